Source: an optimization exercise on an open RTL-to-GDS flow (aim: small area). Production flows keep margins and buffers that such runs may drop. At most, simulation tests tie the RTL to the original design; equivalence was not proved. Runs are listed by start time; runs that overlapped did not see each other's results, and the first one shown may already differ from the original design. The series may have gaps, and a smaller design here may also do less where the tests do not look. For runs 11 and 13, only the layout was checked, not whether the RTL still works. Power and IR drop assume default switching activity.

$ cat config.mk
export PLATFORM = sky130hd
export DESIGN_NAME = page_pool_free_list_allocator_core
export DESIGN_NICKNAME = page_pool_free_list_allocator_core
export VERILOG_FILES = /design/flow/design.v
export SDC_FILE = /design/flow/constraint.sdc
export NUM_CORES = 4
export LEC_CHECK = 0
export CAP_MARGIN = 20
export CORE_MARGIN = 2
export CORE_UTILIZATION = 40
export SLEW_MARGIN = 20
$ cat constraint.sdc
create_clock -name core_clock -period 6.0 [get_ports {clk}]
set_input_delay 1.2000 -clock core_clock [delete_from_list [all_inputs] [get_ports {clk}]]
set_output_delay 1.2000 -clock core_clock [all_outputs]
set_load 0.01 [all_outputs]
$ cat design.v
`default_nettype none
package ppfl_pkg;
  localparam int PAGE_COUNT = 64;
  localparam int PTR_W      = (PAGE_COUNT > 1) ? $clog2(PAGE_COUNT) : 1;
  localparam int CNT_W      = $clog2(PAGE_COUNT + 1);
  localparam int PAGE_W    = 8;
  localparam int CMD_W     = 2;
  localparam int STATUS_W  = 2;
  localparam int INUSE_W   = 9;
  typedef enum logic [CMD_W-1:0] {
    CMD_ALLOC  = 2'd0,
    CMD_FREE   = 2'd1,
    CMD_REINIT = 2'd2,
    CMD_RSVD   = 2'd3
  } cmd_t;
  typedef enum logic [STATUS_W-1:0] {
    ST_OK        = 2'd0,
    ST_FULL      = 2'd1,
    ST_NONE_USED = 2'd2,
    ST_NOT_USED  = 2'd3
  } status_t;
  typedef struct packed {
    logic [CMD_W-1:0]  cmd;
    logic [PAGE_W-1:0] page_index;
  } in_item_t;
  typedef struct packed {
    logic [PAGE_W-1:0]   granted_page;
    logic [STATUS_W-1:0] status;
    logic [INUSE_W-1:0]  pages_in_use;
  } out_item_t;
  typedef struct packed {
    logic             pop;
    logic             push;
    logic             clear;
    logic [PTR_W-1:0] push_page;
  } ring_ctl_t;
  typedef struct packed {
    logic             set;
    logic             clr;
    logic             clear;
    logic [PTR_W-1:0] idx;
  } umap_ctl_t;
endpackage
`default_nettype wire
`default_nettype none
import ppfl_pkg::*;
module ppfl_ring
(
  input  logic             clk,
  input  logic             rst_n,
  input  ppfl_pkg::ring_ctl_t        ctl,
  output logic [PTR_W-1:0]      head_page
);
  logic [PTR_W-1:0]      mem [PAGE_COUNT];
  logic [PTR_W-1:0]      head_r, head_nxt;
  logic [PTR_W-1:0]      tail_r, tail_nxt;
  logic [PAGE_COUNT-1:0] vld_r, vld_nxt;
  logic [PTR_W-1:0]      q_r;
  logic                  qv_r;
  always_comb begin
    head_nxt = head_r;
    tail_nxt = tail_r;
    vld_nxt  = vld_r;
    if (ctl.clear) begin
      head_nxt = '0;
      tail_nxt = '0;
      vld_nxt  = '0;
    end else begin
      if (ctl.pop) begin
        head_nxt = (head_r == PTR_W'(PAGE_COUNT - 1)) ? '0 : head_r + PTR_W'(1);
      end
      if (ctl.push) begin
        tail_nxt        = (tail_r == PTR_W'(PAGE_COUNT - 1)) ? '0 : tail_r + PTR_W'(1);
        vld_nxt[tail_r] = 1'b1;
      end
    end
  end
  always_ff @(posedge clk) begin
    if (!rst_n) begin
      head_r <= '0;
      tail_r <= '0;
      vld_r  <= '0;
      qv_r   <= 1'b0;
    end else begin
      head_r <= head_nxt;
      tail_r <= tail_nxt;
      vld_r  <= vld_nxt;
      qv_r   <= vld_nxt[head_nxt];
    end
  end
  always_ff @(posedge clk) begin
    if (ctl.push) begin
      mem[tail_r] <= ctl.push_page;
    end
    if (ctl.push && (tail_r == head_nxt)) begin
      q_r <= ctl.push_page;
    end else begin
      q_r <= mem[head_nxt];
    end
  end
  assign head_page = qv_r ? q_r : head_r;
endmodule
`default_nettype wire
`default_nettype none
import ppfl_pkg::*;
module ppfl_used_map
(
  input  logic             clk,
  input  logic             rst_n,
  input  ppfl_pkg::umap_ctl_t        ctl,
  input  logic [PTR_W-1:0] rd_idx,
  output logic                  rd_bit
);
  logic [PAGE_COUNT-1:0] used_r, used_nxt;
  always_comb begin
    used_nxt = used_r;
    if (ctl.clear) begin
      used_nxt = '0;
    end else if (ctl.set) begin
      used_nxt[ctl.idx] = 1'b1;
    end else if (ctl.clr) begin
      used_nxt[ctl.idx] = 1'b0;
    end
  end
  always_ff @(posedge clk) begin
    if (!rst_n) begin
      used_r <= '0;
    end else begin
      used_r <= used_nxt;
    end
  end
  assign rd_bit = used_r[rd_idx];
endmodule
`default_nettype wire
`default_nettype none
import ppfl_pkg::*;
module page_pool_free_list_allocator_core
(
  input  logic      clk,
  input  logic      rst_n,
  input  logic      in_valid,
  output logic           in_ready,
  input  logic [9:0]  in_data,
  output logic             out_valid,
  input  logic        out_ready,
  output logic [18:0]      out_data
);
  logic             s1_vld_r;
  ppfl_pkg::in_item_t         s1_item_r;
  logic             out_free;
  logic             fire;
  logic [CNT_W-1:0] cnt_r, cnt_nxt;
  logic [PTR_W-1:0] head_page;
  logic             used_bit;
  logic             page_in_range;
  ppfl_pkg::ring_ctl_t        ring_ctl;
  ppfl_pkg::umap_ctl_t        umap_ctl;
  ppfl_pkg::out_item_t        res;
  ppfl_pkg::out_item_t        out_data_r;
  logic             out_valid_r;
  assign out_free = !out_valid_r || out_ready;
  assign fire     = s1_vld_r && out_free;
  assign in_ready = !s1_vld_r || out_free;
  always_ff @(posedge clk) begin
    if (!rst_n) begin
      s1_vld_r <= 1'b0;
    end else if (in_ready) begin
      s1_vld_r <= in_valid;
    end
  end
  always_ff @(posedge clk) begin
    if (in_ready && in_valid) begin
      s1_item_r <= ppfl_pkg::in_item_t'(in_data);
    end
  end
  assign page_in_range = ({1'b0, s1_item_r.page_index} < (PAGE_W + 1)'(PAGE_COUNT));
  always_comb begin
    cnt_nxt           = cnt_r;
    ring_ctl          = '0;
    umap_ctl          = '0;
    res.granted_page  = '0;
    res.status        = ST_OK;
    ring_ctl.push_page = PTR_W'(s1_item_r.page_index);
    umap_ctl.idx      = PTR_W'(s1_item_r.page_index);
    case (s1_item_r.cmd)
      CMD_ALLOC: begin
        if (cnt_r == CNT_W'(PAGE_COUNT)) begin
          res.status = ST_FULL;
        end else begin
          ring_ctl.pop     = fire;
          umap_ctl.set     = fire;
          umap_ctl.idx     = head_page;
          cnt_nxt          = cnt_r + CNT_W'(1);
          res.granted_page = PAGE_W'(head_page);
        end
      end
      CMD_FREE: begin
        if (cnt_r == '0) begin
          res.status = ST_NONE_USED;
        end else if (!page_in_range || !used_bit) begin
          res.status = ST_NOT_USED;
        end else begin
          ring_ctl.push = fire;
          umap_ctl.clr  = fire;
          cnt_nxt       = cnt_r - CNT_W'(1);
        end
      end
      CMD_REINIT: begin
        ring_ctl.clear = fire;
        umap_ctl.clear = fire;
        cnt_nxt        = '0;
      end
      default: begin
        cnt_nxt = cnt_r;
      end
    endcase
    res.pages_in_use = INUSE_W'(cnt_nxt);
  end
  always_ff @(posedge clk) begin
    if (!rst_n) begin
      cnt_r       <= '0;
      out_valid_r <= 1'b0;
    end else begin
      if (fire) begin
        cnt_r <= cnt_nxt;
      end
      if (out_free) begin
        out_valid_r <= s1_vld_r;
      end
    end
  end
  always_ff @(posedge clk) begin
    if (fire) begin
      out_data_r <= res;
    end
  end
  ppfl_ring u_ring (
    .clk       (clk),
    .rst_n     (rst_n),
    .ctl       (ring_ctl),
    .head_page (head_page)
  );
  ppfl_used_map u_used_map (
    .clk    (clk),
    .rst_n  (rst_n),
    .ctl    (umap_ctl),
    .rd_idx (PTR_W'(s1_item_r.page_index)),
    .rd_bit (used_bit)
  );
  assign out_valid = out_valid_r;
  assign out_data  = out_data_r;
endmodule
`default_nettype wire
$ cat run.sh
#!/bin/bash
# synth_recipe.tcl (not shown) runs the flow's synth.tcl, then flattens the netlist and writes it again
# the make line also repeats each setting of config.mk as NAME=value (left out here)
make -C /OpenROAD-flow-scripts/flow DESIGN_CONFIG=/design/flow/config.mk WORK_HOME=/design/flow/orfs CLKGATE_MAP_FILE= SYNTH_SCRIPT=/design/flow/synth_recipe.tcl finish
==> results of run 1 <==
-- cell type report --
type	count	area share, %
multi-input cells	1072	30.03
inverters	25	0.3440
flip-flops and latches	565	56.49
clock buffers	75	5.696
clock inverters	32	1.330
well taps	782	3.586
repair buffers	76	2.532
-- worst max-delay path, delay by kind of cell, from the launching register on --
kind            cells  cell delay [ns]
compound gates      5             1.28
simple gates        3             1.15
buf+inv             3             0.74
flops               1             0.64
mux                 1             0.50
fa+ha+maj           1             0.28
xor+xnor            1             0.20
-- cells by family (layout without fill, tap and decap cells) --
| logic type | Yosys count | after routing | share of synthesized area (%) |
|---|---|---|---|
| adders and majority gates | 9 | 9 | 0.4622 |
| xor gates and xnor gates | 14 | 14 | 0.5341 |
| AOI/OAI and AO/OA | 334 | 334 | 9.522 |
| DFF | 565 | 565 | 63.23 |
| muxes | 191 | 191 | 12.86 |
| other | 1 | 4 | 0.01539 |
| and+or+nand+nor | 520 | 520 | 10.16 |
| buffers and inverters | 151 | 208 | 3.220 |
-- report_power, final --
group / internal [mW] / switching [mW] / leakage [nW]
clock network: 2.09 / 1.54 / 0.926
logic: 0.0966 / 0.239 / 2.98
registers: 4.19 / 0.0267 / 4.95
total: 6.38 / 1.81 / 8.86
-- layout by cell type (no fill, tap or decap), types with 19 or more instances in the layout --
master           instances
edfxtp_1               409
nor2_1                 194
dfxtp_1                153
nand2_1                129
mux2i_1                 92
mux4_2                  85
a21oi_1                 74
clkbuf_16               57
a31oi_1                 47
a211oi_1                45
buf_4                   42
nand3_1                 38
o21ai_0                 34
and2_1                  34
clkdlybuf4s50_1         30
inv_1                   22
a221oi_1                19
-- final timing paths --
kind | start | endpoint
max | flip-flop | flip-flop
min | u_ring.vld_r[14] | u_ring.vld_r[14]
max reg2reg | flip-flop | flip-flop
min reg2reg | u_ring.vld_r[14] | u_ring.vld_r[14]
-- layer usage --
layer	GRT usage [%]	vias up
met5	0	-
met4	5.612	4
met3	3.634	103
met2	31.21	574
met1	28.77	7877
li1	-	6893
-- through the flow --
stage               hold slack (ns)  power (mW)  worst slack (ns)  std cells
floorplan                    0.4201       4.520             1.453       1788
global placement             0.4299       4.631             1.155       2519
detailed placement           0.4395       4.636             1.092       2519
CTS                          0.4554       8.247             1.020       2626
global route                 0.4715       8.423            0.6392       2627
finish                       0.4542       8.187             1.036       2627
==> impl_metrics.yaml, run 1 <==
outcome:
  status: "timing/DRC/antenna clean"
clock_network:
  cts_max_path_buffers: 3
  clk_latency_ns: 0.63
  cts.htree.levels: 2
  ctsHoldBuffers: 0
  ctsRootBufferMaster: "clkbuf_16"
  cts_sinks: 565
  cts_made_buffers: 57
  clk_pin_slew_worst_paths_ns: 0.06
  cts_tree: "done"
  cts-resized-gates: 0
  postCtsSetupBuffers: 0
synth:
  synth-async-reset-ratio_pct: 0
  syn_area_per_cell_sq_um: 13.65
  yosysSeqAreaShare_pct: 63.23
  synth_flop_cell: "edfxtp_1"
  synth.area.top_cells: "edfxtp_1 50%, dfxtp_1 13%, mux4_2 7.9%"
  post-synth-top-count-cell: "edfxtp_1"
  yosysTopAreaCell: "edfxtp_1"
  synth_cell_types: 89
  synth_edf_count: 409
  netlist.area_leader.share_pct: 50.41
  ys_ff_latch: 565
  synth_warnings: 3
  syn-instance-count: 1785
  netlist_area_sq_mm: 0.02436
  synth_common_cells: "409 x edfxtp_1, 194 x nor2_1, 156 x dfxtp_1"
timing:
  rsz0062_at_grt: "false"
  max_slew_margin_pct: 26.70
  finalMaxSlewViolations: 0
  finClkSkew_ns: 0.02681
  clock.fmax_mhz: 201.5
  setup_viol: 0
  tns_ns: 0
  finalCritPeriodShare_pct: 82.73
  tightest_slew_ns: 1.099
  fin_crit_ns: 4.964
  finalHoldViolCount: 0
detailed_routing:
  vias: 15451
  wl_met2_mm: 29.19
  drt_iter0_drc: 1465
  wl_met1_mm: 28.06
  ant_nets: 0
  wl_met3_mm: 4.170
  firstDrtPassIters: 5
  drt-total-wl_mm: 62.91
  highest-signal-layer: "met5"
  routed_via_density: 5.882
  route.detailed.wl_per_inst_um: 23.95
  drc: 0
setup_path:
  cp.required_ns: 6.50
  crit_chain: "buf_12 -> buf_4 -> mux4_2 -> a22oi_1 -> nand3_1 -> a221oi_2 -> o21ai_2 -> inv_2 -> ha_1 -> xnor2_1 -> or2_1 -> nor4_2 -> a31oi_1 -> a211oi_1"
  path_class: "reg2reg"
  critPathArrivalTime_ns: 5.47
  critPathMaxStageDelay_ns: 0.64
  setup.worst_path.end_class: "flip-flop"
  cp-start-kind: "flip-flop"
  r2r_cells: 14
  cp_slowest_cell: "dfxtp_4"
  rrSetupSlack_ns: 1.04
  cp_max_fo: 25
place:
  io_buffers: 30
  place_congestion: 0.9254
  postPlaceCellArea_sq_mm: 0.02535
  dpl.hpwl_mm: 41.38
worst_hold_path:
  hold_class: "reg2reg"
  hold_depth: 2
die:
  fp.dieH_um: 250.8
  die_area_sq_mm: 0.06290
  floorplan.rows: 90
  placeableCoreArea_sq_mm: 0.06025
  die_w_um: 250.8
  io_pins: 35
  start_util_pct: 40.44
cells_and_area:
  seq_area_sq_mm: 0.01541
  multi_input_area_sq_mm: 0.008192
  area_delta_synth_final_pct: 11.99
  fill_cells: 5252
  finalInstanceArea_sq_mm: 0.02728
  drive_above_1_share_pct: 13.88
  antennaDiodeCount: 0
  fin_util_pct: 45.29
  layout.nets: 1820
global_route:
  overflow: 0
  grt_usage_pct: 20.01
  grt_pass1_wl_mm: 96.00
  grt_pass1_vias: 15010
  grt_start_max_net_pins: 98
  grt_antenna_before_repair: 2
power_and_ir_drop:
  ir_drop_mv: 0.2323
  p_per_area_mw_per_mm2: 300.1
  p_leak_nw: 8.857
job:
  cap_violations: 0
==> run 2: changes to the inputs <==
==> design.v (replaced) <==
`default_nettype none
module page_pool_free_list_allocator_core
(
  input  logic        clk,
  input  logic        rst_n,
  input  logic        in_valid,
  output logic        in_ready,
  input  logic [9:0]  in_data,
  output logic        out_valid,
  input  logic        out_ready,
  output logic [18:0] out_data
);
  logic       s1_vld_r;
  logic [1:0] s1_cmd_r;
  logic [5:0] s1_idx_r;
  logic       out_valid_r;
  logic       out_free, fire;
  logic       oor;
  assign out_free = !out_valid_r || out_ready;
  assign fire     = s1_vld_r && out_free;
  assign in_ready = !s1_vld_r || out_free;
  assign oor      = |in_data[7:6];
  always_ff @(posedge clk) begin
    if (!rst_n) begin
      s1_vld_r <= 1'b0;
    end else if (in_ready) begin
      s1_vld_r <= in_valid;
    end
  end
  always_ff @(posedge clk) begin
    if (in_ready) begin
      s1_cmd_r <= {in_data[9] | (in_data[8] & oor), in_data[8]};
      s1_idx_r <= {in_data[5:1], !in_data[9] & (in_data[0] | oor)};
    end
  end
  logic [6:0]  cnt_r;                
  logic [6:0]  init_r;               
  logic [5:0]  fifo_r [64];          
  logic [63:0] used_r;
  logic is_alloc, is_free, is_reinit, is_x;
  logic full, empty, used_bit;
  logic alloc_ok, free_ok;
  logic [5:0] head_page;
  logic [1:0] status;
  assign is_alloc  = (s1_cmd_r == 2'd0);
  assign is_free   = (s1_cmd_r == 2'd1);
  assign is_reinit = (s1_cmd_r == 2'd2);
  assign is_x      = (s1_cmd_r == 2'd3);
  assign full     = cnt_r[6];
  assign empty    = (cnt_r == 7'd0);
  assign used_bit = used_r[s1_idx_r];
  assign alloc_ok = is_alloc && !full;
  assign free_ok  = is_free && used_bit;
  assign head_page = init_r[6] ? fifo_r[~cnt_r[5:0]] : init_r[5:0];
  always_comb begin
    status = 2'd0;
    if (is_alloc) begin
      status = {1'b0, full};
    end else if (is_free) begin
      status = {!used_bit, !used_bit && !empty};
    end else if (is_x && s1_idx_r[0]) begin
      status = {1'b1, !empty};
    end
  end
  always_ff @(posedge clk) begin
    if (!rst_n) begin
      cnt_r  <= '0;
      init_r <= '0;
    end else if (fire) begin
      if (is_reinit) begin
        cnt_r  <= '0;
        init_r <= '0;
      end else if (alloc_ok) begin
        cnt_r <= cnt_r + 7'd1;
        if (!init_r[6]) init_r <= init_r + 7'd1;
      end else if (free_ok) begin
        cnt_r <= cnt_r - 7'd1;
      end
    end
  end
  always_ff @(posedge clk) begin
    if (fire && free_ok) begin
      fifo_r[0] <= s1_idx_r;
      for (int i = 1; i < 64; i++) fifo_r[i] <= fifo_r[i-1];
    end
  end
  logic [5:0] uidx;
  logic       uwe, uclr;
  assign uidx = is_alloc ? head_page : s1_idx_r;
  assign uwe  = fire && (alloc_ok || free_ok);
  assign uclr = !rst_n || (fire && is_reinit);
  always_ff @(posedge clk) begin
    for (int i = 0; i < 64; i++) begin
      if (uclr || (uwe && uidx == 6'(i))) used_r[i] <= is_alloc && !uclr;
    end
  end
  logic [5:0] out_grant_r;
  logic [1:0] out_status_r;
  always_ff @(posedge clk) begin
    if (!rst_n) begin
      out_valid_r <= 1'b0;
    end else if (out_free) begin
      out_valid_r <= s1_vld_r;
    end
  end
  always_ff @(posedge clk) begin
    if (fire) begin
      out_grant_r  <= alloc_ok ? head_page : 6'd0;
      out_status_r <= status;
    end
  end
  assign out_valid = out_valid_r;
  assign out_data  = {2'b00, out_grant_r, out_status_r, 2'b00, cnt_r};
endmodule
`default_nettype wire
==> run 2 against run 1 <==
  * Via count fell by 17%
  * Highest routed layer is now met4
  * Clock skew fell by 0.0030 ns
  * Design area fell by 17%
  * First-iteration DRC count rose by 6.8%
  * Clock power fell by 16%
  * Fmax rose by 6.0%
  * Synthesized cell count fell by 22%
  * Critical path depth fell by 5
  * Hold slack got worse by 0.013 ns
  * Flip-flop and latch count fell by 85
  * Critical path type unchanged
  * Register-to-register slack improved by 0.28 ns
==> impl_metrics.yaml, run 2 <==
clock_network:
  cts_made_buffers: 49
  clk_pin_slew_worst_paths_ns: 0.06
  cts-resized-gates: 0
  cts_tree: "done"
  cts_max_path_buffers: 3
  ctsRootBufferMaster: "clkbuf_16"
  cts_sinks: 480
  postCtsSetupBuffers: 0
  clk_latency_ns: 0.60
  cts.htree.levels: 2
  ctsHoldBuffers: 0
timing:
  fin_crit_ns: 4.681
  finalMaxSlewViolations: 0
  finClkSkew_ns: 0.02377
  max_slew_margin_pct: 33.91
  finalHoldViolCount: 0
  tightest_slew_ns: 0.9906
  finalWorstSetupSlack_ns: 1.319
  finalCritPeriodShare_pct: 78.02
  rsz0062_at_grt: "false"
  clock.fmax_mhz: 213.6
  setup_viol: 0
  hold-worst-slack_ns: 0.4409
  tns_ns: 0
cells_and_area:
  final_cells: 2102
  final_common_cell: "edfxtp_1"
  final_cell_mix: "464 x edfxtp_1, 290 x nand3_1, 73 x nand4_1, 50 x clkbuf_16, 41 x and3_1"
  fill_cells: 4476
  finalInstanceArea_sq_mm: 0.02275
  largest-register: "fifo_r"
  layout.nets: 1412
  area_delta_synth_final_pct: 12.53
  largest_reg_flops: 384
  reg_top3: "fifo_r x384, used_r x64"
  antennaDiodeCount: 0
  drive_above_1_share_pct: 12.87
  fin_util_pct: 45.43
setup_path:
  critPathArrivalTime_ns: 4.93
  path_class: "reg2reg"
  cp_num_buf_inv: 1
  rrSetupSlack_ns: 1.32
  cp_max_fo: 16
  startpoint: "cnt_r[0]"
  critPathMaxStageDelay_ns: 0.86
  crit_chain: "buf_4 -> nand2b_1 -> nor2_1 -> a32o_1 -> nor3_1 -> or4b_1 -> o221ai_2 -> nand3_1 -> o31ai_1"
  cp_slowest_cell: "dfxtp_1"
  cp-start-kind: "flip-flop"
  crit_family: "simple AND/OR/NAND/NOR gates"
  cp.required_ns: 6.25
  setup.worst_path.end_class: "flip-flop"
  reg2reg_from: "cnt_r[0]"
synth:
  netlist.area_leader.share_pct: 68.93
  synth_cell_types: 80
  syn-instance-count: 1392
  synth_warnings: 2
  ys_ff_latch: 480
  syn_area_per_cell_sq_um: 14.52
  synth.area.top_cells: "edfxtp_1 69%, nand3_1 7.2%, nand4_1 2.3%"
  post-synth-top-count-cell: "edfxtp_1"
  yosysTopAreaCell: "edfxtp_1"
  synth_flop_cell: "edfxtp_1"
  synth_common_cells: "464 x edfxtp_1, 290 x nand3_1, 73 x nand4_1"
  synth-async-reset-ratio_pct: 0
  synth_edf_count: 464
  netlist_area_sq_mm: 0.02021
  yosysSeqAreaShare_pct: 70.51
power_and_ir_drop:
  p_leak_nw: 6.971
  report.power.total_mw: 7.125
  switching_share_pct: 21.75
  comb_power_share_pct: 4.7
  clkPwrFrac_pct: 42.8
  p_per_area_mw_per_mm2: 313.2
  power_switching_mw: 1.550
  ir_drop_mv: 0.2352
  pwr-share-seq_pct: 52.5
  p_int_mw: 5.576
detailed_routing:
  vias: 12752
  drt_iter0_drc: 1565
  ant_nets: 0
  routed_via_density: 6.067
  drc: 0
  route.detailed.wl_per_inst_um: 24.55
  drt-total-wl_mm: 51.61
  firstDrtPassIters: 6
place:
  placedCellCount: 2012
  place_congestion: 0.8343
  dpl.hpwl_mm: 31.61
  postPlaceCellArea_sq_mm: 0.02117
  dpl_worst_slack_ns: 1.404
  io_buffers: 30
die:
  die_w_um: 228.8
  io_pins: 35
  fp.dieH_um: 228.8
  die_area_sq_mm: 0.05235
  start_util_pct: 40.37
  placeableCoreArea_sq_mm: 0.05007
  floorplan.rows: 82
global_route:
  grt_pass1_wl_mm: 77.95
  overflow: 0
  grt_usage_pct: 19.46
  grt_start_max_net_pins: 152
  grt_pass1_vias: 12317
  grt_antenna_before_repair: 0
job:
  cap_violations: 0
outcome:
  status: "timing/DRC/antenna clean"
worst_hold_path:
  hold_class: "reg2reg"
  hold_start: "fifo_r[45][2]"
==> run 2: worst paths after layout <==
path / end / depth (start not counted)
worst max-delay path: used_r[48] / 9
worst min-delay path: fifo_r[46][2] / 0
worst max register to register: used_r[48] / 9
worst min register to register: fifo_r[46][2] / 0
==> run 2: routing by layer <==
layer / global-route usage, % / routed length (um) / vias up
met3: 4.154 / 4796 / 82
met1: 28.81 / 22510 / 6448
li1: - / - / 5560
met2: 28.88 / 23140 / 662
met4: 5.743 / 1170 / 0
met5: 0 / 0 / -
==> run 2: power groups by stage <==
stage	logic, mW	registers, mW	clock network, mW
global placement	0.330	3.81	0
global route	0.363	3.74	3.21
floorplan	0.243	3.80	0
finish	0.335	3.74	3.05
detailed placement	0.334	3.81	0
CTS	0.335	3.74	3.09
==> run 2: final cells by class <==
type                            instances  area [sq um]  share of cell area [%]
Sequential cell                       480         14250                   62.66
Inverter                                7         26.28                  0.1155
Clock inverter                         22         256.5                   1.128
Timing Repair Buffer                   69         625.6                   2.750
Multi-Input combinational cell        784          5425                   23.85
Clock buffer                           68          1319                   5.798
Tap cell                              672         840.8                   3.696
==> run 2: logic make-up after synthesis <==
group | synth area share [%]
other cells | 0.01855
buf+inv | 3.423
fa+ha+maj | 0.4704
xor+xnor | 0.3033
compound gates | 6.635
flops | 70.51
mux | 2.420
simple gates | 16.22
==> run 3: changes to the inputs <==
--- a/design.v
+++ b/design.v
@@ -1,3 +1,33 @@
+`default_nettype none
+module ppfl_dec8
+(
+  input  logic [2:0] a,
+  output logic [7:0] y
+);
+  always_comb begin
+    for (int i = 0; i < 8; i++) y[i] = (a == 3'(i));
+  end
+endmodule
+module ppfl_sel8x6
+(
+  input  logic [47:0] d,
+  input  logic [7:0]  sel,
+  output logic [5:0]  q
+);
+  always_comb begin
+    q = '0;
+    for (int i = 0; i < 8; i++) q |= {6{sel[i]}} & d[i*6 +: 6];
+  end
+endmodule
+module ppfl_sel8x1
+(
+  input  logic [7:0] d,
+  input  logic [7:0] sel,
+  output logic       q
+);
+  assign q = |(d & sel);
+endmodule
+`default_nettype wire
 `default_nettype none
 module page_pool_free_list_allocator_core
 (
@@ -36,7 +66,7 @@
   logic [6:0]  cnt_r;                
   logic [6:0]  init_r;               
   logic [5:0]  fifo_r [64];          
-  logic [63:0] used_r;
+  logic [63:0] used_r;               
   logic is_alloc, is_free, is_reinit, is_x;
   logic full, empty, used_bit;
   logic alloc_ok, free_ok;
@@ -48,10 +78,24 @@
   assign is_x      = (s1_cmd_r == 2'd3);
   assign full     = cnt_r[6];
   assign empty    = (cnt_r == 7'd0);
-  assign used_bit = used_r[s1_idx_r];
   assign alloc_ok = is_alloc && !full;
-  assign free_ok  = is_free && used_bit;
-  assign head_page = init_r[6] ? fifo_r[~cnt_r[5:0]] : init_r[5:0];
+  assign free_ok  = is_free && used_bit;    
+  logic [7:0]  rsel_lo, rsel_hi;
+  logic [47:0] rgrp [8];
+  logic [47:0] rgrp_q;
+  logic [5:0]  fifo_rd;
+  ppfl_dec8 u_rdec_lo (.a(~cnt_r[2:0]), .y(rsel_lo));
+  ppfl_dec8 u_rdec_hi (.a(~cnt_r[5:3]), .y(rsel_hi));
+  always_comb begin
+    for (int k = 0; k < 8; k++) begin
+      for (int j = 0; j < 8; j++) rgrp[k][j*6 +: 6] = fifo_r[8*k + j];
+    end
+  end
+  for (genvar k = 0; k < 8; k++) begin : g_rd
+    ppfl_sel8x6 u_sel (.d(rgrp[k]), .sel(rsel_lo), .q(rgrp_q[k*6 +: 6]));
+  end
+  ppfl_sel8x6 u_rsel_hi (.d(rgrp_q), .sel(rsel_hi), .q(fifo_rd));
+  assign head_page = init_r[6] ? fifo_rd : init_r[5:0];
   always_comb begin
     status = 2'd0;
     if (is_alloc) begin
@@ -86,12 +130,22 @@
   end
   logic [5:0] uidx;
   logic       uwe, uclr;
+  logic [7:0] usel_lo, usel_hi, ugrp;
+  logic [7:0] uen_lo_n, uen_hi_n;
   assign uidx = is_alloc ? head_page : s1_idx_r;
   assign uwe  = fire && (alloc_ok || free_ok);
   assign uclr = !rst_n || (fire && is_reinit);
+  ppfl_dec8 u_udec_lo (.a(uidx[2:0]), .y(usel_lo));
+  ppfl_dec8 u_udec_hi (.a(uidx[5:3]), .y(usel_hi));
+  for (genvar k = 0; k < 8; k++) begin : g_urd
+    ppfl_sel8x1 u_sel (.d(used_r[8*k +: 8]), .sel(usel_lo), .q(ugrp[k]));
+  end
+  ppfl_sel8x1 u_usel_hi (.d(ugrp), .sel(usel_hi), .q(used_bit));
+  assign uen_lo_n = ~(usel_lo | {8{uclr}});
+  assign uen_hi_n = ~((usel_hi & {8{uwe}}) | {8{uclr}});
   always_ff @(posedge clk) begin
     for (int i = 0; i < 64; i++) begin
-      if (uclr || (uwe && uidx == 6'(i))) used_r[i] <= is_alloc && !uclr;
+      if (!(uen_lo_n[i % 8] || uen_hi_n[i / 8])) used_r[i] <= is_alloc && !uclr;
     end
   end
   logic [5:0] out_grant_r;
--- a/config.mk
+++ b/config.mk
@@ -7,5 +7,10 @@
 export LEC_CHECK = 0
 export CAP_MARGIN = 20
 export CORE_MARGIN = 2
-export CORE_UTILIZATION = 40
+export CORE_UTILIZATION = 55
+export CTS_BUF_LIST = sky130_fd_sc_hd__clkbuf_16
+export CTS_CLUSTER_DIAMETER = 60
+export CTS_CLUSTER_SIZE = 30
 export SLEW_MARGIN = 20
+export SYNTH_HIERARCHICAL = 1
+export SYNTH_MINIMUM_KEEP_SIZE = 0
==> run 3 against run 2 <==
  * Still clean on timing, DRC and antenna
  * Combinational power rose by 23%
  * Synthesized cell count fell by 23%
  * Flip-flop and latch count did not move
  * Via count fell by 18%
  * Global-route usage rose by 3.8 points
  * Sequential power barely moved
  * Critical endpoint is now fifo_r[42][4]
==> impl_metrics.yaml, run 3 <==
setup_path:
  critPathArrivalTime_ns: 5.53
  cp.required_ns: 6.21
  path_class: "reg2reg"
  crit_chain: "clkinvlp_4 -> and3b_2 -> buf_4 -> a22oi_1 -> nand4_1 -> a22oi_1 -> nand4_1 -> mux2i_1 -> a21oi_2 -> nor3_1 -> buf_4 -> a22oi_1 -> nand4_1 -> a22oi_1 -> nand4_1 -> nand3b_1 -> or3_4 -> clkinvlp_4 -> buf_4 -> buf_12"
  setup.worst_path.end_class: "flip-flop"
  rrSetupSlack_ns: 0.69
  cp_slowest_cell: "or3_4"
  cp-start-kind: "flip-flop"
  critPathMaxStageDelay_ns: 0.45
  cp_max_fo: 62
global_route:
  grt_start_max_net_pins: 65
  grt_pass1_wl_mm: 60.43
  grt_usage_pct: 23.24
  grt_pass1_vias: 10066
  grt_antenna_before_repair: 0
  overflow: 0
timing:
  finalCritPeriodShare_pct: 88.56
  finClkSkew_ns: 0.02931
  finalHoldViolCount: 0
  max_slew_margin_pct: 40.76
  finalMaxSlewViolations: 0
  tightest_slew_ns: 0.8853
  rsz0062_at_grt: "false"
  fin_crit_ns: 5.314
  setup_viol: 0
  hold-worst-slack_ns: 0.4379
  clock.fmax_mhz: 188.2
die:
  io_pins: 35
  floorplan.rows: 66
  placeableCoreArea_sq_mm: 0.03254
  die_w_um: 185.6
  die_area_sq_mm: 0.03443
  start_util_pct: 55.72
  fp.dieH_um: 185.6
cells_and_area:
  multi_input_area_sq_mm: 0.003827
  drive_above_1_share_pct: 11.86
  antennaDiodeCount: 0
  fill_cells: 2383
  largest-register: "fifo_r"
  final_common_cell: "edfxtp_1"
  final_cell_mix: "464 x edfxtp_1, 252 x a22oi_1, 93 x nor2_1, 63 x nand4_1, 37 x clkbuf_16"
  layout.nets: 1194
  seq_area_sq_mm: 0.01426
  largest_reg_flops: 384
  reg_top3: "fifo_r x384, used_r x64"
  area_delta_synth_final_pct: 14.49
detailed_routing:
  ant_nets: 0
  routed_via_density: 6.366
  drt-total-wl_mm: 39.80
  drt_iter0_drc: 1021
  vias: 10434
  drc: 0
  route.detailed.wl_per_inst_um: 24.29
  firstDrtPassIters: 6
synth:
  yosysSeqAreaShare_pct: 78.62
  synth-async-reset-ratio_pct: 0
  syn_area_per_cell_sq_um: 16.90
  synth_cell_types: 47
  netlist.area_leader.share_pct: 76.85
  synth_warnings: 13
  synth_edf_count: 464
  syn-instance-count: 1073
  yosysTopAreaCell: "edfxtp_1"
  synth_flop_cell: "edfxtp_1"
  synth.area.top_cells: "edfxtp_1 77%, a22oi_1 10%, nand4_1 2.2%"
  ys_ff_latch: 480
  netlist_area_sq_mm: 0.01813
  post-synth-top-count-cell: "edfxtp_1"
  synth_common_cells: "464 x edfxtp_1, 252 x a22oi_1, 93 x nor2_1"
clock_network:
  cts_made_buffers: 36
  ctsRootBufferMaster: "clkbuf_16"
  cts_tree: "done"
  ctsHoldBuffers: 0
  cts_sinks: 480
  clk_latency_ns: 0.54
  cts.htree.levels: 2
  cts_max_path_buffers: 3
  cts-resized-gates: 0
  clk_pin_slew_worst_paths_ns: 0.09
  postCtsSetupBuffers: 0
power_and_ir_drop:
  clkPwrFrac_pct: 38.1
  comb_power_share_pct: 6.1
  power_switching_mw: 1.569
  p_int_mw: 5.152
  switching_share_pct: 23.35
  ir_drop_mv: 0.2738
  report.power.total_mw: 6.721
  p_per_area_mw_per_mm2: 323.8
  pwr-share-seq_pct: 55.8
  p_leak_nw: 6.603
place:
  io_buffers: 30
  dpl.hpwl_mm: 22.77
  place_congestion: 0.8436
worst_hold_path:
  hold_class: "reg2reg"
job:
  cap_violations: 0
outcome:
  status: "timing/DRC/antenna clean"
[run 3: changes by cell type in the layout (fill, tap and decap cells not counted), sizes merged, moves of 16 or more]
cell and change:
clkbuf -31, a22oi +248, nor2 +62, nand3 -284, inv +19, and3 -35, mux4 -16, o31ai -62
[run 3: area by class of cell]
| cell class | instances | share of cell area, % |
|---|---|---|
| sequential | 480 | 68.69 |
| multi-input combinational | 568 | 18.44 |
| clock buffer | 37 | 4.461 |
| timing repair buffer | 73 | 3.906 |
| tap | 442 | 2.664 |
| clock inverter | 27 | 1.585 |
| inverter | 12 | 0.2532 |
[run 3: power by group through the flow]
stage / Combinational [mW] / Sequential (mW) / Clock (mW)
after floorplan: 0.250 / 3.82 / 0
after global placement: 0.406 / 3.82 / 0
after detailed placement: 0.409 / 3.82 / 0
after CTS: 0.412 / 3.75 / 2.63
after global routing: 0.449 / 3.76 / 2.75
final: 0.412 / 3.75 / 2.56
[run 3: modules after synthesis (local to each module, per instance)]
| module | cell area, sq um | flops+latches |
|---|---|---|
| ppfl_sel8x6 | 217.7 | 0 |
| page_pool_free_list_allocator_core | 15580 | 480 |
| ppfl_sel8x1 | 36.28 | 0 |
| ppfl_dec8 | 65.06 | 0 |
[run 3: cell families after synthesis]
family / synth area share [%]
flops: 78.62
compound gates: 12.32
simple gates: 7.122
buf+inv: 0.7245
fa+ha+maj: 0.6626
mux: 0.3865
xor+xnor: 0.1450
other cells: 0.02068
[run 3: per-layer routing]
| metal | vias up | global-route usage, % | part of all wire, % |
|---|---|---|---|
| met5 | - | 0 | 0 |
| met4 | 0 | 5.291 | 1.6 |
| met3 | 48 | 3.991 | 6.5 |
| met2 | 339 | 34.58 | 45 |
| met1 | 5343 | 36.20 | 47 |
| li1 | 4704 | - | - |
[run 3: final timing paths]
path	cells after the start	end	startpoint
hold / removal	0	fifo_r[10][4]	fifo_r[9][4]
hold reg to reg	0	fifo_r[10][4]	fifo_r[9][4]
setup reg to reg	20	fifo_r[42][4]	cnt_r[0]
setup / recovery	20	fifo_r[42][4]	cnt_r[0]
[run 3: critical path: cells and delay by family, from the launching register on]
family	cells	cell delay, ns
and+or+nand+nor	8	2.01
buffers and inverters	6	1.32
muxes	1	0.29
AOI/OAI and AO/OA	5	0.94
DFF	1	0.37
[run 3: per-stage QoR]
stage          area [sq um]  utilization, %  setup WS, ns  std cells  setup TNS [ns]
2_1_floorplan         18210               -        -3.834       1076        -1486.82
3_5_place_dp          19500           59.94        0.7391       1575               0
4_1_cts               20760           63.79        0.7247       1639               0
3_3_place_gp          19500           59.94        0.8001       1575               0
5_1_grt               20760           63.79        0.2914       1639               0
6_report              20760           63.79        0.6863       1639               0
==> run 4: changes to the inputs <==
--- a/config.mk
+++ b/config.mk
@@ -8,9 +8,9 @@
 export CAP_MARGIN = 20
 export CORE_MARGIN = 2
 export CORE_UTILIZATION = 55
-export CTS_BUF_LIST = sky130_fd_sc_hd__clkbuf_16
+export CTS_BUF_LIST = sky130_fd_sc_hd__clkbuf_8
 export CTS_CLUSTER_DIAMETER = 60
-export CTS_CLUSTER_SIZE = 30
+export CTS_CLUSTER_SIZE = 20
 export SLEW_MARGIN = 20
 export SYNTH_HIERARCHICAL = 1
 export SYNTH_MINIMUM_KEEP_SIZE = 0
==> run 4 against run 3 <==
  * Still clean on timing, DRC and antenna
  * Core utilization fell by 1.4 points
  * Critical path depth fell by 3
  * Via count rose by 0.18%
  * Wire length fell by 0.89%
  * Design area fell by 2.2%
  * Critical path type unchanged
  * Largest cell class unchanged
==> impl_metrics.yaml, run 4 <==
timing:
  tightest_slew_ns: 0.8797
  setup_viol: 0
  finalHoldViolCount: 0
  rsz0062_at_grt: "false"
  max_slew_margin_pct: 41.14
  finalCritPeriodShare_pct: 87.65
  clock.fmax_mhz: 190.2
  finalWorstSetupSlack_ns: 0.7413
  fin_crit_ns: 5.259
  finClkSkew_ns: 0.03236
  finalMaxSlewViolations: 0
synth:
  ys_ff_latch: 480
  synth_edf_count: 464
  synth.area.top_cells: "edfxtp_1 77%, a22oi_1 10%, nand4_1 2.2%"
  synth_common_cells: "464 x edfxtp_1, 252 x a22oi_1, 93 x nor2_1"
  yosysSeqAreaShare_pct: 78.62
  synth_flop_cell: "edfxtp_1"
  post-synth-top-count-cell: "edfxtp_1"
  synth_cell_types: 47
  yosysTopAreaCell: "edfxtp_1"
  syn_area_per_cell_sq_um: 16.90
  netlist.area_leader.share_pct: 76.85
  synth-async-reset-ratio_pct: 0
  synth_warnings: 13
  netlist_area_sq_mm: 0.01813
  syn-instance-count: 1073
clock_network:
  cts_max_path_buffers: 3
  cts_tree: "done"
  postCtsSetupBuffers: 0
  cts_sinks: 480
  cts_made_buffers: 36
  cts.htree.levels: 2
  cts-resized-gates: 0
  clk_pin_slew_worst_paths_ns: 0.11
  ctsRootBufferMaster: "clkbuf_8"
  clk_latency_ns: 0.57
  ctsHoldBuffers: 0
power_and_ir_drop:
  clkPwrFrac_pct: 31.3
  p_leak_nw: 6.406
  p_per_area_mw_per_mm2: 297.9
  power_switching_mw: 1.397
  ir_drop_mv: 0.2049
  pwr-share-seq_pct: 62.0
  switching_share_pct: 23.09
  p_int_mw: 4.652
  comb_power_share_pct: 6.8
worst_hold_path:
  hold_class: "reg2reg"
  hold_depth: 0
die:
  io_pins: 35
  floorplan.rows: 66
  die_w_um: 185.6
  placeableCoreArea_sq_mm: 0.03254
  fp.dieH_um: 185.6
  start_util_pct: 55.72
  die_area_sq_mm: 0.03443
setup_path:
  critPathMaxStageDelay_ns: 0.61
  r2r_cells: 17
  cp.required_ns: 6.25
  critPathArrivalTime_ns: 5.51
  setup.worst_path.end_class: "flip-flop"
  timing.rr.end: "fifo_r[50][4]"
  reg2reg_from: "cnt_r[0]"
  crit_family: "simple AND/OR/NAND/NOR gates"
  startpoint: "cnt_r[0]"
  cp_max_fo: 62
  cp_slowest_cell: "nor3b_4"
  crit_chain: "clkinvlp_4 -> nor3b_4 -> buf_4 -> a22oi_1 -> nand4_1 -> a22oi_1 -> nand4_1 -> mux2i_1 -> a21oi_1 -> nor3b_1 -> a22oi_1 -> nand4_1 -> nand3b_1 -> or3_4 -> clkinvlp_4 -> buf_4 -> buf_12"
  cp_num_buf_inv: 5
  path_class: "reg2reg"
  rrSetupSlack_ns: 0.74
  cp.depth: 17
  cp-start-kind: "flip-flop"
  crit_path_end: "fifo_r[50][4]"
detailed_routing:
  drc: 0
  routed_via_density: 6.378
  ant_nets: 0
  firstDrtPassIters: 5
  route.detailed.wl_per_inst_um: 24.07
  vias: 10453
  drt_iter0_drc: 1029
  drt-total-wl_mm: 39.45
cells_and_area:
  area_delta_synth_final_pct: 11.99
  reg_top3: "fifo_r x384, used_r x64"
  largest-register: "fifo_r"
  antennaDiodeCount: 0
  drive_above_1_share_pct: 11.45
  final_common_cell: "edfxtp_1"
  layout.nets: 1194
  final_cells: 1639
  largest_reg_flops: 384
  final_cell_mix: "464 x edfxtp_1, 252 x a22oi_1, 93 x nor2_1, 63 x nand4_1, 37 x clkbuf_8"
place:
  dpl.hpwl_mm: 22.77
  place_congestion: 0.8436
  dpl_worst_slack_ns: 0.7391
  placedCellCount: 1575
  io_buffers: 30
global_route:
  grt_antenna_before_repair: 0
  grt_usage_pct: 23.10
  grt_pass1_wl_mm: 60.17
  grt_pass1_vias: 10047
  overflow: 0
  grt_start_max_net_pins: 65
job:
  cap_violations: 0
outcome:
  status: "timing/DRC/antenna clean"
-- run 4: changes by cell type in the layout (fill, tap and decap cells not counted), sizes merged --
cell,previous run,this run
bufinv,2,4
inv,27,20
clkinv,5,11
clkinvlp,5,4
-- run 4: worst register-to-register path, stage by stage, from the launching register on --
cell        delay, ns
dfxtp_4          0.38
clkinvlp_4       0.25
nor3b_4          0.61
buf_4            0.35
a22oi_1          0.12
nand4_1          0.13
a22oi_1          0.13
nand4_1          0.21
mux2i_1          0.17
a21oi_1          0.60
nor3b_1          0.43
a22oi_1          0.15
nand4_1          0.18
nand3b_1         0.13
or3_4            0.45
clkinvlp_4       0.12
buf_4            0.19
buf_12           0.30
-- run 4: kinds of logic after synthesis --
group           synth area share, %
compound gates                12.32
xor+xnor                     0.1450
fa+ha+maj                    0.6626
buf+inv                      0.7245
flops                         78.62
mux                          0.3865
other cells                 0.02068
simple gates                  7.122
-- run 4: power by group through the flow --
stage | sequential, mW | clock [mW] | combinational [mW]
after global routing | 3.76 | 2.08 | 0.448
after global placement | 3.82 | 0 | 0.406
final | 3.75 | 1.89 | 0.410
after detailed placement | 3.82 | 0 | 0.409
after floorplan | 3.82 | 0 | 0.250
after CTS | 3.75 | 1.96 | 0.411
-- run 4: final cells by class --
type,instances,area [sq um]
Fill cell,2447,12230
Sequential cell,480,14260
Clock buffer,37,509.2
Clock inverter,27,294.0
Timing Repair Buffer,73,810.8
Inverter,12,52.55
Tap cell,442,553.0
Multi-Input combinational cell,568,3827
-- run 4: routing by layer --
layer	part of all wire (%)	global-route usage (%)	up-vias	wire, um
met5	0	0	-	0
met4	1.5	5.197	0	611
li1	-	-	4683	-
met2	45	34.34	372	17880
met3	6.6	3.835	51	2590
met1	47	36.14	5347	18370
-- run 4: per-module statistics from Yosys (local to each module, per instance) --
module | times used | cell area [sq um] | flops+latches | cells inside
ppfl_sel8x6 | 9 | 217.7 | 0 | 30
ppfl_dec8 | 4 | 65.06 | 0 | 8
page_pool_free_list_allocator_core | 1 | 15580 | 480 | 726
ppfl_sel8x1 | 9 | 36.28 | 0 | 5
-- run 4: how the worst min path moves through the flow --
stage	startpoint	endpoint	slack, ns
final	fifo_r[34][0]	fifo_r[35][0]	0.45
after global routing	fifo_r[57][2]	fifo_r[58][2]	0.46
after CTS	fifo_r[39][0]	fifo_r[40][0]	0.45
after detailed placement	fifo_r[9][4]	fifo_r[10][4]	0.43
after global placement	fifo_r[4][4]	fifo_r[5][4]	0.43
after floorplan	fifo_r[10][4]	fifo_r[11][4]	0.43
-- run 4: through the flow --
stage | power (mW) | setup TNS [ns] | instance area (sq um) | hold slack [ns] | utilization [%]
finish | 6.049 | 0 | 20300 | 0.4527 | 62.41
global route | 6.280 | 0 | 20300 | 0.4577 | 62.41
floorplan | 4.070 | -1486.82 | 18210 | 0.4268 | -
CTS | 6.115 | 0 | 20300 | 0.4511 | 62.41
global placement | 4.230 | 0 | 19500 | 0.4288 | 59.94
detailed placement | 4.234 | 0 | 19500 | 0.4333 | 59.94
==> run 5: changes to the inputs <==
==> flow/run.sh (new file) <==
#!/bin/bash
# The standard ORFS layout (standard.sh), with three changes:
#  - ports are buffered with sky130_fd_sc_hd__buf_1 instead of the default
#    cell that buffer_ports picks;
#  - clock tree synthesis clusters the flip-flops into groups of up to 20
#    under clkbuf_8 leaf buffers and inserts no dummy loads.
# Every tool's output goes to the ORFS logs under orfs/logs/, and make's own
# output to flow_make.log in this folder.
set -euo pipefail
bash standard.sh \
  "BUFFER_PORTS_ARGS=-buffer_cell sky130_fd_sc_hd__buf_1" \
  "CTS_ARGS=-sink_clustering_enable -repair_clock_nets -sink_clustering_size 20 -sink_clustering_max_diameter 60 -buf_list sky130_fd_sc_hd__clkbuf_8 -dont_use_dummy_load" \
  finish > flow_make.log 2>&1
==> standard.sh (new file) <==
#!/bin/bash
# synth_recipe.tcl (not shown) runs the flow's synth.tcl, then flattens the netlist and writes it again
# the make line also repeats each setting of config.mk as NAME=value (left out here)
make -C /OpenROAD-flow-scripts/flow DESIGN_CONFIG=/design/flow/config.mk WORK_HOME=/design/flow/orfs CLKGATE_MAP_FILE= SYNTH_SCRIPT=/design/flow/synth_recipe.tcl "${@:-finish}"
==> config.mk (replaced) <==
export PLATFORM = sky130hd
export DESIGN_NAME = page_pool_free_list_allocator_core
export DESIGN_NICKNAME = page_pool_free_list_allocator_core
export VERILOG_FILES = /design/flow/design.v
export SDC_FILE = /design/flow/constraint.sdc
export NUM_CORES = 4
export LEC_CHECK = 0
export CAP_MARGIN = 5
export CORE_MARGIN = 2
export CORE_UTILIZATION = 55
export GPL_TIMING_DRIVEN = 0
export SLEW_MARGIN = 5
export SYNTH_HIERARCHICAL = 1
export SYNTH_MINIMUM_KEEP_SIZE = 0
removed: run.sh
==> run 5 against run 4 <==
  * Still clean on timing, DRC and antenna
  * Core utilization is 0.44 points lower
  * Flip-flop and latch count is the same
  * Cell count shrank 0.37%
  * Synthesized cell count unchanged
  * Critical path depth increased by 7
  * Highest routed layer unchanged
==> impl_metrics.yaml, run 5 <==
outcome:
  status: "timing/DRC/antenna clean"
clock_network:
  cts_tree: "done"
  cts.htree.levels: 2
  cts_max_path_buffers: 3
  clk_latency_ns: 0.58
  cts_sinks: 480
  ctsRootBufferMaster: "clkbuf_8"
  cts_made_buffers: 37
  clk_pin_slew_worst_paths_ns: 0.11
die:
  io_pins: 35
  die_w_um: 185.6
  start_util_pct: 55.72
  placeableCoreArea_sq_mm: 0.03254
  floorplan.rows: 66
  fp.dieH_um: 185.6
  die_area_sq_mm: 0.03443
setup_path:
  crit_family: "buffers and inverters"
  timing.rr.end: "fifo_r[49][5]"
  cp_slowest_cell: "or3_4"
  cp.required_ns: 6.21
  critPathMaxStageDelay_ns: 0.47
  crit_chain: "inv_4 -> nor3b_4 -> buf_8 -> buf_8 -> buf_8 -> buf_16 -> a22oi_1 -> nand4_1 -> a22oi_1 -> nand4_1 -> mux2i_4 -> a21oi_2 -> nor3b_4 -> buf_4 -> a22oi_1 -> nand4_1 -> a22oi_1 -> nand4_1 -> nand3b_1 -> or3_4 -> clkinvlp_4 -> buf_12 -> buf_12 -> buf_12"
  r2r_cells: 24
  critPathArrivalTime_ns: 5.93
  rrSetupSlack_ns: 0.28
  cp-start-kind: "flip-flop"
  cp_max_fo: 77
  path_class: "reg2reg"
  setup.worst_path.end_class: "flip-flop"
  cp_num_buf_inv: 10
  reg2reg_from: "cnt_r[1]"
global_route:
  met1_usage_pct: 36.06
  overflow: 0
  grt_start_max_net_pins: 45
  grt_usage_pct: 23.49
  grt-busiest-layer: "met1"
  met3_usage_pct: 3.365
  grt_pass1_wl_mm: 60.93
  grt_use_met2_pct: 35.64
  grt_antenna_before_repair: 0
  grt_pass1_vias: 10236
detailed_routing:
  firstDrtPassIters: 5
  vias: 10609
  drc: 0
  drt-total-wl_mm: 39.91
  drt_iter0_drc: 987
  ant_nets: 0
  route.detailed.wl_per_inst_um: 24.44
  routed_via_density: 6.497
timing:
  setup_viol: 0
  finClkSkew_ns: 0.03818
  finalHoldViolCount: 0
  finalMaxSlewViolations: 0
  max_slew_margin_pct: 29.33
  finalCritPeriodShare_pct: 95.33
  clock.fmax_mhz: 174.8
  tightest_slew_ns: 1.058
  fin_crit_ns: 5.720
  rsz0062_at_grt: "false"
cells_and_area:
  drive_above_1_share_pct: 11.75
  largest_reg_flops: 384
  layout.nets: 1216
  area_delta_synth_final_pct: 11.21
  final_cell_mix: "464 x edfxtp_1, 252 x a22oi_1, 93 x nor2_1, 63 x nand4_1, 37 x clkbuf_8"
  antennaDiodeCount: 0
  final_cells: 1633
  reg_top3: "fifo_r x384, used_r x64"
  fin_util_pct: 61.97
  final_common_cell: "edfxtp_1"
  largest-register: "fifo_r"
synth:
  ys_ff_latch: 480
  synth_warnings: 13
  synth-async-reset-ratio_pct: 0
  netlist_area_sq_mm: 0.01813
  synth_common_cells: "464 x edfxtp_1, 252 x a22oi_1, 93 x nor2_1"
  synth.area.top_cells: "edfxtp_1 77%, a22oi_1 10%, nand4_1 2.2%"
  yosysTopAreaCell: "edfxtp_1"
  yosysSeqAreaShare_pct: 78.62
  synth_edf_count: 464
  post-synth-top-count-cell: "edfxtp_1"
  synth_flop_cell: "edfxtp_1"
  synth_cell_types: 47
  netlist.area_leader.share_pct: 76.85
  syn-instance-count: 1073
  syn_area_per_cell_sq_um: 16.90
worst_hold_path:
  hold_class: "reg2reg"
  hold_depth: 0
  hold_start: "fifo_r[24][3]"
  min_delay_worst_endpoint: "fifo_r[25][3]"
power_and_ir_drop:
  ir_drop_mv: 0.2104
  p_leak_nw: 6.300
  p_per_area_mw_per_mm2: 282.8
place:
  io_buffers: 29
  placedCellCount: 1574
  place_congestion: 0.8331
  dpl.hpwl_mm: 22.72
job:
  cap_violations: 0
==> run 5: cell counts after synthesis <==
No cell type changed its count.
==> run 5: final cells by class <==
| type | count | area [sq um] |
|---|---|---|
| sequential | 480 | 14260 |
| fill | 2485 | 12370 |
| multi-input combinational | 575 | 4000 |
| timing repair buffer | 70 | 691.9 |
| tap | 442 | 553.0 |
| clock buffer | 37 | 509.2 |
| buffer | 16 | 86.33 |
| inverter | 12 | 57.56 |
| timing repair inverter | 1 | 5.005 |
==> run 5: logic make-up (layout without fill, tap and decap cells) <==
logic type	count (synthesis)	count (layout)	share of synthesized area (%)
AND/OR/NAND/NOR	239	245	7.122
AO/OA/AOI/OAI	306	307	12.32
XOR/XNOR	3	3	0.1450
flip-flops	480	480	78.62
adder cells (fa/ha/maj)	9	9	0.6626
multiplexers	7	7	0.3865
other	1	4	0.02068
buffers and inverters	28	136	0.7245
==> run 5: timing repair <==
action                                  4_1_cts  5_1_grt
endpoints found under the setup margin      456       66
gates cloned                                  7        1
hold buffers                                  0        0
pin swaps                                     6        1
setup buffers                                14        1
gates resized for setup                      15       12
==> run 5: worst max-delay path by stage <==
stage / startpoint / end / slack (ns) / cells past startpoint
after detailed placement: cnt_r[0] / fifo_r[49][3] / -1.71 / 20
final: cnt_r[1] / fifo_r[49][5] / 0.28 / 24
after global placement: cnt_r[0] / fifo_r[51][3] / -8.46 / 16
after global routing: cnt_r[1] / fifo_r[62][3] / 0.04 / 24
after floorplan: cnt_r[0] / fifo_r[0][0] / -3.83 / 16
after CTS: cnt_r[2] / fifo_r[62][3] / 0.06 / 24
==> run 5: stage by stage <==
stage | hold WS, ns | total power [mW] | instance area [sq um] | TNS (ns) | setup slack, ns
6_report | 0.4225 | 5.701 | 20160 | 0 | 0.2802
5_1_grt | 0.4275 | 5.902 | 20160 | 0 | 0.03540
4_1_cts | 0.4254 | 5.747 | 20120 | 0 | 0.06073
3_5_place_dp | 0.4336 | 4.211 | 19370 | -486.11 | -1.714
3_3_place_gp | 0.4298 | 4.212 | 18880 | -3443.04 | -8.461
2_1_floorplan | 0.4268 | 4.070 | 18210 | -1486.82 | -3.834
==> run 5: per-module statistics from Yosys (local to each module, per instance) <==
module                              times used  area [sq um]  cells inside  flip-flops and latches
ppfl_sel8x1                                  9         36.28             5                       0
page_pool_free_list_allocator_core           1         15580           726                     480
ppfl_sel8x6                                  9         217.7            30                       0
ppfl_dec8                                    4         65.06             8                       0
==> run 5: metal layers <==
metal,vias to the layer above,share of wire [%]
li1,4724,-
met1,5455,46
met2,371,46
met3,59,6.5
met4,0,2.1
met5,-,0
==> run 5: where the power goes <==
group | switching (mW) | total (mW) | internal [mW]
registers | 0.0316 | 3.74 | 3.71
logic | 0.290 | 0.429 | 0.139
clock network | 0.972 | 1.53 | 0.557
total | 1.29 | 5.70 | 4.41
==> run 6: changes to the inputs <==
--- a/config.mk
+++ b/config.mk
@@ -5,10 +5,9 @@
 export SDC_FILE = /design/flow/constraint.sdc
 export NUM_CORES = 4
 export LEC_CHECK = 0
-export CAP_MARGIN = 5
+export CAP_MARGIN = 20
 export CORE_MARGIN = 2
 export CORE_UTILIZATION = 55
-export GPL_TIMING_DRIVEN = 0
-export SLEW_MARGIN = 5
+export SLEW_MARGIN = 20
 export SYNTH_HIERARCHICAL = 1
 export SYNTH_MINIMUM_KEEP_SIZE = 0
==> run 6 against run 5 <==
  * Combinational power fell by 5.6%
  * Clock power is essentially flat
  * Non-clock buffer count shrank 18
  * Hold slack got worse by 0.032 ns
==> impl_metrics.yaml, run 6 <==
setup_path:
  cp.required_ns: 6.25
  cp-start-kind: "flip-flop"
  timing.rr.end: "fifo_r[42][2]"
  reg2reg_from: "cnt_r[0]"
  cp_max_fo: 51
  rrSetupSlack_ns: 0.58
  critPathArrivalTime_ns: 5.67
  startpoint: "cnt_r[0]"
  setup.worst_path.end_class: "flip-flop"
  path_class: "reg2reg"
  r2r_cells: 20
timing:
  tightest_slew_ns: 0.8924
  finalHoldViolCount: 0
  finalMaxSlewViolations: 0
  tns_ns: 0
  fin_crit_ns: 5.421
  setup_viol: 0
  rsz0062_at_grt: "false"
  finClkSkew_ns: 0.05268
  hold-worst-slack_ns: 0.3905
  clock.fmax_mhz: 184.5
  finalWorstSetupSlack_ns: 0.5789
  max_slew_margin_pct: 40.29
  finalCritPeriodShare_pct: 90.35
cells_and_area:
  fin_util_pct: 60.92
  multi_input_area_sq_mm: 0.003827
  finalInstanceArea_sq_mm: 0.01982
  reg_top3: "fifo_r x384, used_r x64"
  final_common_cell: "edfxtp_1"
  largest_reg_flops: 384
  antennaDiodeCount: 0
  final_cells: 1606
  layout.nets: 1189
  final_cell_mix: "464 x edfxtp_1, 252 x a22oi_1, 93 x nor2_1, 63 x nand4_1, 36 x clkbuf_8"
  area_delta_synth_final_pct: 9.331
  drive_above_1_share_pct: 9.450
  seq_area_sq_mm: 0.01426
  fill_cells: 2483
  largest-register: "fifo_r"
die:
  fp.dieH_um: 185.6
  die_area_sq_mm: 0.03443
  floorplan.rows: 66
  placeableCoreArea_sq_mm: 0.03254
  io_pins: 35
  start_util_pct: 55.72
  die_w_um: 185.6
global_route:
  grt_start_max_net_pins: 70
  grt_pass1_wl_mm: 59.78
  overflow: 0
  grt_antenna_before_repair: 0
  grt_pass1_vias: 10028
  grt_usage_pct: 23.11
clock_network:
  cts.htree.levels: 2
  cts_tree: "done"
  cts_sinks: 480
  postCtsSetupBuffers: 0
  clk_latency_ns: 0.59
  clk_pin_slew_worst_paths_ns: 0.11
  cts_max_path_buffers: 3
  ctsHoldBuffers: 0
  ctsRootBufferMaster: "clkbuf_8"
  cts-resized-gates: 0
  cts_made_buffers: 36
synth:
  netlist.area_leader.share_pct: 76.85
  synth-async-reset-ratio_pct: 0
  synth_flop_cell: "edfxtp_1"
  synth_cell_types: 47
  synth_edf_count: 464
  ys_ff_latch: 480
  post-synth-top-count-cell: "edfxtp_1"
  netlist_area_sq_mm: 0.01813
  yosysSeqAreaShare_pct: 78.62
  synth_warnings: 13
  syn-instance-count: 1073
  synth.area.top_cells: "edfxtp_1 77%, a22oi_1 10%, nand4_1 2.2%"
  syn_area_per_cell_sq_um: 16.90
  yosysTopAreaCell: "edfxtp_1"
  synth_common_cells: "464 x edfxtp_1, 252 x a22oi_1, 93 x nor2_1"
power_and_ir_drop:
  report.power.total_mw: 5.656
  p_leak_nw: 6.155
  ir_drop_mv: 0.1892
  p_per_area_mw_per_mm2: 285.3
detailed_routing:
  drc: 0
  routed_via_density: 6.470
  vias: 10391
  drt_iter0_drc: 962
  firstDrtPassIters: 5
  route.detailed.wl_per_inst_um: 24.35
  ant_nets: 0
  drt-total-wl_mm: 39.10
worst_hold_path:
  hold_start: "fifo_r[9][1]"
  hold_depth: 0
  min_delay_worst_endpoint: "fifo_r[10][1]"
  hold_class: "reg2reg"
place:
  io_buffers: 30
  postPlaceCellArea_sq_mm: 0.01933
  place_congestion: 0.8122
  dpl.hpwl_mm: 22.28
  dpl_worst_slack_ns: 0.6958
  placedCellCount: 1570
job:
  cap_violations: 0
outcome:
  status: "timing/DRC/antenna clean"
[run 6: cell counts after synthesis]
No cell type changed its count.
[run 6: Yosys stat by module, one instance, submodules excluded]
| module | cells | times used | cell area (sq um) | flip-flops and latches |
|---|---|---|---|---|
| page_pool_free_list_allocator_core | 726 | 1 | 15580 | 480 |
| ppfl_sel8x6 | 30 | 9 | 217.7 | 0 |
| ppfl_dec8 | 8 | 4 | 65.06 | 0 |
| ppfl_sel8x1 | 5 | 9 | 36.28 | 0 |
[run 6: power by group]
part / switching (mW) / leakage (nW) / internal (mW)
sequential: 0.0352 / 4.39 / 3.71
clock: 0.963 / 0.259 / 0.542
combinational: 0.271 / 1.51 / 0.134
total: 1.27 / 6.16 / 4.39
[run 6: how the worst max path moves through the flow]
| stage | to | slack (ns) | cells after the start |
|---|---|---|---|
| after detailed placement | used_r[61] | 0.70 | 19 |
| after global routing | used_r[9] | 0.17 | 19 |
| after global placement | fifo_r[40][2] | 0.73 | 20 |
| final | fifo_r[42][2] | 0.58 | 20 |
| after floorplan | fifo_r[0][0] | -3.83 | 16 |
| after CTS | used_r[61] | 0.66 | 19 |
[run 6: kinds of logic (layout without fill, tap and decap cells)]
logic type                 Yosys count  after routing  share of synthesized area, %
muxes                                7              7                        0.3865
DFF                                480            480                         78.62
buffers and inverters               28            116                        0.7245
AOI/OAI and AO/OA                  306            306                         12.32
and+or+nand+nor                    239            239                         7.122
other                                1              4                       0.02068
adders and majority gates            9              9                        0.6626
xor gates and xnor gates             3              3                        0.1450
[run 6: cell type report]
type                       instances  area share, %
tap                              442          2.790
sequential                       480          71.93
clock buffer                      36          2.500
multi-input combinational        568          19.31
inverter                          12         0.2651
timing repair buffer              68          3.207
[run 6: metal layers]
metal / vias to the layer above / wire (um) / GRT usage, %
met5: - / 0 / 0
li1: 4648 / - / -
met2: 366 / 17330 / 34.07
met1: 5305 / 18400 / 35.96
met4: 0 / 934 / 6.992
met3: 72 / 2431 / 3.346
[run 6: critical path, stage by stage (launching register included)]
cell        delay, ns
dfxtp_4          0.38
clkinvlp_4       0.23
and3_2           0.51
buf_12           0.26
a22oi_1          0.17
nand4_1          0.16
a22oi_1          0.34
nand4_1          0.27
mux2i_1          0.31
a21oi_2          0.15
nor3_1           0.22
buf_4            0.25
a22oi_1          0.13
nand4_1          0.13
a22oi_1          0.10
nand4_1          0.19
nand3b_1         0.14
or3_4            0.44
clkinvlp_4       0.11
buf_4            0.24
buf_12           0.30
==> run 7: changes to the inputs <==
==> flow/run.sh (replaced) <==
#!/bin/bash
# The standard ORFS layout (standard.sh), with these changes:
#  - ports are buffered with sky130_fd_sc_hd__buf_1 instead of the default
#    cell that buffer_ports picks;
#  - clock tree synthesis clusters the flip-flops into groups of up to 20
#    under clkbuf_8 leaf buffers and inserts no dummy loads;
#  - the largest buffers and inverters are added to the platform's
#    don't-use list, so that repair builds fanout trees from smaller ones.
# Every tool's output goes to the ORFS logs under orfs/logs/, and make's own
# output to flow_make.log in this folder.
set -euo pipefail
PLATFORM_DONT_USE="sky130_fd_sc_hd__probe_p_8 sky130_fd_sc_hd__probec_p_8 sky130_fd_sc_hd__lpflow_bleeder_1 sky130_fd_sc_hd__lpflow_clkbufkapwr_1 sky130_fd_sc_hd__lpflow_clkbufkapwr_16 sky130_fd_sc_hd__lpflow_clkbufkapwr_2 sky130_fd_sc_hd__lpflow_clkbufkapwr_4 sky130_fd_sc_hd__lpflow_clkbufkapwr_8 sky130_fd_sc_hd__lpflow_clkinvkapwr_1 sky130_fd_sc_hd__lpflow_clkinvkapwr_16 sky130_fd_sc_hd__lpflow_clkinvkapwr_2 sky130_fd_sc_hd__lpflow_clkinvkapwr_4 sky130_fd_sc_hd__lpflow_clkinvkapwr_8 sky130_fd_sc_hd__lpflow_decapkapwr_12 sky130_fd_sc_hd__lpflow_decapkapwr_3 sky130_fd_sc_hd__lpflow_decapkapwr_4 sky130_fd_sc_hd__lpflow_decapkapwr_6 sky130_fd_sc_hd__lpflow_decapkapwr_8 sky130_fd_sc_hd__lpflow_inputiso0n_1 sky130_fd_sc_hd__lpflow_inputiso0p_1 sky130_fd_sc_hd__lpflow_inputiso1n_1 sky130_fd_sc_hd__lpflow_inputiso1p_1 sky130_fd_sc_hd__lpflow_inputisolatch_1 sky130_fd_sc_hd__lpflow_isobufsrc_1 sky130_fd_sc_hd__lpflow_isobufsrc_16 sky130_fd_sc_hd__lpflow_isobufsrc_2 sky130_fd_sc_hd__lpflow_isobufsrc_4 sky130_fd_sc_hd__lpflow_isobufsrc_8 sky130_fd_sc_hd__lpflow_isobufsrckapwr_16 sky130_fd_sc_hd__lpflow_lsbuf_lh_hl_isowell_tap_1 sky130_fd_sc_hd__lpflow_lsbuf_lh_hl_isowell_tap_2 sky130_fd_sc_hd__lpflow_lsbuf_lh_hl_isowell_tap_4 sky130_fd_sc_hd__lpflow_lsbuf_lh_isowell_4 sky130_fd_sc_hd__lpflow_lsbuf_lh_isowell_tap_1 sky130_fd_sc_hd__lpflow_lsbuf_lh_isowell_tap_2 sky130_fd_sc_hd__lpflow_lsbuf_lh_isowell_tap_4"
EXTRA_DONT_USE="sky130_fd_sc_hd__buf_8 sky130_fd_sc_hd__buf_12 sky130_fd_sc_hd__buf_16 sky130_fd_sc_hd__bufbuf_8 sky130_fd_sc_hd__bufbuf_16 sky130_fd_sc_hd__inv_12 sky130_fd_sc_hd__inv_16 sky130_fd_sc_hd__clkinv_16 sky130_fd_sc_hd__clkbuf_16 sky130_fd_sc_hd__bufinv_16"
bash standard.sh \
  "DONT_USE_CELLS=$PLATFORM_DONT_USE $EXTRA_DONT_USE" \
  "BUFFER_PORTS_ARGS=-buffer_cell sky130_fd_sc_hd__buf_1" \
  "CTS_ARGS=-sink_clustering_enable -repair_clock_nets -sink_clustering_size 20 -sink_clustering_max_diameter 60 -buf_list sky130_fd_sc_hd__clkbuf_8 -dont_use_dummy_load" \
  finish > flow_make.log 2>&1
==> run 7 against run 6 <==
  * Highest routed layer unchanged
  * Combinational power is 4% lower
  * Via count up 1.6%
  * Die area hardly changed
  * Design area fell by 0.54%
  * Clock power hardly changed
  * Largest power group unchanged
  * Critical path depth fell by 2
  * Cell count is 2.3% higher
  * Critical endpoint is now fifo_r[41][0]
  * Area after synthesis hardly changed
  * Count of clock-buffer cells in the layout is 1 lower
  * Largest cell class unchanged
  * Sequential share of layout area increased by 0.39 points
  * Non-clock buffer count grew 38
  * Critical path type unchanged
==> impl_metrics.yaml, run 7 <==
outcome:
  status: "timing/DRC/antenna clean"
synth:
  synth_cell_types: 47
  synth-async-reset-ratio_pct: 0
  ys_ff_latch: 480
  synth_edf_count: 464
  netlist.area_leader.share_pct: 76.86
  synth_warnings: 13
  netlist_area_sq_mm: 0.01813
  synth_flop_cell: "edfxtp_1"
  synth.area.top_cells: "edfxtp_1 77%, a22oi_1 10%, nand4_1 2.2%"
  yosysSeqAreaShare_pct: 78.63
  synth_common_cells: "464 x edfxtp_1, 252 x a22oi_1, 93 x nor2_1"
  syn-instance-count: 1073
  yosysTopAreaCell: "edfxtp_1"
  post-synth-top-count-cell: "edfxtp_1"
  syn_area_per_cell_sq_um: 16.90
timing:
  finalMaxSlewViolations: 0
  max_slew_margin_pct: 34.98
  finalHoldViolCount: 0
  finalWorstSetupSlack_ns: 0.4767
  clock.fmax_mhz: 181.1
  fin_crit_ns: 5.523
  rsz0062_at_grt: "false"
  tightest_slew_ns: 0.9664
  finalCritPeriodShare_pct: 92.05
  setup_viol: 0
  finClkSkew_ns: 0.05283
power_and_ir_drop:
  pwr-share-seq_pct: 66.7
  ir_drop_mv: 0.2273
  p_per_area_mw_per_mm2: 285.3
  report.power.total_mw: 5.625
  switching_share_pct: 22.38
  comb_power_share_pct: 6.9
  p_int_mw: 4.366
  power_switching_mw: 1.259
  p_leak_nw: 6.284
  clkPwrFrac_pct: 26.4
clock_network:
  cts_sinks: 480
  ctsRootBufferMaster: "clkbuf_8"
  cts_tree: "done"
  clk_pin_slew_worst_paths_ns: 0.12
  ctsHoldBuffers: 0
  cts_made_buffers: 35
  cts.htree.levels: 2
  cts_max_path_buffers: 3
  postCtsSetupBuffers: 0
  cts-resized-gates: 0
  clk_latency_ns: 0.60
die:
  fp.dieH_um: 185.6
  start_util_pct: 55.72
  die_w_um: 185.6
  die_area_sq_mm: 0.03443
  floorplan.rows: 66
  io_pins: 35
  placeableCoreArea_sq_mm: 0.03254
place:
  io_buffers: 30
  placedCellCount: 1608
  dpl_worst_slack_ns: 0.5532
  dpl.hpwl_mm: 25.14
  postPlaceCellArea_sq_mm: 0.01923
  place_congestion: 0.8801
setup_path:
  cp-start-kind: "flip-flop"
  cp_max_fo: 33
  setup.worst_path.end_class: "flip-flop"
  cp.required_ns: 6.22
  path_class: "reg2reg"
  critPathArrivalTime_ns: 5.74
cells_and_area:
  drive_above_1_share_pct: 12.24
  layout.nets: 1226
  reg_top3: "fifo_r x384, used_r x64"
  multi_input_area_sq_mm: 0.003827
  largest-register: "fifo_r"
  finalInstanceArea_sq_mm: 0.01972
  largest_reg_flops: 384
  seq_area_sq_mm: 0.01426
  fill_cells: 2555
  fin_util_pct: 60.59
  antennaDiodeCount: 0
  area_delta_synth_final_pct: 8.752
  final_cell_mix: "464 x edfxtp_1, 252 x a22oi_1, 93 x nor2_1, 63 x nand4_1, 56 x buf_2"
  final_cells: 1643
  final_common_cell: "edfxtp_1"
global_route:
  grt_antenna_before_repair: 0
  grt_start_max_net_pins: 65
  overflow: 0
  grt_pass1_wl_mm: 61.12
  grt_pass1_vias: 10270
  grt_usage_pct: 23.56
detailed_routing:
  drt_iter0_drc: 1089
  routed_via_density: 6.427
  vias: 10559
  drc: 0
  firstDrtPassIters: 5
  route.detailed.wl_per_inst_um: 24.30
  ant_nets: 0
  drt-total-wl_mm: 39.93
job:
  cap_violations: 0
worst_hold_path:
  hold_class: "reg2reg"
run 7: cell types whose count changed in the layout (fill, tap and decap cells not counted):
cell	previous run	this run
buf_12	19	0
buf_2	0	56
buf_4	19	20
clkbuf_8	36	35
run 7: Yosys stat by module (local to each module, per instance):
module | area (sq um) | flip-flops and latches | cells | times used
page_pool_free_list_allocator_core | 15580 | 480 | 726 | 1
ppfl_sel8x1 | 36.28 | 0 | 5 | 9
ppfl_dec8 | 65.06 | 0 | 8 | 4
ppfl_sel8x6 | 217.7 | 0 | 30 | 9
run 7: worst paths after layout:
path / start / endpoint / slack [ns] / cells after the start
worst min register to register: fifo_r[1][5] / fifo_r[2][5] / 0.41 / 0
worst min-delay path: fifo_r[1][5] / fifo_r[2][5] / 0.41 / 0
worst max register to register: cnt_r[2] / fifo_r[41][0] / 0.48 / 18
worst max-delay path: cnt_r[2] / fifo_r[41][0] / 0.48 / 18
run 7: critical path, stage by stage, from the launching register on:
cell and delay (ns):
dfxtp_1 0.48, inv_2 0.16, nor3_4 0.19, buf_4 0.47, buf_2 0.51, a22oi_1 0.20, nand4_1 0.14, a22oi_1 0.10
nand4_1 0.24, mux2i_1 0.15, a21oi_1 0.45, nor3b_1 0.36, a22oi_1 0.12, nand4_1 0.21, nand3b_1 0.15, or3_4 0.44
clkinvlp_4 0.13, buf_4 0.27, buf_2 0.37
run 7: cells by family after synthesis:
| kind of cell | synth area share [%] |
|---|---|
| simple gates | 7.123 |
| other cells | 0.02069 |
| buf+inv | 0.7178 |
| xor+xnor | 0.1450 |
| mux | 0.3865 |
| compound gates | 12.32 |
| fa+ha+maj | 0.6626 |
| flops | 78.63 |
run 7: final cells by class:
| type | instances | share of cell area [%] |
|---|---|---|
| inverters | 12 | 0.2665 |
| well taps | 442 | 2.805 |
| repair buffers | 106 | 2.754 |
| multi-input cells | 568 | 19.41 |
| flip-flops and latches | 480 | 72.32 |
| clock buffers | 35 | 2.443 |
run 7: stage by stage:
stage               hold WS, ns  TNS [ns]
global placement         0.4291         0
detailed placement       0.4342         0
floorplan                0.4268  -1486.58
CTS                      0.3972         0
finish                   0.4132         0
global route             0.4200         0
run 7: power groups by stage:
stage / logic, mW / registers (mW) / clock network (mW)
floorplan: 0.250 / 3.82 / 0
global placement: 0.379 / 3.83 / 0
detailed placement: 0.385 / 3.83 / 0
CTS: 0.386 / 3.75 / 1.54
global route: 0.427 / 3.76 / 1.65
finish: 0.388 / 3.75 / 1.49
run 7: per-layer routing:
metal | track usage, % | share of wire (%)
met2 | 34.28 | 44
met1 | 37.32 | 47
met5 | 0 | 0
met4 | 5.291 | 1.8
met3 | 4.246 | 6.7
==> run 8: changes to the inputs <==
--- a/design.v
+++ b/design.v
@@ -8,24 +8,33 @@
     for (int i = 0; i < 8; i++) y[i] = (a == 3'(i));
   end
 endmodule
-module ppfl_sel8x6
+module ppfl_aoi3 #(parameter int W = 6)
 (
-  input  logic [47:0] d,
-  input  logic [7:0]  sel,
-  output logic [5:0]  q
+  input  logic [3*W-1:0] d,
+  input  logic [2:0]     s,
+  output logic [W-1:0]   qn
 );
-  always_comb begin
-    q = '0;
-    for (int i = 0; i < 8; i++) q |= {6{sel[i]}} & d[i*6 +: 6];
-  end
+  assign qn = ~(({W{s[0]}} & d[0 +: W]) | ({W{s[1]}} & d[W +: W]) | ({W{s[2]}} & d[2*W +: W]));
 endmodule
-module ppfl_sel8x1
+module ppfl_aoi2 #(parameter int W = 6)
 (
-  input  logic [7:0] d,
-  input  logic [7:0] sel,
-  output logic       q
+  input  logic [2*W-1:0] d,
+  input  logic [1:0]     s,
+  output logic [W-1:0]   qn
 );
-  assign q = |(d & sel);
+  assign qn = ~(({W{s[0]}} & d[0 +: W]) | ({W{s[1]}} & d[W +: W]));
+endmodule
+module ppfl_sel8 #(parameter int W = 6)
+(
+  input  logic [8*W-1:0] d,
+  input  logic [7:0]     sel,
+  output logic [W-1:0]   q
+);
+  logic [W-1:0] a_n, b_n, c_n;
+  ppfl_aoi3 #(.W(W)) u_a (.d(d[0 +: 3*W]),   .s(sel[2:0]), .qn(a_n));
+  ppfl_aoi3 #(.W(W)) u_b (.d(d[3*W +: 3*W]), .s(sel[5:3]), .qn(b_n));
+  ppfl_aoi2 #(.W(W)) u_c (.d(d[6*W +: 2*W]), .s(sel[7:6]), .qn(c_n));
+  assign q = ~(a_n & b_n & c_n);
 endmodule
 `default_nettype wire
 `default_nettype none
@@ -92,9 +101,9 @@
     end
   end
   for (genvar k = 0; k < 8; k++) begin : g_rd
-    ppfl_sel8x6 u_sel (.d(rgrp[k]), .sel(rsel_lo), .q(rgrp_q[k*6 +: 6]));
+    ppfl_sel8 #(.W(6)) u_sel (.d(rgrp[k]), .sel(rsel_lo), .q(rgrp_q[k*6 +: 6]));
   end
-  ppfl_sel8x6 u_rsel_hi (.d(rgrp_q), .sel(rsel_hi), .q(fifo_rd));
+  ppfl_sel8 #(.W(6)) u_rsel_hi (.d(rgrp_q), .sel(rsel_hi), .q(fifo_rd));
   assign head_page = init_r[6] ? fifo_rd : init_r[5:0];
   always_comb begin
     status = 2'd0;
@@ -137,10 +146,13 @@
   assign uclr = !rst_n || (fire && is_reinit);
   ppfl_dec8 u_udec_lo (.a(uidx[2:0]), .y(usel_lo));
   ppfl_dec8 u_udec_hi (.a(uidx[5:3]), .y(usel_hi));
+  logic [7:0] rdsel_lo, rdsel_hi;
+  ppfl_dec8 u_urdec_lo (.a(s1_idx_r[2:0]), .y(rdsel_lo));
+  ppfl_dec8 u_urdec_hi (.a(s1_idx_r[5:3]), .y(rdsel_hi));
   for (genvar k = 0; k < 8; k++) begin : g_urd
-    ppfl_sel8x1 u_sel (.d(used_r[8*k +: 8]), .sel(usel_lo), .q(ugrp[k]));
+    ppfl_sel8 #(.W(1)) u_sel (.d(used_r[8*k +: 8]), .sel(rdsel_lo), .q(ugrp[k]));
   end
-  ppfl_sel8x1 u_usel_hi (.d(ugrp), .sel(usel_hi), .q(used_bit));
+  ppfl_sel8 #(.W(1)) u_usel_hi (.d(ugrp), .sel(rdsel_hi), .q(used_bit));
   assign uen_lo_n = ~(usel_lo | {8{uclr}});
   assign uen_hi_n = ~((usel_hi & {8{uwe}}) | {8{uclr}});
   always_ff @(posedge clk) begin
==> run 8 against run 7 <==
  * Synthesized cell count down 4.4%
  * Highest routed layer unchanged
  * Die area barely moved
  * Power down 0.49%
  * Global-route usage down 0.61 points
  * Critical endpoint is now used_r[41]
==> impl_metrics.yaml, run 8 <==
cells_and_area:
  fill_cells: 2468
  area_delta_synth_final_pct: 7.198
  final_cell_mix: "464 x edfxtp_1, 126 x a222oi_1, 93 x nor2_1, 69 x nand3_1, 45 x a22oi_1"
  reg_top3: "fifo_r x384, used_r x64"
  largest_reg_flops: 384
  drive_above_1_share_pct: 10.83
  finalInstanceArea_sq_mm: 0.01942
  fin_util_pct: 59.83
  antennaDiodeCount: 0
  layout.nets: 1133
  final_common_cell: "edfxtp_1"
  largest-register: "fifo_r"
synth:
  synth-async-reset-ratio_pct: 0
  synth.area.top_cells: "edfxtp_1 77%, a222oi_1 7.0%, nor2_1 1.9%"
  synth_flop_cell: "edfxtp_1"
  syn_area_per_cell_sq_um: 17.65
  netlist.area_leader.share_pct: 76.93
  synth_warnings: 12
  synth_edf_count: 464
  synth_common_cells: "464 x edfxtp_1, 126 x a222oi_1, 93 x nor2_1"
  post-synth-top-count-cell: "edfxtp_1"
  netlist_area_sq_mm: 0.01811
  ys_ff_latch: 480
  syn-instance-count: 1026
  synth_cell_types: 48
  yosysTopAreaCell: "edfxtp_1"
  yosysSeqAreaShare_pct: 78.70
timing:
  fin_crit_ns: 4.561
  tightest_slew_ns: 1.045
  finalCritPeriodShare_pct: 76.01
  setup_viol: 0
  tns_ns: 0
  max_slew_margin_pct: 30.21
  finClkSkew_ns: 0.06682
  rsz0062_at_grt: "false"
  clock.fmax_mhz: 219.3
  finalMaxSlewViolations: 0
  hold-worst-slack_ns: 0.4074
  finalHoldViolCount: 0
detailed_routing:
  firstDrtPassIters: 6
  drt-total-wl_mm: 39.02
  route.detailed.wl_per_inst_um: 25.18
  wl_met3_mm: 3.176
  routed_via_density: 6.663
  drc: 0
  wl_met1_mm: 16.99
  vias: 10327
  wl_met2_mm: 18.18
  drt_iter0_drc: 1407
  ant_nets: 0
  highest-signal-layer: "met4"
setup_path:
  cp_max_fo: 35
  crit_family: "simple AND/OR/NAND/NOR gates"
  setup.worst_path.end_class: "flip-flop"
  cp_num_buf_inv: 2
  critPathArrivalTime_ns: 4.82
  cp.required_ns: 6.26
  path_class: "reg2reg"
  rrSetupSlack_ns: 1.44
  crit_chain: "inv_1 -> and3b_2 -> buf_2 -> a22oi_2 -> nand3_1 -> a222oi_1 -> nand3_1 -> mux2i_1 -> a21oi_1 -> and3b_2 -> a21oi_1 -> nor2_1"
  cp-start-kind: "flip-flop"
  cp_slowest_cell: "and3b_2"
  critPathMaxStageDelay_ns: 0.98
place:
  postPlaceCellArea_sq_mm: 0.01892
  place_congestion: 0.7969
  io_buffers: 30
  dpl.hpwl_mm: 22.40
die:
  start_util_pct: 55.81
  io_pins: 35
  die_w_um: 185.5
  fp.dieH_um: 185.5
  floorplan.rows: 66
  die_area_sq_mm: 0.03440
  placeableCoreArea_sq_mm: 0.03245
clock_network:
  cts_max_path_buffers: 3
  cts-resized-gates: 0
  cts_sinks: 480
  cts_made_buffers: 36
  ctsHoldBuffers: 0
  clk_pin_slew_worst_paths_ns: 0.11
  clk_latency_ns: 0.57
  postCtsSetupBuffers: 0
  ctsRootBufferMaster: "clkbuf_8"
  cts.htree.levels: 2
  cts_tree: "done"
global_route:
  grt_pass1_wl_mm: 59.62
  grt_antenna_before_repair: 0
  grt_usage_pct: 22.95
  grt_pass1_vias: 9982
  overflow: 0
  grt_start_max_net_pins: 65
power_and_ir_drop:
  p_per_area_mw_per_mm2: 288.3
  pwr-share-seq_pct: 66.8
  clkPwrFrac_pct: 26.7
  switching_share_pct: 22.03
  power_switching_mw: 1.233
  comb_power_share_pct: 6.5
  p_leak_nw: 6.186
  report.power.total_mw: 5.598
  ir_drop_mv: 0.1737
  p_int_mw: 4.364
outcome:
  status: "timing/DRC/antenna clean"
job:
  cap_violations: 0
worst_hold_path:
  hold_class: "reg2reg"
-- run 8: cell types whose count changed after synthesis --
cell	delta
a222oi_1	+126
a22oi_1	-207
a22oi_2	+18
and3_2	+2
and3b_2	+6
nand3_1	+63
nand4_1	-63
nor3_1	+2
nor3b_1	+6
-- run 8: power by group through the flow --
stage / Sequential (mW) / Clock (mW) / Combinational, mW
4_1_cts: 3.74 / 1.55 / 0.365
3_5_place_dp: 3.82 / 0 / 0.364
2_1_floorplan: 3.81 / 0 / 0.243
6_report: 3.74 / 1.49 / 0.365
3_3_place_gp: 3.81 / 0 / 0.361
5_1_grt: 3.75 / 1.67 / 0.398
-- run 8: area by class of cell --
class / instances / area, sq um / area share [%]
Clock buffer: 36 / 495.5 / 2.552
Inverter: 12 / 48.80 / 0.2513
Multi-Input combinational cell: 521 / 3775 / 19.44
Sequential cell: 480 / 14250 / 73.41
Tap cell: 442 / 553.0 / 2.848
Timing Repair Buffer: 59 / 290.3 / 1.495
-- run 8: path summary, 6_finish.rpt --
check	from	to	cells after the start
worst max-delay path	cnt_r[0]	used_r[41]	12
worst min-delay path	fifo_r[25][2]	fifo_r[26][2]	0
worst max register to register	cnt_r[0]	used_r[41]	12
worst min register to register	fifo_r[25][2]	fifo_r[26][2]	0
-- run 8: logic make-up (layout without fill, tap and decap cells) --
group,count (synthesis),in the layout,synth area share [%]
other,1,4,0.02070
XOR/XNOR,3,3,0.1451
AND/OR/NAND/NOR,255,255,7.412
adder cells (fa/ha/maj),9,9,0.6632
AO/OA/AOI/OAI,243,243,11.96
flip-flops,480,480,78.70
multiplexers,7,7,0.3869
buffers and inverters,28,107,0.7184
-- run 8: routing by layer --
layer	vias up	global-route usage [%]
met3	53	3.287
met2	484	35.82
met4	0	5.587
li1	4566	-
met5	-	0
met1	5224	34.52
-- run 8: per-stage QoR --
stage	setup WS, ns	std cells
6_report	1.439	1550
5_1_grt	1.203	1550
4_1_cts	1.513	1550
3_5_place_dp	1.474	1514
3_3_place_gp	1.564	1514
2_1_floorplan	-2.088	1029
-- run 8: Yosys stat by module (local to each module, per instance), excerpt --
module                              copies in the design  cells inside  area [sq um]
page_pool_free_list_allocator_core                     1           726         15580
ppfl_dec8                                              6             8         65.06
==> run 9: changes to the inputs <==
--- a/config.mk
+++ b/config.mk
@@ -7,7 +7,8 @@
 export LEC_CHECK = 0
 export CAP_MARGIN = 20
 export CORE_MARGIN = 2
-export CORE_UTILIZATION = 55
+export CORE_UTILIZATION = 70
+export PLACE_DENSITY = 0.75
 export SLEW_MARGIN = 20
 export SYNTH_HIERARCHICAL = 1
 export SYNTH_MINIMUM_KEEP_SIZE = 0
==> run 9 against run 8 <==
  * Design area is 0.77% lower
  * Register-to-register slack better by 0.07 ns
  * Combinational power is essentially flat
  * Die area shrank 21%
  * Critical path depth is the same
  * Cell count is 7.4% lower
==> impl_metrics.yaml, run 9 <==
setup_path:
  path_class: "reg2reg"
  timing.rr.end: "used_r[1]"
  cp_num_buf_inv: 2
  cp-start-kind: "flip-flop"
  r2r_cells: 12
  startpoint: "cnt_r[0]"
  rrSetupSlack_ns: 1.51
  reg2reg_from: "cnt_r[0]"
  cp_max_fo: 33
  cp.required_ns: 6.28
  crit_chain: "inv_1 -> and3_2 -> buf_2 -> a22oi_1 -> nand3_1 -> a22oi_1 -> nand3_1 -> mux2i_1 -> a21oi_1 -> nor3_1 -> a21oi_1 -> nor2_1"
  crit_family: "simple AND/OR/NAND/NOR gates"
  critPathMaxStageDelay_ns: 0.95
  cp_slowest_cell: "and3_2"
  setup.worst_path.end_class: "flip-flop"
  critPathArrivalTime_ns: 4.77
power_and_ir_drop:
  p_per_area_mw_per_mm2: 288.4
  p_leak_nw: 6.181
  ir_drop_mv: 0.2440
  report.power.total_mw: 5.556
timing:
  finalMaxSlewViolations: 0
  clock.fmax_mhz: 222.9
  fin_crit_ns: 4.487
  finClkSkew_ns: 0.06257
  max_slew_margin_pct: 28.22
  rsz0062_at_grt: "false"
  finalWorstSetupSlack_ns: 1.513
  finalCritPeriodShare_pct: 74.79
  setup_viol: 0
  finalHoldViolCount: 0
  tightest_slew_ns: 1.074
job:
  cap_violations: 0
synth:
  synth_common_cells: "464 x edfxtp_1, 126 x a222oi_1, 93 x nor2_1"
  synth_cell_types: 48
  synth_xor_area_share_pct: 0.1451
  netlist_area_sq_mm: 0.01811
  synth_mux_area_share_pct: 0.3868
  synth_edf_count: 464
  yosysTopAreaCell: "edfxtp_1"
  netlist.area_leader.share_pct: 76.93
  synth-simple-area-share_pct: 7.412
  synth-adder-area-share_pct: 0.6632
  ys_ff_latch: 480
  synth_comb_area_leader: "compound AO/OA/AOI/OAI gates"
  yosysSeqAreaShare_pct: 78.70
  synth.area.top_cells: "edfxtp_1 77%, a222oi_1 7.0%, nor2_1 1.9%"
  post-synth-top-count-cell: "edfxtp_1"
  synth_warnings: 12
  synth_flop_cell: "edfxtp_1"
  synth_compound_area_share_pct: 11.96
  synth-async-reset-ratio_pct: 0
  syn-instance-count: 1026
  syn_area_per_cell_sq_um: 17.65
cells_and_area:
  final_cells: 1436
  largest-register: "fifo_r"
  fin_util_pct: 76.07
  final_common_cell: "edfxtp_1"
  multi_input_area_sq_mm: 0.003795
  largest_reg_flops: 384
  area_delta_synth_final_pct: 6.369
  antennaDiodeCount: 0
  drive_above_1_share_pct: 10.76
  fill_cells: 1448
  layout.nets: 1131
  seq_area_sq_mm: 0.01425
  reg_top3: "fifo_r x384, used_r x64"
  final_cell_mix: "464 x edfxtp_1, 126 x a222oi_1, 93 x nor2_1, 69 x nand3_1, 45 x a22oi_1"
detailed_routing:
  route.detailed.wl_per_inst_um: 26.73
  firstDrtPassIters: 10
  ant_nets: 0
  wl_met2_mm: 17.95
  vias: 10500
  highest-signal-layer: "met4"
  wl_met1_mm: 15.26
  routed_via_density: 7.312
  drc: 0
  drt-total-wl_mm: 38.39
  drt_iter0_drc: 1857
  wl_met3_mm: 4.183
clock_network:
  cts_tree: "done"
  cts_max_path_buffers: 3
  cts_sinks: 480
  cts-resized-gates: 0
  cts_made_buffers: 34
  clk_pin_slew_worst_paths_ns: 0.12
  postCtsSetupBuffers: 0
  cts.htree.levels: 2
  ctsRootBufferMaster: "clkbuf_8"
  clk_latency_ns: 0.56
  ctsHoldBuffers: 0
die:
  floorplan.rows: 58
  die_area_sq_mm: 0.02718
  die_w_um: 164.9
  start_util_pct: 71.51
  io_pins: 35
  fp.dieH_um: 164.9
  placeableCoreArea_sq_mm: 0.02533
global_route:
  grt_pass1_vias: 10095
  overflow: 0
  grt_usage_pct: 28.52
  grt_start_max_net_pins: 53
  grt_antenna_before_repair: 0
  grt_pass1_wl_mm: 57.97
worst_hold_path:
  hold_depth: 0
  min_delay_worst_endpoint: "fifo_r[2][5]"
  hold_class: "reg2reg"
  hold_start: "fifo_r[1][5]"
place:
  io_buffers: 30
  place_congestion: 0.8523
  dpl.hpwl_mm: 22.56
  placedCellCount: 1402
  dpl_worst_slack_ns: 1.599
outcome:
  status: "timing/DRC/antenna clean"
==> run 9: cell families after synthesis <==
group	Yosys count
compound gates	243
xor+xnor	3
fa+ha+maj	9
buf+inv	28
flops	480
mux	7
other cells	1
simple gates	255
==> run 9: Yosys stat by module, one instance, submodules excluded, excerpt <==
| module | copies in the design | area, sq um | cells | flops+latches |
|---|---|---|---|---|
| page_pool_free_list_allocator_core | 1 | 15580 | 726 | 480 |
| ppfl_dec8 | 6 | 65.06 | 8 | 0 |
==> run 9: per-layer routing <==
metal  up-vias  GRT usage (%)
met2       679          43.76
met5         -              0
met3        82          4.319
met1      5187          43.46
met4         0          8.538
li1       4552              -
==> run 9: final cells by class <==
class	count	share of cell area [%]
multi-input cells	521	19.70
inverters	12	0.2533
clock buffers	34	2.429
flip-flops and latches	480	73.98
repair buffers	59	1.494
well taps	330	2.143
==> run 9: worst max-delay path by stage <==
stage / slack (ns) / to / cells past startpoint
floorplan: -2.09 / fifo_r[0][0] / 8
global placement: 1.70 / fifo_r[50][1] / 9
detailed placement: 1.60 / fifo_r[49][1] / 9
CTS: 1.58 / used_r[22] / 12
global route: 1.22 / used_r[59] / 12
finish: 1.51 / used_r[1] / 12
==> run 9: through the flow <==
| stage | setup TNS (ns) | cell area (sq um) | hold WS [ns] |
|---|---|---|---|
| after floorplan | -809.25 | 18130 | 0.4252 |
| after global placement | 0 | 18770 | 0.4282 |
| after CTS | 0 | 19240 | 0.4234 |
| after detailed placement | 0 | 18780 | 0.4333 |
| final | 0 | 19270 | 0.4229 |
| after global routing | 0 | 19270 | 0.4365 |
==> run 9: worst reg2reg max path, stage by stage (launching register included) <==
cell	delay, ns
dfxtp_1	0.34
inv_1	0.31
and3_2	0.95
buf_2	0.52
a22oi_1	0.15
nand3_1	0.14
a22oi_1	0.13
nand3_1	0.14
mux2i_1	0.10
a21oi_1	0.50
nor3_1	0.12
a21oi_1	0.72
nor2_1	0.13
==> run 9: where the power goes <==
| part | leakage (nW) | switching (mW) | internal (mW) |
|---|---|---|---|
| clock network | 0.244 | 0.937 | 0.513 |
| logic | 1.55 | 0.245 | 0.118 |
| registers | 4.38 | 0.0398 | 3.70 |
| total | 6.18 | 1.22 | 4.33 |
==> run 10: changes to the inputs <==
--- a/design.v
+++ b/design.v
@@ -35,6 +35,15 @@
   ppfl_aoi3 #(.W(W)) u_b (.d(d[3*W +: 3*W]), .s(sel[5:3]), .qn(b_n));
   ppfl_aoi2 #(.W(W)) u_c (.d(d[6*W +: 2*W]), .s(sel[7:6]), .qn(c_n));
   assign q = ~(a_n & b_n & c_n);
+endmodule
+module ppfl_both
+(
+  input  logic a,
+  output logic y,
+  output logic y_n
+);
+  assign y   = a;
+  assign y_n = ~a;
 endmodule
 `default_nettype wire
 `default_nettype none
@@ -76,6 +85,7 @@
   logic [6:0]  init_r;               
   logic [5:0]  fifo_r [64];          
   logic [63:0] used_r;               
+  logic        phase_r;              
   logic is_alloc, is_free, is_reinit, is_x;
   logic full, empty, used_bit;
   logic alloc_ok, free_ok;
@@ -103,7 +113,9 @@
   for (genvar k = 0; k < 8; k++) begin : g_rd
     ppfl_sel8 #(.W(6)) u_sel (.d(rgrp[k]), .sel(rsel_lo), .q(rgrp_q[k*6 +: 6]));
   end
-  ppfl_sel8 #(.W(6)) u_rsel_hi (.d(rgrp_q), .sel(rsel_hi), .q(fifo_rd));
+  logic [5:0] fifo_rd_raw;
+  ppfl_sel8 #(.W(6)) u_rsel_hi (.d(rgrp_q), .sel(rsel_hi), .q(fifo_rd_raw));
+  assign fifo_rd = fifo_rd_raw ^ {6{phase_r}};
   assign head_page = init_r[6] ? fifo_rd : init_r[5:0];
   always_comb begin
     status = 2'd0;
@@ -131,10 +143,18 @@
       end
     end
   end
-  always_ff @(posedge clk) begin
-    if (fire && free_ok) begin
-      fifo_r[0] <= s1_idx_r;
-      for (int i = 1; i < 64; i++) fifo_r[i] <= fifo_r[i-1];
+  logic       push, push_n;
+  logic [5:0] push_page;
+  always_ff @(posedge clk) begin
+    if (!rst_n) phase_r <= 1'b0;
+    else        phase_r <= !phase_r;
+  end
+  ppfl_both u_push (.a(fire && free_ok), .y(push), .y_n(push_n));
+  assign push_page = s1_idx_r ^ {6{phase_r}};
+  always_ff @(posedge clk) begin
+    fifo_r[0] <= ~(({6{push}} & push_page) | ({6{push_n}} & fifo_r[0]));
+    for (int i = 1; i < 64; i++) begin
+      fifo_r[i] <= ~(({6{push}} & fifo_r[i-1]) | ({6{push_n}} & fifo_r[i]));
     end
   end
   logic [5:0] uidx;
--- a/config.mk
+++ b/config.mk
@@ -7,8 +7,7 @@
 export LEC_CHECK = 0
 export CAP_MARGIN = 20
 export CORE_MARGIN = 2
-export CORE_UTILIZATION = 70
-export PLACE_DENSITY = 0.75
+export CORE_UTILIZATION = 55
 export SLEW_MARGIN = 20
 export SYNTH_HIERARCHICAL = 1
 export SYNTH_MINIMUM_KEEP_SIZE = 0
==> run 10 against run 9 <==
  * Count of clock-buffer cells in the layout rose by 1
  * Fmax fell by 14%
  * Area after synthesis fell by 3.0%
  * Sequential power rose by 29%
  * Worst setup slack got worse by 0.74 ns
  * Register-to-register slack got worse by 0.74 ns
  * Synthesized cell count rose by 47%
  * Flip-flop and latch count rose by 1
  * Critical path depth rose by 2
  * Critical path type unchanged
  * Highest routed layer unchanged
==> impl_metrics.yaml, run 10 <==
detailed_routing:
  routed_via_density: 7.002
  vias: 13360
  drt-total-wl_mm: 43.25
  firstDrtPassIters: 9
  drt_iter0_drc: 1958
  route.detailed.wl_per_inst_um: 22.67
  ant_nets: 0
  drc: 0
clock_network:
  cts_tree: "done"
  cts.htree.levels: 2
  postCtsSetupBuffers: 0
  cts-resized-gates: 0
  cts_sinks: 481
  ctsRootBufferMaster: "clkbuf_8"
  clk_pin_slew_worst_paths_ns: 0.12
  clk_latency_ns: 0.57
  cts_max_path_buffers: 3
  ctsHoldBuffers: 0
  cts_made_buffers: 35
synth:
  synth_cell_types: 51
  synth_common_cells: "429 x a22oi_1, 401 x dfxtp_1, 126 x a222oi_1"
  netlist.area_leader.share_pct: 45.69
  yosysSeqAreaShare_pct: 59.37
  post-synth-top-count-cell: "a22oi_1"
  netlist_area_sq_mm: 0.01757
  syn-instance-count: 1509
  synth.area.top_cells: "dfxtp_1 46%, a22oi_1 18%, edfxtp_1 14%"
  synth_flop_cell: "dfxtp_1"
  syn_area_per_cell_sq_um: 11.64
  synth_edf_count: 80
  yosysTopAreaCell: "dfxtp_1"
  synth_warnings: 12
  ys_ff_latch: 481
  synth-async-reset-ratio_pct: 0
setup_path:
  path_class: "reg2reg"
  cp.required_ns: 6.31
  critPathArrivalTime_ns: 5.54
  cp_max_fo: 39
  setup.worst_path.end_class: "flip-flop"
  cp-start-kind: "flip-flop"
power_and_ir_drop:
  p_leak_nw: 6.569
  comb_power_share_pct: 14.3
  pwr-share-seq_pct: 65.5
  power_switching_mw: 2.081
  p_per_area_mw_per_mm2: 398.2
  switching_share_pct: 28.25
  clkPwrFrac_pct: 20.1
  ir_drop_mv: 0.2205
  p_int_mw: 5.284
worst_hold_path:
  hold_class: "reg2reg"
timing:
  finalMaxSlewViolations: 0
  max_slew_margin_pct: 24.24
  fin_crit_ns: 5.226
  tns_ns: 0
  finalCritPeriodShare_pct: 87.10
  finClkSkew_ns: 0.05218
  clock.fmax_mhz: 191.4
  tightest_slew_ns: 1.136
  finalWorstSetupSlack_ns: 0.7742
  rsz0062_at_grt: "false"
  setup_viol: 0
  finalHoldViolCount: 0
global_route:
  grt_antenna_before_repair: 0
  grt_pass1_vias: 12443
  grt_pass1_wl_mm: 68.31
  grt_usage_pct: 25.41
  overflow: 0
  grt_start_max_net_pins: 109
die:
  floorplan.rows: 65
  placeableCoreArea_sq_mm: 0.03147
  die_w_um: 182.7
  fp.dieH_um: 182.7
  io_pins: 35
  start_util_pct: 55.82
  die_area_sq_mm: 0.03339
cells_and_area:
  drive_above_1_share_pct: 8.101
  finalInstanceArea_sq_mm: 0.01850
  largest-register: "fifo_r"
  reg_top3: "fifo_r x384, used_r x64"
  area_delta_synth_final_pct: 5.277
  largest_reg_flops: 384
  final_common_cell: "a22oi_1"
  antennaDiodeCount: 0
  fill_cells: 2699
  final_cell_mix: "429 x a22oi_1, 401 x dfxtp_1, 126 x a222oi_1, 87 x nor2_1, 80 x edfxtp_1"
  final_cells: 1908
  layout.nets: 1531
place:
  place_congestion: 0.8285
  placedCellCount: 1873
  postPlaceCellArea_sq_mm: 0.01801
  dpl_worst_slack_ns: 0.8347
  io_buffers: 30
  dpl.hpwl_mm: 25.09
job:
  cap_violations: 0
outcome:
  status: "timing/DRC/antenna clean"
==> run 10: cell types whose count changed after synthesis, sizes merged, moves of 5 or more <==
cell,delta
a21boi,+8
a21oi,-16
a22oi,+384
buf,+10
clkbuf,+77
dfxtp,+385
edfxtp,-384
mux2i,-7
nand2,+10
nor2,-6
o21ai,+15
xnor2,+7
xor2,+5
==> run 10: layout make-up <==
class / instances / area, sq um / share of cell area [%]
well taps: 402 / 503.0 / 2.720
flip-flops and latches: 481 / 10430 / 56.39
inverters: 12 / 52.55 / 0.2841
clock buffers: 35 / 481.7 / 2.605
multi-input cells: 916 / 6723 / 36.35
repair buffers: 62 / 305.3 / 1.651
==> run 10: modules after synthesis (local to each module, per instance), excerpt <==
module                              area, sq um  copies in the design  cells  flops+latches
page_pool_free_list_allocator_core        15030                     1   1207            481
ppfl_both                                 11.26                     1      2              0
ppfl_dec8                                 65.06                     6      8              0
==> run 10: final timing paths <==
path / end / depth (start not counted) / start / slack (ns)
min reg2reg: fifo_r[63][5] / 1 / fifo_r[63][5] / 0.44
max: used_r[50] / 14 / cnt_r[0] / 0.77
max reg2reg: used_r[50] / 14 / cnt_r[0] / 0.77
min: fifo_r[63][5] / 1 / fifo_r[63][5] / 0.44
==> run 10: worst max-delay path: stages (launching register included) <==
cell,delay [ns]
dfxtp_1,0.40
inv_1,0.19
and3b_2,0.66
buf_2,0.39
a222oi_1,0.37
nand3_1,0.20
a222oi_1,0.46
nand3_1,0.24
xnor2_1,0.19
nand2_1,0.09
o21ai_0,0.15
o21ai_0,0.68
and3b_2,0.28
a21oi_1,0.55
nor2_1,0.11
==> run 10: routing by layer <==
metal / GRT usage, % / up-vias / share of wire (%)
met5: 0 / - / 0
met4: 6.161 / 0 / 2.0
met3: 3.692 / 68 / 7.0
met2: 40.05 / 457 / 45
met1: 37.00 / 6681 / 46
li1: - / 6154 / -
==> run 10: through the flow <==
stage               utilization [%]  hold WS, ns  power, mW
global route                  58.76       0.4533      7.778
detailed placement            57.22       0.4312      5.937
floorplan                         -       0.4149      5.560
global placement              57.21       0.4246      5.895
finish                        58.76       0.4403      7.364
CTS                           58.75       0.4428      7.404
==> run 10: cells by family after synthesis <==
group	after synthesis	synth area share [%]
simple gates	259	7.777
xor+xnor	15	0.7478
compound gates	629	28.75
fa+ha+maj	9	0.6837
buf+inv	115	2.649
flops	481	59.37
other cells	1	0.02135
==> run 10: power groups by stage <==
| stage | Combinational, mW | Sequential (mW) | Clock, mW |
|---|---|---|---|
| floorplan | 0.863 | 4.70 | 0 |
| global placement | 1.03 | 4.87 | 0 |
| detailed placement | 1.06 | 4.87 | 0 |
| CTS | 1.06 | 4.81 | 1.53 |
| global route | 1.19 | 4.94 | 1.65 |
| finish | 1.06 | 4.83 | 1.48 |
==> run 11: changes to the inputs <==
--- a/design.v
+++ b/design.v
@@ -44,6 +44,26 @@
 );
   assign y   = a;
   assign y_n = ~a;
+endmodule
+module ppfl_slot_ctl
+(
+  input  logic [5:0]  wa,
+  input  logic        push,
+  input  logic        pop,
+  output logic [63:0] wr,
+  output logic [63:0] hold
+);
+  logic [7:0] lo, hi, lo_n, hi_n;
+  ppfl_dec8 u_lo (.a(wa[2:0]), .y(lo));
+  ppfl_dec8 u_hi (.a(wa[5:3]), .y(hi));
+  assign lo_n = ~(lo & {8{push}});
+  assign hi_n = ~hi;
+  always_comb begin
+    for (int i = 0; i < 64; i++) begin
+      wr[i]   = !(lo_n[i % 8] || hi_n[i / 8]);
+      hold[i] = !(pop || wr[i]);
+    end
+  end
 endmodule
 `default_nettype wire
 `default_nettype none
@@ -99,24 +119,7 @@
   assign empty    = (cnt_r == 7'd0);
   assign alloc_ok = is_alloc && !full;
   assign free_ok  = is_free && used_bit;    
-  logic [7:0]  rsel_lo, rsel_hi;
-  logic [47:0] rgrp [8];
-  logic [47:0] rgrp_q;
-  logic [5:0]  fifo_rd;
-  ppfl_dec8 u_rdec_lo (.a(~cnt_r[2:0]), .y(rsel_lo));
-  ppfl_dec8 u_rdec_hi (.a(~cnt_r[5:3]), .y(rsel_hi));
-  always_comb begin
-    for (int k = 0; k < 8; k++) begin
-      for (int j = 0; j < 8; j++) rgrp[k][j*6 +: 6] = fifo_r[8*k + j];
-    end
-  end
-  for (genvar k = 0; k < 8; k++) begin : g_rd
-    ppfl_sel8 #(.W(6)) u_sel (.d(rgrp[k]), .sel(rsel_lo), .q(rgrp_q[k*6 +: 6]));
-  end
-  logic [5:0] fifo_rd_raw;
-  ppfl_sel8 #(.W(6)) u_rsel_hi (.d(rgrp_q), .sel(rsel_hi), .q(fifo_rd_raw));
-  assign fifo_rd = fifo_rd_raw ^ {6{phase_r}};
-  assign head_page = init_r[6] ? fifo_rd : init_r[5:0];
+  assign head_page = init_r[6] ? (fifo_r[0] ^ {6{phase_r}}) : init_r[5:0];
   always_comb begin
     status = 2'd0;
     if (is_alloc) begin
@@ -143,19 +146,29 @@
       end
     end
   end
-  logic       push, push_n;
-  logic [5:0] push_page;
+  logic [5:0]  stored;               
+  logic [5:0]  push_page;
+  logic [63:0] wr, hold;
   always_ff @(posedge clk) begin
     if (!rst_n) phase_r <= 1'b0;
     else        phase_r <= !phase_r;
   end
-  ppfl_both u_push (.a(fire && free_ok), .y(push), .y_n(push_n));
+  assign stored    = init_r[5:0] - cnt_r[5:0];
   assign push_page = s1_idx_r ^ {6{phase_r}};
-  always_ff @(posedge clk) begin
-    fifo_r[0] <= ~(({6{push}} & push_page) | ({6{push_n}} & fifo_r[0]));
-    for (int i = 1; i < 64; i++) begin
-      fifo_r[i] <= ~(({6{push}} & fifo_r[i-1]) | ({6{push_n}} & fifo_r[i]));
-    end
+  ppfl_slot_ctl u_slot_ctl (
+    .wa   (stored),
+    .push (fire && free_ok),
+    .pop  (fire && alloc_ok && init_r[6]),
+    .wr   (wr),
+    .hold (hold)
+  );
+  logic pop_q;
+  assign pop_q = fire && alloc_ok && init_r[6];
+  always_ff @(posedge clk) begin
+    for (int i = 0; i < 63; i++) begin
+      fifo_r[i] <= ~(({6{pop_q}} & fifo_r[i+1]) | ({6{wr[i]}} & push_page) | ({6{hold[i]}} & fifo_r[i]));
+    end
+    fifo_r[63] <= ~(({6{wr[63]}} & push_page) | ({6{hold[63]}} & fifo_r[63]));
   end
   logic [5:0] uidx;
   logic       uwe, uclr;
==> run 11 against run 10 <==
  * Count of clock-buffer cells in the layout up 1
  * Critical endpoint is now fifo_r[32][0]
  * Core utilization down 0.93 points
  * Clock skew down 0.0085 ns
  * Combinational power down 58%
  * Largest cell class unchanged
  * Area after synthesis up 3.8%
  * Register-to-register slack better by 0.97 ns
  * Critical path depth down 4
  * Critical path type unchanged
==> impl_metrics.yaml, run 11 <==
global_route:
  grt_start_max_net_pins: 88
  grt_usage_pct: 26.11
  grt_antenna_before_repair: 0
  overflow: 0
  grt_pass1_wl_mm: 72.15
  grt_pass1_vias: 12957
worst_hold_path:
  min_delay_worst_endpoint: "fifo_r[51][0]"
  hold_start: "fifo_r[52][0]"
  hold_class: "reg2reg"
  hold_depth: 1
clock_network:
  cts_tree: "done"
  cts-resized-gates: 0
  cts_made_buffers: 36
  postCtsSetupBuffers: 0
  cts_sinks: 481
  cts.htree.levels: 2
  clk_pin_slew_worst_paths_ns: 0.11
  ctsHoldBuffers: 0
  clk_latency_ns: 0.58
  ctsRootBufferMaster: "clkbuf_8"
  cts_max_path_buffers: 3
timing:
  finalHoldViolCount: 0
  rsz0062_at_grt: "false"
  finalCritPeriodShare_pct: 70.88
  tightest_slew_ns: 1.057
  fin_crit_ns: 4.253
  finalMaxSlewViolations: 0
  setup_viol: 0
  max_slew_margin_pct: 29.44
  tns_ns: 0
  finClkSkew_ns: 0.04364
  clock.fmax_mhz: 235.2
synth:
  synth_warnings: 10
  synth_common_cells: "401 x dfxtp_1, 396 x a222oi_1, 88 x nor2_1"
  syn-instance-count: 1477
  synth-simple-area-share_pct: 8.496
  netlist.area_leader.share_pct: 44.03
  synth-adder-area-share_pct: 1.002
  synth_flop_cell: "dfxtp_1"
  post-synth-top-count-cell: "dfxtp_1"
  synth_edf_count: 80
  synth_compound_area_share_pct: 27.08
  netlist_area_sq_mm: 0.01823
  synth_mux_area_share_pct: 0.1098
  yosysTopAreaCell: "dfxtp_1"
  syn_area_per_cell_sq_um: 12.34
  synth_comb_area_leader: "compound AO/OA/AOI/OAI gates"
  synth.area.top_cells: "dfxtp_1 44%, a222oi_1 22%, edfxtp_1 13%"
  synth_cell_types: 59
  yosysSeqAreaShare_pct: 57.21
  synth-async-reset-ratio_pct: 0
  synth_xor_area_share_pct: 0.8647
  ys_ff_latch: 481
setup_path:
  path_class: "reg2reg"
  r2r_cells: 10
  rrSetupSlack_ns: 1.75
  cp_common_cell: "a222oi_1"
  critPathMaxStageDelay_ns: 0.88
  cp.required_ns: 6.46
  cp-start-kind: "flip-flop"
  critPathArrivalTime_ns: 4.71
  cp.depth: 10
  crit_chain: "nor3b_1 -> a222oi_1 -> nand3_1 -> a222oi_1 -> nand3_1 -> nand3b_1 -> nor3_2 -> buf_4 -> a31oi_1 -> a222oi_1"
  cp_num_buf_inv: 1
  reg2reg_from: "s1_idx_r[1]"
  timing.rr.end: "fifo_r[32][0]"
  cp_slowest_cell: "nor3b_1"
  setup.worst_path.end_class: "flip-flop"
  cp_max_fo: 87
  crit_family: "simple AND/OR/NAND/NOR gates"
cells_and_area:
  final_common_cell: "dfxtp_1"
  final_cells: 1887
  fin_util_pct: 57.83
  largest-register: "fifo_r"
  area_delta_synth_final_pct: 3.466
  layout.nets: 1474
  multi_input_area_sq_mm: 0.007027
  seq_area_sq_mm: 0.01043
  largest_reg_flops: 384
  finalInstanceArea_sq_mm: 0.01886
  fill_cells: 2767
  reg_top3: "fifo_r x384, used_r x64"
  drive_above_1_share_pct: 9.141
  final_cell_mix: "401 x dfxtp_1, 396 x a222oi_1, 88 x nor2_1, 80 x edfxtp_1, 67 x and3_1"
detailed_routing:
  ant_nets: 0
  vias: 13959
  route.detailed.wl_per_inst_um: 24.42
  firstDrtPassIters: 12
  drt_iter0_drc: 2902
  routed_via_density: 7.397
  drc: 0
  drt-total-wl_mm: 46.08
place:
  postPlaceCellArea_sq_mm: 0.01836
  dpl.hpwl_mm: 27.71
  io_buffers: 30
  placedCellCount: 1850
  place_congestion: 0.8946
die:
  die_area_sq_mm: 0.03462
  floorplan.rows: 66
  die_w_um: 186.1
  placeableCoreArea_sq_mm: 0.03262
  start_util_pct: 55.89
  fp.dieH_um: 186.1
  io_pins: 35
outcome:
  status: "timing/DRC/antenna clean"
power_and_ir_drop:
  p_int_mw: 4.025
  comb_power_share_pct: 8.4
  pwr-share-seq_pct: 63.6
  power_switching_mw: 1.335
  p_leak_nw: 6.677
  p_per_area_mw_per_mm2: 284.1
  switching_share_pct: 24.91
  ir_drop_mv: 0.2158
  clkPwrFrac_pct: 28.1
job:
  cap_violations: 0
-- run 11: layout make-up --
cell class,count,area share (%)
sequential,481,55.29
clock buffer,36,2.627
antenna,1,0.01327
timing repair buffer,63,1.645
tap,442,2.932
multi-input combinational,852,37.25
inverter,12,0.2388
-- run 11: layer usage --
layer | vias up | share of wire [%] | GRT usage [%]
met5 | - | 0 | 0
met4 | 0 | 2.0 | 6.646
met3 | 70 | 6.2 | 2.583
met2 | 506 | 48 | 43.93
met1 | 7039 | 43 | 36.16
li1 | 6344 | - | -
-- run 11: worst register-to-register path, stage by stage (launching register included) --
cell	delay [ns]
edfxtp_1	0.58
nor3b_1	0.88
a222oi_1	0.22
nand3_1	0.16
a222oi_1	0.11
nand3_1	0.16
nand3b_1	0.19
nor3_2	0.26
buf_4	0.66
a31oi_1	0.50
a222oi_1	0.44
-- run 11: cells by family (layout without fill, tap and decap cells) --
family	after synthesis	in the layout
AO/OA/AOI/OAI	537	537
flip-flops	481	481
AND/OR/NAND/NOR	277	277
buffers and inverters	147	111
XOR/XNOR	18	18
adder cells (fa/ha/maj)	14	14
multiplexers	2	2
other	1	5
-- run 11: modules after synthesis (local to each module, per instance), excerpt --
module	cells	flops+latches	area (sq um)
page_pool_free_list_allocator_core	1228	481	16490
ppfl_dec8	8	0	65.06
ppfl_slot_ctl	165	0	1011
-- run 11: worst max path at each step --
stage	from	to	slack, ns
floorplan	out_ready	fifo_r[58][4]	2.80
global placement	out_ready	fifo_r[60][4]	1.97
detailed placement	s1_idx_r[1]	fifo_r[16][0]	1.89
CTS	s1_idx_r[1]	fifo_r[16][4]	1.89
global route	s1_idx_r[2]	fifo_r[16][0]	1.55
finish	s1_idx_r[1]	fifo_r[32][0]	1.75
-- run 11: through the flow --
step | setup slack (ns) | power, mW | hold slack [ns]
2_1_floorplan | 2.797 | 3.761 | 0.4154
3_3_place_gp | 1.966 | 3.915 | 0.4224
3_5_place_dp | 1.894 | 3.923 | 0.4276
4_1_cts | 1.889 | 5.401 | 0.4049
5_1_grt | 1.552 | 5.561 | 0.4164
6_report | 1.747 | 5.360 | 0.4107
-- run 11: power groups by stage --
| stage | Sequential (mW) | Clock [mW] | Combinational, mW |
|---|---|---|---|
| 2_1_floorplan | 3.46 | 0 | 0.303 |
| 5_1_grt | 3.42 | 1.66 | 0.485 |
| 6_report | 3.41 | 1.50 | 0.449 |
| 3_3_place_gp | 3.48 | 0 | 0.436 |
| 3_5_place_dp | 3.48 | 0 | 0.442 |
| 4_1_cts | 3.41 | 1.55 | 0.443 |
==> run 12: changes to the inputs <==
==> design.v: back to that of run 10 <==
--- a/flow/run.sh
+++ b/flow/run.sh
@@ -2,8 +2,8 @@
 # The standard ORFS layout (standard.sh), with these changes:
 #  - ports are buffered with sky130_fd_sc_hd__buf_1 instead of the default
 #    cell that buffer_ports picks;
-#  - clock tree synthesis clusters the flip-flops into groups of up to 20
-#    under clkbuf_8 leaf buffers and inserts no dummy loads;
+#  - clock tree synthesis clusters the flip-flops into groups of up to 30
+#    under clkbuf_16 leaf buffers and inserts no dummy loads;
 #  - the largest buffers and inverters are added to the platform's
 #    don't-use list, so that repair builds fanout trees from smaller ones.
 # Every tool's output goes to the ORFS logs under orfs/logs/, and make's own
@@ -14,5 +14,5 @@
 bash standard.sh \
   "DONT_USE_CELLS=$PLATFORM_DONT_USE $EXTRA_DONT_USE" \
   "BUFFER_PORTS_ARGS=-buffer_cell sky130_fd_sc_hd__buf_1" \
-  "CTS_ARGS=-sink_clustering_enable -repair_clock_nets -sink_clustering_size 20 -sink_clustering_max_diameter 60 -buf_list sky130_fd_sc_hd__clkbuf_8 -dont_use_dummy_load" \
+  "CTS_ARGS=-sink_clustering_enable -repair_clock_nets -sink_clustering_size 30 -sink_clustering_max_diameter 70 -buf_list sky130_fd_sc_hd__clkbuf_16 -dont_use_dummy_load" \
   finish > flow_make.log 2>&1
==> run 12 against run 11 <==
  * Die area decreased by 3.6%
  * Design area decreased by 0.79%
  * Flip-flop and latch count unchanged
  * Largest cell class unchanged
==> impl_metrics.yaml, run 12 <==
synth:
  netlist_area_sq_mm: 0.01757
  synth_cell_types: 51
  synth_edf_count: 80
  yosysTopAreaCell: "dfxtp_1"
  syn_area_per_cell_sq_um: 11.64
  synth_common_cells: "429 x a22oi_1, 401 x dfxtp_1, 126 x a222oi_1"
  netlist.area_leader.share_pct: 45.69
  syn-instance-count: 1509
  synth-async-reset-ratio_pct: 0
  synth_warnings: 12
  synth_flop_cell: "dfxtp_1"
  post-synth-top-count-cell: "a22oi_1"
  ys_ff_latch: 481
  yosysSeqAreaShare_pct: 59.37
  synth.area.top_cells: "dfxtp_1 46%, a22oi_1 18%, edfxtp_1 14%"
power_and_ir_drop:
  ir_drop_mv: 0.3080
  report.power.total_mw: 7.692
  p_leak_nw: 6.662
  p_per_area_mw_per_mm2: 411.0
global_route:
  met1_usage_pct: 36.79
  overflow: 0
  grt_use_met2_pct: 40.37
  grt_antenna_before_repair: 0
  grt-busiest-layer: "met2"
  grt_usage_pct: 25.30
  met3_usage_pct: 3.672
  grt_pass1_wl_mm: 68.30
  grt_start_max_net_pins: 109
  grt_pass1_vias: 12370
die:
  io_pins: 35
  die_area_sq_mm: 0.03339
  die_w_um: 182.7
  start_util_pct: 55.82
  floorplan.rows: 65
  placeableCoreArea_sq_mm: 0.03147
  fp.dieH_um: 182.7
cells_and_area:
  seq_area_sq_mm: 0.01043
  drive_above_1_share_pct: 7.672
  area_delta_synth_final_pct: 6.524
  antennaDiodeCount: 0
  layout.nets: 1524
  largest-register: "fifo_r"
  fill_cells: 2646
  final_common_cell: "a22oi_1"
  reg_top3: "fifo_r x384, used_r x64"
  largest_reg_flops: 384
  final_cell_mix: "429 x a22oi_1, 401 x dfxtp_1, 126 x a222oi_1, 87 x nor2_1, 80 x edfxtp_1"
  multi_input_area_sq_mm: 0.006723
setup_path:
  critPathArrivalTime_ns: 5.46
  crit_family: "simple AND/OR/NAND/NOR gates"
  cp.required_ns: 6.27
  cp_max_fo: 37
  crit_chain: "inv_1 -> and3b_2 -> buf_2 -> a22oi_1 -> nand3_1 -> a222oi_1 -> nand3_1 -> xnor2_1 -> nand2_1 -> o21ai_0 -> o21ai_0 -> and3b_2 -> nor2_1 -> nor2_1"
  startpoint: "cnt_r[0]"
  timing.rr.end: "used_r[29]"
  crit_path_end: "used_r[29]"
  reg2reg_from: "cnt_r[0]"
  cp_num_buf_inv: 2
  r2r_cells: 14
  critPathMaxStageDelay_ns: 0.64
  rrSetupSlack_ns: 0.81
  path_class: "reg2reg"
  cp-start-kind: "flip-flop"
  setup.worst_path.end_class: "flip-flop"
  cp_slowest_cell: "a222oi_1"
  cp.depth: 14
worst_hold_path:
  hold_class: "reg2reg"
outcome:
  status: "timing/DRC/antenna clean"
timing:
  tns_ns: 0
  setup_viol: 0
  fin_crit_ns: 5.191
  finalCritPeriodShare_pct: 86.52
  tightest_slew_ns: 1.137
  finalMaxSlewViolations: 0
  clock.fmax_mhz: 192.6
  finClkSkew_ns: 0.06465
  finalHoldViolCount: 0
  max_slew_margin_pct: 24.19
  rsz0062_at_grt: "false"
clock_network:
  clk_pin_slew_worst_paths_ns: 0.11
  cts_tree: "done"
  cts_sinks: 481
  postCtsSetupBuffers: 0
  clk_latency_ns: 0.60
  ctsHoldBuffers: 0
  cts_max_path_buffers: 3
  cts_made_buffers: 28
  cts.htree.levels: 1
  cts-resized-gates: 0
  ctsRootBufferMaster: "clkbuf_16"
detailed_routing:
  drt-total-wl_mm: 43.08
  firstDrtPassIters: 7
  route.detailed.wl_per_inst_um: 22.66
  drt_iter0_drc: 1823
  drc: 0
  ant_nets: 0
  vias: 13279
  routed_via_density: 6.985
job:
  cap_violations: 0
place:
  io_buffers: 30
  dpl.hpwl_mm: 25.09
  place_congestion: 0.8285
==> run 12: cell types whose count changed in the layout (fill, tap and decap cells not counted), sizes merged, moves of 4 or more <==
cell	change
and2	-10
a22oi	+432
and2b	-4
ha	-5
clkbuf	-8
a222oi	-270
a21boi	+5
nand3	+57
o21ai	-4
and3	-65
a31oi	-62
or3b	+4
==> run 12: where the power goes <==
| group | leakage (nW) | internal [mW] | switching (mW) | total [mW] |
|---|---|---|---|---|
| Clock | 0.345 | 0.825 | 0.980 | 1.81 |
| Sequential | 4.33 | 4.16 | 0.675 | 4.83 |
| Combinational | 1.99 | 0.603 | 0.454 | 1.06 |
==> run 12: worst min path at each step <==
| stage | slack, ns | end | depth (start not counted) | from |
|---|---|---|---|---|
| global route | 0.45 | fifo_r[63][1] | 1 | fifo_r[63][1] |
| floorplan | 0.41 | fifo_r[63][0] | 1 | fifo_r[63][0] |
| global placement | 0.42 | fifo_r[63][1] | 1 | fifo_r[63][1] |
| finish | 0.44 | fifo_r[32][1] | 1 | fifo_r[31][1] |
| detailed placement | 0.43 | fifo_r[63][1] | 1 | fifo_r[63][1] |
| CTS | 0.44 | fifo_r[32][1] | 1 | fifo_r[31][1] |
==> run 12: area by class of cell <==
cell class                      count  area share, %
Sequential cell                   481          55.73
Multi-Input combinational cell    916          35.92
Clock buffer                       28          3.744
Tap cell                          402          2.688
Timing Repair Buffer               62          1.631
Inverter                           12         0.2808
==> run 12: metrics by stage <==
step                instance area [sq um]  hold slack (ns)  instances  util [%]  setup slack (ns)
floorplan                           17580           0.4149       1512         -            0.4253
global placement                    18000           0.4246       1873     57.21            0.9161
detailed placement                  18010           0.4312       1873     57.22            0.8347
CTS                                 18710           0.4372       1901     59.45            0.7876
global route                        18710           0.4533       1901     59.46            0.4129
finish                              18710           0.4365       1901     59.46            0.8088
==> run 12: metal layers <==
layer	vias up	wire length, um	share of wire (%)
met5	-	0	0
li1	6153	-	-
met2	435	19570	45
met3	55	2992	6.9
met1	6636	19760	46
met4	0	760	1.8
==> run 12: logic make-up after synthesis <==
| kind of cell | synth area share, % |
|---|---|
| flops | 59.37 |
| other cells | 0.02135 |
| fa+ha+maj | 0.6837 |
| simple gates | 7.777 |
| compound gates | 28.75 |
| buf+inv | 2.649 |
| xor+xnor | 0.7478 |
==> run 12: worst reg2reg max path: stages, from the launching register on <==
cell and delay (ns):
dfxtp_1 0.35, inv_1 0.27, and3b_2 0.63, buf_2 0.40
a22oi_1 0.21, nand3_1 0.11, a222oi_1 0.64, nand3_1 0.28
xnor2_1 0.19, nand2_1 0.11, o21ai_0 0.16, o21ai_0 0.56
and3b_2 0.27, nor2_1 0.60, nor2_1 0.12
==> run 12: modules after synthesis, one instance, submodules excluded, a selection <==
module / copies in the design / cells / area (sq um) / flops+latches
ppfl_dec8: 6 / 8 / 65.06 / 0
ppfl_both: 1 / 2 / 11.26 / 0
page_pool_free_list_allocator_core: 1 / 1207 / 15030 / 481
==> run 13: changes to the inputs <==
--- a/design.v
+++ b/design.v
@@ -44,6 +44,16 @@
 );
   assign y   = a;
   assign y_n = ~a;
+endmodule
+module ppfl_ucell
+(
+  input  logic r0,
+  input  logic r1,
+  input  logic c,
+  input  logic q,
+  output logic d
+);
+  assign d = ~((r0 & c) | (~(r1 & c) & q));
 endmodule
 `default_nettype wire
 `default_nettype none
@@ -103,8 +113,15 @@
   logic [47:0] rgrp [8];
   logic [47:0] rgrp_q;
   logic [5:0]  fifo_rd;
-  ppfl_dec8 u_rdec_lo (.a(~cnt_r[2:0]), .y(rsel_lo));
-  ppfl_dec8 u_rdec_hi (.a(~cnt_r[5:3]), .y(rsel_hi));
+  logic [7:0]  cdec_lo, cdec_hi;
+  ppfl_dec8 u_rdec_lo (.a(cnt_r[2:0]), .y(cdec_lo));
+  ppfl_dec8 u_rdec_hi (.a(cnt_r[5:3]), .y(cdec_hi));
+  always_comb begin
+    for (int i = 0; i < 8; i++) begin
+      rsel_lo[i] = cdec_lo[7 - i];
+      rsel_hi[i] = cdec_hi[7 - i];
+    end
+  end
   always_comb begin
     for (int k = 0; k < 8; k++) begin
       for (int j = 0; j < 8; j++) rgrp[k][j*6 +: 6] = fifo_r[8*k + j];
@@ -158,27 +175,35 @@
     end
   end
   logic [5:0] uidx;
-  logic       uwe, uclr;
+  logic       uwe, uclr, uval, phase_nxt;
   logic [7:0] usel_lo, usel_hi, ugrp;
-  logic [7:0] uen_lo_n, uen_hi_n;
+  logic [7:0] ucol, urow, urow0, urow1;
+  logic       used_raw;
   assign uidx = is_alloc ? head_page : s1_idx_r;
   assign uwe  = fire && (alloc_ok || free_ok);
   assign uclr = !rst_n || (fire && is_reinit);
+  assign uval = is_alloc && !uclr;
   ppfl_dec8 u_udec_lo (.a(uidx[2:0]), .y(usel_lo));
   ppfl_dec8 u_udec_hi (.a(uidx[5:3]), .y(usel_hi));
+  assign ucol  = usel_lo | {8{uclr}};
+  assign urow  = (usel_hi & {8{uwe}}) | {8{uclr}};
+  assign phase_nxt = rst_n && !phase_r;
+  assign urow0 = urow & {8{uval == phase_nxt}};
+  assign urow1 = urow & {8{uval != phase_nxt}};
   logic [7:0] rdsel_lo, rdsel_hi;
   ppfl_dec8 u_urdec_lo (.a(s1_idx_r[2:0]), .y(rdsel_lo));
   ppfl_dec8 u_urdec_hi (.a(s1_idx_r[5:3]), .y(rdsel_hi));
   for (genvar k = 0; k < 8; k++) begin : g_urd
     ppfl_sel8 #(.W(1)) u_sel (.d(used_r[8*k +: 8]), .sel(rdsel_lo), .q(ugrp[k]));
   end
-  ppfl_sel8 #(.W(1)) u_usel_hi (.d(ugrp), .sel(rdsel_hi), .q(used_bit));
-  assign uen_lo_n = ~(usel_lo | {8{uclr}});
-  assign uen_hi_n = ~((usel_hi & {8{uwe}}) | {8{uclr}});
-  always_ff @(posedge clk) begin
-    for (int i = 0; i < 64; i++) begin
-      if (!(uen_lo_n[i % 8] || uen_hi_n[i / 8])) used_r[i] <= is_alloc && !uclr;
-    end
+  ppfl_sel8 #(.W(1)) u_usel_hi (.d(ugrp), .sel(rdsel_hi), .q(used_raw));
+  assign used_bit = used_raw ^ phase_r;
+  logic [63:0] used_d;
+  for (genvar i = 0; i < 64; i++) begin : g_used
+    ppfl_ucell u_cell (.r0(urow0[i / 8]), .r1(urow1[i / 8]), .c(ucol[i % 8]), .q(used_r[i]), .d(used_d[i]));
+  end
+  always_ff @(posedge clk) begin
+    used_r <= used_d;
   end
   logic [5:0] out_grant_r;
   logic [1:0] out_status_r;
--- a/flow/run.sh
+++ b/flow/run.sh
@@ -2,8 +2,8 @@
 # The standard ORFS layout (standard.sh), with these changes:
 #  - ports are buffered with sky130_fd_sc_hd__buf_1 instead of the default
 #    cell that buffer_ports picks;
-#  - clock tree synthesis clusters the flip-flops into groups of up to 30
-#    under clkbuf_16 leaf buffers and inserts no dummy loads;
+#  - clock tree synthesis clusters the flip-flops into groups of up to 20
+#    under clkbuf_8 leaf buffers and inserts no dummy loads;
 #  - the largest buffers and inverters are added to the platform's
 #    don't-use list, so that repair builds fanout trees from smaller ones.
 # Every tool's output goes to the ORFS logs under orfs/logs/, and make's own
@@ -14,5 +14,5 @@
 bash standard.sh \
   "DONT_USE_CELLS=$PLATFORM_DONT_USE $EXTRA_DONT_USE" \
   "BUFFER_PORTS_ARGS=-buffer_cell sky130_fd_sc_hd__buf_1" \
-  "CTS_ARGS=-sink_clustering_enable -repair_clock_nets -sink_clustering_size 30 -sink_clustering_max_diameter 70 -buf_list sky130_fd_sc_hd__clkbuf_16 -dont_use_dummy_load" \
+  "CTS_ARGS=-sink_clustering_enable -repair_clock_nets -sink_clustering_size 20 -sink_clustering_max_diameter 60 -buf_list sky130_fd_sc_hd__clkbuf_8 -dont_use_dummy_load" \
   finish > flow_make.log 2>&1
==> run 13 against run 12 <==
  * Combinational power is 52% higher
  * Critical path depth did not move
  * Flip-flop and latch count unchanged
  * Via count increased by 3.7%
  * Worst setup slack better by 0.14 ns
  * Wire length rose by 1.7%
  * Clock skew fell by 0.0094 ns
  * Largest cell class unchanged
  * Clock power shrank 16%
  * Register-to-register slack better by 0.14 ns
  * Largest power group unchanged
  * Fmax rose by 2.8%
  * Area after synthesis fell by 0.22%
  * Count of clock-buffer cells in the layout grew 9
==> impl_metrics.yaml, run 13 <==
setup_path:
  cp_max_fo: 28
  cp.required_ns: 6.39
  path_class: "reg2reg"
  cp-start-kind: "flip-flop"
  critPathArrivalTime_ns: 5.44
  reg2reg_from: "cnt_r[2]"
  startpoint: "cnt_r[2]"
  setup.worst_path.end_class: "flip-flop"
global_route:
  grt_pass1_wl_mm: 70.04
  grt_usage_pct: 25.90
  grt_pass1_vias: 12520
  grt_antenna_before_repair: 0
  grt_start_max_net_pins: 105
  overflow: 0
cells_and_area:
  area_delta_synth_final_pct: 5.503
  drive_above_1_share_pct: 8.328
  reg_top3: "fifo_r x384, used_r x64"
  layout.nets: 1621
  final_common_cell: "a22oi_1"
  antennaDiodeCount: 0
  final_cell_mix: "494 x a22oi_1, 465 x dfxtp_1, 126 x a222oi_1, 91 x nand2_1, 67 x nand3_1"
  fill_cells: 2736
  seq_area_sq_mm: 0.009789
  largest_reg_flops: 384
  multi_input_area_sq_mm: 0.007315
  largest-register: "fifo_r"
power_and_ir_drop:
  power_switching_mw: 2.708
  p_leak_nw: 6.823
  report.power.total_mw: 8.882
  clkPwrFrac_pct: 17.1
  p_per_area_mw_per_mm2: 480.3
  comb_power_share_pct: 18.1
  pwr-share-seq_pct: 64.8
  switching_share_pct: 30.48
  p_int_mw: 6.174
  ir_drop_mv: 0.2435
detailed_routing:
  routed_via_density: 6.885
  drt_iter0_drc: 1921
  drt-total-wl_mm: 43.80
  vias: 13764
  firstDrtPassIters: 9
  ant_nets: 0
  route.detailed.wl_per_inst_um: 21.91
  drc: 0
timing:
  finalCritPeriodShare_pct: 84.20
  max_slew_margin_pct: 27.74
  setup_viol: 0
  tightest_slew_ns: 1.079
  fin_crit_ns: 5.052
  rsz0062_at_grt: "false"
  finalHoldViolCount: 0
  finalMaxSlewViolations: 0
  clock.fmax_mhz: 197.9
  finClkSkew_ns: 0.05529
  tns_ns: 0
worst_hold_path:
  hold_start: "fifo_r[9][2]"
  hold_class: "reg2reg"
synth:
  ys_ff_latch: 481
  post-synth-top-count-cell: "a22oi_1"
  yosysTopAreaCell: "dfxtp_1"
  synth_warnings: 12
  synth-async-reset-ratio_pct: 0
  syn-instance-count: 1594
  netlist.area_leader.share_pct: 53.10
  yosysSeqAreaShare_pct: 55.85
  syn_area_per_cell_sq_um: 11.00
  synth_cell_types: 52
  synth.area.top_cells: "dfxtp_1 53%, a22oi_1 21%, a222oi_1 7.2%"
  synth_edf_count: 16
  synth_common_cells: "494 x a22oi_1, 465 x dfxtp_1, 126 x a222oi_1"
  synth_flop_cell: "dfxtp_1"
  netlist_area_sq_mm: 0.01753
die:
  io_pins: 35
  die_w_um: 182.5
  floorplan.rows: 65
  placeableCoreArea_sq_mm: 0.03147
  die_area_sq_mm: 0.03332
  start_util_pct: 55.69
  fp.dieH_um: 182.5
clock_network:
  cts_sinks: 481
  clk_pin_slew_worst_paths_ns: 0.11
  cts_made_buffers: 37
  ctsRootBufferMaster: "clkbuf_8"
  ctsHoldBuffers: 0
  cts.htree.levels: 2
  cts_max_path_buffers: 3
  postCtsSetupBuffers: 0
  clk_latency_ns: 0.58
  cts-resized-gates: 0
  cts_tree: "done"
place:
  place_congestion: 0.8215
  dpl.hpwl_mm: 26.31
  io_buffers: 30
job:
  cap_violations: 0
outcome:
  status: "timing/DRC/antenna clean"
-- run 13: changes by cell type after synthesis, sizes merged, moves of 52 or more --
cell	before	now
edfxtp	80	16
nor2	87	35
a22oi	447	512
dfxtp	401	465
nand2	22	91
-- run 13: power groups by stage --
| stage | sequential, mW | combinational [mW] | clock, mW |
|---|---|---|---|
| 6_report | 5.75 | 1.61 | 1.52 |
| 5_1_grt | 5.95 | 1.82 | 1.69 |
| 4_1_cts | 5.73 | 1.63 | 1.57 |
| 3_5_place_dp | 5.78 | 1.63 | 0 |
| 3_3_place_gp | 5.78 | 1.56 | 0 |
| 2_1_floorplan | 5.50 | 1.35 | 0 |
-- run 13: layout make-up --
type,instances,area share (%)
Clock buffer,37,2.754
Inverter,6,0.1624
Multi-Input combinational cell,1004,39.55
Sequential cell,481,52.93
Tap cell,402,2.720
Timing Repair Buffer,69,1.881
-- run 13: path summary, 6_finish.rpt --
kind | end | slack (ns) | depth (start not counted)
max | used_r[51] | 0.95 | 14
min | fifo_r[10][2] | 0.43 | 1
max reg2reg | used_r[51] | 0.95 | 14
min reg2reg | fifo_r[10][2] | 0.43 | 1
-- run 13: cell families after synthesis --
kind of cell | Yosys count | synth area share [%]
fa+ha+maj | 8 | 0.5710
xor+xnor | 20 | 1.042
flops | 481 | 55.85
buf+inv | 112 | 2.691
simple gates | 276 | 8.108
mux | 3 | 0.1784
other cells | 1 | 0.02139
compound gates | 693 | 31.54
-- run 13: layer usage --
metal  part of all wire [%]  vias up  global-route usage, %
met1                     48     6766                  39.98
met4                    1.8        0                  5.677
li1                       -     6474                      -
met3                    6.6       65                  3.233
met2                     44      459                  38.60
met5                      0        -                      0
-- run 13: critical path, stage by stage (launching register included) --
cell	delay, ns
dfxtp_1	0.59
and3b_2	0.53
buf_4	0.37
a222oi_1	0.34
nand3_1	0.16
a222oi_1	0.61
nand3_1	0.26
xnor2_1	0.19
nand2_1	0.09
o21ai_0	0.14
o21ai_0	0.56
and3b_2	0.27
nand2b_1	0.49
nand2_1	0.19
a22oi_1	0.08
-- run 13: modules after synthesis, one instance, submodules excluded, excerpt --
| module | flops+latches | cell area (sq um) | copies in the design | cells |
|---|---|---|---|---|
| ppfl_dec8 | 0 | 65.06 | 6 | 8 |
| ppfl_both | 0 | 11.26 | 1 | 2 |
| page_pool_free_list_allocator_core | 481 | 14270 | 1 | 1164 |
| ppfl_ucell | 0 | 11.26 | 64 | 2 |
-- run 13: metrics by stage --
| step | area (sq um) | worst slack [ns] | hold slack (ns) | std cells | utilization (%) |
|---|---|---|---|---|---|
| after floorplan | 17540 | 0.1909 | 0.4121 | 1597 | - |
| after global placement | 17980 | 1.002 | 0.4219 | 1962 | 57.14 |
| after detailed placement | 17980 | 0.9571 | 0.4296 | 1962 | 57.14 |
| after CTS | 18490 | 0.9711 | 0.4270 | 1999 | 58.76 |
| after global routing | 18490 | 0.4584 | 0.4472 | 1999 | 58.76 |
| final | 18490 | 0.9481 | 0.4287 | 1999 | 58.76 |
==> run 14: changes to the inputs <==
==> design.v: back to that of run 10 <==
--- a/flow/run.sh
+++ b/flow/run.sh
@@ -3,7 +3,7 @@
 #  - ports are buffered with sky130_fd_sc_hd__buf_1 instead of the default
 #    cell that buffer_ports picks;
 #  - clock tree synthesis clusters the flip-flops into groups of up to 20
-#    under clkbuf_8 leaf buffers and inserts no dummy loads;
+#    under clkbuf_4 or clkbuf_8 leaf buffers and inserts no dummy loads;
 #  - the largest buffers and inverters are added to the platform's
 #    don't-use list, so that repair builds fanout trees from smaller ones.
 # Every tool's output goes to the ORFS logs under orfs/logs/, and make's own
@@ -14,5 +14,5 @@
 bash standard.sh \
   "DONT_USE_CELLS=$PLATFORM_DONT_USE $EXTRA_DONT_USE" \
   "BUFFER_PORTS_ARGS=-buffer_cell sky130_fd_sc_hd__buf_1" \
-  "CTS_ARGS=-sink_clustering_enable -repair_clock_nets -sink_clustering_size 20 -sink_clustering_max_diameter 60 -buf_list sky130_fd_sc_hd__clkbuf_8 -dont_use_dummy_load" \
+  "CTS_ARGS=-sink_clustering_enable -repair_clock_nets -sink_clustering_size 20 -sink_clustering_max_diameter 60 -buf_list {sky130_fd_sc_hd__clkbuf_4 sky130_fd_sc_hd__clkbuf_8} -dont_use_dummy_load" \
   finish > flow_make.log 2>&1
==> run 14 against run 13 <==
  * Register-to-register slack lost 0.17 ns
  * Via count shrank 2.9%
  * Area after synthesis grew 0.22%
  * First-iteration DRC count grew 1.9%
  * Wire length shrank 1.2%
  * Critical endpoint is now used_r[50]
  * Still clean on timing, DRC and antenna
  * Largest cell class unchanged
  * Design area is essentially flat
==> impl_metrics.yaml, run 14 <==
outcome:
  status: "timing/DRC/antenna clean"
detailed_routing:
  ant_nets: 0
  firstDrtPassIters: 9
  drt_iter0_drc: 1958
  drc: 0
  vias: 13360
  routed_via_density: 7.002
  route.detailed.wl_per_inst_um: 22.67
  drt-total-wl_mm: 43.25
global_route:
  grt_pass1_wl_mm: 68.31
  overflow: 0
  grt_antenna_before_repair: 0
  grt_usage_pct: 25.41
  grt_pass1_vias: 12443
  grt_start_max_net_pins: 109
setup_path:
  crit_chain: "inv_1 -> and3b_2 -> buf_2 -> a222oi_1 -> nand3_1 -> a222oi_1 -> nand3_1 -> xnor2_1 -> nand2_1 -> o21ai_0 -> o21ai_0 -> and3b_2 -> a21oi_1 -> nor2_1"
  setup.worst_path.end_class: "flip-flop"
  cp.required_ns: 6.31
  critPathMaxStageDelay_ns: 0.68
  cp_slowest_cell: "o21ai_0"
  cp_max_fo: 39
  cp-start-kind: "flip-flop"
  path_class: "reg2reg"
  critPathArrivalTime_ns: 5.54
synth:
  post-synth-top-count-cell: "a22oi_1"
  netlist.area_leader.share_pct: 45.69
  synth_edf_count: 80
  synth_flop_cell: "dfxtp_1"
  synth_cell_types: 51
  yosysSeqAreaShare_pct: 59.37
  synth_compound_area_share_pct: 28.75
  synth-simple-area-share_pct: 7.777
  netlist_area_sq_mm: 0.01757
  synth_comb_area_leader: "compound AO/OA/AOI/OAI gates"
  synth_warnings: 12
  yosysTopAreaCell: "dfxtp_1"
  syn-instance-count: 1509
  synth_xor_area_share_pct: 0.7478
  synth-async-reset-ratio_pct: 0
  synth.area.top_cells: "dfxtp_1 46%, a22oi_1 18%, edfxtp_1 14%"
  ys_ff_latch: 481
  synth_common_cells: "429 x a22oi_1, 401 x dfxtp_1, 126 x a222oi_1"
  synth-adder-area-share_pct: 0.6837
  synth_mux_area_share_pct: 0
  syn_area_per_cell_sq_um: 11.64
power_and_ir_drop:
  report.power.total_mw: 7.364
  p_leak_nw: 6.569
  ir_drop_mv: 0.2205
  p_per_area_mw_per_mm2: 398.2
job:
  cap_violations: 0
clock_network:
  cts.htree.levels: 2
  cts_sinks: 481
  cts_made_buffers: 35
  cts_tree: "done"
  clk_pin_slew_worst_paths_ns: 0.12
  postCtsSetupBuffers: 0
  cts-resized-gates: 0
  ctsHoldBuffers: 0
  cts_max_path_buffers: 3
  ctsRootBufferMaster: "clkbuf_8"
  clk_latency_ns: 0.57
timing:
  tns_ns: 0
  fin_crit_ns: 5.226
  max_slew_margin_pct: 24.24
  setup_viol: 0
  finalMaxSlewViolations: 0
  clock.fmax_mhz: 191.4
  finClkSkew_ns: 0.05218
  finalCritPeriodShare_pct: 87.10
  tightest_slew_ns: 1.136
  hold-worst-slack_ns: 0.4403
  finalHoldViolCount: 0
  rsz0062_at_grt: "false"
cells_and_area:
  largest-register: "fifo_r"
  multi_input_area_sq_mm: 0.006723
  largest_reg_flops: 384
  antennaDiodeCount: 0
  fin_util_pct: 58.76
  reg_top3: "fifo_r x384, used_r x64"
  fill_cells: 2699
  drive_above_1_share_pct: 8.101
  final_common_cell: "a22oi_1"
  layout.nets: 1531
  final_cells: 1908
  final_cell_mix: "429 x a22oi_1, 401 x dfxtp_1, 126 x a222oi_1, 87 x nor2_1, 80 x edfxtp_1"
  area_delta_synth_final_pct: 5.277
  seq_area_sq_mm: 0.01043
die:
  die_area_sq_mm: 0.03339
  io_pins: 35
  die_w_um: 182.7
  start_util_pct: 55.82
  floorplan.rows: 65
  fp.dieH_um: 182.7
  placeableCoreArea_sq_mm: 0.03147
place:
  dpl.hpwl_mm: 25.09
  io_buffers: 30
  place_congestion: 0.8285
  placedCellCount: 1873
worst_hold_path:
  hold_class: "reg2reg"
==> run 14: modules after synthesis, one instance, submodules excluded, excerpt <==
module,flops+latches,cells
ppfl_both,0,2
page_pool_free_list_allocator_core,481,1207
ppfl_dec8,0,8
==> run 14: metrics by stage <==
step           instance area (sq um)  setup slack [ns]
3_5_place_dp                   18010            0.8347
5_1_grt                        18500            0.4321
6_report                       18500            0.7742
3_3_place_gp                   18000            0.9161
2_1_floorplan                  17580            0.4253
4_1_cts                        18490            0.7970
==> run 14: layout make-up <==
type                            count  area share (%)
Sequential cell                   481           56.39
Tap cell                          402           2.720
Inverter                           12          0.2841
Clock buffer                       35           2.605
Multi-Input combinational cell    916           36.35
Timing Repair Buffer               62           1.651
==> run 14: where the power goes <==
| part | internal (mW) | switching [mW] |
|---|---|---|
| clock network | 0.528 | 0.954 |
| logic | 0.603 | 0.453 |
| registers | 4.15 | 0.673 |
==> run 14: path summary, 6_finish.rpt <==
path | to | slack [ns] | start | cells after the start
worst max-delay path | used_r[50] | 0.77 | cnt_r[0] | 14
worst min-delay path | fifo_r[63][5] | 0.44 | fifo_r[63][5] | 1
worst max register to register | used_r[50] | 0.77 | cnt_r[0] | 14
worst min register to register | fifo_r[63][5] | 0.44 | fifo_r[63][5] | 1
==> run 14: logic make-up (layout without fill, tap and decap cells) <==
kind of cell,Yosys count,count (layout)
flops,481,481
xor+xnor,15,15
simple gates,259,259
fa+ha+maj,9,9
compound gates,629,629
buf+inv,115,109
other cells,1,4
==> run 14: routing by layer <==
| layer | up-vias | share of wire [%] | track usage (%) |
|---|---|---|---|
| li1 | 6154 | - | - |
| met1 | 6681 | 46 | 37.00 |
| met2 | 457 | 45 | 40.05 |
| met3 | 68 | 7.0 | 3.692 |
| met4 | 0 | 2.0 | 6.161 |
| met5 | - | 0 | 0 |
==> run 14: critical path: cells and delay by family, from the launching register on <==
kind            cells  cell delay [ns]
compound gates      5             2.21
xor+xnor            1             0.19
buf+inv             2             0.58
flops               1             0.40
simple gates        6             1.58

separate check: timing with driven ports:
No port has a modelled driver above. Below, the same layouts with a new extraction and two added sets of constraints.
Step 1 assumes that a clkbuf_16 drives the clock port and a buf_2 every other input.
Step 2 adds t to the input delays and takes it off the output delays; t is the mean of the earliest and latest rising clock arrival at the registers after step 1. Input paths then give back, and output paths get back, about the clock's delay inside the block.
Three values: ideal ports, drivers, drivers and shift; two values: the first two.
| run | t, ns | setup WS [ns] | worst data-port slew with drivers (ns) |
|---|---|---|---|
| run 1 | 0.680 | 1.036 / 1.036 / 1.006 | 0.13 |
| run 2 | 0.645 | 1.319 / 1.319 / 1.319 | 0.03 |
| run 3 | 0.579 | 0.686 / 0.686 / 0.686 | 0.03 |
| run 4 | 0.607 | 0.741 / 0.741 / 0.741 | 0.03 |
| run 5 | 0.606 | 0.280 / 0.280 / 0.280 | 0.03 |
| run 6 | 0.611 | 0.579 / 0.579 / 0.579 | 0.03 |
| run 7 | 0.617 | 0.477 / 0.477 / 0.477 | 0.03 |
| run 8 | 0.584 | 1.439 / 1.439 / 1.439 | 0.03 |
| run 9 | 0.578 | 1.513 / 1.513 / 1.513 | 0.03 |
| run 10 | 0.594 | 0.774 / 0.774 / 0.774 | 0.04 |
| run 11 | 0.609 | 1.747 / 1.747 / 1.747 | 0.03 |
| run 12 | 0.612 | 0.809 / 0.809 / 0.809 | 0.04 |
| run 13 | 0.599 | 0.948 / 0.948 / 0.948 | 0.03 |
| run 14 | 0.594 | 0.774 / 0.774 / 0.774 | 0.04 |
After both steps setup and hold are still met in every run listed. For run 1, which loses most, drivers alone change the setup slack by 0.000 ns; drivers and shift together by -0.030 ns.
